Source: an optimization exercise on an open RTL-to-GDS flow (aim: small area and few clock cycles per item). Production flows keep margins and buffers that such runs may drop. At most, simulation tests tie the RTL to the original design; equivalence was not proved. Runs are listed by start time; runs that overlapped did not see each other's results, and the first one shown may already differ from the original design. Some runs may be left out. An edit can pass the tests and still lose a function that they never use. Function not checked in runs 3 to 7 and 14: the RTL went through the layout flow alone. Power and IR drop assume default switching activity.

==> design.v <==
`default_nettype none
package ifu_pkg;
    typedef logic [63:0] addr_t;
    typedef logic [63:0] word_t;
    typedef logic [1:0]  resp_t;
    typedef logic [31:0] inst_t;
    typedef logic [15:0] half_t;
    typedef enum logic [1:0] {
        SLOT0 = 2'd0,
        SLOT1 = 2'd1,
        SLOT2 = 2'd2,
        SLOT3 = 2'd3
    } slot_e;
    localparam addr_t RESET_PC = 64'h0;
    localparam int MAX_INFLIGHT = 4;
    localparam addr_t WORD_BYTES = 64'd8;
    localparam logic [1:0] FULL_OPCODE = 2'b11;
endpackage
`default_nettype wire
`timescale 1ns/1ps
`default_nettype none
module fetch_request (
    input  wire                 clk,
    input  wire                 rst_n,
    input  wire                 jump_flag,
    input  wire ifu_pkg::addr_t jump_addr,
    input  wire                 arready,
    input  wire                 rvalid,
    input  wire                 pop,
    output logic                arvalid,
    output ifu_pkg::addr_t      araddr,
    output logic                buf_wen
);
    typedef logic [$clog2(ifu_pkg::MAX_INFLIGHT + 1) - 1:0] cnt_t;
    ifu_pkg::addr_t fetch_pc;
    cnt_t           pend_cnt;    
    cnt_t           owed_cnt;    
    cnt_t           drop_cnt;    
    cnt_t           pend_next;
    cnt_t           owed_next;
    logic           accept;
    logic           below_limit;
    assign accept  = arvalid & arready;
    assign araddr  = fetch_pc;
    assign buf_wen = rvalid & (drop_cnt == '0);
    always_comb begin
        pend_next = pend_cnt;
        if (accept && !pop) begin
            pend_next = pend_cnt + cnt_t'(1);
        end else if (!accept && pop) begin
            pend_next = pend_cnt - cnt_t'(1);
        end
        owed_next = owed_cnt;
        if (accept && !rvalid) begin
            owed_next = owed_cnt + cnt_t'(1);
        end else if (!accept && rvalid) begin
            owed_next = owed_cnt - cnt_t'(1);
        end
    end
    assign below_limit = (pend_next != cnt_t'(ifu_pkg::MAX_INFLIGHT)) &&
                         (owed_next != cnt_t'(ifu_pkg::MAX_INFLIGHT));
    always_ff @(posedge clk or negedge rst_n) begin
        if (!rst_n) begin
            fetch_pc <= ifu_pkg::RESET_PC;
            arvalid  <= 1'b0;
            pend_cnt <= '0;
            owed_cnt <= '0;
            drop_cnt <= '0;
        end else begin
            owed_cnt <= owed_next;
            if (jump_flag) begin
                fetch_pc <= jump_addr & ~(ifu_pkg::WORD_BYTES - 64'd1);
                arvalid  <= 1'b0;
                pend_cnt <= '0;
                drop_cnt <= owed_next;
            end else begin
                pend_cnt <= pend_next;
                if (accept) begin
                    fetch_pc <= fetch_pc + ifu_pkg::WORD_BYTES;
                end
                arvalid <= (arvalid && !accept) || below_limit;
                if (rvalid && drop_cnt != '0) begin
                    drop_cnt <= drop_cnt - cnt_t'(1);
                end
            end
        end
    end
endmodule
`default_nettype wire
`timescale 1ns/1ps
`default_nettype none
module fetch_buffer (
    input  wire                 clk,
    input  wire                 rst_n,
    input  wire                 jump_flag,
    input  wire                 wen,
    input  wire ifu_pkg::word_t wdata,
    input  wire ifu_pkg::resp_t wresp,
    input  wire                 pop,
    output ifu_pkg::word_t      head_data,
    output ifu_pkg::resp_t      head_resp,
    output logic                not_empty
);
    typedef logic [$clog2(ifu_pkg::MAX_INFLIGHT) - 1:0]     ptr_t;
    typedef logic [$clog2(ifu_pkg::MAX_INFLIGHT + 1) - 1:0] cnt_t;
    ifu_pkg::word_t data_mem [ifu_pkg::MAX_INFLIGHT];
    ifu_pkg::resp_t resp_mem [ifu_pkg::MAX_INFLIGHT];
    ptr_t           wr_ptr;
    ptr_t           rd_ptr;
    cnt_t           count;
    function automatic ptr_t ptr_inc(input ptr_t p);
        if (p == ptr_t'(ifu_pkg::MAX_INFLIGHT - 1)) begin
            ptr_inc = '0;
        end else begin
            ptr_inc = p + ptr_t'(1);
        end
    endfunction
    assign head_data = data_mem[rd_ptr];
    assign head_resp = resp_mem[rd_ptr];
    assign not_empty = (count != '0);
    always_ff @(posedge clk) begin
        if (wen) begin
            data_mem[wr_ptr] <= wdata;
            resp_mem[wr_ptr] <= wresp;
        end
    end
    always_ff @(posedge clk or negedge rst_n) begin
        if (!rst_n) begin
            wr_ptr <= '0;
            rd_ptr <= '0;
            count  <= '0;
        end else if (jump_flag) begin
            wr_ptr <= '0;
            rd_ptr <= '0;
            count  <= '0;
        end else begin
            if (wen) begin
                wr_ptr <= ptr_inc(wr_ptr);
            end
            if (pop) begin
                rd_ptr <= ptr_inc(rd_ptr);
            end
            if (wen && !pop) begin
                count <= count + cnt_t'(1);
            end else if (!wen && pop) begin
                count <= count - cnt_t'(1);
            end
        end
    end
endmodule
`default_nettype wire
`timescale 1ns/1ps
`default_nettype none
module inst_aligner (
    input  wire                 clk,
    input  wire                 rst_n,
    input  wire                 jump_flag,
    input  wire ifu_pkg::addr_t jump_addr,
    input  wire ifu_pkg::word_t head_data,
    input  wire ifu_pkg::resp_t head_resp,
    input  wire                 not_empty,
    input  wire                 space,
    output logic                pop,
    output logic                item_valid,
    output ifu_pkg::inst_t      item_inst,
    output logic                item_compressed,
    output ifu_pkg::resp_t      item_resp,
    output ifu_pkg::addr_t      item_tval,
    output ifu_pkg::addr_t      item_pc
);
    ifu_pkg::addr_t pc_q;
    ifu_pkg::half_t left_half;    
    ifu_pkg::resp_t left_resp;
    logic           left_valid;
    ifu_pkg::slot_e slot;
    ifu_pkg::inst_t window;
    logic           is_comp;
    logic           load_only;
    logic           fire;
    assign slot = ifu_pkg::slot_e'(pc_q[2:1]);
    always_comb begin
        case (slot)
            ifu_pkg::SLOT0: window = head_data[31:0];
            ifu_pkg::SLOT1: window = head_data[47:16];
            ifu_pkg::SLOT2: window = head_data[63:32];
            default:        window = {head_data[15:0], left_half};
        endcase
    end
    assign is_comp = (window[1:0] != ifu_pkg::FULL_OPCODE);
    assign load_only = (slot == ifu_pkg::SLOT3) && !left_valid && not_empty;
    assign fire      = not_empty && space && !((slot == ifu_pkg::SLOT3) && !left_valid);
    assign pop = load_only ||
                 (fire && ((slot == ifu_pkg::SLOT1 && !is_comp) || slot == ifu_pkg::SLOT2));
    assign item_valid      = fire;
    assign item_compressed = is_comp;
    assign item_inst       = is_comp ? {{16{1'b0}}, window[15:0]} : window;
    assign item_pc         = pc_q;
    always_comb begin
        item_resp = head_resp;
        item_tval = pc_q;
        if (slot == ifu_pkg::SLOT3) begin
            if (is_comp || left_resp != '0) begin
                item_resp = left_resp;
            end
            if (!is_comp && left_resp == '0) begin
                item_tval = pc_q + 64'd2;
            end
        end
    end
    always_ff @(posedge clk) begin
        if (pop) begin
            left_half <= head_data[63:48];
            left_resp <= head_resp;
        end
    end
    always_ff @(posedge clk or negedge rst_n) begin
        if (!rst_n) begin
            pc_q       <= ifu_pkg::RESET_PC;
            left_valid <= 1'b0;
        end else if (jump_flag) begin
            pc_q       <= jump_addr;
            left_valid <= 1'b0;
        end else begin
            if (fire) begin
                pc_q <= pc_q + (is_comp ? 64'd2 : 64'd4);
            end
            if (pop) begin
                left_valid <= 1'b1;
            end
        end
    end
endmodule
`default_nettype wire
`timescale 1ns/1ps
`default_nettype none
module decode_queue (
    input  wire                 clk,
    input  wire                 rst_n,
    input  wire                 jump_flag,
    input  wire                 item_valid,
    input  wire ifu_pkg::inst_t item_inst,
    input  wire                 item_compressed,
    input  wire ifu_pkg::resp_t item_resp,
    input  wire ifu_pkg::addr_t item_tval,
    input  wire ifu_pkg::addr_t item_pc,
    input  wire                 inst_ready,
    output logic                space,
    output logic                inst_valid,
    output ifu_pkg::inst_t      inst,
    output logic                compressed,
    output ifu_pkg::resp_t      rresp_out,
    output ifu_pkg::addr_t      tval,
    output ifu_pkg::addr_t      pc
);
    ifu_pkg::inst_t q_inst [2];
    logic           q_comp [2];
    ifu_pkg::resp_t q_resp [2];
    ifu_pkg::addr_t q_tval [2];
    ifu_pkg::addr_t q_pc   [2];
    logic [1:0]     q_valid;
    logic           sel;       
    logic           wr_idx;
    logic           push;
    logic           deq;
    assign space  = ~(q_valid[0] & q_valid[1]);
    assign push   = item_valid & space;
    assign wr_idx = q_valid[sel] ? ~sel : sel;
    assign inst_valid = q_valid[sel];
    assign deq        = inst_valid & inst_ready;
    assign inst       = q_inst[sel];
    assign compressed = q_comp[sel];
    assign rresp_out  = q_resp[sel];
    assign tval       = q_tval[sel];
    assign pc         = q_pc[sel];
    always_ff @(posedge clk) begin
        if (push) begin
            q_inst[wr_idx] <= item_inst;
            q_comp[wr_idx] <= item_compressed;
            q_resp[wr_idx] <= item_resp;
            q_tval[wr_idx] <= item_tval;
            q_pc[wr_idx]   <= item_pc;
        end
    end
    always_ff @(posedge clk or negedge rst_n) begin
        if (!rst_n) begin
            q_valid <= 2'b00;
            sel     <= 1'b0;
        end else if (jump_flag) begin
            q_valid <= 2'b00;
            sel     <= 1'b0;
        end else begin
            if (deq) begin
                q_valid[sel] <= 1'b0;
                sel          <= ~sel;
            end
            if (push) begin
                q_valid[wr_idx] <= 1'b1;
            end
        end
    end
endmodule
`default_nettype wire
`timescale 1ns/1ps
`default_nettype none
module ifu_top (
    input  wire                 clk,
    input  wire                 rst_n,
    output wire ifu_pkg::addr_t araddr,
    output wire                 arvalid,
    input  wire                 arready,
    input  wire                 rvalid,
    input  wire ifu_pkg::word_t rdata,
    input  wire ifu_pkg::resp_t rresp,
    input  wire                 jump_flag,
    input  wire ifu_pkg::addr_t jump_addr,
    output wire                 inst_valid,
    input  wire                 inst_ready,
    output wire ifu_pkg::inst_t inst,
    output wire                 compressed,
    output wire ifu_pkg::resp_t rresp_out,
    output wire ifu_pkg::addr_t tval,
    output wire ifu_pkg::addr_t pc
);
    wire                 buf_wen;
    wire                 buf_pop;
    wire                 buf_not_empty;
    wire ifu_pkg::word_t head_data;
    wire ifu_pkg::resp_t head_resp;
    wire                 q_space;
    wire                 item_valid;
    wire ifu_pkg::inst_t item_inst;
    wire                 item_compressed;
    wire ifu_pkg::resp_t item_resp;
    wire ifu_pkg::addr_t item_tval;
    wire ifu_pkg::addr_t item_pc;
    fetch_request u_fetch_request (
        .clk       (clk),
        .rst_n     (rst_n),
        .jump_flag (jump_flag),
        .jump_addr (jump_addr),
        .arready   (arready),
        .rvalid    (rvalid),
        .pop       (buf_pop),
        .arvalid   (arvalid),
        .araddr    (araddr),
        .buf_wen   (buf_wen)
    );
    fetch_buffer u_fetch_buffer (
        .clk       (clk),
        .rst_n     (rst_n),
        .jump_flag (jump_flag),
        .wen       (buf_wen),
        .wdata     (rdata),
        .wresp     (rresp),
        .pop       (buf_pop),
        .head_data (head_data),
        .head_resp (head_resp),
        .not_empty (buf_not_empty)
    );
    inst_aligner u_inst_aligner (
        .clk             (clk),
        .rst_n           (rst_n),
        .jump_flag       (jump_flag),
        .jump_addr       (jump_addr),
        .head_data       (head_data),
        .head_resp       (head_resp),
        .not_empty       (buf_not_empty),
        .space           (q_space),
        .pop             (buf_pop),
        .item_valid      (item_valid),
        .item_inst       (item_inst),
        .item_compressed (item_compressed),
        .item_resp       (item_resp),
        .item_tval       (item_tval),
        .item_pc         (item_pc)
    );
    decode_queue u_decode_queue (
        .clk             (clk),
        .rst_n           (rst_n),
        .jump_flag       (jump_flag),
        .item_valid      (item_valid),
        .item_inst       (item_inst),
        .item_compressed (item_compressed),
        .item_resp       (item_resp),
        .item_tval       (item_tval),
        .item_pc         (item_pc),
        .inst_ready      (inst_ready),
        .space           (q_space),
        .inst_valid      (inst_valid),
        .inst            (inst),
        .compressed      (compressed),
        .rresp_out       (rresp_out),
        .tval            (tval),
        .pc              (pc)
    );
endmodule
`default_nettype wire
==> run.sh <==
#!/bin/bash
# synth_recipe.tcl (not shown) runs the flow's synth.tcl, then flattens the netlist and writes it again
# the make line also repeats each setting of config.mk as NAME=value (left out here)
make -C /OpenROAD-flow-scripts/flow DESIGN_CONFIG=/design/flow/config.mk WORK_HOME=/design/flow/orfs CLKGATE_MAP_FILE= SYNTH_SCRIPT=/design/flow/synth_recipe.tcl finish
==> config.mk <==
export PLATFORM = sky130hd
export DESIGN_NAME = ifu_top
export DESIGN_NICKNAME = ifu_top
export VERILOG_FILES = /design/flow/design.v
export SDC_FILE = /design/flow/constraint.sdc
export NUM_CORES = 4
export LEC_CHECK = 0
export CAP_MARGIN = 20
export CORE_MARGIN = 2
export CORE_UTILIZATION = 40
export SLEW_MARGIN = 20
==> constraint.sdc <==
create_clock -name core_clock -period 5.0 [get_ports {clk}]
set_input_delay 1.0000 -clock core_clock [delete_from_list [all_inputs] [get_ports {clk}]]
set_output_delay 1.0000 -clock core_clock [all_outputs]
set_load 0.01 [all_outputs]
==> out/metrics.yaml, run 1 <==
status:
  outcome: "complete, no violations"
critical_path:
  critPathMaxFanout: 10
  rr_worst_depth: 14
  r2r_end: "u_inst_aligner.pc_q[63]"
  critPathMaxStageDelay_ps: 750
  cp_slowest_cell: "nor2_1"
  start_kind: "flop"
  timing.rr.start: "u_inst_aligner.pc_q[2]"
  regToRegSetupSlack_ps: 730
  cp_data_required_time_ps: 5520
  critPathArrivalTime_ps: 4790
  criticalPathCategory: "reg -> reg"
  path_cells: "inv_1, ha_1, and2b_2, a222oi_1, a31o_1, or2_2, ha_1, fa_1, nand3_1, nor2_1, nand3_1, nor3_1, xor2_1, mux2_2"
  critPathCaptureType: "flop"
drt:
  drc: 0
  totalWireLength_mm: 92.8
  ant_nets: 0
  drtPass1Iterations: 7
  post_drt_wl_per_cell_um: 25.8
  vias: 19690
  viasPerCell: 5.48
  drtIter0Drc: 1815
yosys:
  yosysMostFrequentCell: "edfxtp_1"
  synth_ff_type: "edfxtp_1"
  yosysWarnings: 4
  synthArstFlopShare_pct: 19.4
  syn_inst: 2078
  synth_edf_count: 606
  ys_seq_area_share_pct: 67.5
  yosys-top-cells-area: "edfxtp_1, dfrtp_1, mux2_2"
  synth_top_area_cell: "edfxtp_1"
  avgSynthCellArea_um2: 15.6
  synth_common_cells: "edfxtp_1, mux2_2, nor2_1"
  ys_types: 67
  yosys.area.top_type_share_pct: 56.2
  syn_area_mm2: 0.0324
  synth_seq_cells: 752
placement:
  portBuffers: 361
  hpwl_mm: 65.6
  gp_congestion: 0.954
sta:
  timing.fmax_mhz: 234
  finalSetupViolCount: 0
  post-route-period-util_pct: 85.4
  drv_slew: 0
  rsz0062_at_grt: "false"
  tightest_slew_ps: 1040
  skew_ps: 23.2
  maxSlewHeadroom_pct: 30.5
  tns_ps: 0
  finalCriticalPeriod_ps: 4270
  hold_violations: 0
  whs_ps: 405
clock_network:
  cts.sinks: 752
  clock_latency_ps: 640
  cts_setup_buffers: 0
  h-tree-depth: 3
  postCtsHoldBufs: 0
  root_buffer: "clkbuf_16"
  cts_made_buffers: 82
  clock_path_buffers: 3
  path_clk_slew_ps: 60
  cts_tree: "done"
  cts_resized: 0
power_and_ir_drop:
  pwr-share-clk_pct: 28.0
  p_leak_nw: 13.5
  switchingPower_mw: 6.63
  internal_power_mw: 15.2
  swShare_pct: 30.3
  power_frac_comb_pct: 30.3
  power_frac_seq_pct: 41.7
  power_density_mw_per_mm2: 545
  ir_drop_uv: 334
worst_hold_path:
  hold_class: "in -> async"
global_route:
  track_usage_pct: 22.0
  grt_max_degree: 78
  grt_antenna_before_repair: 11
  grt_pass1_wl_mm: 134
  grt.overflow.total: 0
  first_global_vias: 19756
finish:
  final_nets: 2624
  drive_above_1_share_pct: 21.2
  multi_input_area_mm2: 0.00997
  nFillCells: 6711
  fin_util_pct: 50.0
  syn_to_final_growth_pct: 23.9
  regArea_mm2: 0.0219
floorplan:
  num_io_pins: 365
  core_area_mm2: 0.0803
  die_x_um: 289
  die_h_um: 289
  dieArea_mm2: 0.0833
  initial_utilization_pct: 40.3
  rows: 104
job:
  drv_cap: 0
## power groups by stage
stage	clock network (mW)	logic (mW)	registers, mW
3_5_place_dp	0	6.65	9.28
3_3_place_gp	0	6.57	9.22
6_report	6.13	6.62	9.13
2_1_floorplan	0	3.67	9.13
4_1_cts	6.25	6.70	9.16
5_1_grt	6.50	7.10	9.26
## stage by stage
stage	power [mW]	cells	area (µm²)	setup slack [ps]
after CTS	22.1	3586	40000	655
after global routing	22.9	3591	40100	460
after floorplan	12.8	2080	32400	-947
final	21.9	3592	40100	730
after global placement	15.8	3439	37300	806
after detailed placement	15.9	3439	37300	801
## state kept, by name (all words and copies together) (netlist names), 3 cells and up
| name | cells |
|---|---|
| u_decode_queue.q_inst | 64 |
| u_decode_queue.q_pc | 128 |
| u_decode_queue.q_resp | 4 |
| u_decode_queue.q_tval | 126 |
| u_fetch_buffer.count | 3 |
| u_fetch_buffer.data_mem | 256 |
| u_fetch_buffer.resp_mem | 8 |
| u_fetch_request.drop_cnt | 3 |
| u_fetch_request.fetch_pc | 61 |
| u_fetch_request.owed_cnt | 3 |
| u_fetch_request.pend_cnt | 3 |
| u_inst_aligner.left_half | 16 |
| u_inst_aligner.pc_q | 64 |
## critical path: cells and delay by family, from the launching register on
kind                       cells  cell delay (ps)
AOI/OAI and AO/OA              2              640
buffers and inverters          1              110
muxes                          1              260
and+or+nand+nor                6             1830
adders and majority gates      3              650
xor gates and xnor gates       1              100
DFF                            1              560
## per-layer routing
metal	vias up	global-route usage, %	wire length (µm)
met5	-	0	106
met4	16	7.36	3000
met3	168	6.11	7910
met2	795	35.8	44200
met1	10031	28.6	37500
li1	8680	-	-
## how the worst max path moves through the flow
stage | startpoint | slack [ps] | endpoint | cells past startpoint
floorplan | u_inst_aligner.pc_q[2] | -950 | u_decode_queue.q_comp[0] | 5
global placement | u_inst_aligner.pc_q[1] | 810 | u_inst_aligner.pc_q[63] | 14
detailed placement | u_inst_aligner.pc_q[1] | 800 | u_inst_aligner.pc_q[63] | 14
CTS | u_decode_queue.sel | 650 | tval[8] | 3
global route | u_inst_aligner.pc_q[1] | 460 | u_inst_aligner.pc_q[63] | 14
finish | u_inst_aligner.pc_q[2] | 730 | u_inst_aligner.pc_q[63] | 14
## placed cells by master, fill, tap and decap left out, drive strengths merged, types with 9 or more instances in the layout
| master | instances |
|---|---|
| and3 | 14 |
| edfxtp | 606 |
| a211oi | 18 |
| nor4 | 15 |
| clkdlybuf4s50 | 360 |
| dfrtp | 146 |
| inv | 39 |
| nand4 | 47 |
| a21oi | 55 |
| nand2 | 110 |
| mux4 | 60 |
| xnor2 | 106 |
| or3 | 9 |
| and2 | 13 |
| ha | 18 |
| clkinv | 35 |
| nor3 | 37 |
| xor2 | 82 |
| mux2i | 11 |
| mux2 | 273 |
| bufinv | 11 |
| buf | 43 |
| o21ai | 9 |
| and4 | 12 |
| clkbuf | 96 |
| nand3 | 59 |
| a222oi | 28 |
| nor2 | 156 |
## cell families after synthesis
kind of cell | Yosys count | synth area share, %
compound gates | 139 | 3.00
xor+xnor | 188 | 5.08
fa+ha+maj | 21 | 0.850
buf+inv | 135 | 1.86
flops | 752 | 67.5
mux | 344 | 14.0
other cells | 1 | 0.0116
simple gates | 498 | 7.71
## area by class of cell
| cell class | instances | share of cell area [%] |
|---|---|---|
| diodes | 1 | 0.00624 |
| clock buffers | 96 | 5.32 |
| clock inverters | 51 | 1.52 |
| inverters | 36 | 0.343 |
| multi-input cells | 1193 | 24.9 |
| flip-flops and latches | 752 | 54.5 |
| well taps | 1060 | 3.31 |
| repair buffers | 403 | 10.2 |
Testbench counts, summed over its fixed seeds: cycles 75,121, items 40,294.
==> run 2: changes to the inputs <==
==> design.v (replaced) <==
`default_nettype none
package ifu_pkg;
    typedef logic [63:0] addr_t;
    typedef logic [63:0] word_t;
    typedef logic [1:0]  resp_t;
    typedef logic [31:0] inst_t;
    typedef logic [15:0] half_t;
    typedef enum logic [1:0] {
        SLOT0 = 2'd0,
        SLOT1 = 2'd1,
        SLOT2 = 2'd2,
        SLOT3 = 2'd3
    } slot_e;
    localparam addr_t RESET_PC = 64'h0;
    localparam int MAX_INFLIGHT = 4;
    localparam int BUF_DEPTH = 2;
    localparam addr_t WORD_BYTES = 64'd8;
    localparam logic [1:0] FULL_OPCODE = 2'b11;
endpackage
`default_nettype wire
`timescale 1ns/1ps
`default_nettype none
module ifu_top (
    input  wire                 clk,
    input  wire                 rst_n,
    output wire ifu_pkg::addr_t araddr,
    output wire                 arvalid,
    input  wire                 arready,
    input  wire                 rvalid,
    input  wire ifu_pkg::word_t rdata,
    input  wire ifu_pkg::resp_t rresp,
    input  wire                 jump_flag,
    input  wire ifu_pkg::addr_t jump_addr,
    output wire                 inst_valid,
    input  wire                 inst_ready,
    output wire ifu_pkg::inst_t inst,
    output wire                 compressed,
    output wire ifu_pkg::resp_t rresp_out,
    output wire ifu_pkg::addr_t tval,
    output wire ifu_pkg::addr_t pc
);
    localparam int D  = ifu_pkg::BUF_DEPTH;
    localparam int PW = (D > 1) ? $clog2(D) : 1;
    localparam int CW = $clog2(D + 1);
    logic [63:1] pc_q;           
    logic [63:0] mem_d [D];
    logic [1:0]  mem_r [D];
    logic [PW-1:0] rd_ptr, wr_ptr;
    logic [CW-1:0] count;        
    logic [CW-1:0] nout;         
    logic [2:0]    drop;         
    logic [15:0] left_half;      
    logic [1:0]  left_resp;
    logic        left_valid;
    logic [63:5] pc_up;
    logic [63:3] pc_inc;
    assign pc_up  = pc_q[63:5] + 59'd1;
    assign pc_inc = {(pc_q[4:3] == 2'b11) ? pc_up : pc_q[63:5], pc_q[4:3] + 2'd1};
    logic        keep_beat;
    logic        wr;
    logic        rd;
    logic        accept;
    logic        can_req;
    logic [63:3] req_addr;
    assign keep_beat = rvalid & (drop == 3'd0);
    assign can_req   = ({1'b0, drop} + 4'(nout)) <= 4'd6;
    assign arvalid   = jump_flag ? can_req : (can_req & ((nout + count - CW'(rd)) < CW'(D)));
    logic [2:0]  k;
    logic [2:0]  ksum;
    logic [63:3] fetch_word;
    assign k    = 3'(count) + 3'(nout) + 3'(pc_q[2:1] == 2'd3 && left_valid);
    assign ksum = {1'b0, pc_q[4:3]} + k;
    assign fetch_word = {ksum[2] ? pc_up : pc_q[63:5], ksum[1:0]};
    assign req_addr  = jump_flag ? jump_addr[63:3] : fetch_word;
    assign araddr    = {req_addr, 3'b000};
    assign accept    = arvalid & arready;
    logic        have_h;
    logic [63:0] h_data;
    logic [1:0]  h_resp;
    assign have_h = (count != '0) | keep_beat;
    assign h_data = (count != '0) ? mem_d[rd_ptr] : rdata;
    assign h_resp = (count != '0) ? mem_r[rd_ptr] : rresp;
    logic [1:0]  slot;
    logic [15:0] h0, h1;
    logic        is_comp;
    logic        fire;
    logic        hs;
    logic        pop;
    logic [1:0]  o_resp;
    logic        tval_up;
    assign slot = pc_q[2:1];
    always_comb begin
        case (slot)
            2'd0: begin h0 = h_data[15:0];  h1 = h_data[31:16]; end
            2'd1: begin h0 = h_data[31:16]; h1 = h_data[47:32]; end
            2'd2: begin h0 = h_data[47:32]; h1 = h_data[63:48]; end
            default: begin
                h0 = left_valid ? left_half : h_data[63:48];
                h1 = h_data[15:0];
            end
        endcase
    end
    assign is_comp = (h0[1:0] != 2'b11);
    always_comb begin
        if (slot != 2'd3)     fire = have_h;
        else if (left_valid)  fire = is_comp | have_h;
        else                  fire = have_h & is_comp;
    end
    assign hs = fire & inst_ready & ~jump_flag;
    always_comb begin
        pop = 1'b0;
        if (!jump_flag) begin
            case (slot)
                2'd1:    pop = hs & ~is_comp;
                2'd2:    pop = hs;
                2'd3:    pop = ~left_valid & have_h;
                default: pop = 1'b0;
            endcase
        end
    end
    always_comb begin
        o_resp  = h_resp;
        tval_up = 1'b0;
        if (slot == 2'd3 && left_valid) begin
            if (is_comp || left_resp != 2'b00) o_resp = left_resp;
            tval_up = ~is_comp & (left_resp == 2'b00);
        end
    end
    assign inst_valid = fire;
    assign inst       = {is_comp ? 16'h0 : h1, h0};
    assign compressed = is_comp;
    assign rresp_out  = o_resp;
    assign pc         = {pc_q, 1'b0};
    assign tval       = tval_up ? {pc_inc, 3'b000} : {pc_q, 1'b0};
    assign rd = pop & (count != '0);
    assign wr = keep_beat & ~jump_flag & ~(pop & (count == '0));
    logic [63:1] pc_next;
    always_comb begin
        logic [2:0] lo;
        lo = {1'b0, pc_q[2:1]} + (is_comp ? 3'd1 : 3'd2);
        pc_next = pc_q;
        if (hs) begin
            pc_next[2:1]  = lo[1:0];
            pc_next[63:3] = lo[2] ? pc_inc : pc_q[63:3];
        end
    end
    always_ff @(posedge clk) begin
        if (wr) begin
            mem_d[wr_ptr] <= rdata;
            mem_r[wr_ptr] <= rresp;
        end
        if (pop) begin
            left_half <= h_data[63:48];
            left_resp <= h_resp;
        end
    end
    function automatic logic [PW-1:0] ptr_inc(input logic [PW-1:0] p);
        if (p == PW'(D - 1)) begin
            ptr_inc = '0;
        end else begin
            ptr_inc = p + PW'(1);
        end
    endfunction
    always_ff @(posedge clk or negedge rst_n) begin
        if (!rst_n) begin
            pc_q       <= '0;
            rd_ptr     <= '0;
            wr_ptr     <= '0;
            count      <= '0;
            nout       <= '0;
            drop       <= '0;
            left_valid <= 1'b0;
        end else begin
            if (jump_flag) begin
                pc_q       <= jump_addr[63:1];
                rd_ptr     <= '0;
                wr_ptr     <= '0;
                count      <= '0;
                nout       <= CW'(accept);
                drop       <= drop + 3'(nout) - 3'(rvalid);
                left_valid <= 1'b0;
            end else begin
                pc_q <= pc_next;
                if (wr) wr_ptr <= ptr_inc(wr_ptr);
                if (rd) rd_ptr <= ptr_inc(rd_ptr);
                count <= count + CW'(wr) - CW'(rd);
                nout  <= nout + CW'(accept) - CW'(keep_beat);
                if (rvalid && drop != 3'd0) drop <= drop - 3'd1;
                if (pop) left_valid <= 1'b1;
            end
        end
    end
endmodule
`default_nettype wire
==> out/metrics.yaml, run 2 <==
yosys:
  yosysMostFrequentCell: "edfxtp_1"
  synth_ff_type: "edfxtp_1"
  syn_area_mm2: 0.0147  # -55%
  synth_comb_area_leader: "multiplexers"
  synth_fa_ha_area_share_pct: 2.18  # +1.3 points
  yosys-top-cells-area: "edfxtp_1, dfrtp_1, mux2_2"
  avgSynthCellArea_um2: 10.2  # -34%
  syn_inst: 1437  # -31%
  ys_seq_area_share_pct: 43.1  # -24 points
  synth_compound_area_share_pct: 8.21  # +5.2 points
  yosys.area_share.simple_pct: 15.5  # +7.8 points
  yosys.area.top_type_share_pct: 30.7  # -26 points
  yosysWarnings: 1  # -3
  synth_common_cells: "edfxtp_1, nor2_1, clkbuf_1, xor2_1, nand2_1"
  ys_types: 71  # +6.0%
  synth-xor-area-share_pct: 9.95  # +4.9 points
  synth_seq_cells: 223  # -70%
  synthArstFlopShare_pct: 32.7  # +13 points
  synth_top_area_cell: "edfxtp_1"
  synthMuxAreaShare_pct: 15.7  # +1.7 points
  synth_edf_count: 150  # -75%
power_and_ir_drop:
  ir_drop_uv: 236  # -29%
  power_density_mw_per_mm2: 337  # -38%
  p_leak_nw: 7.69  # -43%
global_route:
  grt.overflow.total: 0  # unchanged
  grt_max_degree: 98  # +26%
  grt_pass1_wl_mm: 79.3  # -41%
  track_usage_pct: 26.9  # +4.9 points
  grt_antenna_before_repair: 5  # -6
  first_global_vias: 12798  # -35%
finish:
  final_common_cell: "clkdlybuf4s50_1"
  layout_common_cells: "clkdlybuf4s50_1, edfxtp_1, nor2_1, xor2_1, nand2_1"
  final_nets: 1948  # -26%
  largest_register_ff_count: 128  # -50%
  fin_util_pct: 56.5  # +6.6 points
  largest_register: "mem_d"
  syn_to_final_growth_pct: 40.0
  largestRegisters: "mem_d (128), pc_q (63), left_half (16)"
  fin_cells: 2282  # -36%
  fin_area_mm2: 0.0206  # -49%
  drive_above_1_share_pct: 17.1  # -4.1 points
critical_path:
  criticalPathCategory: "in -> out"
  cpMostUsedCell: "clkdlybuf4s50_1"
  path_cells: "clkdlybuf4s50_1, nor4_1, a221o_1, mux4_2, or2_1, buf_12, nor4_2, xor2_1, clkdlybuf4s50_1"
  cp_slowest_cell: "clkdlybuf4s50_1"
  critPathMaxFanout: 11  # +1
  critPathMaxStageDelay_ps: 590  # -160 ps
  regToRegSetupSlack_ps: 740  # about the same
  cp_data_required_time_ps: 4000  # -1520 ps
  critPathArrivalTime_ps: 3910  # -880 ps
  critPathCaptureType: "output pin"
  start_kind: "input pin"
clock_network:
  clock_path_buffers: 3  # unchanged
  h-tree-depth: 1  # -2
  cts_made_buffers: 26  # -68%
  path_clk_slew_ps: 60  # about the same
  root_buffer: "clkbuf_16"
  cts_tree: "done"
  clock_latency_ps: 540  # -100 ps
  postCtsHoldBufs: 0  # unchanged
  cts.sinks: 223  # -70%
floorplan:
  dieArea_mm2: 0.0383  # -54%
  initial_utilization_pct: 40.4  # +0.055 points
  die_x_um: 196  # -32%
  rows: 70  # -33%
  die_h_um: 196  # -32%
  num_io_pins: 365  # unchanged
  core_area_mm2: 0.0363  # -55%
sta:
  skew_ps: 9.11  # -14.1 ps
  maxSlewHeadroom_pct: 54.5  # +24 points
  finalCriticalPeriod_ps: 4910  # +640 ps
  tightest_slew_ps: 677  # -363 ps
  hold_violations: 0  # unchanged
  timing.fmax_mhz: 204  # -13%
  drv_slew: 0  # unchanged
  post-route-period-util_pct: 98.2  # +13 points
  finalSetupViolCount: 0  # unchanged
  rsz0062_at_grt: "true"
drt:
  totalWireLength_mm: 52.7  # -43%
  vias: 12749  # -35%
  drtIter0Drc: 878  # -52%
  drc: 0  # unchanged
  ant_nets: 0  # unchanged
  viasPerCell: 5.59  # +1.9%
  drtPass1Iterations: 5  # -2
  post_drt_wl_per_cell_um: 23.1  # -11%
placement:
  dp_cells: 2221  # -35%
  gp_congestion: 0.882  # -7.6%
  portBuffers: 358  # -0.83%
  hpwl_mm: 37.9  # -42%
  place_area_mm2: 0.0192  # -49%
worst_hold_path:
  hold_class: "in -> async"
status:
  outcome: "complete, no violations"
job:
  drv_cap: 0  # unchanged
## run 2: changes by cell type after synthesis, sizes merged, moves of 20 or more
| cell | before | now |
|---|---|---|
| a222oi | 28 | 0 |
| dfrtp | 146 | 73 |
| edfxtp | 606 | 150 |
| inv | 36 | 62 |
| mux2 | 273 | 87 |
| mux2i | 11 | 67 |
| mux4 | 60 | 29 |
| nand2 | 110 | 90 |
| nor2 | 156 | 134 |
| nor3 | 37 | 63 |
| o21ai | 9 | 36 |
| xnor2 | 106 | 74 |
## run 2: repair_timing
action	in CTS	in global routing
setup endpoints to repair	86	86
gates cloned	2	0
pin swaps	3	3
gates resized for setup	25	73
setup buffers	4	3
## run 2: per-stage QoR
step	power (mW)	worst slack, ps	setup TNS, ps	hold slack [ps]
6_report	6.92	89.9	0	464
5_1_grt	7.23	-64.5	-151	509
4_1_cts	6.93	0.0724	0	480
3_5_place_dp	4.77	-244	-1400	572
3_3_place_gp	4.74	-218	-661	560
2_1_floorplan	3.56	-301	-39750	510
## run 2: worst max-delay path, delay by kind of cell
kind / cells / cell delay, ps
XOR/XNOR: 1 / 170
multiplexers: 1 / 470
AO/OA/AOI/OAI: 1 / 300
buffers and inverters: 3 / 1270
AND/OR/NAND/NOR: 3 / 690
## run 2: kinds of logic (layout without fill, tap and decap cells)
group / Yosys count / after routing
AOI/OAI and AO/OA: 189 / 189
xor gates and xnor gates: 166 / 166
adders and majority gates: 22 / 22
buffers and inverters: 191 / 560
DFF: 223 / 223
muxes: 183 / 183
other: 1 / 9
and+or+nand+nor: 462 / 462
## run 2: layout make-up
type / instances / area, µm²
Tap cell: 468 / 586
Inverter: 63 / 239
Fill cell: 3159 / 15800
Antenna cell: 4 / 10.0
Clock buffer: 31 / 669
Clock inverter: 17 / 228
Multi-Input combinational cell: 1027 / 7900
Timing Repair Buffer: 449 / 4590
Sequential cell: 223 / 6340
## run 2: worst paths after layout
check | cells past startpoint | from | end
max | 9 | rdata[49] | tval[46]
min | 1 | rst_n | pc_q[10]
max reg2reg | 17 | left_valid | pc_q[45]
min reg2reg | 1 | drop[2] | drop[2]
max in group asynchronous | 2 | rst_n | pc_q[17]
min in group core_clock | 1 | drop[2] | drop[2]
## run 2: metal layers
metal,part of all wire (%),GRT usage (%),up-vias
met1,42,36.0,6283
li1,-,-,5889
met4,3.5,7.61,4
met2,48,45.0,476
met5,0.047,0,-
met3,6.3,4.63,97
## run 2: where the power goes
group / switching, mW / total (mW) / leakage [nW] / internal, mW
Clock: 0.805 / 2.02 / 0.426 / 1.22
Sequential: 0.177 / 2.29 / 2.21 / 2.11
Combinational: 1.30 / 2.61 / 5.05 / 1.31
Testbench counts for the RTL of run 2, summed over its fixed seeds: cycles 55,957, items 40,294.
==> run 3: changes to the inputs <==
--- a/design.v
+++ b/design.v
@@ -103,7 +103,7 @@
     assign is_comp = (h0[1:0] != 2'b11);
     always_comb begin
         if (slot != 2'd3)     fire = have_h;
-        else if (left_valid)  fire = is_comp | have_h;
+        else if (left_valid)  fire = ~left_32 | have_h;
         else                  fire = have_h & is_comp;
     end
     assign hs = fire & inst_ready & ~jump_flag;
@@ -118,14 +118,14 @@
             endcase
         end
     end
-    always_comb begin
-        o_resp  = h_resp;
-        tval_up = 1'b0;
-        if (slot == 2'd3 && left_valid) begin
-            if (is_comp || left_resp != 2'b00) o_resp = left_resp;
-            tval_up = ~is_comp & (left_resp == 2'b00);
-        end
-    end
+    logic       at_left;
+    logic       left_ok;
+    logic       left_32;
+    assign at_left = (slot == 2'd3) & left_valid;
+    assign left_ok = (left_resp == 2'b00);
+    assign left_32 = (left_half[1:0] == 2'b11);
+    assign tval_up = at_left & left_32 & left_ok;
+    assign o_resp  = (at_left & ~(left_32 & left_ok)) ? left_resp : h_resp;
     assign inst_valid = fire;
     assign inst       = {is_comp ? 16'h0 : h1, h0};
     assign compressed = is_comp;
@@ -134,14 +134,16 @@
     assign tval       = tval_up ? {pc_inc, 3'b000} : {pc_q, 1'b0};
     assign rd = pop & (count != '0);
     assign wr = keep_beat & ~jump_flag & ~(pop & (count == '0));
+    logic        to_next;
+    logic [1:0]  slot_next;
+    assign to_next     = (slot == 2'd3) | ((slot == 2'd2) & ~is_comp);
+    assign slot_next = slot + (is_comp ? 2'd1 : 2'd2);
     logic [63:1] pc_next;
     always_comb begin
-        logic [2:0] lo;
-        lo = {1'b0, pc_q[2:1]} + (is_comp ? 3'd1 : 3'd2);
         pc_next = pc_q;
         if (hs) begin
-            pc_next[2:1]  = lo[1:0];
-            pc_next[63:3] = lo[2] ? pc_inc : pc_q[63:3];
+            pc_next[2:1]  = slot_next;
+            pc_next[63:3] = to_next ? pc_inc : pc_q[63:3];
         end
     end
     always_ff @(posedge clk) begin
==> flow/run.sh (new file) <==
#!/bin/bash
# Standard ORFS layout, with the ports buffered by the smallest buffer
# instead of the delay cell buffer_ports picks by default.
set -euo pipefail
bash standard.sh \
  "BUFFER_PORTS_ARGS=-buffer_cell sky130_fd_sc_hd__buf_1" \
  finish > standard_flow.log 2>&1
==> standard.sh (new file) <==
#!/bin/bash
# synth_recipe.tcl (not shown) runs the flow's synth.tcl, then flattens the netlist and writes it again
# the make line also repeats each setting of config.mk as NAME=value (left out here)
make -C /OpenROAD-flow-scripts/flow DESIGN_CONFIG=/design/flow/config.mk WORK_HOME=/design/flow/orfs CLKGATE_MAP_FILE= SYNTH_SCRIPT=/design/flow/synth_recipe.tcl "${@:-finish}"
removed: run.sh
==> out/metrics.yaml, run 3 <==
finish:
  fin_cells: 2296  # +0.61%
  layout_common_cells: "buf_1, nor2_1, edfxtp_1, a21oi_1, nand2_1"
  fin_util_pct: 48.3  # -8.2 points
  largest_register_ff_count: 128  # unchanged
  final_common_cell: "buf_1"
  syn_to_final_growth_pct: 18.5
  nFillCells: 3464  # +9.7%
  largestRegisters: "mem_d (128), pc_q (63), left_half (16)"
  drive_above_1_share_pct: 8.67  # -8.5 points
  final_nets: 1969  # +1.1%
  largest_register: "mem_d"
clock_network:
  cts_made_buffers: 27  # +3.8%
  path_clk_slew_ps: 60  # about the same
  postCtsHoldBufs: 0  # unchanged
  cts.sinks: 223  # unchanged
  cts_tree: "done"
  h-tree-depth: 1  # unchanged
  root_buffer: "clkbuf_16"
  clock_latency_ps: 550  # about the same
  clock_path_buffers: 3  # unchanged
sta:
  skew_ps: 8.65  # -0.460 ps
  post-route-period-util_pct: 95.7  # -2.5 points
  maxSlewHeadroom_pct: 27.5  # -27 points
  timing.fmax_mhz: 209  # +2.7%
  rsz0062_at_grt: "false"
  tns_ps: 0  # unchanged
  drv_slew: 0  # unchanged
  finalCriticalPeriod_ps: 4780  # -127 ps
  finalSetupViolCount: 0  # unchanged
  tightest_slew_ps: 1090  # +411 ps
  hold_violations: 0  # unchanged
  worst_slack_ps: 217  # +127 ps
critical_path:
  critPathArrivalTime_ps: 3780  # -130 ps
  rr_worst_depth: 16  # -1
  timing.rr.start: "count[1]"
  regToRegSetupSlack_ps: 1120  # +380 ps
  start_kind: "flop"
  cp_data_required_time_ps: 4000  # about the same
  critPathCaptureType: "output pin"
  r2r_end: "nout[0]"
  criticalPathCategory: "reg -> out"
  critPathMaxFanout: 10  # -1
yosys:
  synth_top_area_cell: "edfxtp_1"
  syn_area_mm2: 0.0146  # -0.75%
  yosysMostFrequentCell: "nor2_1"
  synth_common_cells: "nor2_1, edfxtp_1, a21oi_1"
  ys_seq_area_share_pct: 43.4  # +0.33 points
  yosysWarnings: 1  # unchanged
  synth_seq_cells: 223  # unchanged
  synth_edf_count: 150  # unchanged
  yosys.area.top_type_share_pct: 30.9  # +0.23 points
  synthArstFlopShare_pct: 32.7  # unchanged
  ys_types: 72  # +1.4%
  avgSynthCellArea_um2: 9.65  # -5.5%
  synth_ff_type: "edfxtp_1"
  yosys-top-cells-area: "edfxtp_1, dfrtp_1, nor2_1"
  syn_inst: 1510  # +5.1%
drt:
  drtIter0Drc: 970  # +10%
  totalWireLength_mm: 47.4  # -10%
  drc: 0  # unchanged
  vias: 12789  # +0.31%
  post_drt_wl_per_cell_um: 20.7  # -11%
  ant_nets: 0  # unchanged
  viasPerCell: 5.57  # -0.30%
  drtPass1Iterations: 5  # unchanged
placement:
  dp_cells: 2239  # +0.81%
  pre_cts_slack_ps: 476  # +721 ps
  portBuffers: 358  # unchanged
  gp_congestion: 0.928  # +5.2%
  hpwl_mm: 33.9  # -11%
status:
  outcome: "complete, no violations"
global_route:
  grt_antenna_before_repair: 4  # -1
  track_usage_pct: 24.2  # -2.7 points
  grt.overflow.total: 0  # unchanged
  grt_max_degree: 79  # -19%
  grt_pass1_wl_mm: 72.4  # -8.6%
  first_global_vias: 12187  # -4.8%
floorplan:
  num_io_pins: 365  # unchanged
  rows: 69  # -1.4%
  die_x_um: 195  # -0.37%
  initial_utilization_pct: 40.8  # +0.38 points
  core_area_mm2: 0.0357  # -1.7%
  dieArea_mm2: 0.0380  # -0.73%
  die_h_um: 195  # -0.37%
power_and_ir_drop:
  power_density_mw_per_mm2: 350  # +3.8%
  switchingPower_mw: 2.10  # -8.0%
  pwr-share-clk_pct: 31.4  # +2.2 points
  swShare_pct: 34.7  # +1.8 points
  power_frac_seq_pct: 37.7  # +4.6 points
  power.total_mw: 6.04  # -13%
  power_frac_comb_pct: 30.9  # -6.8 points
  ir_drop_uv: 275  # +16%
  p_leak_nw: 5.96  # -22%
  internal_power_mw: 3.94  # -15%
job:
  drv_cap: 0  # unchanged
worst_hold_path:
  hold_class: "in -> async"
==> run 3: cell count changes after synthesis, sizes merged, moves of 10 or more <==
cell,delta
nor3,-33
a31oi,+12
nand2b,+12
nor4,-14
and3,+10
clkbuf,-11
nor2,+85
buf,+10
nand2,+15
mux2,-63
a21oi,+47
xor2,-33
==> run 3: how the worst max path moves through the flow <==
stage                        start     endpoint  slack, ps  cells after the start
after floorplan             rvalid  mem_d[0][0]       -350                      7
after global placement    count[1]   araddr[51]        500                      9
after detailed placement  count[1]   araddr[51]        480                      9
after CTS                 count[1]   inst_valid        140                      7
after global routing      count[1]   araddr[63]         20                      9
final                     pc_q[18]   araddr[56]        220                      8
==> run 3: cells by family after synthesis <==
kind of cell    count (synthesis)  share of synthesized area (%)
fa+ha+maj                      21                           2.06
mux                           122                           11.1
compound gates                273                           11.8
flops                         223                           43.4
simple gates                  546                           18.1
xor+xnor                      138                           8.29
other cells                     1                         0.0257
buf+inv                       186                           5.21
==> run 3: through the flow <==
stage	hold WS [ps]	instance area, µm²
3_3_place_gp	559	16300
6_report	556	17300
5_1_grt	607	17300
3_5_place_dp	553	16300
4_1_cts	568	17300
2_1_floorplan	511	14600
==> run 3: area by class of cell <==
| cell class | instances | area (µm²) | area share (%) |
|---|---|---|---|
| Inverter | 59 | 224 | 1.30 |
| Timing Repair Buffer | 396 | 1710 | 9.89 |
| Clock buffer | 31 | 691 | 4.00 |
| Clock inverter | 19 | 158 | 0.913 |
| Antenna cell | 2 | 5.00 | 0.0290 |
| Multi-Input combinational cell | 1105 | 7580 | 43.9 |
| Sequential cell | 223 | 6340 | 36.7 |
| Tap cell | 461 | 577 | 3.34 |
==> run 3: power groups by stage <==
stage | Clock, mW | Combinational (mW) | Sequential, mW
final | 1.90 | 1.87 | 2.28
after global routing | 2.01 | 2.05 | 2.30
after CTS | 1.93 | 1.88 | 2.28
after detailed placement | 0 | 1.82 | 2.31
after global placement | 0 | 1.80 | 2.31
after floorplan | 0 | 1.22 | 2.26
==> run 3: what timing repair did <==
action                                  CTS  global route
setup buffers                             5             0
endpoints found under the setup margin    2             6
resized for setup                         0             4
pin swaps                                 1             0
==> run 3: worst max-delay path, stage by stage, from the launching register on <==
cell and delay (ps):
dfrtp_1 580, nand4_1 210, or4_1 760, nor4_4 540, and2_4 270, nand3_2 120, or4b_1 500, o211a_1 120
buf_1 120
==> run 3: per-layer routing <==
metal	vias up	track usage, %	part of all wire (%)
li1	6000	-	-
met2	430	40.3	49
met5	-	0	0.089
met4	6	5.34	2.1
met3	67	4.67	7.0
met1	6286	32.7	42
==> run 4: changes to the inputs <==
--- a/config.mk
+++ b/config.mk
@@ -8,4 +8,5 @@
 export CAP_MARGIN = 20
 export CORE_MARGIN = 2
 export CORE_UTILIZATION = 40
+export CTS_BUF_LIST = sky130_fd_sc_hd__clkbuf_4
 export SLEW_MARGIN = 20
==> out/metrics.yaml, run 4 <==
sta:
  post-route-period-util_pct: 95.1  # -0.54 points
  whs_ps: 398  # -158 ps
  tightest_slew_ps: 1100  # +15.1 ps
  finalSetupViolCount: 0  # unchanged
  rsz0062_at_grt: "false"
  hold_violations: 0  # unchanged
  finalCriticalPeriod_ps: 4760  # -27.2 ps
  drv_slew: 0  # unchanged
  worst_slack_ps: 244  # +27.2 ps
  timing.fmax_mhz: 210  # +0.57%
  skew_ps: 66.2  # +57.6 ps
  maxSlewHeadroom_pct: 26.5  # -1.0 points
  tns_ps: 0  # unchanged
floorplan:
  die_x_um: 195  # unchanged
  die_h_um: 195  # unchanged
  rows: 69  # unchanged
  initial_utilization_pct: 40.8  # unchanged
  num_io_pins: 365  # unchanged
  core_area_mm2: 0.0357  # unchanged
  dieArea_mm2: 0.0380  # unchanged
yosys:
  synth_seq_cells: 223  # unchanged
  ys_seq_area_share_pct: 43.4  # unchanged
  yosysWarnings: 1  # unchanged
  syn_inst: 1510  # unchanged
  synth_edf_count: 150  # unchanged
  yosysMostFrequentCell: "nor2_1"
  synthArstFlopShare_pct: 32.7  # unchanged
  synth_common_cells: "nor2_1, edfxtp_1, a21oi_1"
  synth_ff_type: "edfxtp_1"
  synth_top_area_cell: "edfxtp_1"
  avgSynthCellArea_um2: 9.65  # unchanged
  yosys.area.top_type_share_pct: 30.9  # unchanged
  yosys-top-cells-area: "edfxtp_1, dfrtp_1, nor2_1"
  syn_area_mm2: 0.0146  # unchanged
  ys_types: 72  # unchanged
global_route:
  grt_antenna_before_repair: 4  # unchanged
  grt_max_degree: 79  # unchanged
  grt.overflow.total: 0  # unchanged
  first_global_vias: 12584  # +3.3%
  grt_pass1_wl_mm: 73.2  # +1.0%
  track_usage_pct: 24.6  # +0.46 points
finish:
  syn_to_final_growth_pct: 18.4  # about the same
  largest_register_ff_count: 128  # unchanged
  multi_input_area_mm2: 0.00761  # +0.51%
  largestRegisters: "mem_d (128), pc_q (63), left_half (16)"
  fin_util_pct: 48.3  # about the same
  fin_area_mm2: 0.0173  # about the same
  layout_common_cells: "buf_1, nor2_1, edfxtp_1, a21oi_1, nand2_1"
  nFillCells: 3520  # +1.6%
  regArea_mm2: 0.00634  # about the same
  drive_above_1_share_pct: 12.1  # +3.4 points
  largest_register: "mem_d"
  fin_cells: 2355  # +2.6%
  final_nets: 2009  # +2.0%
  final_common_cell: "buf_1"
critical_path:
  critPathCaptureType: "output pin"
  start_kind: "flop"
  timing.rr.start: "drop[1]"
  cp_data_required_time_ps: 4000  # about the same
  criticalPathCategory: "reg -> out"
  crit_start: "pc_q[12]"
  regToRegSetupSlack_ps: 1210  # +90 ps
  critPathBufInv: 1  # unchanged
  critPathMaxFanout: 9  # -1
  critPathMaxStageDelay_ps: 820  # +60 ps
  cp_slowest_cell: "or4_1"
  critPathArrivalTime_ps: 3760  # -20 ps
  path_cells: "nand4_4, or4_1, nor4_4, and2_4, nand3_2, or4b_1, o211a_1, buf_1"
  cp_top_family: "simple AND/OR/NAND/NOR gates"
power_and_ir_drop:
  power_density_mw_per_mm2: 339  # -3.2%
  p_leak_nw: 6.05  # +1.4%
  power.total_mw: 5.84  # -3.3%
  ir_drop_uv: 182  # -34%
placement:
  portBuffers: 358  # unchanged
  hpwl_mm: 33.9  # unchanged
  gp_congestion: 0.928  # unchanged
  dp_cells: 2239  # unchanged
  pre_cts_slack_ps: 476  # unchanged
  place_area_mm2: 0.0163  # unchanged
clock_network:
  h-tree-depth: 3  # +2
  cts_made_buffers: 66  # +140%
  root_buffer: "clkbuf_4"
  cts_tree: "done"
  path_clk_slew_ps: 60  # about the same
  cts.sinks: 223  # unchanged
  clock_latency_ps: 700  # +150 ps
  postCtsHoldBufs: 0  # unchanged
  clock_path_buffers: 3  # unchanged
drt:
  viasPerCell: 5.56  # -0.15%
  ant_nets: 0  # unchanged
  vias: 13098  # +2.4%
  totalWireLength_mm: 47.9  # +0.94%
  drtIter0Drc: 876  # -9.7%
  drtPass1Iterations: 5  # unchanged
  post_drt_wl_per_cell_um: 20.3  # -1.6%
  drc: 0  # unchanged
job:
  drv_cap: 0  # unchanged
worst_hold_path:
  hold_class: "in -> async"
status:
  outcome: "complete, no violations"
run 4: cell types whose count changed in the layout (fill, tap and decap cells not counted), sizes merged:
cell    before  now
inv         61   62
diode        2    1
buf        395  396
clkbuf      32   92
bufinv       2    0
run 4: kinds of logic (layout without fill, tap and decap cells):
group                      count (synthesis)  count (layout)  share of synthesized area, %
AOI/OAI and AO/OA                        273             273                          11.8
xor gates and xnor gates                 138             138                          8.29
adders and majority gates                 21              21                          2.06
buffers and inverters                    186             565                          5.21
DFF                                      223             223                          43.4
muxes                                    122             122                          11.1
other                                      1               6                        0.0257
and+or+nand+nor                          546             546                          18.1
run 4: final cells by class:
class	instances	share of cell area (%)
timing repair buffer	397	9.95
clock inverter	18	0.594
antenna	1	0.0145
tap	461	3.34
clock buffer	91	3.96
multi-input combinational	1105	44.1
sequential	223	36.7
inverter	59	1.30
run 4: final timing paths:
kind | to | depth (start not counted)
max in group asynchronous | drop[2] | 2
max reg2reg | nout[0] | 18
min | pc_q[42] | 1
min in group core_clock | mem_d[0][7] | 1
min reg2reg | drop[2] | 1
max | araddr[56] | 8
run 4: layer usage:
layer	share of wire, %	wire length, µm	global-route usage, %
met4	2.6	1250	8.00
met5	0.092	44	0
met2	48	23000	40.2
met1	42	20100	32.6
met3	7.4	3560	5.54
run 4: where the power goes:
group | switching, mW | leakage, nW | internal [mW] | total (mW)
combinational | 1.13 | 3.38 | 0.744 | 1.87
sequential | 0.174 | 2.22 | 2.10 | 2.28
clock | 0.841 | 0.460 | 0.850 | 1.69
run 4: timing repair:
action	4_1_cts	5_1_grt
pin swaps	1	1
resized for setup	2	12
endpoints found under the setup margin	21	35
setup buffers	5	1
==> run 5: changes to the inputs <==
==> design.v (replaced) <==
`default_nettype none
package ifu_pkg;
    typedef logic [63:0] addr_t;
    typedef logic [63:0] word_t;
    typedef logic [1:0]  resp_t;
    typedef logic [31:0] inst_t;
    typedef logic [15:0] half_t;
    typedef enum logic [1:0] {
        SLOT0 = 2'd0,
        SLOT1 = 2'd1,
        SLOT2 = 2'd2,
        SLOT3 = 2'd3
    } slot_e;
    localparam addr_t RESET_PC = 64'h0;
    localparam int MAX_INFLIGHT = 4;
    localparam addr_t WORD_BYTES = 64'd8;
    localparam logic [1:0] FULL_OPCODE = 2'b11;
endpackage
`default_nettype wire
`timescale 1ns/1ps
`default_nettype none
module ifu_top (
    input  wire                 clk,
    input  wire                 rst_n,
    output wire ifu_pkg::addr_t araddr,
    output wire                 arvalid,
    input  wire                 arready,
    input  wire                 rvalid,
    input  wire ifu_pkg::word_t rdata,
    input  wire ifu_pkg::resp_t rresp,
    input  wire                 jump_flag,
    input  wire ifu_pkg::addr_t jump_addr,
    output wire                 inst_valid,
    input  wire                 inst_ready,
    output wire ifu_pkg::inst_t inst,
    output wire                 compressed,
    output wire ifu_pkg::resp_t rresp_out,
    output wire ifu_pkg::addr_t tval,
    output wire ifu_pkg::addr_t pc
);
    logic [63:1] pc_q;           
    logic [63:0] mem_d [2];      
    logic [1:0]  mem_r [2];
    logic        rd_ptr;
    logic        wr_ptr;
    logic [1:0]  count;          
    logic [1:0]  nout;           
    logic [2:0]  drop;           
    logic [15:0] left_half;      
    logic [1:0]  left_resp;
    logic        left_valid;
    logic        keep_beat;
    logic        accept;
    logic        hs;
    logic        pop;
    logic        wr;
    logic        rd;
    logic [63:1] base;
    logic [63:5] base_up;
    assign base    = jump_flag ? jump_addr[63:1] : pc_q;
    assign base_up = base[63:5] + 59'd1;
    logic [1:0]  slot;
    assign slot = pc_q[2:1];
    logic        at_left;
    logic [2:0]  k;
    logic [2:0]  ksum;
    logic        can_req;
    assign at_left   = (slot == 2'd3) & left_valid;
    assign keep_beat = rvalid & (drop == 3'd0);
    assign can_req   = ({1'b0, drop} + 4'(nout)) <= 4'd6;
    assign arvalid   = can_req & (jump_flag | ((nout + count - 2'(rd)) < 2'd2));
    assign k         = jump_flag ? 3'd0 : 3'(count) + 3'(nout) + 3'(at_left);
    assign ksum      = {1'b0, base[4:3]} + k;
    assign araddr    = {ksum[2] ? base_up : base[63:5], ksum[1:0], 3'b000};
    assign accept    = arvalid & arready;
    logic        have_h;
    logic [63:0] h_data;
    logic [1:0]  h_resp;
    assign have_h = (count != 2'd0) | keep_beat;
    assign h_data = (count != 2'd0) ? mem_d[rd_ptr] : rdata;
    assign h_resp = (count != 2'd0) ? mem_r[rd_ptr] : rresp;
    logic [15:0] h0, h1;
    logic        is_comp;
    logic        fire;
    always_comb begin
        case (slot)
            2'd0: begin h0 = h_data[15:0];  h1 = h_data[31:16]; end
            2'd1: begin h0 = h_data[31:16]; h1 = h_data[47:32]; end
            2'd2: begin h0 = h_data[47:32]; h1 = h_data[63:48]; end
            default: begin
                h0 = left_valid ? left_half : h_data[63:48];
                h1 = h_data[15:0];
            end
        endcase
    end
    assign is_comp = (h0[1:0] != 2'b11);
    logic        left_ok;
    logic        left_32;
    logic        tval_up;
    assign left_ok = (left_resp == 2'b00);
    assign left_32 = (left_half[1:0] == 2'b11);
    assign tval_up = at_left & left_32 & left_ok;
    always_comb begin
        if (slot != 2'd3)     fire = have_h;
        else if (left_valid)  fire = ~left_32 | have_h;
        else                  fire = have_h & is_comp;
    end
    assign hs = fire & inst_ready & ~jump_flag;
    always_comb begin
        pop = 1'b0;
        if (!jump_flag) begin
            case (slot)
                2'd1:    pop = hs & ~is_comp;
                2'd2:    pop = hs;
                2'd3:    pop = ~left_valid & have_h;
                default: pop = 1'b0;
            endcase
        end
    end
    assign inst_valid = fire;
    assign inst       = {is_comp ? 16'h0 : h1, h0};
    assign compressed = is_comp;
    assign rresp_out  = (at_left & ~(left_32 & left_ok)) ? left_resp : h_resp;
    assign pc         = {pc_q, 1'b0};
    assign tval       = {(tval_up & (slot == 2'd3) & (pc_q[4:3] == 2'b11)) ? base_up : base[63:5],
                         tval_up ? pc_q[4:3] + 2'd1 : pc_q[4:3],
                         tval_up ? 2'b00 : slot, 1'b0};
    assign rd = pop & (count != 2'd0);
    assign wr = keep_beat & ~jump_flag & ~(pop & (count == 2'd0));
    logic        to_next;
    logic [1:0]  slot_next;
    logic [63:1] pc_next;
    assign to_next   = (slot == 2'd3) | ((slot == 2'd2) & ~is_comp);
    assign slot_next = slot + (is_comp ? 2'd1 : 2'd2);
    assign pc_next   = {(hs & to_next & (base[4:3] == 2'b11)) ? base_up : base[63:5],
                        (hs & to_next) ? base[4:3] + 2'd1 : base[4:3],
                        hs ? slot_next : base[2:1]};
    always_ff @(posedge clk) begin
        if (wr) begin
            mem_d[wr_ptr] <= rdata;
            mem_r[wr_ptr] <= rresp;
        end
        if (pop) begin
            left_half <= h_data[63:48];
            left_resp <= h_resp;
        end
    end
    always_ff @(posedge clk or negedge rst_n) begin
        if (!rst_n) begin
            pc_q       <= '0;
            rd_ptr     <= 1'b0;
            wr_ptr     <= 1'b0;
            count      <= 2'd0;
            nout       <= 2'd0;
            drop       <= 3'd0;
            left_valid <= 1'b0;
        end else begin
            pc_q <= pc_next;
            if (jump_flag) begin
                rd_ptr     <= 1'b0;
                wr_ptr     <= 1'b0;
                count      <= 2'd0;
                nout       <= 2'(accept);
                drop       <= drop + 3'(nout) - 3'(rvalid);
                left_valid <= 1'b0;
            end else begin
                if (wr) wr_ptr <= ~wr_ptr;
                if (rd) rd_ptr <= ~rd_ptr;
                count <= count + 2'(wr) - 2'(rd);
                nout  <= nout + 2'(accept) - 2'(keep_beat);
                if (rvalid && drop != 3'd0) drop <= drop - 3'd1;
                if (pop) left_valid <= 1'b1;
            end
        end
    end
endmodule
`default_nettype wire
==> flow/run.sh (replaced) <==
#!/bin/bash
# Standard ORFS layout, with the ports buffered by the smallest buffer
# instead of the delay cell buffer_ports picks by default, and a clock tree
# with fewer, larger sink clusters and no dummy loads.
set -euo pipefail
bash standard.sh \
  "BUFFER_PORTS_ARGS=-buffer_cell sky130_fd_sc_hd__buf_1" \
  "CTS_ARGS=-sink_clustering_enable -repair_clock_nets -sink_clustering_size 15 -sink_clustering_max_diameter 60 -buf_list sky130_fd_sc_hd__clkbuf_8 -dont_use_dummy_load" \
  finish > standard_flow.log 2>&1
--- a/config.mk
+++ b/config.mk
@@ -8,5 +8,4 @@
 export CAP_MARGIN = 20
 export CORE_MARGIN = 2
 export CORE_UTILIZATION = 40
-export CTS_BUF_LIST = sky130_fd_sc_hd__clkbuf_4
 export SLEW_MARGIN = 20
==> out/metrics.yaml, run 5 <==
status:
  outcome: "complete, no violations"
finish:
  largest_register_ff_count: 128  # unchanged
  fin_area_mm2: 0.0167  # -3.0%
  drive_above_1_share_pct: 9.28  # -2.8 points
  final_common_cell: "buf_1"
  nFillCells: 3362  # -4.5%
  largest_register: "mem_d"
  final_nets: 1917  # -4.6%
  fin_cells: 2216  # -5.9%
  largestRegisters: "mem_d (128), pc_q (63), left_half (16)"
  syn_to_final_growth_pct: 18.2
  layout_common_cells: "buf_1, nor2_1, edfxtp_1, mux2i_1, nand2_1"
  fin_util_pct: 48.2  # about the same
global_route:
  grt_max_degree: 113  # +43%
  first_global_vias: 11582  # -8.0%
  grt_antenna_before_repair: 5  # +1
  grt.overflow.total: 0  # unchanged
  track_usage_pct: 23.8  # -0.80 points
  grt_pass1_wl_mm: 67.7  # -7.5%
power_and_ir_drop:
  ir_drop_uv: 159  # -12%
  power_density_mw_per_mm2: 312  # -7.8%
  power.total_mw: 5.23  # -11%
  p_leak_nw: 5.62  # -7.2%
sta:
  skew_ps: 78.6  # +12.4 ps
  finalCriticalPeriod_ps: 4810  # +51.7 ps
  drv_slew: 0  # unchanged
  finalSetupViolCount: 0  # unchanged
  tightest_slew_ps: 1010  # -91.9 ps
  whs_ps: 472  # +74.0 ps
  maxSlewHeadroom_pct: 32.6  # +6.1 points
  rsz0062_at_grt: "false"
  timing.fmax_mhz: 208  # -1.1%
  post-route-period-util_pct: 96.2  # +1.0 points
  hold_violations: 0  # unchanged
drt:
  totalWireLength_mm: 45.3  # -5.4%
  post_drt_wl_per_cell_um: 20.4  # +0.55%
  ant_nets: 0  # unchanged
  vias: 11978  # -8.6%
  drtIter0Drc: 771  # -12%
  drtPass1Iterations: 6  # +1
  viasPerCell: 5.41  # -2.8%
  drc: 0  # unchanged
clock_network:
  cts.sinks: 223  # unchanged
  clock_latency_ps: 580  # -120 ps
  clock_path_buffers: 3  # unchanged
  h-tree-depth: 1  # -2
  cts_tree: "done"
  root_buffer: "clkbuf_8"
  postCtsHoldBufs: 0  # unchanged
  path_clk_slew_ps: 90  # +30 ps
  cts_made_buffers: 24  # -64%
critical_path:
  path_cells: "clkbuf_4, buf_12, buf_6, nand3_1, a222oi_1, buf_4, nand2_1, nor4_2, buf_4, nand3_1, xnor2_2, buf_1"
  start_kind: "input pin"
  critPathMaxStageDelay_ps: 370  # -450 ps
  critPathBufInv: 6  # +5
  criticalPathCategory: "in -> out"
  critPathCaptureType: "output pin"
  cp_data_required_time_ps: 4000  # about the same
  critPathMaxFanout: 45  # +36
  critPathArrivalTime_ps: 3810  # +50 ps
  cp_slowest_cell: "a222oi_1"
  cp_top_family: "buffers and inverters"
yosys:
  synth_top_area_cell: "edfxtp_1"
  synth_seq_cells: 223  # unchanged
  avgSynthCellArea_um2: 10.1  # +4.4%
  syn_inst: 1407  # -6.8%
  yosys-top-cells-area: "edfxtp_1, dfrtp_1, mux2i_1"
  yosysMostFrequentCell: "nor2_1"
  synthArstFlopShare_pct: 32.7  # unchanged
  yosys.area.top_type_share_pct: 31.8  # +0.87 points
  yosysWarnings: 1  # unchanged
  ys_types: 65  # -9.7%
  ys_seq_area_share_pct: 44.7  # +1.2 points
  syn_area_mm2: 0.0142  # -2.7%
  synth_edf_count: 150  # unchanged
  synth_common_cells: "nor2_1, edfxtp_1, mux2i_1"
  synth_ff_type: "edfxtp_1"
floorplan:
  initial_utilization_pct: 40.8  # +0.058 points
  die_x_um: 192  # -1.3%
  core_area_mm2: 0.0347  # -2.9%
  rows: 68  # -1.4%
  num_io_pins: 365  # unchanged
  dieArea_mm2: 0.0370  # -2.7%
  die_h_um: 192  # -1.3%
placement:
  hpwl_mm: 32.7  # -3.5%
  place_area_mm2: 0.0163  # -0.48%
  dp_cells: 2183  # -2.5%
  gp_congestion: 0.876  # -5.6%
  portBuffers: 358  # unchanged
worst_hold_path:
  hold_class: "in -> async"
job:
  drv_cap: 0  # unchanged
-- run 5: cell families (layout without fill, tap and decap cells) --
logic type | Yosys count | count (layout) | synth area share, %
buf+inv | 131 | 476 | 3.95
other cells | 1 | 10 | 0.0265
flops | 223 | 223 | 44.7
compound gates | 186 | 186 | 7.64
mux | 174 | 174 | 13.8
fa+ha+maj | 23 | 23 | 2.30
xor+xnor | 184 | 184 | 11.4
simple gates | 485 | 485 | 16.3
-- run 5: path summary, 6_finish.rpt --
check | start | endpoint | slack [ps] | cells past startpoint
max | jump_flag | tval[57] | 190 | 12
min in group core_clock | drop[2] | drop[2] | 560 | 1
max reg2reg | count[0] | nout[1] | 910 | 20
min | rst_n | pc_q[61] | 470 | 1
min reg2reg | drop[2] | drop[2] | 560 | 1
max in group asynchronous | rst_n | rd_ptr | 3450 | 2
-- run 5: area by class of cell --
type / count / area [µm²] / share of cell area, %
clock buffers: 24 / 330 / 1.97
flip-flops and latches: 223 / 6340 / 37.8
inverters: 41 / 154 / 0.919
repair buffers: 411 / 1860 / 11.1
multi-input cells: 1057 / 7480 / 44.7
well taps: 455 / 569 / 3.40
diodes: 5 / 12.5 / 0.0747
-- run 5: stage by stage --
step / setup TNS, ps / setup WS, ps
after CTS: 0 / 9.92
after global placement: 0 / 102
after global routing: 0 / 3.01
after detailed placement: 0 / 64.6
after floorplan: -67990 / -510
final: 0 / 192
-- run 5: power breakdown --
part	internal, mW	leakage (nW)	switching [mW]
sequential	2.12	2.22	0.105
combinational	0.721	3.23	1.23
clock	0.426	0.173	0.634
-- run 5: routing by layer --
layer | vias to the layer above | part of all wire (%) | GRT usage (%) | wire length, µm
met5 | - | 0.051 | 0 | 23
met1 | 5775 | 42 | 32.3 | 19200
met4 | 4 | 2.9 | 7.96 | 1290
met2 | 457 | 47 | 38.1 | 21300
met3 | 82 | 7.6 | 4.86 | 3450
li1 | 5660 | - | - | -
-- run 5: repair_timing --
action | 4_1_cts | 5_1_grt
setup buffers | 0 | 3
resized for setup | 7 | 14
pin swaps | 2 | 2
endpoints found under the setup margin | 17 | 70
hold endpoints to repair | 0 | 0
gates cloned | 1 | 0
==> run 6: changes to the inputs <==
==> flow/run.sh (replaced) <==
#!/bin/bash
# Standard ORFS layout, with the ports buffered by the smallest buffer
# instead of the delay cell buffer_ports picks by default, and a clock tree
# with fewer, larger sink clusters and no dummy loads.
set -euo pipefail
bash standard.sh \
  "BUFFER_PORTS_ARGS=-buffer_cell sky130_fd_sc_hd__buf_1" \
  "CTS_ARGS=-sink_clustering_enable -repair_clock_nets -sink_clustering_size 25 -sink_clustering_max_diameter 80 -buf_list sky130_fd_sc_hd__clkbuf_16 -dont_use_dummy_load" \
  finish > standard_flow.log 2>&1
==> out/metrics.yaml, run 6 <==
yosys:
  syn_area_mm2: 0.0142  # unchanged
  ys_seq_area_share_pct: 44.7  # unchanged
  synth_common_cells: "nor2_1, edfxtp_1, mux2i_1"
  synth_seq_cells: 223  # unchanged
  synth_edf_count: 150  # unchanged
  ys_types: 65  # unchanged
  yosys.area.top_type_share_pct: 31.8  # unchanged
  syn_inst: 1407  # unchanged
  yosysMostFrequentCell: "nor2_1"
  synth_top_area_cell: "edfxtp_1"
  synthArstFlopShare_pct: 32.7  # unchanged
  yosysWarnings: 1  # unchanged
  synth_ff_type: "edfxtp_1"
  yosys-top-cells-area: "edfxtp_1, dfrtp_1, mux2i_1"
  avgSynthCellArea_um2: 10.1  # unchanged
sta:
  hold_violations: 0  # unchanged
  tightest_slew_ps: 1010  # +1.97 ps
  drv_slew: 0  # unchanged
  finalCriticalPeriod_ps: 4810  # +7.12 ps
  rsz0062_at_grt: "false"
  whs_ps: 524  # +52.4 ps
  maxSlewHeadroom_pct: 32.5  # -0.13 points
  finalSetupViolCount: 0  # unchanged
  post-route-period-util_pct: 96.3  # +0.14 points
  skew_ps: 74.4  # -4.17 ps
  timing.fmax_mhz: 208  # -0.15%
critical_path:
  critPathArrivalTime_ps: 3810  # about the same
  critPathCaptureType: "output pin"
  start_kind: "flop"
  cp_data_required_time_ps: 4000  # about the same
  critPathMaxFanout: 21  # -53%
  criticalPathCategory: "reg -> out"
  rr_worst_depth: 20  # unchanged
finish:
  fin_cells: 2206  # -0.45%
  drive_above_1_share_pct: 8.59  # -0.70 points
  nFillCells: 3360  # -0.059%
  largest_register: "mem_d"
  layout_common_cells: "buf_1, nor2_1, edfxtp_1, mux2i_1, nand2_1"
  syn_to_final_growth_pct: 18.3
  largestRegisters: "mem_d (128), pc_q (63), left_half (16)"
  final_nets: 1908  # -0.47%
  final_common_cell: "buf_1"
  largest_register_ff_count: 128  # unchanged
drt:
  ant_nets: 0  # unchanged
  totalWireLength_mm: 45.1  # -0.36%
  drtPass1Iterations: 5  # -1
  post_drt_wl_per_cell_um: 20.5  # about the same
  vias: 11924  # -0.45%
  drc: 0  # unchanged
  drtIter0Drc: 871  # +13%
  viasPerCell: 5.41  # about the same
power_and_ir_drop:
  p_leak_nw: 5.63  # +0.25%
  power.total_mw: 5.32  # +1.8%
  ir_drop_uv: 202  # +27%
  power_density_mw_per_mm2: 317  # +1.7%
floorplan:
  die_h_um: 192  # unchanged
  num_io_pins: 365  # unchanged
  dieArea_mm2: 0.0370  # unchanged
  initial_utilization_pct: 40.8  # unchanged
  die_x_um: 192  # unchanged
  rows: 68  # unchanged
  core_area_mm2: 0.0347  # unchanged
clock_network:
  postCtsHoldBufs: 0  # unchanged
  path_clk_slew_ps: 100  # about the same
  cts_tree: "done"
  cts.sinks: 223  # unchanged
  cts_made_buffers: 15  # -38%
  clock_latency_ps: 510  # -70 ps
  root_buffer: "clkbuf_16"
  clock_path_buffers: 3  # unchanged
  h-tree-depth: 1  # unchanged
worst_hold_path:
  hold_class: "in -> async"
placement:
  hpwl_mm: 32.7  # unchanged
  dp_cells: 2183  # unchanged
  portBuffers: 358  # unchanged
  gp_congestion: 0.876  # unchanged
job:
  drv_cap: 0  # unchanged
global_route:
  grt_antenna_before_repair: 4  # -1
  grt_pass1_wl_mm: 67.4  # -0.41%
  track_usage_pct: 23.8  # -0.071 points
  grt_max_degree: 113  # unchanged
  grt.overflow.total: 0  # unchanged
  first_global_vias: 11492  # -0.78%
status:
  outcome: "complete, no violations"
==> run 6: cell counts after synthesis <==
No cell type changed its count.
==> run 6: worst max-delay path, stage by stage (launching register included) <==
cell	delay, ps
dfrtp_2	430
nand3_2	120
inv_2	80
fa_1	360
inv_1	70
fa_1	410
or2_2	300
fa_2	410
xnor2_2	160
buf_4	160
buf_12	190
nand2_1	120
xor2_2	270
buf_1	190
==> run 6: final cells by class <==
class	instances	area (µm²)	area share, %
tap	455	569	3.39
inverter	41	154	0.918
antenna	4	10.0	0.0597
sequential	223	6340	37.8
multi-input combinational	1057	7460	44.5
clock buffer	15	375	2.24
timing repair buffer	411	1860	11.1
==> run 6: metal layers <==
layer  share of wire, %  track usage [%]
met5              0.033                0
met4                3.4             8.22
met3                7.5             4.81
met2                 46             38.0
met1                 43             32.1
==> run 6: stage by stage <==
stage	setup TNS, ps	worst slack, ps	cell area [µm²]	util (%)
2_1_floorplan	-67990	-510	14300	-
3_3_place_gp	0	102	16300	46.8
3_5_place_dp	0	64.6	16300	46.8
4_1_cts	0	64.5	16700	48.1
5_1_grt	0	4.58	16800	48.3
6_report	0	185	16800	48.3
==> run 6: where the power goes <==
part | switching [mW] | total (mW) | internal [mW]
clock network | 0.628 | 1.17 | 0.537
registers | 0.104 | 2.22 | 2.12
logic | 1.22 | 1.94 | 0.718
total | 1.95 | 5.32 | 3.37
==> run 6: what timing repair did <==
action                     4_1_cts  5_1_grt
resized for setup                3       12
pin swaps                        0        1
setup buffers                    1        2
gates cloned                     1        0
setup endpoints to repair        2       55
==> run 6: path summary, 6_finish.rpt <==
kind	from	end	slack, ps
setup / recovery	pc_q[1]	araddr[14]	190
hold / removal	rst_n	pc_q[60]	520
setup reg to reg	count[0]	nout[1]	840
hold reg to reg	drop[2]	drop[2]	570
max in group asynchronous	rst_n	rd_ptr	3430
min in group core_clock	drop[2]	drop[2]	570
==> run 6: kinds of logic (layout without fill, tap and decap cells) <==
group,after synthesis,count (layout),share of synthesized area [%]
other,1,9,0.0265
adder cells (fa/ha/maj),23,23,2.30
flip-flops,223,223,44.7
AND/OR/NAND/NOR,485,485,16.3
XOR/XNOR,184,184,11.4
multiplexers,174,174,13.8
buffers and inverters,131,467,3.95
AO/OA/AOI/OAI,186,186,7.64
==> run 7: changes to the inputs <==
==> flow/run.sh (replaced) <==
#!/bin/bash
# Standard ORFS layout, with the ports buffered by the smallest buffer
# instead of the delay cell buffer_ports picks by default.
set -euo pipefail
bash standard.sh \
  "BUFFER_PORTS_ARGS=-buffer_cell sky130_fd_sc_hd__buf_1" \
  finish > standard_flow.log 2>&1
==> out/metrics.yaml, run 7 <==
finish:
  final_nets: 1920  # +0.63%
  largest_register: "mem_d"
  largestRegisters: "mem_d (128), pc_q (63), left_half (16)"
  drive_above_1_share_pct: 9.82  # +1.2 points
  fin_area_mm2: 0.0173  # +3.3%
  fin_cells: 2242  # +1.6%
  syn_to_final_growth_pct: 22.2
  largest_register_ff_count: 128  # unchanged
  layout_common_cells: "buf_1, nor2_1, edfxtp_1, mux2i_1, nand2_1"
  nFillCells: 3312  # -1.4%
  fin_util_pct: 49.9  # +1.6 points
  final_common_cell: "buf_1"
placement:
  pre_cts_slack_ps: 64.6  # unchanged
  place_area_mm2: 0.0163  # unchanged
  portBuffers: 358  # unchanged
  dp_cells: 2183  # unchanged
  hpwl_mm: 32.7  # unchanged
  gp_congestion: 0.876  # unchanged
critical_path:
  timing.rr.start: "count[0]"
  rr_worst_depth: 20  # unchanged
  r2r_end: "nout[1]"
  regToRegSetupSlack_ps: 960  # +120 ps
  start_kind: "input pin"
  crit_start: "jump_flag"
  cp_data_required_time_ps: 4000  # about the same
  cp-endpoint: "tval[57]"
  critPathMaxFanout: 45  # +110%
  critPathArrivalTime_ps: 3810  # about the same
  critPathCaptureType: "output pin"
  criticalPathCategory: "in -> out"
job:
  drv_cap: 0  # unchanged
sta:
  drv_slew: 0  # unchanged
  tightest_slew_ps: 1010  # -2.17 ps
  post-route-period-util_pct: 96.2  # about the same
  finalSetupViolCount: 0  # unchanged
  skew_ps: 18.2  # -56.3 ps
  worst_slack_ps: 190  # +4.51 ps
  finalCriticalPeriod_ps: 4810  # -4.51 ps
  maxSlewHeadroom_pct: 32.6  # +0.14 points
  rsz0062_at_grt: "false"
  hold_violations: 0  # unchanged
  timing.fmax_mhz: 208  # about the same
power_and_ir_drop:
  power.total_mw: 6.20  # +17%
  p_leak_nw: 5.89  # +4.6%
  ir_drop_uv: 244  # +21%
  power_density_mw_per_mm2: 358  # +13%
yosys:
  synth_edf_count: 150  # unchanged
  ys_seq_area_share_pct: 44.7  # unchanged
  synth_common_cells: "nor2_1, edfxtp_1, mux2i_1"
  yosysWarnings: 1  # unchanged
  synth_ff_type: "edfxtp_1"
  yosysMostFrequentCell: "nor2_1"
  syn_inst: 1407  # unchanged
  avgSynthCellArea_um2: 10.1  # unchanged
  synth_seq_cells: 223  # unchanged
  yosys-top-cells-area: "edfxtp_1, dfrtp_1, mux2i_1"
  synth_top_area_cell: "edfxtp_1"
  syn_area_mm2: 0.0142  # unchanged
  ys_types: 65  # unchanged
  yosys.area.top_type_share_pct: 31.8  # unchanged
  synthArstFlopShare_pct: 32.7  # unchanged
clock_network:
  path_clk_slew_ps: 60  # -40 ps
  cts.sinks: 223  # unchanged
  cts_made_buffers: 27  # +12
  h-tree-depth: 1  # unchanged
  cts_tree: "done"
  clock_path_buffers: 3  # unchanged
  clock_latency_ps: 550  # +40 ps
  root_buffer: "clkbuf_16"
floorplan:
  num_io_pins: 365  # unchanged
  initial_utilization_pct: 40.8  # unchanged
  die_x_um: 192  # unchanged
  die_h_um: 192  # unchanged
  dieArea_mm2: 0.0370  # unchanged
  rows: 68  # unchanged
  core_area_mm2: 0.0347  # unchanged
drt:
  totalWireLength_mm: 45.4  # +0.64%
  viasPerCell: 5.38  # -0.45%
  drtIter0Drc: 840  # -3.6%
  drc: 0  # unchanged
  drtPass1Iterations: 5  # unchanged
  post_drt_wl_per_cell_um: 20.3  # -0.98%
  ant_nets: 0  # unchanged
  vias: 12064  # +1.2%
global_route:
  grt.overflow.total: 0  # unchanged
  first_global_vias: 11673  # +1.6%
  grt_antenna_before_repair: 5  # +1
  grt_max_degree: 113  # unchanged
  track_usage_pct: 23.9  # +0.18 points
  grt_pass1_wl_mm: 68.0  # +0.81%
worst_hold_path:
  hold_class: "in -> async"
status:
  outcome: "complete, no violations"
-- run 7: through the flow --
stage / setup TNS (ps) / hold WS, ps
after global routing: 0 / 495
final: 0 / 465
after CTS: 0 / 467
after floorplan: -67990 / 511
after global placement: 0 / 558
after detailed placement: 0 / 562
-- run 7: worst min-delay path by stage --
stage,start,to,slack [ps],depth (start not counted)
2_1_floorplan,drop[2],drop[2],510,1
3_3_place_gp,drop[2],drop[2],560,1
3_5_place_dp,drop[2],drop[2],560,1
4_1_cts,rst_n,nout[1],470,1
5_1_grt,rst_n,drop[0],500,1
6_report,rst_n,nout[1],470,1
-- run 7: repair_timing --
action / 4_1_cts / 5_1_grt
gates cloned: 1 / 0
resized for setup: 3 / 12
hold buffers: 0 / 0
endpoints found under the setup margin: 6 / 55
pin swaps: 0 / 2
setup buffers: 1 / 2
-- run 7: critical path, stage by stage --
cell and delay, ps:
clkbuf_4 230, buf_12 280, buf_6 230, nand3_1 130
a222oi_1 370, buf_4 200, nand2_1 220, nor4_2 300
buf_4 230, nand3_1 140, xnor2_2 250, buf_1 190
-- run 7: cells by family after synthesis --
logic type | share of synthesized area, %
buffers and inverters | 3.95
other | 0.0265
adder cells (fa/ha/maj) | 2.30
multiplexers | 13.8
AND/OR/NAND/NOR | 16.3
AO/OA/AOI/OAI | 7.64
flip-flops | 44.7
XOR/XNOR | 11.4
-- run 7: area by class of cell --
cell class              count  area [µm²]  area share, %
inverters                  41         154          0.888
repair buffers            411        1860           10.7
diodes                      5        12.5         0.0722
well taps                 455         569           3.29
multi-input cells        1057        7470           43.1
clock buffers              35         756           4.36
flip-flops and latches    223        6340           36.6
clock inverters            15         166          0.961
-- run 7: where the power goes --
part           leakage, nW  switching [mW]  total, mW  internal (mW)
Combinational         3.23            1.22       1.94          0.722
Clock                0.448           0.813       2.03           1.22
Sequential            2.22           0.105       2.22           2.12
Total                 5.89            2.14       6.20           4.06
-- run 7: layer usage --
metal  vias to the layer above  global-route usage [%]  routed length, µm
li1                       5698                       -                  -
met1                      5789                    32.0              19000
met2                       486                    38.2              21300
met3                        89                    4.99               3630
met4                         2                    8.93               1470
met5                         -                       0                 13
==> run 8: changes to the inputs <==
==> design.v (replaced) <==
`default_nettype none
package ifu_pkg;
    typedef logic [63:0] addr_t;
    typedef logic [63:0] word_t;
    typedef logic [1:0]  resp_t;
    typedef logic [31:0] inst_t;
    typedef logic [15:0] half_t;
    typedef enum logic [1:0] {
        SLOT0 = 2'd0,
        SLOT1 = 2'd1,
        SLOT2 = 2'd2,
        SLOT3 = 2'd3
    } slot_e;
    localparam addr_t RESET_PC = 64'h0;
    localparam int MAX_INFLIGHT = 4;
    localparam int VDEPTH = 2;
    localparam addr_t WORD_BYTES = 64'd8;
    localparam logic [1:0] FULL_OPCODE = 2'b11;
endpackage
`default_nettype wire
`timescale 1ns/1ps
`default_nettype none
module ifu_top (
    input  wire                 clk,
    input  wire                 rst_n,
    output wire ifu_pkg::addr_t araddr,
    output wire                 arvalid,
    input  wire                 arready,
    input  wire                 rvalid,
    input  wire ifu_pkg::word_t rdata,
    input  wire ifu_pkg::resp_t rresp,
    input  wire                 jump_flag,
    input  wire ifu_pkg::addr_t jump_addr,
    output wire                 inst_valid,
    input  wire                 inst_ready,
    output wire ifu_pkg::inst_t inst,
    output wire                 compressed,
    output wire ifu_pkg::resp_t rresp_out,
    output wire ifu_pkg::addr_t tval,
    output wire ifu_pkg::addr_t pc
);
    logic [63:1] pc_q;           
    logic [63:0] mem_d;          
    logic [1:0]  mem_r;
    logic        count;          
    logic        stale_req;      
    logic [1:0]  kadj;           
    logic [1:0]  nout;           
    logic [2:0]  drop;           
    logic [31:0] left_half;      
    logic [1:0]  left_resp;
    logic        left_valid;
    logic        keep_beat;
    logic        accept;
    logic        hs;
    logic        pop;
    logic        wr;
    logic        rd;
    logic [63:1] base;
    logic [63:5] base_up;
    assign base    = jump_flag ? jump_addr[63:1] : pc_q;
    assign base_up = base[63:5] + 59'd1;
    logic [1:0]  slot;
    assign slot = pc_q[2:1];
    logic        at_left;
    logic [2:0]  k;
    logic [2:0]  ksum;
    logic        can_req;
    assign at_left   = slot[1] & left_valid;
    assign keep_beat = rvalid & (drop == 3'd0);
    assign can_req   = ({1'b0, drop} + 4'(nout)) <= 4'd6;
    assign arvalid   = can_req & (jump_flag | stale_req | ((nout + 2'(count) - 2'(rd)) < 2'(ifu_pkg::VDEPTH)));
    assign k         = jump_flag ? 3'd0 : 3'(count) + 3'(nout) + 3'(at_left) + 3'(kadj);
    assign ksum      = {1'b0, base[4:3]} + k;
    assign araddr    = {ksum[2] ? base_up : base[63:5], ksum[1:0], 3'b000};
    assign accept    = arvalid & arready;
    logic        have_h;
    logic [63:0] h_data;
    logic [1:0]  h_resp;
    assign have_h = count | keep_beat;
    assign h_data = count ? mem_d : rdata;
    assign h_resp = count ? mem_r : rresp;
    logic [15:0] h0, h1;
    logic        is_comp;
    logic        fire;
    always_comb begin
        case (slot)
            2'd0: begin h0 = h_data[15:0];  h1 = h_data[31:16]; end
            2'd1: begin h0 = h_data[31:16]; h1 = h_data[47:32]; end
            2'd2: begin
                h0 = left_valid ? left_half[15:0]  : h_data[47:32];
                h1 = left_valid ? left_half[31:16] : h_data[63:48];
            end
            default: begin
                h0 = left_valid ? left_half[31:16] : h_data[63:48];
                h1 = h_data[15:0];
            end
        endcase
    end
    assign is_comp = (h0[1:0] != 2'b11);
    logic        left_ok;
    logic        left_32;
    logic        tval_up;
    assign left_ok = (left_resp == 2'b00);
    assign left_32 = (left_half[17:16] == 2'b11);
    assign tval_up = (slot == 2'd3) & left_valid & left_32 & left_ok;
    always_comb begin
        case (slot)
            2'd2:    fire = left_valid | have_h;
            2'd3:    fire = left_valid ? (~left_32 | have_h) : (have_h & is_comp);
            default: fire = have_h;
        endcase
    end
    assign hs = fire & inst_ready & ~jump_flag;
    always_comb begin
        pop = 1'b0;
        if (!jump_flag) begin
            case (slot)
                2'd0:    pop = hs & ~is_comp;
                2'd1:    pop = hs;
                default: pop = ~left_valid & have_h;
            endcase
        end
    end
    assign inst_valid = fire;
    assign inst       = {is_comp ? 16'h0 : h1, h0};
    assign compressed = is_comp;
    assign rresp_out  = (at_left & ~((slot == 2'd3) & left_32 & left_ok)) ? left_resp : h_resp;
    assign pc         = {pc_q, 1'b0};
    assign tval       = {(tval_up & (slot == 2'd3) & (pc_q[4:3] == 2'b11)) ? base_up : base[63:5],
                         tval_up ? pc_q[4:3] + 2'd1 : pc_q[4:3],
                         tval_up ? 2'b00 : slot, 1'b0};
    assign rd = pop & count;
    logic ovf;
    assign ovf = keep_beat & ~jump_flag & count & ~rd;
    assign wr  = keep_beat & ~jump_flag & ~(pop & ~count) & ~ovf;
    logic        to_next;
    logic [1:0]  slot_next;
    logic [63:1] pc_next;
    assign to_next   = (slot == 2'd3) | ((slot == 2'd2) & ~is_comp);
    assign slot_next = slot + (is_comp ? 2'd1 : 2'd2);
    assign pc_next   = {(hs & to_next & (base[4:3] == 2'b11)) ? base_up : base[63:5],
                        (hs & to_next) ? base[4:3] + 2'd1 : base[4:3],
                        hs ? slot_next : base[2:1]};
    always_ff @(posedge clk) begin
        if (wr) begin
            mem_d <= rdata;
            mem_r <= rresp;
        end
        if (pop) begin
            left_half <= h_data[63:32];
            left_resp <= h_resp;
        end
    end
    always_ff @(posedge clk or negedge rst_n) begin
        if (!rst_n) begin
            pc_q       <= '0;
            count      <= 1'b0;
            stale_req  <= 1'b0;
            kadj       <= 2'd0;
            nout       <= 2'd0;
            drop       <= 3'd0;
            left_valid <= 1'b0;
        end else begin
            pc_q <= pc_next;
            if (jump_flag) begin
                count      <= 1'b0;
                stale_req  <= 1'b0;
                kadj       <= 2'd0;
                nout       <= 2'(accept);
                drop       <= drop + 3'(nout) - 3'(rvalid);
                left_valid <= 1'b0;
            end else begin
                count <= (count & ~rd) | wr;
                if (ovf) begin
                    nout <= 2'd0;
                    drop <= drop + 3'(nout) - 3'd1 + 3'(accept);
                    if (arvalid && !arready) begin
                        stale_req <= 1'b1;
                        kadj      <= nout;
                    end
                end else if (stale_req) begin
                    nout <= nout - 2'(keep_beat);
                    if (accept) begin
                        stale_req <= 1'b0;
                        kadj      <= 2'd0;
                    end
                    drop <= drop + 3'(accept) - 3'(rvalid && drop != 3'd0);
                end else begin
                    nout  <= nout + 2'(accept) - 2'(keep_beat);
                    if (rvalid && drop != 3'd0) drop <= drop - 3'd1;
                end
                if (pop) left_valid <= 1'b1;
            end
        end
    end
endmodule
`default_nettype wire
==> flow/run.sh (replaced) <==
#!/bin/bash
# Standard ORFS layout, with the ports buffered by the smallest buffer
# instead of the delay cell buffer_ports picks by default, and a clock tree
# with fewer, larger sink clusters and no dummy loads.
set -euo pipefail
bash standard.sh \
  "BUFFER_PORTS_ARGS=-buffer_cell sky130_fd_sc_hd__buf_1" \
  "CTS_ARGS=-sink_clustering_enable -repair_clock_nets -sink_clustering_size 15 -sink_clustering_max_diameter 60 -buf_list sky130_fd_sc_hd__clkbuf_8 -dont_use_dummy_load" \
  finish > standard_flow.log 2>&1
==> out/metrics.yaml, run 8 <==
yosys:
  yosysMostFrequentCell: "nand2_1"
  synth_top_area_cell: "edfxtp_1"
  yosysWarnings: 1  # unchanged
  syn_inst: 1274  # -9.5%
  synth_seq_cells: 173  # -22%
  ys_seq_area_share_pct: 37.7  # -7.0 points
  syn_area_mm2: 0.0128  # -9.6%
  ys_types: 87  # +34%
  yosys-top-cells-area: "edfxtp_1, dfrtp_1, mux2i_1"
  avgSynthCellArea_um2: 10.1  # -0.18%
  synthArstFlopShare_pct: 42.2  # +9.5 points
  synth_edf_count: 100  # -33%
  yosys.area.top_type_share_pct: 23.4  # -8.3 points
  synth_common_cells: "nand2_1, xor2_1, edfxtp_1"
  synth_ff_type: "edfxtp_1"
finish:
  fin_area_mm2: 0.0152  # -12%
  layout_common_cells: "buf_1, nand2_1, xor2_1, edfxtp_1, mux2i_1"
  syn_to_final_growth_pct: 19.0
  drive_above_1_share_pct: 13.5  # +3.7 points
  largestRegisters: "mem_d (64), pc_q (63), left_half (32)"
  final_nets: 1800  # -6.3%
  fin_util_pct: 48.3  # -1.6 points
  largest_register_ff_count: 64  # -50%
  final_common_cell: "buf_1"
  largest_register: "mem_d"
clock_network:
  path_clk_slew_ps: 120  # +60 ps
  h-tree-depth: 4  # +3
  postCtsHoldBufs: 0  # unchanged
  cts.sinks: 173  # -22%
  cts_made_buffers: 17  # -37%
  clock_latency_ps: 500  # -50 ps
  root_buffer: "clkbuf_8"
  cts_tree: "done"
  clock_path_buffers: 2  # -1
floorplan:
  rows: 65  # -4.4%
  core_area_mm2: 0.0316  # -9.1%
  initial_utilization_pct: 40.6  # -0.23 points
  die_x_um: 183  # -4.8%
  num_io_pins: 365  # unchanged
  dieArea_mm2: 0.0335  # -9.4%
  die_h_um: 183  # -4.8%
drt:
  ant_nets: 0  # unchanged
  vias: 11263  # -6.6%
  post_drt_wl_per_cell_um: 20.1  # -0.69%
  viasPerCell: 5.52  # +2.6%
  drtIter0Drc: 778  # -7.4%
  totalWireLength_mm: 41.1  # -9.6%
  drtPass1Iterations: 5  # unchanged
  drc: 0  # unchanged
global_route:
  first_global_vias: 11154  # -4.4%
  grt_pass1_wl_mm: 62.9  # -7.4%
  grt.overflow.total: 0  # unchanged
  grt_antenna_before_repair: 4  # -1
  grt_max_degree: 63  # -44%
  track_usage_pct: 24.2  # +0.29 points
sta:
  hold_violations: 0  # unchanged
  rsz0062_at_grt: "false"
  timing.fmax_mhz: 207  # -0.28%
  maxSlewHeadroom_pct: 40.2  # +7.6 points
  post-route-period-util_pct: 96.5  # +0.27 points
  finalSetupViolCount: 0  # unchanged
  drv_slew: 0  # unchanged
  finalCriticalPeriod_ps: 4820  # +13.6 ps
  tns_ps: 0  # unchanged
  tightest_slew_ps: 897  # -114 ps
  skew_ps: 44.7  # +26.6 ps
critical_path:
  start_kind: "flop"
  cp_data_required_time_ps: 4000  # about the same
  critPathCaptureType: "output pin"
  critPathArrivalTime_ps: 3820  # about the same
  criticalPathCategory: "reg -> out"
  critPathMaxFanout: 4  # -91%
worst_hold_path:
  hold_class: "reg -> reg"
job:
  drv_cap: 0  # unchanged
power_and_ir_drop:
  power.total_mw: 4.30  # -31%
  ir_drop_uv: 131  # -46%
  p_leak_nw: 5.18  # -12%
  power_density_mw_per_mm2: 282  # -21%
placement:
  portBuffers: 358  # unchanged
  hpwl_mm: 30.1  # -8.0%
  gp_congestion: 0.853  # -2.7%
  place_area_mm2: 0.0149  # -8.1%
status:
  outcome: "complete, no violations"
[run 8: cell types whose count changed in the layout (fill, tap and decap cells not counted), moves of 12 or more]
cell       previous run  this run
buf_4                43        61
mux2_2               15        56
clkbuf_8              5        17
xnor2_1              74        87
mux2i_1             143        93
nor2_1              169        89
nand3_1              52        82
clkbuf_16            27         1
a21oi_1             110        36
nand2_1             130       111
edfxtp_1            150       100
[run 8: final cells by class]
type                    count  area (µm²)
repair buffers            428        1990
inverters                  32         120
flip-flops and latches    173        4840
multi-input cells         986        7560
fillers                  3099       16300
diodes                      3        7.51
clock buffers              17         234
well taps                 402         503
[run 8: kinds of logic after synthesis]
logic type                 Yosys count  share of synthesized area, %
and+or+nand+nor                    456                          19.7
AOI/OAI and AO/OA                  146                          7.97
other                                1                        0.0293
DFF                                173                          37.7
buffers and inverters              119                          4.52
muxes                              163                          14.3
adders and majority gates           27                          2.91
xor gates and xnor gates           189                          12.9
[run 8: power by group]
part / total, mW / switching (mW) / internal (mW)
clock: 0.790 / 0.489 / 0.301
combinational: 1.78 / 1.06 / 0.715
sequential: 1.73 / 0.101 / 1.63
total: 4.30 / 1.65 / 2.64
[run 8: what timing repair did]
action,in CTS,in global routing
cloned,0,1
endpoints found under the setup margin,3,23
gates resized for setup,1,3
pin swaps,0,1
setup buffers,2,0
[run 8: final timing paths]
| path | start | endpoint | slack (ps) | cells past startpoint |
|---|---|---|---|---|
| worst max-delay path | pc_q[2] | araddr[42] | 180 | 11 |
| worst min register to register | mem_d[54] | left_half[22] | 540 | 1 |
| max in group asynchronous | rst_n | pc_q[19] | 3500 | 2 |
| worst min-delay path | mem_d[54] | left_half[22] | 540 | 1 |
| worst max register to register | count | drop[2] | 310 | 23 |
| min in group asynchronous | rst_n | pc_q[1] | 580 | 1 |
[run 8: metrics by stage]
stage | worst slack [ps] | cells | hold WS [ps]
3_3_place_gp | 27.0 | 2018 | 547
4_1_cts | 52.5 | 2037 | 548
3_5_place_dp | -55.1 | 2018 | 559
6_report | 176 | 2041 | 537
2_1_floorplan | -14.1 | 1278 | 532
5_1_grt | 3.84 | 2038 | 574
[run 8: routing by layer]
metal  GRT usage (%)  wire length, µm  vias up  share of wire [%]
met3            5.48             2640       74                6.4
met5               0               13        -              0.032
met4            9.54             1300        2                3.2
met2            38.3            19100      412                 46
li1                -                -     5300                  -
met1            32.3            18000     5475                 44
[run 8: worst max-delay path: stages, from the launching register on]
cell and delay [ps]:
dfrtp_2 430, and2_1 220, fa_1 440, ha_1 200, fa_1 480, nand2b_1 80
fa_2 440, xor2_2 210, or3_4 400, nor2_1 130, xnor2_1 150, buf_1 170
Testbench counts for the RTL of run 8, summed over its fixed seeds: cycles 57,193, items 40,294.
==> run 9: changes to the inputs <==
==> flow/run.sh (replaced) <==
#!/bin/bash
# Standard ORFS layout, with the ports buffered by the smallest buffer
# instead of the delay cell buffer_ports picks by default, and a clock tree
# with fewer, larger sink clusters and no dummy loads.
set -euo pipefail
bash standard.sh \
  "BUFFER_PORTS_ARGS=-buffer_cell sky130_fd_sc_hd__buf_1" \
  "CTS_ARGS=-sink_clustering_enable -repair_clock_nets -sink_clustering_size 12 -sink_clustering_max_diameter 50 -buf_list sky130_fd_sc_hd__clkbuf_8 -dont_use_dummy_load" \
  finish > standard_flow.log 2>&1
==> out/metrics.yaml, run 9 <==
status:
  outcome: "complete, no violations"
yosys:
  avgSynthCellArea_um2: 10.1  # unchanged
  yosys-top-cells-area: "edfxtp_1, dfrtp_1, mux2i_1"
  yosysWarnings: 1  # unchanged
  synth_common_cells: "nand2_1, xor2_1, edfxtp_1"
  ys_types: 87  # unchanged
  syn_area_mm2: 0.0128  # unchanged
  synth_seq_cells: 173  # unchanged
  syn_inst: 1274  # unchanged
  yosysMostFrequentCell: "nand2_1"
  synth_top_area_cell: "edfxtp_1"
  synthArstFlopShare_pct: 42.2  # unchanged
  synth_edf_count: 100  # unchanged
  synth_ff_type: "edfxtp_1"
  ys_seq_area_share_pct: 37.7  # unchanged
  yosys.area.top_type_share_pct: 23.4  # unchanged
critical_path:
  start_kind: "flop"
  critPathCaptureType: "output pin"
  critPathMaxFanout: 4  # unchanged
  cp_data_required_time_ps: 4000  # about the same
  criticalPathCategory: "reg -> out"
  critPathArrivalTime_ps: 3820  # about the same
global_route:
  grt_antenna_before_repair: 4  # unchanged
  first_global_vias: 11154  # unchanged
  grt_max_degree: 63  # unchanged
  track_usage_pct: 24.2  # unchanged
  grt.overflow.total: 0  # unchanged
  grt_pass1_wl_mm: 62.9  # unchanged
clock_network:
  cts_tree: "done"
  clock_path_buffers: 2  # unchanged
  h-tree-depth: 4  # unchanged
  path_clk_slew_ps: 120  # about the same
  root_buffer: "clkbuf_8"
  clock_latency_ps: 500  # about the same
  postCtsHoldBufs: 0  # unchanged
  cts.sinks: 173  # unchanged
  cts_made_buffers: 17  # unchanged
drt:
  viasPerCell: 5.52  # unchanged
  drtPass1Iterations: 5  # unchanged
  ant_nets: 0  # unchanged
  drtIter0Drc: 778  # unchanged
  totalWireLength_mm: 41.1  # unchanged
  vias: 11263  # unchanged
  drc: 0  # unchanged
  post_drt_wl_per_cell_um: 20.1  # unchanged
floorplan:
  die_h_um: 183  # unchanged
  core_area_mm2: 0.0316  # unchanged
  dieArea_mm2: 0.0335  # unchanged
  initial_utilization_pct: 40.6  # unchanged
  num_io_pins: 365  # unchanged
  die_x_um: 183  # unchanged
  rows: 65  # unchanged
sta:
  tns_ps: 0  # unchanged
  finalCriticalPeriod_ps: 4820  # unchanged
  finalSetupViolCount: 0  # unchanged
  hold_violations: 0  # unchanged
  timing.fmax_mhz: 207  # unchanged
  rsz0062_at_grt: "false"
  tightest_slew_ps: 897  # unchanged
  maxSlewHeadroom_pct: 40.2  # unchanged
  whs_ps: 537  # unchanged
  post-route-period-util_pct: 96.5  # unchanged
  skew_ps: 44.7  # unchanged
  drv_slew: 0  # unchanged
placement:
  place_area_mm2: 0.0149  # unchanged
  gp_congestion: 0.853  # unchanged
  portBuffers: 358  # unchanged
  hpwl_mm: 30.1  # unchanged
power_and_ir_drop:
  internal_power_mw: 2.64  # unchanged
  switchingPower_mw: 1.65  # unchanged
  power_frac_comb_pct: 41.3  # about the same
  swShare_pct: 38.4  # unchanged
  ir_drop_uv: 131  # unchanged
  power.total_mw: 4.30  # unchanged
  power_frac_seq_pct: 40.3  # about the same
  p_leak_nw: 5.18  # unchanged
  power_density_mw_per_mm2: 282  # unchanged
  pwr-share-clk_pct: 18.4  # about the same
finish:
  layout_common_cells: "buf_1, nand2_1, xor2_1, edfxtp_1, mux2i_1"
  syn_to_final_growth_pct: 19.0  # unchanged
  largest_register: "mem_d"
  final_common_cell: "buf_1"
  fin_area_mm2: 0.0152  # unchanged
  final_nets: 1800  # unchanged
  fin_util_pct: 48.3  # unchanged
  largest_register_ff_count: 64  # unchanged
  drive_above_1_share_pct: 13.5  # unchanged
  largestRegisters: "mem_d (64), pc_q (63), left_half (32)"
worst_hold_path:
  hold_class: "reg -> reg"
job:
  drv_cap: 0  # unchanged
[run 9: cell counts after synthesis]
Identical to the previous run, type by type.
[run 9: area by class of cell]
| cell class | count | area (µm²) |
|---|---|---|
| well taps | 402 | 503 |
| fillers | 3099 | 16300 |
| diodes | 3 | 7.51 |
| multi-input cells | 986 | 7560 |
| flip-flops and latches | 173 | 4840 |
| repair buffers | 428 | 1990 |
| inverters | 32 | 120 |
| clock buffers | 17 | 234 |
[run 9: kinds of logic (layout without fill, tap and decap cells)]
logic type	after synthesis	after routing	share of synthesized area [%]
XOR/XNOR	189	189	12.9
buffers and inverters	119	477	4.52
adder cells (fa/ha/maj)	27	27	2.91
other	1	8	0.0293
multiplexers	163	163	14.3
flip-flops	173	173	37.7
AND/OR/NAND/NOR	456	456	19.7
AO/OA/AOI/OAI	146	146	7.97
[run 9: power by group through the flow]
stage               logic [mW]  registers (mW)  clock network [mW]
floorplan                 1.13            1.75                   0
global placement          1.71            1.76                   0
detailed placement        1.75            1.76                   0
CTS                       1.76            1.73               0.821
global route              1.97            1.74               0.860
finish                    1.78            1.73               0.790
[run 9: final timing paths]
kind                                 from  cells after the start            end  slack [ps]
min in group asynchronous           rst_n                      1        pc_q[1]         580
max in group asynchronous           rst_n                      2       pc_q[19]        3500
worst max-delay path              pc_q[2]                     11     araddr[42]         180
worst max register to register      count                     23        drop[2]         310
worst min register to register  mem_d[54]                      1  left_half[22]         540
worst min-delay path            mem_d[54]                      1  left_half[22]         540
[run 9: metal layers]
| metal | up-vias | global-route usage [%] | routed length [µm] |
|---|---|---|---|
| met2 | 412 | 38.3 | 19100 |
| met4 | 2 | 9.54 | 1300 |
| met5 | - | 0 | 13 |
| met3 | 74 | 5.48 | 2640 |
| met1 | 5475 | 32.3 | 18000 |
| li1 | 5300 | - | - |
[run 9: worst max-delay path: stages (launching register included)]
cell      delay, ps
dfrtp_2         430
and2_1          220
fa_1            440
ha_1            200
fa_1            480
nand2b_1         80
fa_2            440
xor2_2          210
or3_4           400
nor2_1          130
xnor2_1         150
buf_1           170
[run 9: stage by stage]
stage	worst slack, ps	std cells
floorplan	-14.1	1278
global placement	27.0	2018
detailed placement	-55.1	2018
CTS	52.5	2037
global route	3.84	2038
finish	176	2041
[run 9: repair_timing]
item	4_1_cts	5_1_grt
setup buffers	2	0
pin swaps	0	1
gates resized for setup	1	3
gates cloned	0	1
setup endpoints to repair	3	23
==> run 10: changes to the inputs <==
==> flow/run.sh (replaced) <==
#!/bin/bash
# Standard ORFS layout, with the ports buffered by the smallest buffer
# instead of the delay cell buffer_ports picks by default, and a clock tree
# with fewer, larger sink clusters and no dummy loads.
set -euo pipefail
bash standard.sh \
  "BUFFER_PORTS_ARGS=-buffer_cell sky130_fd_sc_hd__buf_1" \
  "CTS_ARGS=-sink_clustering_enable -repair_clock_nets -sink_clustering_size 15 -sink_clustering_max_diameter 60 -buf_list sky130_fd_sc_hd__clkbuf_8 -dont_use_dummy_load" \
  finish > standard_flow.log 2>&1
--- a/config.mk
+++ b/config.mk
@@ -5,6 +5,7 @@
 export SDC_FILE = /design/flow/constraint.sdc
 export NUM_CORES = 4
 export LEC_CHECK = 0
+export ABC_AREA = 1
 export CAP_MARGIN = 20
 export CORE_MARGIN = 2
 export CORE_UTILIZATION = 40
==> out/metrics.yaml, run 10 <==
status:
  outcome: "complete, no violations"
critical_path:
  critPathMaxStageDelay_ps: 470  # about the same
  r2r_end: "drop[2]"
  criticalPathCategory: "reg -> out"
  critPathCaptureType: "output pin"
  path_cells: "nand2_1, inv_1, fa_1, ha_1, fa_1, nand2_1, fa_1, or2_2, nand2_4, buf_4, clkbuf_16, nand2_1, o21ai_0, buf_1"
  cp_slowest_cell: "fa_1"
  timing.rr.start: "count"
  regToRegSetupSlack_ps: 380  # +70 ps
  start_kind: "flop"
  critPathMaxFanout: 26  # +22
  rr_worst_depth: 32  # +39%
  critPathArrivalTime_ps: 3830  # about the same
  cp_data_required_time_ps: 4000  # about the same
floorplan:
  rows: 64  # -1.5%
  core_area_mm2: 0.0306  # -3.1%
  initial_utilization_pct: 40.6  # about the same
  die_x_um: 180  # -1.5%
  dieArea_mm2: 0.0325  # -3.1%
  num_io_pins: 365  # unchanged
  die_h_um: 180  # -1.5%
global_route:
  track_usage_pct: 26.6  # +2.3 points
  first_global_vias: 12123  # +8.7%
  grt_max_degree: 103  # +63%
  grt_pass1_wl_mm: 68.3  # +8.5%
  grt.overflow.total: 0  # unchanged
  grt_antenna_before_repair: 4  # unchanged
clock_network:
  clock_path_buffers: 2  # unchanged
  clock_latency_ps: 480  # -20 ps
  cts.sinks: 173  # unchanged
  h-tree-depth: 4  # unchanged
  path_clk_slew_ps: 110  # about the same
  cts_made_buffers: 17  # unchanged
  cts_tree: "done"
  root_buffer: "clkbuf_8"
sta:
  rsz0062_at_grt: "true"
  finalSetupViolCount: 0  # unchanged
  maxSlewHeadroom_pct: 49.5  # +9.3 points
  finalCriticalPeriod_ps: 4830  # +8.17 ps
  timing.fmax_mhz: 207  # -0.17%
  tightest_slew_ps: 757  # -141 ps
  drv_slew: 0  # unchanged
  hold_violations: 0  # unchanged
  post-route-period-util_pct: 96.6  # +0.16 points
  skew_ps: 41.0  # -3.73 ps
worst_hold_path:
  worstHoldStart: "kadj[1]"
  hold_class: "reg -> reg"
  min_path_cells: 2  # +1
  min_to: "kadj[1]"
power_and_ir_drop:
  ir_drop_uv: 192  # +47%
  p_leak_nw: 5.78  # +12%
  power_density_mw_per_mm2: 388  # +38%
placement:
  gp_congestion: 0.907  # +6.3%
  dp_cells: 2358  # +17%
  portBuffers: 358  # unchanged
  place_area_mm2: 0.0144  # -3.9%
  hpwl_mm: 33.0  # +9.7%
drt:
  vias: 12904  # +15%
  post_drt_wl_per_cell_um: 18.7  # -7.0%
  viasPerCell: 5.39  # -2.3%
  ant_nets: 0  # unchanged
  drtPass1Iterations: 8  # +3
  drtIter0Drc: 1050  # +35%
  drc: 0  # unchanged
  totalWireLength_mm: 44.8  # +9.0%
finish:
  largest_register_ff_count: 64  # unchanged
  fin_util_pct: 48.7  # +0.39 points
  drive_above_1_share_pct: 11.7  # -1.8 points
  layout_common_cells: "nand2_1, buf_1, o21ai_0, nor2_1, inv_1"
  final_nets: 2157  # +20%
  syn_to_final_growth_pct: 20.0
  largestRegisters: "mem_d (64), pc_q (63), left_half (32)"
  fin_cells: 2393  # +17%
  final_common_cell: "nand2_1"
  fin_area_mm2: 0.0149  # -2.3%
  largest_register: "mem_d"
yosys:
  yosys-top-cells-area: "edfxtp_1, dfrtp_1, nand2_1"
  synth_top_area_cell: "edfxtp_1"
  yosysWarnings: 1  # unchanged
  synth_edf_count: 100  # unchanged
  syn_area_mm2: 0.0124  # -3.1%
  syn_inst: 1628  # +28%
  ys_seq_area_share_pct: 38.9  # +1.2 points
  yosys.area.top_type_share_pct: 24.2  # +0.76 points
  yosysMostFrequentCell: "nand2_1"
  synthArstFlopShare_pct: 42.2  # unchanged
  ys_types: 54  # -38%
  synth_seq_cells: 173  # unchanged
  avgSynthCellArea_um2: 7.62  # -24%
  synth_ff_type: "edfxtp_1"
  synth_common_cells: "nand2_1, o21ai_0, nor2_1"
job:
  drv_cap: 0  # unchanged
run 10: changes by cell type in the layout (fill, tap and decap cells not counted), sizes merged, moves of 20 or more:
cell / delta
or2: +48
nand2: +346
mux2i: -63
xnor2: -77
o21ai: +233
mux2: -59
inv: +85
nor2: +46
xor2: -44
nand3b: -20
o22ai: +22
run 10: worst max-delay path, delay by kind of cell, from the launching register on:
kind / cells / cell delay [ps]
DFF: 1 / 410
AOI/OAI and AO/OA: 1 / 90
adders and majority gates: 4 / 1550
buffers and inverters: 4 / 600
and+or+nand+nor: 5 / 700
run 10: routing by layer:
| metal | GRT usage (%) | vias up | share of wire [%] |
|---|---|---|---|
| li1 | - | 6178 | - |
| met1 | 34.5 | 6058 | 42 |
| met2 | 43.2 | 597 | 47 |
| met3 | 6.47 | 71 | 8.4 |
| met4 | 9.52 | 0 | 2.9 |
| met5 | 0 | - | 0 |
run 10: layout make-up:
class / instances / area [µm²]
Timing Repair Buffer: 434 / 2100
Sequential cell: 173 / 4830
Tap cell: 396 / 495
Multi-Input combinational cell: 1250 / 6760
Inverter: 119 / 459
Clock buffer: 17 / 234
Antenna cell: 4 / 10.0
Fill cell: 3141 / 15700
run 10: worst max-delay path by stage:
stage / start / slack (ps) / depth (start not counted) / end
after floorplan: rdata[32] / 40 / 29 / drop[2]
after global placement: rdata[32] / 120 / 30 / drop[2]
after detailed placement: rdata[32] / 110 / 30 / drop[2]
after CTS: left_valid / 40 / 12 / araddr[24]
after global routing: count / -60 / 32 / drop[2]
final: left_valid / 170 / 14 / araddr[13]
run 10: kinds of logic after synthesis:
family / count (synthesis) / synth area share, %
other: 1 / 0.0302
adder cells (fa/ha/maj): 26 / 2.92
flip-flops: 173 / 38.9
buffers and inverters: 209 / 7.43
XOR/XNOR: 68 / 4.86
AND/OR/NAND/NOR: 767 / 27.2
AO/OA/AOI/OAI: 352 / 16.0
multiplexers: 32 / 2.62
run 10: repair_timing:
action	4_1_cts	5_1_grt
endpoints found under the hold margin	0	0
setup endpoints to repair	30	46
hold buffers	0	0
gates cloned	0	2
setup buffers	1	11
gates resized for setup	5	40
pin swaps	0	4
run 10: power by group:
part | total, mW | internal [mW] | switching (mW)
combinational | 3.15 | 1.07 | 2.08
sequential | 1.84 | 1.72 | 0.118
clock | 0.789 | 0.301 | 0.487
total | 5.78 | 3.10 | 2.68
run 10: metrics by stage:
step                      setup slack [ps]  power [mW]  TNS (ps)  hold slack (ps)
after detailed placement               109        4.84         0              476
after CTS                             39.0        5.65         0              493
after floorplan                       43.2        3.76         0              448
after global placement                 115        4.81         0              467
final                                  168        5.78         0              488
after global routing                 -59.2        6.20     -89.1              504
==> run 11: changes to the inputs <==
--- a/config.mk
+++ b/config.mk
@@ -9,4 +9,5 @@
 export CAP_MARGIN = 20
 export CORE_MARGIN = 2
 export CORE_UTILIZATION = 40
+export GPL_TIMING_DRIVEN = 0
 export SLEW_MARGIN = 20
==> out/metrics.yaml, run 11 <==
status:
  outcome: "complete, no violations"
worst_hold_path:
  worstHoldStart: "kadj[1]"
  hold_class: "reg -> reg"
sta:
  finalCriticalPeriod_ps: 4900  # +68.9 ps
  tightest_slew_ps: 991  # +234 ps
  skew_ps: 45.1  # +4.05 ps
  post-route-period-util_pct: 98.0  # +1.4 points
  drv_slew: 0  # unchanged
  whs_ps: 484  # -3.35 ps
  maxSlewHeadroom_pct: 33.2  # -16 points
  rsz0062_at_grt: "true"
  timing.fmax_mhz: 204  # -1.4%
  hold_violations: 0  # unchanged
  worst_slack_ps: 98.9  # -68.9 ps
  finalSetupViolCount: 0  # unchanged
placement:
  gp_congestion: 0.914  # +0.72%
  pre_cts_slack_ps: -1410  # -1520 ps
  portBuffers: 358  # unchanged
  hpwl_mm: 37.6  # +14%
drt:
  met3_length_mm: 3.91  # +4.3%
  wl_met2_mm: 22.7  # +9.0%
  met1_length_mm: 20.7  # +9.9%
  drc: 0  # unchanged
  totalWireLength_mm: 48.9  # +9.3%
  routed.top_layer: "met4"
  viasPerCell: 5.49  # +1.8%
  post_drt_wl_per_cell_um: 20.1  # +7.7%
  vias: 13321  # +3.2%
  drtPass1Iterations: 6  # -2
  drtIter0Drc: 1212  # +15%
  ant_nets: 0  # unchanged
power_and_ir_drop:
  power_frac_seq_pct: 30.6  # -1.3 points
  ir_drop_uv: 173  # -10%
  p_leak_nw: 5.93  # +2.6%
  swShare_pct: 47.3  # +0.88 points
  power_density_mw_per_mm2: 396  # +2.0%
  internal_power_mw: 3.16  # +2.0%
  pwr-share-clk_pct: 13.4  # -0.2 points
  switchingPower_mw: 2.83  # +5.7%
  power.total_mw: 6.00  # +3.7%
  power_frac_comb_pct: 56.0  # +1.5 points
global_route:
  grt_antenna_before_repair: 1  # -3
  grt_max_degree: 28  # -73%
  first_global_vias: 12838  # +5.9%
  track_usage_pct: 29.3  # +2.7 points
  grt.overflow.total: 0  # unchanged
  grt_pass1_wl_mm: 73.9  # +8.3%
finish:
  syn_to_final_growth_pct: 22.1
  final_common_cell: "nand2_1"
  layout_common_cells: "nand2_1, buf_1, o21ai_0, nor2_1, inv_1"
  largestRegisters: "mem_d (64), pc_q (63), left_half (32)"
  nFillCells: 3157  # +0.51%
  final_nets: 2193  # +1.7%
  largest_register: "mem_d"
  largest_register_ff_count: 64  # unchanged
  drive_above_1_share_pct: 13.3  # +1.6 points
yosys:
  synth_common_cells: "nand2_1, o21ai_0, nor2_1"
  yosys.area.top_type_share_pct: 24.2  # unchanged
  yosys-top-cells-area: "edfxtp_1, dfrtp_1, nand2_1"
  yosysWarnings: 1  # unchanged
  ys_seq_area_share_pct: 38.9  # unchanged
  synth_edf_count: 100  # unchanged
  synth_top_area_cell: "edfxtp_1"
  ys_types: 54  # unchanged
  avgSynthCellArea_um2: 7.62  # unchanged
  yosysMostFrequentCell: "nand2_1"
  syn_area_mm2: 0.0124  # unchanged
  syn_inst: 1628  # unchanged
  synth_ff_type: "edfxtp_1"
  synth_seq_cells: 173  # unchanged
  synthArstFlopShare_pct: 42.2  # unchanged
floorplan:
  die_x_um: 180  # unchanged
  core_area_mm2: 0.0306  # unchanged
  die_h_um: 180  # unchanged
  initial_utilization_pct: 40.6  # unchanged
  rows: 64  # unchanged
  num_io_pins: 365  # unchanged
  dieArea_mm2: 0.0325  # unchanged
critical_path:
  critPathMaxFanout: 10  # -62%
  critPathArrivalTime_ps: 3900  # +70 ps
  cp_slowest_cell: "or2_2"
  crit_start: "jump_flag"
  critPathCaptureType: "output pin"
  regToRegSetupSlack_ps: 260  # -120 ps
  criticalPathCategory: "in -> out"
  timing.rr.start: "drop[1]"
  critPathMaxStageDelay_ps: 270  # -200 ps
  start_kind: "input pin"
  critPathBufInv: 11  # +7
  path_cells: "buf_1, inv_2, buf_8, buf_6, buf_8, buf_6, or2_2, o21ai_1, inv_1, ha_1, inv_1, fa_2, or2_4, nand2_8, buf_4, clkbuf_2, o21ai_0, buf_2"
  cp_data_required_time_ps: 4000  # about the same
  cp_top_family: "buffers and inverters"
job:
  drv_cap: 0  # unchanged
clock_network:
  cts_made_buffers: 17  # unchanged
  postCtsHoldBufs: 0  # unchanged
  clock_latency_ps: 510  # +30 ps
  cts.sinks: 173  # unchanged
  h-tree-depth: 4  # unchanged
  path_clk_slew_ps: 80  # -30 ps
  cts_tree: "done"
  clock_path_buffers: 2  # unchanged
  root_buffer: "clkbuf_8"
[run 11: what timing repair did]
action | 4_1_cts | 5_1_grt
endpoints found under the setup margin | 101 | 73
gates cloned | 0 | 1
pin swaps | 2 | 5
setup buffers | 6 | 11
gates resized for setup | 81 | 71
[run 11: layer usage]
metal  up-vias  track usage [%]
met3        92             6.04
met2       655             48.2
met5         -                0
met1      6314             38.4
li1       6260                -
met4         0             10.0
[run 11: worst paths after layout]
check | end | cells past startpoint
worst max-delay path | araddr[35] | 18
worst min-delay path | kadj[1] | 2
worst max register to register | drop[2] | 30
worst min register to register | kadj[1] | 2
max in group asynchronous | pc_q[5] | 2
min in group asynchronous | drop[1] | 1
[run 11: cell type report]
cell class | count | area, µm² | area share [%]
Multi-Input combinational cell | 1250 | 6880 | 45.4
Sequential cell | 173 | 4830 | 31.9
Timing Repair Buffer | 382 | 1670 | 11.0
Buffer | 88 | 593 | 3.91
Tap cell | 396 | 495 | 3.27
Inverter | 119 | 452 | 2.98
Clock buffer | 17 | 234 | 1.54
Antenna cell | 2 | 5.00 | 0.0330
[run 11: stage by stage]
step / std cells / setup TNS [ps] / cell area, µm² / utilization [%]
after floorplan: 1632 / 0 / 12400 / -
after global placement: 2386 / -176770 / 14300 / 46.6
after detailed placement: 2392 / -74490 / 14400 / 47.1
after CTS: 2414 / -30.5 / 14900 / 48.6
after global routing: 2425 / -67.8 / 15100 / 49.5
final: 2427 / 0 / 15200 / 49.5
[run 11: cell families after synthesis]
| group | count (synthesis) | share of synthesized area [%] |
|---|---|---|
| muxes | 32 | 2.62 |
| buffers and inverters | 209 | 7.43 |
| DFF | 173 | 38.9 |
| adders and majority gates | 26 | 2.92 |
| xor gates and xnor gates | 68 | 4.86 |
| other | 1 | 0.0302 |
| and+or+nand+nor | 767 | 27.2 |
| AOI/OAI and AO/OA | 352 | 16.0 |
[run 11: worst reg2reg max path, delay by kind of cell (launching register included)]
kind,cells,cell delay [ps]
AO/OA/AOI/OAI,5,810
XOR/XNOR,2,260
adder cells (fa/ha/maj),5,1280
buffers and inverters,4,340
flip-flops,1,450
AND/OR/NAND/NOR,14,1500
[run 11: power by group through the flow]
stage | logic, mW | clock network [mW] | registers [mW]
2_1_floorplan | 1.89 | 0 | 1.87
3_3_place_gp | 2.98 | 0 | 1.87
3_5_place_dp | 3.04 | 0 | 1.86
4_1_cts | 3.19 | 0.815 | 1.83
5_1_grt | 3.67 | 0.868 | 1.85
6_report | 3.36 | 0.805 | 1.84
==> run 12: changes to the inputs <==
==> flow/run.sh (replaced) <==
#!/bin/bash
# Standard ORFS layout, with the ports buffered by the smallest buffer
# instead of the delay cell buffer_ports picks by default, and a clock tree
# with fewer, larger sink clusters and no dummy loads.
set -euo pipefail
bash standard.sh \
  "BUFFER_PORTS_ARGS=-buffer_cell sky130_fd_sc_hd__buf_1" \
  "CTS_ARGS=-sink_clustering_enable -repair_clock_nets -sink_clustering_size 20 -sink_clustering_max_diameter 60 -buf_list sky130_fd_sc_hd__clkbuf_16 -dont_use_dummy_load" \
  finish > standard_flow.log 2>&1
--- a/config.mk
+++ b/config.mk
@@ -8,6 +8,5 @@
 export ABC_AREA = 1
 export CAP_MARGIN = 20
 export CORE_MARGIN = 2
-export CORE_UTILIZATION = 40
-export GPL_TIMING_DRIVEN = 0
+export CORE_UTILIZATION = 60
 export SLEW_MARGIN = 20
==> out/metrics.yaml, run 12 <==
sta:
  timing.fmax_mhz: 204  # about the same
  tns_ps: 0  # unchanged
  finalCriticalPeriod_ps: 4900  # +2.57 ps
  hold_violations: 0  # unchanged
  tightest_slew_ps: 800  # -191 ps
  post-route-period-util_pct: 98.1  # about the same
  worst_slack_ps: 96.3  # -2.57 ps
  skew_ps: 24.9  # -20.1 ps
  whs_ps: 487  # +2.35 ps
  drv_slew: 0  # unchanged
  rsz0062_at_grt: "true"
  maxSlewHeadroom_pct: 46.6  # +13 points
  finalSetupViolCount: 0  # unchanged
power_and_ir_drop:
  p_leak_nw: 5.76  # -3.0%
  power_density_mw_per_mm2: 407  # +2.8%
  ir_drop_uv: 256  # +48%
drt:
  ant_nets: 0  # unchanged
  drtIter0Drc: 1153  # -4.9%
  viasPerCell: 5.77  # +5.1%
  post_drt_wl_per_cell_um: 18.3  # -9.1%
  vias: 13012  # -2.3%
  drtPass1Iterations: 5  # -1
  totalWireLength_mm: 41.3  # -15%
  drc: 0  # unchanged
clock_network:
  cts_tree: "done"
  cts.sinks: 173  # unchanged
  postCtsHoldBufs: 0  # unchanged
  root_buffer: "clkbuf_16"
  clock_path_buffers: 2  # unchanged
  clock_latency_ps: 440  # -70 ps
  cts_made_buffers: 17  # unchanged
  h-tree-depth: 4  # unchanged
  path_clk_slew_ps: 50  # -30 ps
placement:
  dp_cells: 2228  # -6.9%
  gp_congestion: 0.941  # +3.0%
  portBuffers: 358  # unchanged
  hpwl_mm: 30.6  # -19%
  pre_cts_slack_ps: 36.9  # +1450 ps
yosys:
  synthArstFlopShare_pct: 42.2  # unchanged
  synth_seq_cells: 173  # unchanged
  syn_inst: 1628  # unchanged
  yosysWarnings: 1  # unchanged
  yosysMostFrequentCell: "nand2_1"
  synth_edf_count: 100  # unchanged
  yosys-top-cells-area: "edfxtp_1, dfrtp_1, nand2_1"
  synth_common_cells: "nand2_1, o21ai_0, nor2_1"
  avgSynthCellArea_um2: 7.62  # unchanged
  synth_top_area_cell: "edfxtp_1"
  ys_types: 54  # unchanged
  ys_seq_area_share_pct: 38.9  # unchanged
  yosys.area.top_type_share_pct: 24.2  # unchanged
  syn_area_mm2: 0.0124  # unchanged
  synth_ff_type: "edfxtp_1"
finish:
  final_common_cell: "nand2_1"
  final_nets: 2147  # -2.1%
  largestRegisters: "mem_d (64), pc_q (63), left_half (32)"
  layout_common_cells: "nand2_1, buf_1, o21ai_0, nor2_1, inv_1"
  largest_register: "mem_d"
  syn_to_final_growth_pct: 18.5
  largest_register_ff_count: 64  # unchanged
  drive_above_1_share_pct: 10.7  # -2.6 points
  fin_cells: 2256  # -7.0%
critical_path:
  cp_top_family: "adder cells"
  path_cells: "nand2_1, inv_1, fa_1, ha_1, fa_1, nand2_1, fa_1, or2_2, nand2_4, clkinvlp_4, buf_4, o21ai_2, buf_1"
  critPathCaptureType: "output pin"
  start_kind: "flop"
  critPathMaxStageDelay_ps: 480  # +210 ps
  cpMostUsedCell: "fa_1"
  critPathMaxFanout: 8  # -2
  cp_slowest_cell: "fa_1"
  cp_data_required_time_ps: 4000  # about the same
  critPathBufInv: 4  # -7
  critPathArrivalTime_ps: 3900  # about the same
  criticalPathCategory: "reg -> out"
worst_hold_path:
  hold_class: "reg -> reg"
global_route:
  first_global_vias: 12127  # -5.5%
  track_usage_pct: 36.4  # +7.2 points
  grt.overflow.total: 0  # unchanged
  grt_antenna_before_repair: 4  # +3
  grt_pass1_wl_mm: 63.0  # -15%
  grt_max_degree: 77  # +180%
floorplan:
  dieArea_mm2: 0.0219  # -33%
  initial_utilization_pct: 61.1  # +21 points
  die_x_um: 148  # -18%
  core_area_mm2: 0.0203  # -34%
  rows: 52  # -19%
  die_h_um: 148  # -18%
  num_io_pins: 365  # unchanged
status:
  outcome: "complete, no violations"
job:
  drv_cap: 0  # unchanged
run 12: cell count changes in the layout (fill, tap and decap cells not counted), sizes merged:
cell and delta:
buf -1, inv -1, clkbuf -46, diode +1, clkinvlp +1, nor2 +1
run 12: layer usage:
metal / vias up / track usage (%) / share of wire [%]
met3: 108 / 7.19 / 8.7
met4: 2 / 15.7 / 4.1
li1: 6172 / - / -
met5: - / 0 / 0.036
met2: 676 / 62.4 / 49
met1: 6054 / 45.0 / 38
run 12: stage by stage:
stage	cell area, µm²	utilization, %	total power [mW]
final	14700	72.4	5.98
after global placement	14100	69.7	4.73
after floorplan	12400	-	3.76
after detailed placement	14100	69.7	4.78
after CTS	14600	71.8	5.88
after global routing	14700	72.4	6.34
run 12: cells by family (layout without fill, tap and decap cells):
| kind of cell | Yosys count | in the layout | synth area share, % |
|---|---|---|---|
| other cells | 1 | 8 | 0.0302 |
| compound gates | 352 | 352 | 16.0 |
| flops | 173 | 173 | 38.9 |
| mux | 32 | 32 | 2.62 |
| xor+xnor | 68 | 68 | 4.86 |
| buf+inv | 209 | 559 | 7.43 |
| fa+ha+maj | 26 | 26 | 2.92 |
| simple gates | 767 | 768 | 27.2 |
run 12: report_power, final:
part | internal [mW] | leakage [nW] | switching (mW) | total, mW
clock network | 0.591 | 0.210 | 0.514 | 1.10
registers | 1.73 | 1.75 | 0.131 | 1.86
logic | 1.01 | 3.79 | 2.01 | 3.02
total | 3.33 | 5.76 | 2.65 | 5.98
run 12: cell type report:
class | instances | area, µm²
diodes | 3 | 7.51
inverters | 119 | 455
fillers | 1722 | 5600
repair buffers | 423 | 1920
well taps | 270 | 338
multi-input cells | 1251 | 6730
clock buffers | 17 | 425
flip-flops and latches | 173 | 4840
run 12: timing repair:
action / 4_1_cts / 5_1_grt
gates cloned: 0 / 2
setup buffers: 0 / 6
hold endpoints to repair: 0 / 0
endpoints found under the setup margin: 1 / 62
pin swaps: 0 / 1
gates resized for setup: 1 / 15
run 12: path summary, 6_finish.rpt:
| path | slack (ps) | cells past startpoint | endpoint | from |
|---|---|---|---|---|
| worst max-delay path | 100 | 13 | araddr[60] | pc_q[2] |
| worst min-delay path | 490 | 2 | kadj[1] | kadj[1] |
| worst max register to register | 390 | 30 | drop[2] | count |
| worst min register to register | 490 | 2 | kadj[1] | kadj[1] |
| max in group asynchronous | 3440 | 2 | pc_q[59] | rst_n |
| min in group asynchronous | 540 | 1 | pc_q[14] | rst_n |
run 12: tightest hold or removal path, delay by kind of cell, from the launching register on:
family        cells  cell delay (ps)
simple gates      2              100
flops             1              350
==> run 13: changes to the inputs <==
--- a/config.mk
+++ b/config.mk
@@ -6,7 +6,7 @@
 export NUM_CORES = 4
 export LEC_CHECK = 0
 export ABC_AREA = 1
-export CAP_MARGIN = 20
+export CAP_MARGIN = 0
 export CORE_MARGIN = 2
 export CORE_UTILIZATION = 60
-export SLEW_MARGIN = 20
+export SLEW_MARGIN = 0
==> out/metrics.yaml, run 13 <==
status:
  outcome: "complete, no violations"
power_and_ir_drop:
  power_frac_comb_pct: 50.5  # about the same
  p_leak_nw: 5.76  # unchanged
  power_density_mw_per_mm2: 407  # unchanged
  ir_drop_uv: 256  # unchanged
  swShare_pct: 44.3  # unchanged
  switchingPower_mw: 2.65  # unchanged
  internal_power_mw: 3.33  # unchanged
  power_frac_seq_pct: 31.1  # about the same
  pwr-share-clk_pct: 18.5  # about the same
finish:
  multi_input_area_mm2: 0.00673  # unchanged
  syn_to_final_growth_pct: 18.5  # unchanged
  largestRegisters: "mem_d (64), pc_q (63), left_half (32)"
  largest_register: "mem_d"
  layout_common_cells: "nand2_1, buf_1, o21ai_0, nor2_1, inv_1"
  fin_util_pct: 72.4  # unchanged
  drive_above_1_share_pct: 10.7  # unchanged
  final_nets: 2147  # unchanged
  final_common_cell: "nand2_1"
  largest_register_ff_count: 64  # unchanged
  nFillCells: 1722  # unchanged
  fin_cells: 2256  # unchanged
  regArea_mm2: 0.00484  # unchanged
floorplan:
  initial_utilization_pct: 61.1  # unchanged
  die_h_um: 148  # unchanged
  num_io_pins: 365  # unchanged
  die_x_um: 148  # unchanged
  rows: 52  # unchanged
  core_area_mm2: 0.0203  # unchanged
  dieArea_mm2: 0.0219  # unchanged
critical_path:
  criticalPathCategory: "reg -> out"
  critPathMaxFanout: 8  # unchanged
  critPathArrivalTime_ps: 3900  # about the same
  start_kind: "flop"
  critPathCaptureType: "output pin"
  cp_data_required_time_ps: 4000  # about the same
clock_network:
  cts.sinks: 173  # unchanged
  clock_path_buffers: 2  # unchanged
  root_buffer: "clkbuf_16"
  cts_tree: "done"
  path_clk_slew_ps: 50  # about the same
  h-tree-depth: 4  # unchanged
  cts_made_buffers: 17  # unchanged
  clock_latency_ps: 440  # about the same
global_route:
  grt_antenna_before_repair: 4  # unchanged
  grt_max_degree: 77  # unchanged
  grt.overflow.total: 0  # unchanged
  grt_pass1_wl_mm: 63.0  # unchanged
  first_global_vias: 12127  # unchanged
  track_usage_pct: 36.4  # unchanged
yosys:
  yosys-top-cells-area: "edfxtp_1, dfrtp_1, nand2_1"
  ys_types: 54  # unchanged
  synth_seq_cells: 173  # unchanged
  synth_ff_type: "edfxtp_1"
  synth_top_area_cell: "edfxtp_1"
  syn_area_mm2: 0.0124  # unchanged
  yosysWarnings: 1  # unchanged
  yosysMostFrequentCell: "nand2_1"
  synthArstFlopShare_pct: 42.2  # unchanged
  ys_seq_area_share_pct: 38.9  # unchanged
  avgSynthCellArea_um2: 7.62  # unchanged
  synth_common_cells: "nand2_1, o21ai_0, nor2_1"
  synth_edf_count: 100  # unchanged
  syn_inst: 1628  # unchanged
  yosys.area.top_type_share_pct: 24.2  # unchanged
sta:
  post-route-period-util_pct: 98.1  # unchanged
  hold_violations: 0  # unchanged
  finalSetupViolCount: 0  # unchanged
  tightest_slew_ps: 800  # unchanged
  maxSlewHeadroom_pct: 46.6  # unchanged
  drv_slew: 0  # unchanged
  skew_ps: 24.9  # unchanged
  rsz0062_at_grt: "true"
  timing.fmax_mhz: 204  # unchanged
  finalCriticalPeriod_ps: 4900  # unchanged
placement:
  portBuffers: 358  # unchanged
  hpwl_mm: 30.6  # unchanged
  gp_congestion: 0.941  # unchanged
  dp_cells: 2228  # unchanged
drt:
  drc: 0  # unchanged
  drtPass1Iterations: 5  # unchanged
  post_drt_wl_per_cell_um: 18.3  # unchanged
  drtIter0Drc: 1153  # unchanged
  ant_nets: 0  # unchanged
  vias: 13012  # unchanged
  totalWireLength_mm: 41.3  # unchanged
  viasPerCell: 5.77  # unchanged
job:
  drv_cap: 0  # unchanged
worst_hold_path:
  hold_class: "reg -> reg"
run 13: cell counts in the layout (fill, tap and decap cells not counted):
Identical to the previous run, type by type.
run 13: path summary, 6_finish.rpt:
check	from	to	slack (ps)	cells after the start
max in group asynchronous	rst_n	pc_q[59]	3440	2
max	pc_q[2]	araddr[60]	100	13
min in group asynchronous	rst_n	pc_q[14]	540	1
min reg2reg	kadj[1]	kadj[1]	490	2
min	kadj[1]	kadj[1]	490	2
max reg2reg	count	drop[2]	390	30
run 13: power groups by stage:
| stage | combinational (mW) | clock, mW | sequential [mW] |
|---|---|---|---|
| 4_1_cts | 2.92 | 1.10 | 1.86 |
| 5_1_grt | 3.31 | 1.15 | 1.88 |
| 6_report | 3.02 | 1.10 | 1.86 |
| 2_1_floorplan | 1.89 | 0 | 1.87 |
| 3_3_place_gp | 2.85 | 0 | 1.88 |
| 3_5_place_dp | 2.90 | 0 | 1.88 |
run 13: critical path: stages, from the launching register on:
cell and delay, ps:
dfrtp_2 470, nand2_1 110, inv_1 70, fa_1 440, ha_1 210, fa_1 480
nand2_1 70, fa_1 410, or2_2 330, nand2_4 140, clkinvlp_4 130, buf_4 160
o21ai_2 270, buf_1 190
run 13: cells by family (layout without fill, tap and decap cells):
logic type               Yosys count  in the layout  share of synthesized area [%]
buffers and inverters            209            559                           7.43
AND/OR/NAND/NOR                  767            768                           27.2
flip-flops                       173            173                           38.9
adder cells (fa/ha/maj)           26             26                           2.92
XOR/XNOR                          68             68                           4.86
multiplexers                      32             32                           2.62
AO/OA/AOI/OAI                    352            352                           16.0
other                              1              8                         0.0302
run 13: timing repair:
item | in CTS | in global routing
setup buffers | 0 | 6
setup endpoints to repair | 1 | 62
pin swaps | 0 | 1
gates cloned | 0 | 2
resized for setup | 1 | 15
hold buffers | 0 | 0
run 13: metrics by stage:
stage	TNS, ps	total power, mW	area (µm²)	hold slack (ps)	setup WS [ps]
after floorplan	0	3.76	12400	448	43.2
after global placement	0	4.73	14100	471	178
after detailed placement	0	4.78	14100	475	36.9
after CTS	0	5.88	14600	487	19.9
after global routing	-50.4	6.34	14700	504	-18.7
final	0	5.98	14700	487	96.3
run 13: per-layer routing:
| layer | vias to the layer above | wire (µm) | global-route usage, % |
|---|---|---|---|
| li1 | 6172 | - | - |
| met3 | 108 | 3610 | 7.19 |
| met1 | 6054 | 15900 | 45.0 |
| met2 | 676 | 20100 | 62.4 |
| met5 | - | 15 | 0 |
| met4 | 2 | 1710 | 15.7 |
run 13: layout make-up:
class                   instances  share of cell area (%)
clock buffers                  17                    2.89
flip-flops and latches        173                    32.9
multi-input cells            1251                    45.7
well taps                     270                    2.30
repair buffers                423                    13.0
diodes                          3                  0.0511
inverters                     119                    3.10
==> run 14: changes to the inputs <==
--- a/design.v
+++ b/design.v
@@ -43,6 +43,7 @@
     logic [63:0] mem_d;          
     logic [1:0]  mem_r;
     logic        count;          
+    logic        pend;           
     logic        stale_req;      
     logic [1:0]  kadj;           
     logic [1:0]  nout;           
@@ -56,6 +57,8 @@
     logic        pop;
     logic        wr;
     logic        rd;
+    logic        ovf;
+    logic        ovf_now;
     logic [63:1] base;
     logic [63:5] base_up;
     assign base    = jump_flag ? jump_addr[63:1] : pc_q;
@@ -69,9 +72,12 @@
     assign at_left   = slot[1] & left_valid;
     assign keep_beat = rvalid & (drop == 3'd0);
     assign can_req   = ({1'b0, drop} + 4'(nout)) <= 4'd6;
-    assign arvalid   = can_req & (jump_flag | stale_req | ((nout + 2'(count) - 2'(rd)) < 2'(ifu_pkg::VDEPTH)));
+    logic [2:0]  ksum0;
+    assign arvalid   = can_req & (jump_flag | stale_req |
+                                  (((ovf_now ? 2'd0 : nout) + 2'(count) - 2'(rd)) < 2'(ifu_pkg::VDEPTH)));
     assign k         = jump_flag ? 3'd0 : 3'(count) + 3'(nout) + 3'(at_left) + 3'(kadj);
-    assign ksum      = {1'b0, base[4:3]} + k;
+    assign ksum0     = {1'b0, base[4:3]} + k;
+    assign ksum      = ovf_now ? ksum0 - 3'd1 : ksum0;
     assign araddr    = {ksum[2] ? base_up : base[63:5], ksum[1:0], 3'b000};
     assign accept    = arvalid & arready;
     logic        have_h;
@@ -131,8 +137,16 @@
                          tval_up ? pc_q[4:3] + 2'd1 : pc_q[4:3],
                          tval_up ? 2'b00 : slot, 1'b0};
     assign rd = pop & count;
-    logic ovf;
-    assign ovf = keep_beat & ~jump_flag & count & ~rd;
+    logic        m_pop;
+    always_comb begin
+        case (slot)
+            2'd0:    m_pop = inst_ready & (mem_d[1:0] == 2'b11);
+            2'd1:    m_pop = inst_ready;
+            default: m_pop = ~left_valid;
+        endcase
+    end
+    assign ovf     = keep_beat & ~jump_flag & count & ~m_pop;
+    assign ovf_now = ovf & ~pend;
     assign wr  = keep_beat & ~jump_flag & ~(pop & ~count) & ~ovf;
     logic        to_next;
     logic [1:0]  slot_next;
@@ -155,6 +169,7 @@
     always_ff @(posedge clk or negedge rst_n) begin
         if (!rst_n) begin
             pc_q       <= '0;
+            pend       <= 1'b0;
             count      <= 1'b0;
             stale_req  <= 1'b0;
             kadj       <= 2'd0;
@@ -163,6 +178,7 @@
             left_valid <= 1'b0;
         end else begin
             pc_q <= pc_next;
+            pend <= arvalid & ~arready;
             if (jump_flag) begin
                 count      <= 1'b0;
                 stale_req  <= 1'b0;
@@ -172,7 +188,10 @@
                 left_valid <= 1'b0;
             end else begin
                 count <= (count & ~rd) | wr;
-                if (ovf) begin
+                if (ovf_now) begin
+                    nout <= 2'(accept);
+                    drop <= drop + 3'(nout) - 3'd1;
+                end else if (ovf) begin
                     nout <= 2'd0;
                     drop <= drop + 3'(nout) - 3'd1 + 3'(accept);
                     if (arvalid && !arready) begin
--- a/config.mk
+++ b/config.mk
@@ -6,7 +6,7 @@
 export NUM_CORES = 4
 export LEC_CHECK = 0
 export ABC_AREA = 1
-export CAP_MARGIN = 0
+export CAP_MARGIN = 20
 export CORE_MARGIN = 2
 export CORE_UTILIZATION = 60
-export SLEW_MARGIN = 0
+export SLEW_MARGIN = 20
==> out/metrics.yaml, run 14 <==
placement:
  portBuffers: 358  # unchanged
  gp_congestion: 0.979  # +4.0%
  pre_cts_slack_ps: 36.6  # -0.370 ps
  place_area_mm2: 0.0145  # +2.4%
  hpwl_mm: 33.4  # +9.1%
clock_network:
  clock_path_buffers: 2  # unchanged
  cts.sinks: 174  # +0.58%
  cts_made_buffers: 17  # unchanged
  clock_latency_ps: 450  # about the same
  path_clk_slew_ps: 50  # about the same
  root_buffer: "clkbuf_16"
  cts_tree: "done"
  h-tree-depth: 4  # unchanged
yosys:
  synth_common_cells: "nand2_1, o21ai_0, inv_1"
  ys_seq_area_share_pct: 38.3  # -0.61 points
  ys_types: 56  # +3.7%
  syn_area_mm2: 0.0127  # +2.1%
  yosysWarnings: 1  # unchanged
  synth_edf_count: 100  # unchanged
  yosysMostFrequentCell: "nand2_1"
  synth_ff_type: "edfxtp_1"
  synthArstFlopShare_pct: 42.5  # +0.33 points
  synth_seq_cells: 174  # +0.58%
  avgSynthCellArea_um2: 7.22  # -5.3%
  syn_inst: 1756  # +7.9%
  yosys-top-cells-area: "edfxtp_1, nand2_1, dfrtp_1"
  synth_top_area_cell: "edfxtp_1"
  yosys.area.top_type_share_pct: 23.7  # -0.50 points
sta:
  tightest_slew_ps: 883  # +83.0 ps
  tns_ps: 0  # unchanged
  finalCriticalPeriod_ps: 4930  # +25.1 ps
  worst_slack_ps: 71.2  # -25.1 ps
  rsz0062_at_grt: "true"
  hold_violations: 0  # unchanged
  timing.fmax_mhz: 203  # -0.51%
  drv_slew: 0  # unchanged
  finalSetupViolCount: 0  # unchanged
  skew_ps: 35.1  # +10.2 ps
  whs_ps: 480  # -6.29 ps
  post-route-period-util_pct: 98.6  # +0.50 points
  maxSlewHeadroom_pct: 41.1  # -5.6 points
status:
  outcome: "complete, no violations"
critical_path:
  start_kind: "flop"
  cp_data_required_time_ps: 4000  # about the same
  critPathArrivalTime_ps: 3930  # +30 ps
  criticalPathCategory: "reg -> out"
  critPathMaxFanout: 19  # +11
  critPathCaptureType: "output pin"
  regToRegSetupSlack_ps: 340  # -50 ps
drt:
  ant_nets: 0  # unchanged
  drtPass1Iterations: 9  # +4
  drc: 0  # unchanged
  drtIter0Drc: 1337  # +16%
  totalWireLength_mm: 45.2  # +9.4%
  viasPerCell: 5.78  # +0.15%
  vias: 13863  # +6.5%
  post_drt_wl_per_cell_um: 18.8  # +2.9%
finish:
  largest_register: "mem_d"
  nFillCells: 1717  # -0.29%
  largestRegisters: "mem_d (64), pc_q (63), left_half (32)"
  drive_above_1_share_pct: 12.4  # +1.7 points
  layout_common_cells: "nand2_1, buf_1, o21ai_0, inv_1, nor2_1"
  final_nets: 2290  # +6.7%
  regArea_mm2: 0.00486  # +0.41%
  final_common_cell: "nand2_1"
  syn_to_final_growth_pct: 21.9
  fin_area_mm2: 0.0154  # +5.1%
  multi_input_area_mm2: 0.00700  # +4.1%
  largest_register_ff_count: 64  # unchanged
floorplan:
  rows: 53  # +1.9%
  initial_utilization_pct: 60.7  # -0.46 points
  num_io_pins: 365  # unchanged
  die_x_um: 149  # +1.0%
  core_area_mm2: 0.0209  # +2.9%
  dieArea_mm2: 0.0223  # +2.1%
  die_h_um: 149  # +1.0%
global_route:
  grt.overflow.total: 0  # unchanged
  grt_pass1_wl_mm: 66.3  # +5.2%
  grt_max_degree: 83  # +7.8%
  track_usage_pct: 38.5  # +2.1 points
  first_global_vias: 12428  # +2.5%
  grt_antenna_before_repair: 2  # -2
power_and_ir_drop:
  p_leak_nw: 6.49  # +13%
  power_density_mw_per_mm2: 405  # -0.47%
  ir_drop_uv: 231  # -9.6%
job:
  drv_cap: 0  # unchanged
worst_hold_path:
  hold_class: "reg -> reg"
## run 14: area by class of cell
| type | count | area share [%] |
|---|---|---|
| Sequential cell | 174 | 31.4 |
| Timing Repair Buffer | 436 | 14.5 |
| Antenna cell | 2 | 0.0324 |
| Inverter | 148 | 3.74 |
| Clock buffer | 17 | 2.75 |
| Tap cell | 275 | 2.23 |
| Multi-Input combinational cell | 1348 | 45.3 |
## run 14: path summary, 6_finish.rpt
check / start / cells after the start / end
worst min register to register: kadj[1] / 2 / kadj[1]
min in group asynchronous: rst_n / 1 / pc_q[18]
worst max-delay path: left_valid / 17 / araddr[34]
worst max register to register: left_valid / 28 / drop[1]
max in group asynchronous: rst_n / 2 / pc_q[34]
worst min-delay path: kadj[1] / 2 / kadj[1]
## run 14: cell families after synthesis
| logic type | Yosys count | synth area share (%) |
|---|---|---|
| simple gates | 875 | 28.7 |
| compound gates | 341 | 14.6 |
| buf+inv | 238 | 8.20 |
| flops | 174 | 38.3 |
| xor+xnor | 74 | 5.11 |
| fa+ha+maj | 29 | 3.16 |
| mux | 24 | 1.90 |
| other cells | 1 | 0.0296 |
## run 14: critical path, cell delays in order, from the launching register on
cell and delay [ps]:
dfrtp_1 400, nand2_2 110, inv_4 40, fa_1 480, ha_2 170, fa_1 400, inv_1 70, nor2_2 40
fa_1 530, inv_1 50, ha_2 180, xor2_1 160, nand2_1 110, nand2_4 120, clkinv_8 130, buf_16 200
o21ai_2 180, buf_6 130
## run 14: per-stage QoR
step	total power [mW]	utilization, %	cells
2_1_floorplan	3.76	-	1760
3_3_place_gp	4.73	69.3	2370
3_5_place_dp	4.80	69.3	2370
4_1_cts	5.98	71.9	2390
5_1_grt	6.60	73.9	2399
6_report	6.26	74.0	2400
## run 14: report_power, final
part	internal, mW	switching [mW]	leakage [nW]
Sequential	1.73	0.110	1.78
Clock	0.592	0.530	0.210
Combinational	1.16	2.13	4.50
Total	3.49	2.77	6.49
## run 14: repair_timing
item / CTS / global route
setup endpoints to repair: 45 / 58
gates cloned: 1 / 7
setup buffers: 2 / 1
hold buffers: 0 / 0
pin swaps: 2 / 1
resized for setup: 43 / 167
## run 14: metal layers
metal / GRT usage [%] / routed length, µm
met1: 53.9 / 18400
met3: 7.92 / 5170
met5: 0 / 0
met2: 60.7 / 20500
met4: 11.1 / 1130
==> run 15: changes to the inputs <==
==> design.v: back to that of run 8 <==
--- a/flow/run.sh
+++ b/flow/run.sh
@@ -6,4 +6,5 @@
 bash standard.sh \
   "BUFFER_PORTS_ARGS=-buffer_cell sky130_fd_sc_hd__buf_1" \
   "CTS_ARGS=-sink_clustering_enable -repair_clock_nets -sink_clustering_size 20 -sink_clustering_max_diameter 60 -buf_list sky130_fd_sc_hd__clkbuf_16 -dont_use_dummy_load" \
+  "RECOVER_POWER=100" \
   finish > standard_flow.log 2>&1
==> out/metrics.yaml, run 15 <==
floorplan:
  die_x_um: 148  # -1.0%
  rows: 52  # -1.9%
  initial_utilization_pct: 61.1  # +0.46 points
  num_io_pins: 365  # unchanged
  core_area_mm2: 0.0203  # -2.8%
  die_h_um: 148  # -1.0%
  dieArea_mm2: 0.0219  # -2.0%
critical_path:
  critPathArrivalTime_ps: 3900  # -30 ps
  critPathMaxFanout: 8  # -11
  cp_data_required_time_ps: 4000  # about the same
  criticalPathCategory: "reg -> out"
  critPathCaptureType: "output pin"
  start_kind: "flop"
global_route:
  grt-busiest-layer: "met2"
  grt_antenna_before_repair: 4  # +2
  met2_usage_pct: 62.4  # +1.7 points
  grt.overflow.total: 0  # unchanged
  grtUsageMet1_pct: 45.0  # -8.9 points
  track_usage_pct: 36.4  # -2.1 points
  grt_pass1_wl_mm: 63.0  # -4.9%
  grt_use_met3_pct: 7.19  # -0.73 points
  grt_max_degree: 77  # -7.2%
  first_global_vias: 12127  # -2.4%
yosys:
  syn_area_mm2: 0.0124  # -2.1%
  synthArstFlopShare_pct: 42.2  # -0.33 points
  synth_seq_cells: 173  # -0.57%
  syn_inst: 1628  # -7.3%
  avgSynthCellArea_um2: 7.62  # +5.6%
  synth-xor-area-share_pct: 4.86  # -0.25 points
  ys_seq_area_share_pct: 38.9  # +0.61 points
  synth_ff_type: "edfxtp_1"
  yosys-top-cells-area: "edfxtp_1, dfrtp_1, nand2_1"
  synth_compound_area_share_pct: 16.0  # +1.4 points
  synth_fa_ha_area_share_pct: 2.92  # -0.24 points
  yosys.area.top_type_share_pct: 24.2  # +0.50 points
  ys_types: 54  # -3.6%
  synth_edf_count: 100  # unchanged
  synth_top_area_cell: "edfxtp_1"
  yosysWarnings: 1  # unchanged
  yosys.area_share.simple_pct: 27.2  # -1.4 points
  synth_comb_area_leader: "simple AND/OR/NAND/NOR gates"
  synth_common_cells: "nand2_1, o21ai_0, nor2_1"
  yosysMostFrequentCell: "nand2_1"
  synthMuxAreaShare_pct: 2.62  # +0.73 points
placement:
  gp_congestion: 0.941  # -3.8%
  pre_cts_slack_ps: 36.9  # +0.370 ps
  portBuffers: 358  # unchanged
  hpwl_mm: 30.6  # -8.3%
  place_area_mm2: 0.0141  # -2.3%
clock_network:
  clock_latency_ps: 440  # about the same
  root_buffer: "clkbuf_16"
  cts_tree: "done"
  path_clk_slew_ps: 50  # about the same
  cts.sinks: 173  # -0.57%
  cts_made_buffers: 17  # unchanged
  h-tree-depth: 4  # unchanged
  clock_path_buffers: 2  # unchanged
sta:
  timing.fmax_mhz: 204  # +0.49%
  post-route-period-util_pct: 98.1  # -0.48 points
  rsz0062_at_grt: "true"
  finalSetupViolCount: 0  # unchanged
  tns_ps: 0  # unchanged
  tightest_slew_ps: 1910  # +1030 ps
  maxSlewHeadroom_pct: -27.5  # -69 points
  hold_violations: 0  # unchanged
  drv_slew: 34  # +34
  finalCriticalPeriod_ps: 4900  # -24.0 ps
  skew_ps: 24.9  # -10.2 ps
  worst_slack_ps: 95.2  # +24.0 ps
drt:
  drc: 0  # unchanged
  post_drt_wl_per_cell_um: 18.3  # -2.8%
  totalWireLength_mm: 41.3  # -8.6%
  drtIter0Drc: 1140  # -15%
  drtPass1Iterations: 6  # -3
  viasPerCell: 5.78  # about the same
  ant_nets: 0  # unchanged
  vias: 13029  # -6.0%
power_and_ir_drop:
  power_density_mw_per_mm2: 407  # +0.48%
  ir_drop_uv: 257  # +11%
  p_leak_nw: 5.75  # -11%
finish:
  layout_common_cells: "nand2_1, buf_1, o21ai_0, nor2_1, inv_1"
  fin_util_pct: 72.4  # -1.5 points
  syn_to_final_growth_pct: 18.4
  largestRegisters: "mem_d (64), pc_q (63), left_half (32)"
  largest_register: "mem_d"
  final_common_cell: "nand2_1"
  nFillCells: 1724  # +0.41%
  largest_register_ff_count: 64  # unchanged
  fin_area_mm2: 0.0147  # -4.8%
  drive_above_1_share_pct: 10.6  # -1.7 points
  final_nets: 2147  # -6.2%
worst_hold_path:
  hold_class: "reg -> reg"
status:
  failed_checks: "capacitance limit, slew limit"
  outcome: "complete, but fails checks"
job:
  drv_cap: 1  # +1
## run 15: area by class of cell
class | instances | area, µm² | area share [%]
Antenna cell | 3 | 7.51 | 0.0511
Clock buffer | 17 | 425 | 2.89
Inverter | 119 | 455 | 3.10
Multi-Input combinational cell | 1251 | 6730 | 45.7
Sequential cell | 173 | 4840 | 32.9
Tap cell | 270 | 338 | 2.30
Timing Repair Buffer | 423 | 1910 | 13.0
## run 15: cells by family (layout without fill, tap and decap cells)
family                     count (synthesis)  in the layout
AOI/OAI and AO/OA                        352            352
and+or+nand+nor                          767            768
muxes                                     32             32
xor gates and xnor gates                  68             68
adders and majority gates                 26             26
buffers and inverters                    209            559
DFF                                      173            173
other                                      1              8
## run 15: power breakdown
part | switching [mW] | total [mW] | internal, mW
Clock | 0.515 | 1.11 | 0.591
Sequential | 0.131 | 1.86 | 1.73
Combinational | 2.00 | 3.02 | 1.01
Total | 2.65 | 5.98 | 3.33
## run 15: what timing repair did
action                     in CTS  in global routing
hold buffers                    0                  0
setup endpoints to repair       1                 62
resized for setup               1                 15
setup buffers                   0                  6
gates cloned                    0                  2
pin swaps                       0                  1
## run 15: final timing paths
| kind | startpoint | end | slack [ps] | cells after the start |
|---|---|---|---|---|
| worst min-delay path | kadj[1] | kadj[1] | 490 | 2 |
| max in group asynchronous | rst_n | pc_q[59] | 2410 | 2 |
| worst min register to register | kadj[1] | kadj[1] | 490 | 2 |
| min in group asynchronous | rst_n | pc_q[14] | 1080 | 1 |
| worst max register to register | count | drop[2] | 390 | 30 |
| worst max-delay path | pc_q[2] | araddr[60] | 100 | 13 |
## run 15: critical path, stage by stage (launching register included)
cell,delay (ps)
dfrtp_2,470
nand2_1,110
inv_1,70
fa_1,440
ha_1,210
fa_1,480
nand2_1,70
fa_1,410
or2_2,330
nand2_4,140
clkinvlp_4,130
buf_4,160
o21ai_2,270
buf_1,190
## run 15: per-layer routing
metal | vias up | wire, µm | part of all wire, %
li1 | 6170 | - | -
met3 | 117 | 3650 | 8.8
met2 | 701 | 20100 | 49
met4 | 2 | 1700 | 4.1
met1 | 6039 | 15900 | 38
met5 | - | 15 | 0.036
## run 15: metrics by stage
step,total power [mW],hold WS [ps],instances
6_report,5.98,487,2256
3_3_place_gp,4.73,471,2228
3_5_place_dp,4.78,475,2228
4_1_cts,5.88,487,2245
5_1_grt,6.34,504,2256
2_1_floorplan,3.76,448,1632
Testbench counts for the RTL of run 15, summed over its fixed seeds: cycles 57,193, items 40,294.
==> run 16: changes to the inputs <==
==> flow/run.sh (replaced) <==
#!/bin/bash
# Standard ORFS layout, with the ports buffered by the smallest buffer
# instead of the delay cell buffer_ports picks by default, and a clock tree
# with fewer, larger sink clusters and no dummy loads.
set -euo pipefail
bash standard.sh \
  "BUFFER_PORTS_ARGS=-buffer_cell sky130_fd_sc_hd__buf_1" \
  "CTS_ARGS=-sink_clustering_enable -repair_clock_nets -sink_clustering_size 20 -sink_clustering_max_diameter 60 -buf_list sky130_fd_sc_hd__clkbuf_8 -dont_use_dummy_load" \
  finish > standard_flow.log 2>&1
==> out/metrics.yaml, run 16 <==
placement:
  dp_cells: 2228  # unchanged
  portBuffers: 358  # unchanged
  gp_congestion: 0.941  # unchanged
  hpwl_mm: 30.6  # unchanged
sta:
  finalCriticalPeriod_ps: 4920  # +13.6 ps
  post-route-period-util_pct: 98.4  # +0.27 points
  hold_violations: 0  # unchanged
  maxSlewHeadroom_pct: 43.4  # +71 points
  timing.fmax_mhz: 203  # -0.28%
  skew_ps: 34.2  # +9.32 ps
  tightest_slew_ps: 848  # -1060 ps
  tns_ps: 0  # unchanged
  rsz0062_at_grt: "true"
  finalSetupViolCount: 0  # unchanged
  drv_slew: 0  # -100%
finish:
  largestRegisters: "mem_d (64), pc_q (63), left_half (32)"
  final_common_cell: "nand2_1"
  layout_common_cells: "nand2_1, buf_1, o21ai_0, nor2_1, inv_1"
  syn_to_final_growth_pct: 17.4
  fin_cells: 2257  # +0.044%
  largest_register: "mem_d"
  largest_register_ff_count: 64  # unchanged
  final_nets: 2149  # +0.093%
  drive_above_1_share_pct: 10.9  # +0.29 points
floorplan:
  initial_utilization_pct: 61.1  # unchanged
  core_area_mm2: 0.0203  # unchanged
  dieArea_mm2: 0.0219  # unchanged
  die_x_um: 148  # unchanged
  rows: 52  # unchanged
  num_io_pins: 365  # unchanged
  die_h_um: 148  # unchanged
clock_network:
  clock_latency_ps: 490  # +50 ps
  cts_tree: "done"
  path_clk_slew_ps: 100  # +50 ps
  cts.sinks: 173  # unchanged
  cts_made_buffers: 17  # unchanged
  clock_path_buffers: 2  # unchanged
  root_buffer: "clkbuf_8"
  h-tree-depth: 4  # unchanged
yosys:
  yosysMostFrequentCell: "nand2_1"
  yosysWarnings: 1  # unchanged
  synth_edf_count: 100  # unchanged
  syn_area_mm2: 0.0124  # unchanged
  synth_top_area_cell: "edfxtp_1"
  syn_inst: 1628  # unchanged
  ys_seq_area_share_pct: 38.9  # unchanged
  synth_common_cells: "nand2_1, o21ai_0, nor2_1"
  yosys-top-cells-area: "edfxtp_1, dfrtp_1, nand2_1"
  synth_seq_cells: 173  # unchanged
  synth_ff_type: "edfxtp_1"
  ys_types: 54  # unchanged
  synthArstFlopShare_pct: 42.2  # unchanged
  avgSynthCellArea_um2: 7.62  # unchanged
  yosys.area.top_type_share_pct: 24.2  # unchanged
job:
  drv_cap: 0  # -1
critical_path:
  cp_data_required_time_ps: 4000  # about the same
  start_kind: "flop"
  critPathCaptureType: "output pin"
  critPathArrivalTime_ps: 3920  # +20 ps
  criticalPathCategory: "reg -> out"
  critPathMaxFanout: 7  # -1
  rr_worst_depth: 30  # unchanged
global_route:
  track_usage_pct: 36.4  # about the same
  first_global_vias: 12187  # +0.49%
  grt_max_degree: 77  # unchanged
  grt.overflow.total: 0  # unchanged
  grt_antenna_before_repair: 3  # -1
  grt_pass1_wl_mm: 62.9  # -0.13%
status:
  outcome: "complete, no violations"
power_and_ir_drop:
  power_density_mw_per_mm2: 392  # -3.8%
  ir_drop_uv: 191  # -26%
  p_leak_nw: 5.70  # -0.92%
drt:
  totalWireLength_mm: 41.5  # +0.38%
  viasPerCell: 5.77  # about the same
  ant_nets: 0  # unchanged
  drtPass1Iterations: 5  # -1
  vias: 13025  # -0.031%
  drtIter0Drc: 976  # -14%
  drc: 0  # unchanged
  post_drt_wl_per_cell_um: 18.4  # +0.34%
worst_hold_path:
  hold_class: "in -> async"
run 16: power breakdown:
group	leakage, nW	switching (mW)	total (mW)	internal (mW)
Sequential	1.75	0.124	1.85	1.73
Combinational	3.83	2.03	3.08	1.04
Clock	0.122	0.479	0.780	0.301
run 16: logic make-up (layout without fill, tap and decap cells):
group,count (synthesis),after routing,synth area share (%)
compound gates,352,352,16.0
xor+xnor,68,68,4.86
fa+ha+maj,26,26,2.92
buf+inv,209,561,7.43
flops,173,173,38.9
mux,32,32,2.62
other cells,1,7,0.0302
simple gates,767,768,27.2
run 16: final cells by class:
cell class,instances,area [µm²]
Antenna cell,2,5.00
Clock buffer,17,234
Fill cell,1744,5730
Inverter,119,455
Multi-Input combinational cell,1251,6740
Sequential cell,173,4840
Tap cell,270,338
Timing Repair Buffer,425,1960
run 16: per-layer routing:
layer | up-vias | track usage (%) | routed length [µm]
met4 | 2 | 15.7 | 1730
met3 | 115 | 7.65 | 3750
met2 | 678 | 62.2 | 20100
met1 | 6057 | 44.9 | 15900
li1 | 6173 | - | -
met5 | - | 0 | 16
run 16: critical path, cell delays in order, from the launching register on:
cell and delay [ps]:
dfrtp_4 580, fa_1 500, ha_1 200, fa_1 480, nand2_1 70, fa_1 420
or2_2 360, nand2_8 140, clkinvlp_4 120, buf_4 140, o21ai_1 130, buf_4 160
clkbuf_2 140
run 16: path summary, 6_finish.rpt:
| kind | from | to | slack, ps |
|---|---|---|---|
| worst min-delay path | rst_n | pc_q[14] | 480 |
| min in group core_clock | kadj[1] | kadj[1] | 490 |
| max in group asynchronous | rst_n | pc_q[59] | 3500 |
| worst max-delay path | count | araddr[63] | 80 |
| worst max register to register | count | drop[2] | 370 |
| worst min register to register | kadj[1] | kadj[1] | 490 |
run 16: stage by stage:
stage / setup WS (ps) / instance area (µm²) / power (mW) / util (%) / hold slack, ps
3_5_place_dp: 36.9 / 14100 / 4.78 / 69.7 / 475
6_report: 81.7 / 14600 / 5.71 / 71.8 / 481
3_3_place_gp: 178 / 14100 / 4.73 / 69.7 / 471
5_1_grt: -50.8 / 14600 / 6.06 / 71.8 / 494
4_1_cts: 54.9 / 14400 / 5.55 / 70.9 / 490
2_1_floorplan: 43.2 / 12400 / 3.76 / - / 448
run 16: timing repair:
action                                 in CTS  in global routing
setup buffers                               0                  7
resized for setup                           2                 25
setup endpoints to repair                   5                 50
endpoints found under the hold margin       0                  0
pin swaps                                   0                  1
gates cloned                                0                  3
hold buffers                                0                  0
==> run 17: changes to the inputs <==
--- a/flow/run.sh
+++ b/flow/run.sh
@@ -6,4 +6,5 @@
 bash standard.sh \
   "BUFFER_PORTS_ARGS=-buffer_cell sky130_fd_sc_hd__buf_1" \
   "CTS_ARGS=-sink_clustering_enable -repair_clock_nets -sink_clustering_size 20 -sink_clustering_max_diameter 60 -buf_list sky130_fd_sc_hd__clkbuf_8 -dont_use_dummy_load" \
+  "REMOVE_ABC_BUFFERS=1" \
   finish > standard_flow.log 2>&1
==> out/metrics.yaml, run 17 <==
power_and_ir_drop:
  p_leak_nw: 5.71  # +0.15%
  ir_drop_uv: 198  # +3.6%
  power.total_mw: 5.68  # -0.50%
  power_density_mw_per_mm2: 390  # -0.51%
global_route:
  grt_max_degree: 96  # +25%
  track_usage_pct: 36.1  # -0.34 points
  first_global_vias: 12242  # +0.45%
  grt.overflow.total: 0  # unchanged
  grt_pass1_wl_mm: 62.3  # -0.91%
  grt_antenna_before_repair: 3  # unchanged
sta:
  drv_slew: 0  # unchanged
  skew_ps: 40.5  # +6.22 ps
  finalCriticalPeriod_ps: 4850  # -63.7 ps
  rsz0062_at_grt: "false"
  worst_slack_ps: 145  # +63.7 ps
  hold_violations: 0  # unchanged
  post-route-period-util_pct: 97.1  # -1.3 points
  finalSetupViolCount: 0  # unchanged
  maxSlewHeadroom_pct: 37.6  # -5.8 points
  timing.fmax_mhz: 206  # +1.3%
  tightest_slew_ps: 936  # +87.9 ps
  whs_ps: 497  # +16.2 ps
  tns_ps: 0  # unchanged
clock_network:
  clock_latency_ps: 480  # about the same
  clock_path_buffers: 2  # unchanged
  cts.sinks: 173  # unchanged
  path_clk_slew_ps: 70  # -30 ps
  cts_made_buffers: 17  # unchanged
  cts_tree: "done"
  postCtsHoldBufs: 0  # unchanged
  h-tree-depth: 4  # unchanged
  root_buffer: "clkbuf_8"
placement:
  gp_congestion: 0.966  # +2.6%
  hpwl_mm: 30.0  # -2.0%
  dp_cells: 2236  # +0.36%
  portBuffers: 358  # unchanged
  pre_cts_slack_ps: 61.3  # +24.3 ps
yosys:
  syn_inst: 1628  # unchanged
  ys_seq_area_share_pct: 38.9  # unchanged
  synthArstFlopShare_pct: 42.2  # unchanged
  yosysMostFrequentCell: "nand2_1"
  synth_seq_cells: 173  # unchanged
  synth_common_cells: "nand2_1, o21ai_0, nor2_1"
  synth_top_area_cell: "edfxtp_1"
  synth_edf_count: 100  # unchanged
  synth_ff_type: "edfxtp_1"
  syn_area_mm2: 0.0124  # unchanged
  yosysWarnings: 1  # unchanged
  yosys-top-cells-area: "edfxtp_1, dfrtp_1, nand2_1"
  ys_types: 54  # unchanged
  yosys.area.top_type_share_pct: 24.2  # unchanged
  avgSynthCellArea_um2: 7.62  # unchanged
critical_path:
  rr_worst_depth: 30  # unchanged
  cp-endpoint: "tval[49]"
  critPathCaptureType: "output pin"
  regToRegSetupSlack_ps: 490  # +120 ps
  critPathArrivalTime_ps: 3850  # -70 ps
  cp_data_required_time_ps: 4000  # about the same
  critPathMaxFanout: 30  # +23
  path_cells: "buf_2, inv_2, buf_12, nand2_1, nand2_2, inv_1, nor3_2, nand2_1, nor3_2, nand3_1, nor3_2, nand4_1, xor2_1, nand2_1, o21ai_0, buf_1"
  criticalPathCategory: "in -> out"
  critPathMaxStageDelay_ps: 320  # -260 ps
  r2r_end: "drop[2]"
  timing.rr.start: "left_valid"
  crit_start: "jump_flag"
  cp_top_family: "simple AND/OR/NAND/NOR gates"
  cp.depth: 16  # +4
  start_kind: "input pin"
  cp_slowest_cell: "nor3_2"
  critPathBufInv: 5  # +1
drt:
  vias: 12997  # -0.21%
  drtIter0Drc: 912  # -6.6%
  drtPass1Iterations: 6  # +1
  ant_nets: 0  # unchanged
  totalWireLength_mm: 40.5  # -2.3%
  drc: 0  # unchanged
  post_drt_wl_per_cell_um: 17.9  # -2.5%
  viasPerCell: 5.75  # -0.39%
job:
  drv_cap: 0  # unchanged
floorplan:
  rows: 52  # unchanged
  dieArea_mm2: 0.0219  # unchanged
  core_area_mm2: 0.0203  # unchanged
  num_io_pins: 365  # unchanged
  die_h_um: 148  # unchanged
  die_x_um: 148  # unchanged
  initial_utilization_pct: 61.1  # unchanged
finish:
  final_nets: 2154  # +0.23%
  drive_above_1_share_pct: 11.1  # +0.12 points
  layout_common_cells: "nand2_1, buf_1, o21ai_0, nor2_1, inv_1"
  syn_to_final_growth_pct: 17.4  # about the same
  largest_register: "mem_d"
  largest_register_ff_count: 64  # unchanged
  final_common_cell: "nand2_1"
  fin_cells: 2261  # +0.18%
  largestRegisters: "mem_d (64), pc_q (63), left_half (32)"
status:
  outcome: "complete, no violations"
worst_hold_path:
  hold_class: "reg -> reg"
  worstHoldStart: "kadj[1]"
[run 17: cell counts after synthesis]
No cell type changed its count.
[run 17: area by class of cell]
| type | instances | area [µm²] |
|---|---|---|
| clock buffer | 17 | 234 |
| tap | 270 | 338 |
| sequential | 173 | 4830 |
| multi-input combinational | 1250 | 6720 |
| antenna | 1 | 2.50 |
| inverter | 119 | 453 |
| fill | 1815 | 5730 |
| timing repair buffer | 431 | 2000 |
[run 17: power by group]
part	switching [mW]	leakage [nW]	total [mW]	internal, mW
combinational	2.00	3.83	3.06	1.06
sequential	0.119	1.75	1.85	1.73
clock	0.469	0.122	0.770	0.301
[run 17: cell families after synthesis]
kind of cell | after synthesis | share of synthesized area, %
XOR/XNOR | 68 | 4.86
adder cells (fa/ha/maj) | 26 | 2.92
other | 1 | 0.0302
flip-flops | 173 | 38.9
AO/OA/AOI/OAI | 352 | 16.0
buffers and inverters | 209 | 7.43
AND/OR/NAND/NOR | 767 | 27.2
multiplexers | 32 | 2.62
[run 17: per-layer routing]
layer / vias up / GRT usage, % / wire [µm]
met4: 2 / 14.8 / 1470
met5: - / 0 / 12
met1: 6062 / 45.0 / 15500
li1: 6175 / - / -
met2: 651 / 61.0 / 19700
met3: 107 / 7.96 / 3770
[run 17: metrics by stage]
step / cell area [µm²] / utilization, %
4_1_cts: 14500 / 71.4
5_1_grt: 14600 / 71.8
2_1_floorplan: 12000 / -
6_report: 14600 / 71.8
3_3_place_gp: 14200 / 70.1
3_5_place_dp: 14200 / 70.1
[run 17: worst min path at each step]
stage                         end  depth (start not counted)  slack, ps
after global routing      kadj[1]                          2        550
final                     kadj[1]                          2        500
after floorplan           kadj[1]                          2        450
after detailed placement  kadj[1]                          2        490
after global placement    kadj[1]                          2        470
after CTS                 kadj[1]                          2        510
[run 17: worst reg2reg max path, delay by kind of cell (launching register included)]
| kind | cells | cell delay (ps) |
|---|---|---|
| AND/OR/NAND/NOR | 16 | 1690 |
| AO/OA/AOI/OAI | 4 | 630 |
| buffers and inverters | 4 | 400 |
| flip-flops | 1 | 370 |
| adder cells (fa/ha/maj) | 4 | 1070 |
| XOR/XNOR | 2 | 260 |
[run 17: repair_timing]
action / in CTS / in global routing
pin swaps: 0 / 1
resized for setup: 3 / 15
setup buffers: 2 / 4
gates cloned: 0 / 1
setup endpoints to repair: 7 / 41
==> run 18: changes to the inputs <==
==> flow/run.sh (replaced) <==
#!/bin/bash
# Standard ORFS layout, with the ports buffered by the smallest buffer
# instead of the delay cell buffer_ports picks by default, and a clock tree
# of clkbuf_8 cells without dummy loads.
set -euo pipefail
bash standard.sh \
  "BUFFER_PORTS_ARGS=-buffer_cell sky130_fd_sc_hd__buf_1" \
  "CTS_ARGS=-sink_clustering_enable -repair_clock_nets -sink_clustering_size 20 -sink_clustering_max_diameter 60 -buf_list sky130_fd_sc_hd__clkbuf_8 -dont_use_dummy_load" \
  finish > standard_flow.log 2>&1
==> out/metrics.yaml, run 18 <==
status:
  outcome: "complete, no violations"
critical_path:
  start_kind: "flop"
  critPathMaxFanout: 7  # -77%
  rr_worst_depth: 30  # unchanged
  critPathArrivalTime_ps: 3920  # +70 ps
  regToRegSetupSlack_ps: 370  # -120 ps
  cp_data_required_time_ps: 4000  # about the same
  r2r_end: "drop[2]"
  criticalPathCategory: "reg -> out"
  timing.rr.start: "count"
  critPathCaptureType: "output pin"
finish:
  multi_input_area_mm2: 0.00674  # +0.39%
  syn_to_final_growth_pct: 17.4  # about the same
  drive_above_1_share_pct: 10.9  # -0.12 points
  regArea_mm2: 0.00484  # about the same
  nFillCells: 1744  # -3.9%
  largest_register: "mem_d"
  final_nets: 2149  # -0.23%
  layout_common_cells: "nand2_1, buf_1, o21ai_0, nor2_1, inv_1"
  final_common_cell: "nand2_1"
  largestRegisters: "mem_d (64), pc_q (63), left_half (32)"
  largest_register_ff_count: 64  # unchanged
clock_network:
  cts_made_buffers: 17  # unchanged
  clock_latency_ps: 490  # about the same
  postCtsHoldBufs: 0  # unchanged
  root_buffer: "clkbuf_8"
  cts_tree: "done"
  clock_path_buffers: 2  # unchanged
  cts.sinks: 173  # unchanged
  h-tree-depth: 4  # unchanged
  path_clk_slew_ps: 100  # +30 ps
sta:
  worst_slack_ps: 81.7  # -63.7 ps
  skew_ps: 34.2  # -6.22 ps
  timing.fmax_mhz: 203  # -1.3%
  whs_ps: 481  # -16.2 ps
  finalSetupViolCount: 0  # unchanged
  post-route-period-util_pct: 98.4  # +1.3 points
  tightest_slew_ps: 848  # -87.9 ps
  hold_violations: 0  # unchanged
  drv_slew: 0  # unchanged
  finalCriticalPeriod_ps: 4920  # +63.7 ps
  rsz0062_at_grt: "true"
  maxSlewHeadroom_pct: 43.4  # +5.8 points
drt:
  viasPerCell: 5.77  # +0.39%
  totalWireLength_mm: 41.5  # +2.4%
  ant_nets: 0  # unchanged
  drtPass1Iterations: 5  # -1
  drtIter0Drc: 976  # +7.0%
  drc: 0  # unchanged
  post_drt_wl_per_cell_um: 18.4  # +2.5%
  vias: 13025  # +0.22%
floorplan:
  core_area_mm2: 0.0203  # unchanged
  die_h_um: 148  # unchanged
  die_x_um: 148  # unchanged
  num_io_pins: 365  # unchanged
  rows: 52  # unchanged
  dieArea_mm2: 0.0219  # unchanged
  initial_utilization_pct: 61.1  # unchanged
yosys:
  yosys-top-cells-area: "edfxtp_1, dfrtp_1, nand2_1"
  yosys.area.top_type_share_pct: 24.2  # unchanged
  synth_common_cells: "nand2_1, o21ai_0, nor2_1"
  synthArstFlopShare_pct: 42.2  # unchanged
  synth_compound_area_share_pct: 16.0  # unchanged
  synth-xor-area-share_pct: 4.86  # unchanged
  synth_comb_area_leader: "simple AND/OR/NAND/NOR gates"
  synth_ff_type: "edfxtp_1"
  synth_fa_ha_area_share_pct: 2.92  # unchanged
  syn_inst: 1628  # unchanged
  ys_seq_area_share_pct: 38.9  # unchanged
  yosys.area_share.simple_pct: 27.2  # unchanged
  yosysWarnings: 1  # unchanged
  synth_edf_count: 100  # unchanged
  syn_area_mm2: 0.0124  # unchanged
  synth_top_area_cell: "edfxtp_1"
  ys_types: 54  # unchanged
  avgSynthCellArea_um2: 7.62  # unchanged
  synth_seq_cells: 173  # unchanged
  yosysMostFrequentCell: "nand2_1"
  synthMuxAreaShare_pct: 2.62  # unchanged
placement:
  pre_cts_slack_ps: 36.9  # -24.3 ps
  hpwl_mm: 30.6  # +2.1%
  gp_congestion: 0.941  # -2.6%
  portBuffers: 358  # unchanged
global_route:
  first_global_vias: 12187  # -0.45%
  grt_pass1_wl_mm: 62.9  # +0.92%
  track_usage_pct: 36.4  # +0.34 points
  grt_antenna_before_repair: 3  # unchanged
  grt_max_degree: 77  # -20%
  grt.overflow.total: 0  # unchanged
worst_hold_path:
  hold_class: "in -> async"
power_and_ir_drop:
  ir_drop_uv: 191  # -3.5%
  p_leak_nw: 5.70  # -0.15%
  power_density_mw_per_mm2: 392  # +0.51%
job:
  drv_cap: 0  # unchanged
run 18: area by class of cell:
class | count | area share (%)
sequential | 173 | 33.2
multi-input combinational | 1251 | 46.3
clock buffer | 17 | 1.61
timing repair buffer | 425 | 13.5
inverter | 119 | 3.13
tap | 270 | 2.32
antenna | 2 | 0.0343
run 18: worst max-delay path by stage:
stage / slack (ps) / cells after the start / end / start
after global placement: 180 / 30 / drop[2] / rdata[32]
after floorplan: 40 / 29 / drop[2] / rdata[32]
after CTS: 50 / 13 / araddr[63] / left_valid
after global routing: -50 / 12 / araddr[63] / count
after detailed placement: 40 / 30 / drop[2] / rdata[32]
final: 80 / 12 / araddr[63] / count
run 18: cells by family (layout without fill, tap and decap cells):
family                     after synthesis  in the layout
and+or+nand+nor                        767            768
adders and majority gates               26             26
buffers and inverters                  209            561
muxes                                   32             32
xor gates and xnor gates                68             68
DFF                                    173            173
other                                    1              7
AOI/OAI and AO/OA                      352            352
run 18: layer usage:
layer,vias to the layer above,global-route usage (%),wire length [µm]
met5,-,0,16
met4,2,15.7,1730
met3,115,7.65,3750
met2,678,62.2,20100
met1,6057,44.9,15900
li1,6173,-,-
run 18: worst max-delay path, cell delays in order (launching register included):
cell        delay (ps)
dfrtp_4            580
fa_1               500
ha_1               200
fa_1               480
nand2_1             70
fa_1               420
or2_2              360
nand2_8            140
clkinvlp_4         120
buf_4              140
o21ai_1            130
buf_4              160
clkbuf_2           140
run 18: metrics by stage:
stage	cells	TNS (ps)	utilization, %	power, mW	area, µm²
after CTS	2245	0	70.9	5.55	14400
final	2257	0	71.8	5.71	14600
after floorplan	1632	0	-	3.76	12400
after global routing	2257	-162	71.8	6.06	14600
after detailed placement	2228	0	69.7	4.78	14100
after global placement	2228	0	69.7	4.73	14100
run 18: report_power, final:
| part | internal (mW) | switching, mW |
|---|---|---|
| Clock | 0.301 | 0.479 |
| Combinational | 1.04 | 2.03 |
| Sequential | 1.73 | 0.124 |
run 18: what timing repair did:
item,4_1_cts,5_1_grt
cloned,0,3
pin swaps,0,1
gates resized for setup,2,25
setup buffers,0,7
setup endpoints to repair,5,50

-- static timing again, ports no longer ideal --
The flow's constraints put no driver on any port. The routed layouts listed below were extracted and timed again, unchanged, in two steps. Step 1: set_driving_cell puts a clkbuf_16 on clk and a buf_2 on each other input, an assumption about the parent block. Step 2 adds t to the input delays and takes it off the output delays; t is the mean of the earliest and latest rising clock arrival at the registers after step 1. Input paths then give back, and output paths get back, about the clock's delay inside the block. Slacks: no drivers / after step 1 / after step 2; pairs: no drivers / after step 1.
run	t, ns	slack for setup (ns)	clock arrival spread, ns	worst register clock-pin slew, ns	worst data-port slew with drivers (ns)
run 1	0.687	0.730 / 0.730 / 0.703	0.025 / 0.026	0.06 / 0.06	0.18
run 2	0.583	0.090 / 0.003 / 0.003	0.010 / 0.010	0.06 / 0.06	0.11
run 3	0.589	0.217 / 0.171 / 0.489	0.011 / 0.011	0.06 / 0.06	0.10
run 4	0.710	0.244 / 0.205 / 0.536	0.067 / 0.067	0.07 / 0.07	0.10
run 5	0.584	0.192 / 0.162 / 0.167	0.079 / 0.078	0.10 / 0.10	0.09
run 6	0.525	0.185 / 0.138 / 0.176	0.074 / 0.074	0.10 / 0.10	0.09
run 7	0.594	0.190 / 0.155 / 0.162	0.018 / 0.018	0.06 / 0.06	0.08
run 8	0.524	0.176 / 0.129 / -0.104	0.045 / 0.045	0.12 / 0.12	0.07
run 9	0.524	0.176 / 0.129 / -0.104	0.045 / 0.045	0.12 / 0.12	0.07
run 10	0.508	0.168 / 0.123 / 0.101	0.041 / 0.041	0.11 / 0.11	0.08
run 11	0.532	0.099 / 0.071 / -0.165	0.049 / 0.049	0.12 / 0.12	0.08
run 12	0.480	0.096 / 0.045 / 0.067	0.025 / 0.025	0.07 / 0.07	0.10
run 13	0.480	0.096 / 0.045 / 0.067	0.025 / 0.025	0.07 / 0.07	0.10
run 14	0.481	0.071 / 0.021 / -0.008	0.036 / 0.036	0.08 / 0.08	0.11
run 15	0.480	0.095 / 0.044 / 0.068	0.026 / 0.025	0.07 / 0.07	0.10
run 16	0.519	0.082 / 0.035 / 0.066	0.035 / 0.034	0.10 / 0.10	0.08
run 17	0.499	0.145 / 0.126 / 0.126	0.047 / 0.047	0.11 / 0.11	0.08
run 18	0.519	0.082 / 0.035 / 0.066	0.035 / 0.034	0.10 / 0.10	0.08
Met with ideal ports but missed after step 2: setup timing in run 8, run 9, run 11 and run 14.
